From an optimization exercise on the open Yosys and OpenROAD flow, aimed at small area and a short achievable clock period; shortcuts taken in it are not production practice.
Where RTL was checked, it was by simulation tests only, not by an equivalence proof against the original.
The runs stand in the order in which they began. Some may have run side by side, so a run need not build on the results above it, and the first need not be the original design.
The series may have gaps, and a smaller design here may also do less where the tests do not look.
The RTL of runs 2, 3 and 5 to 12 was laid out without a check of its function.
Power is estimated from default activity; no workload was simulated.

**config.mk**
```make
export PLATFORM = sky130hd
export DESIGN_NAME = imem_prog_store
export DESIGN_NICKNAME = imem_prog_store
export VERILOG_FILES = /design/flow/design.v
export SDC_FILE = /design/flow/constraint.sdc
export NUM_CORES = 4
export LEC_CHECK = 0
export CAP_MARGIN = 20
export CORE_MARGIN = 2
export CORE_UTILIZATION = 40
export SLEW_MARGIN = 20
```
**constraint.sdc**
```tcl
create_clock -name core_clock -period 5.5 [get_ports {CLK}]
set_input_delay 1.1000 -clock core_clock [delete_from_list [all_inputs] [get_ports {CLK}]]
set_output_delay 1.1000 -clock core_clock [all_outputs]
set_load 0.01 [all_outputs]
```
**design.v**
```verilog
module imem_prog_store #(
  parameter int                INST_W  = 9,
  parameter int                PC_W    = 8,
  parameter int                ADDR_W  = 8,
  parameter int                NPROG   = 4,
  parameter logic [INST_W-1:0] HALT_OP = '1,
  parameter int                SEL_W   = (NPROG > 1) ? $clog2(NPROG) : 1
) (
  input  logic              CLK,
  input  logic              reset_n,
  input  logic              clr,
  input  logic              ld_start,
  input  logic [SEL_W-1:0]  ld_slot,
  input  logic              ld_valid,
  input  logic [INST_W-1:0] ld_data,
  input  logic              ld_last,
  output logic              ld_ready,
  output logic              ld_err,
  input  logic              fetch_en,
  input  logic [SEL_W-1:0]  prog_sel,
  input  logic [PC_W-1:0]   PC,
  output logic              fetch_rdy,
  output logic [INST_W-1:0] inst,
  output logic              inst_vld
);
  typedef enum logic {IDLE = 1'b0, LOAD = 1'b1} state_t;
  state_t            state, state_nxt;
  logic [INST_W-1:0] mem [2**ADDR_W];
  logic [ADDR_W:0]   fill_ptr;
  logic [NPROG-1:0]  slot_vld;
  logic [ADDR_W-1:0] base [NPROG];
  logic [PC_W:0]     len  [NPROG];
  logic [SEL_W-1:0]  cur_slot;
  logic              full;
  logic              beat;
  logic              len_sat;
  logic              mem_we;
  logic              fetch_hit;
  logic [ADDR_W-1:0] fetch_addr;
  assign full       = fill_ptr[ADDR_W];
  assign beat       = ld_valid && ld_ready;
  assign len_sat    = len[cur_slot][PC_W];
  assign mem_we     = beat && !len_sat && !clr;
  assign fetch_addr = base[prog_sel] + ADDR_W'(PC);
  assign fetch_hit  = slot_vld[prog_sel] && ({1'b0, PC} < len[prog_sel]);
  always_ff @(posedge CLK or negedge reset_n) begin
    if (!reset_n) begin
      state <= IDLE;
    end else begin
      state <= state_nxt;
    end
  end
  always_comb begin
    state_nxt = state;
    if (clr) begin
      state_nxt = IDLE;
    end else begin
      case (state)
        IDLE: if (ld_start) state_nxt = LOAD;
        LOAD: begin
          if (beat && ld_last)          state_nxt = IDLE;
          else if (ld_valid && full)    state_nxt = IDLE;
        end
        default: state_nxt = IDLE;
      endcase
    end
  end
  always_comb begin
    ld_ready  = 1'b0;
    fetch_rdy = 1'b0;
    case (state)
      IDLE:    fetch_rdy = 1'b1;
      LOAD:    ld_ready  = !full;
      default: fetch_rdy = 1'b0;
    endcase
  end
  always_ff @(posedge CLK or negedge reset_n) begin
    if (!reset_n) begin
      fill_ptr <= '0;
      slot_vld <= '0;
      cur_slot <= '0;
      ld_err   <= 1'b0;
      inst     <= HALT_OP;
      inst_vld <= 1'b0;
      for (int i = 0; i < NPROG; i++) begin
        base[i] <= '0;
        len[i]  <= '0;
      end
    end else if (clr) begin
      fill_ptr <= '0;
      slot_vld <= '0;
      inst_vld <= 1'b0;
    end else begin
      inst_vld <= 1'b0;
      case (state)
        IDLE: begin
          if (fetch_en) begin
            inst_vld <= 1'b1;
            inst     <= fetch_hit ? mem[fetch_addr] : HALT_OP;
          end
          if (ld_start) begin
            cur_slot          <= ld_slot;
            slot_vld[ld_slot] <= 1'b0;
            base[ld_slot]     <= fill_ptr[ADDR_W-1:0];
            len[ld_slot]      <= '0;
          end
        end
        LOAD: begin
          if (beat) begin
            if (!len_sat) begin
              fill_ptr      <= fill_ptr + 1'b1;
              len[cur_slot] <= len[cur_slot] + 1'b1;
            end
            if (ld_last) slot_vld[cur_slot] <= 1'b1;
          end else if (ld_valid && full) begin
            ld_err <= 1'b1;
          end
        end
        default: ;
      endcase
    end
  end
  always_ff @(posedge CLK) begin
    if (mem_we) mem[fill_ptr[ADDR_W-1:0]] <= ld_data;
  end
endmodule
```
**run.sh**
```bash
#!/bin/bash
# synth_recipe.tcl (not shown) runs the flow's synth.tcl, then flattens the netlist and writes it again
# the make line also repeats each setting of config.mk as NAME=value (left out here)
make -C /OpenROAD-flow-scripts/flow DESIGN_CONFIG=/design/flow/config.mk WORK_HOME=/design/flow/orfs CLKGATE_MAP_FILE= SYNTH_SCRIPT=/design/flow/synth_recipe.tcl finish
```
==> results of run 1 <==
[sequential cells by signal (all words and copies together) (netlist names)]
signal and count:
slot_vld 4, inst 9, fill_ptr 9, state 1, ld_err 1, mem 2304, inst_vld 1, base 32
cur_slot 2, len 36
[worst paths after layout]
kind                        startpoint          to  slack, ps  depth (start not counted)
max                        prog_sel[1]     inst[3]        510                         14
min                            reset_n   len[2][6]        300                          1
max reg2reg                 base[3][0]     inst[3]       1060                         13
min reg2reg                 base[2][0]  base[2][0]        480                          2
max in group asynchronous      reset_n     inst[1]       4140                          2
min in group core_clock     base[2][0]  base[2][0]        480                          2
[per-stage QoR]
stage | setup TNS [ps] | setup slack (ps)
detailed placement | -3130 | -391
floorplan | 0 | 339
CTS | 0 | 560
finish | 0 | 514
global placement | -3050 | -432
global route | 0 | 461
[routing by layer]
metal / GRT usage [%] / share of wire [%] / routed length [um] / vias up
li1: - / - / - / 20364
met1: 29.1 / 42 / 103000 / 26181
met2: 31.6 / 48 / 116000 / 2004
met3: 3.25 / 7.6 / 18500 / 366
met4: 5.89 / 2.8 / 6750 / 0
met5: 0 / 0 / 0 / -
[synth_stat cells (3+ instances only)]
master,count
xnor2_1,7
xor2_1,8
edfxtp_1,2304
nand2_1,336
o2111ai_1,10
buf_4,41
dfstp_2,9
and2_1,3
nor2b_1,9
a2111oi_0,6
buf_8,4
ha_1,20
nor2_1,329
and4_1,3
a21oi_1,97
nor3_1,11
a31oi_1,19
a32oi_1,11
o211ai_1,8
nand3_1,133
a211o_1,8
mux2_2,66
or3_1,4
mux4_2,635
clkbuf_1,94
a21boi_0,4
a311oi_2,3
buf_2,92
dfrtp_1,86
nand4_1,24
o21ai_0,49
a311oi_1,14
a21o_1,6
buf_1,8
nor3_2,3
o22ai_1,14
a21oi_2,4
a41oi_1,7
o31ai_1,6
a211oi_1,14
and3_1,35
inv_1,16
buf_6,39
a22oi_1,15
mux2i_1,26
[critical path, cell delays in order]
cell and delay [ps]:
clkdlybuf4s50_1 630, mux4_2 580, ha_4 190, fa_4 860
buf_4 220, buf_12 210, buf_12 300, mux4_2 280
nand2_1 60, a21oi_1 270, nor2_1 120, o22ai_1 480
o21ai_0 180, a311oi_2 260
[layout make-up]
class                      count  share of cell area [%]
multi-input combinational   1986                    19.7
clock buffer                 284                    5.48
inverter                      16                  0.0542
timing repair buffer         613                    5.12
clock inverter               153                    1.48
sequential                  2399                    64.6
antenna                        5                  0.0113
tap                         3150                    3.56
[cells by family after synthesis]
logic type | share of synthesized area [%]
muxes | 16.1
buffers and inverters | 1.85
and+or+nand+nor | 4.13
adders and majority gates | 0.284
xor gates and xnor gates | 0.138
AOI/OAI and AO/OA | 2.19
DFF | 75.3
[power by group through the flow]
stage	clock network (mW)	logic [mW]	registers (mW)
final	16.1	4.50	20.1
after global routing	17.0	4.78	20.1
after CTS	16.4	4.57	20.1
after detailed placement	0	4.55	20.5
after global placement	0	4.53	20.5
after floorplan	0	2.82	20.5
==> impl_metrics.tcl, run 1 <==
set metrics [dict create \
    multi_input_area_um2 21900 \
    fin_crit_ps 4990 \
    totalWireLength_um 244000 \
    syn_nets 4731 \
    instances_no_fill 8606 \
    yosysUniqueCellTypes 78 \
    p_total_mw 40.7 \
    post_cts.repair.setup_buffers 0 \
    synth_top_area_share_pct 72.8 \
    leakagePower_nw 35.9 \
    ys_seq_elements 2399 \
    min_path_type "input pin to asynchronous set/reset pin" \
    coreArea_um2 236000 \
    clkPwrFrac_pct 39.6 \
    cts_root_buf "clkbuf_16" \
    yosysTopAreaCell "edfxtp_1" \
    path_clk_slew_ps 60 \
    initialDrtViolationCount 5870 \
    drive_gt1_share_pct 30.7 \
    relSlewSlack_pct 23.2 \
    synth-async-reset-ratio_pct 3.96 \
    cts_tree "built" \
    rsz0062_at_grt "false" \
    cts-buffers-inserted 233 \
    fillers 19445 \
    syn_to_final_growth_pct 16.6 \
    numPlacedInstances 8164 \
    drv_cap 0 \
    fin_skew_ps 71.0 \
    p_per_area_nw_per_um2 367 \
    synthesis.instances 4682 \
    routed_via_density 5.68 \
    die_h_um 492 \
    route.antenna.remaining_nets 0 \
    setup_viol 0 \
    crit_type "input pin to register" \
    seq_power_share_pct 49.4 \
    tightest_slew_ps 1150 \
    h-tree-depth 4 \
    p_int_mw 31.3 \
    track_usage_pct 20.1 \
    clk-insertion-delay-late_ps 910 \
    gp_congestion 0.862 \
    cts.sinks 2399 \
    finalNetCount 5298 \
    cp-end-kind "register" \
    first_pass_iters 6 \
    swShare_pct 23.1 \
    num_rows 178 \
    finalCritPeriodShare_pct 90.7 \
    final_cell_mix "edfxtp_1 (2304), mux4_2 (635), buf_4 (499)" \
    ys.flop_type "edfxtp_1" \
    vdd_drop_max_mv 0.287 \
    pwr-share-comb_pct 11.1 \
    grt_pass1_vias 49310 \
    worst_ep_arrival_time_ps 5800 \
    grt_overflow 0 \
    grt_pass1_wl_um 354000 \
    die_w_um 492 \
    whs_ps 302 \
    avgSynthCellArea_um2 20.3 \
    io_buffers 40 \
    status "complete, no violations" \
    layout_commonest_cell "edfxtp_1" \
    hpwl_um 153000 \
    fin_util_pct 47.0 \
    start_util_pct 40.3 \
    fmax_mhz 201 \
    startpoint_type "input pin" \
    die-area_um2 242000 \
    regArea_um2 71600 \
    antenna_found_initial 4 \
    final_hold_viol_count 0 \
    vias 48915 \
    dpl_cell_area_um2 103000 \
    clk_path_buf_depth 3 \
    grt_start_max_net_pins 157 \
    ios 41 \
    yosys_warnings 3 \
    final-max-slew-violation-count 0 \
    crit_required_ps 6310 \
    switching_power_mw 9.38 \
    cts_resized 0 \
    synth_enable_flop_cells 2304 \
    cp_max_fo 44 \
    final_cell_area_um2 111000 \
    drc 0 \
    yosysSeqAreaShare_pct 75.3 \
    drt-wirelength-per-cell_um 28.4 \
    ys_top_cells_by_area "edfxtp_1 (73%), mux4_2 (15%), dfrtp_1 (2.3%)" \
    synth_area_um2 95100 \
    cts_hold_buf 0 \
]
==> run 2: changes to the inputs <==
==> design.v (replaced) <==
module imem_prog_store #(
  parameter int                INST_W  = 9,
  parameter int                PC_W    = 8,
  parameter int                ADDR_W  = 8,
  parameter int                NPROG   = 4,
  parameter logic [INST_W-1:0] HALT_OP = '1,
  parameter int                SEL_W   = (NPROG > 1) ? $clog2(NPROG) : 1
) (
  input  logic              CLK,
  input  logic              reset_n,
  input  logic              clr,
  input  logic              ld_start,
  input  logic [SEL_W-1:0]  ld_slot,
  input  logic              ld_valid,
  input  logic [INST_W-1:0] ld_data,
  input  logic              ld_last,
  output logic              ld_ready,
  output logic              ld_err,
  input  logic              fetch_en,
  input  logic [SEL_W-1:0]  prog_sel,
  input  logic [PC_W-1:0]   PC,
  output logic              fetch_rdy,
  output logic [INST_W-1:0] inst,
  output logic              inst_vld
);
  logic              state;
  logic [INST_W-1:0] mem [2**ADDR_W];
  logic [ADDR_W:0]   fill_ptr;
  logic [NPROG-1:0]  slot_vld;
  logic [ADDR_W-1:0] base [NPROG];
  logic [PC_W-1:0]   lst  [NPROG];
  logic [PC_W-1:0]   cnt;
  logic [SEL_W-1:0]  cur_slot;
  logic              full;
  logic              beat;
  logic              fetch_hit;
  logic [ADDR_W-1:0] fetch_addr;
  logic [INST_W-1:0] rdata;
  assign full       = fill_ptr[ADDR_W];
  assign fetch_rdy  = !state;
  assign ld_ready   = state && !full;
  assign beat       = ld_valid && ld_ready;
  assign fetch_addr = base[prog_sel] + ADDR_W'(PC);
  assign fetch_hit  = slot_vld[prog_sel] && (PC <= lst[prog_sel]);
  logic [INST_W-1:0] lv1 [64];
  logic [INST_W-1:0] lv2 [16];
  logic [INST_W-1:0] lv3 [4];
  always_comb begin
    for (int k = 0; k < 64; k++) lv1[k] = mem[{k[5:0], fetch_addr[1:0]}];
    for (int k = 0; k < 16; k++) lv2[k] = lv1[{k[3:0], fetch_addr[3:2]}];
    for (int k = 0; k < 4; k++)  lv3[k] = lv2[{k[1:0], fetch_addr[5:4]}];
    rdata = lv3[fetch_addr[7:6]];
  end
  always_ff @(posedge CLK or negedge reset_n) begin
    if (!reset_n) begin
      state    <= 1'b0;
      fill_ptr <= '0;
      slot_vld <= '0;
      ld_err   <= 1'b0;
      inst     <= HALT_OP;
      inst_vld <= 1'b0;
    end else if (clr) begin
      state    <= 1'b0;
      fill_ptr <= '0;
      slot_vld <= '0;
      inst_vld <= 1'b0;
    end else if (!state) begin
      inst_vld <= fetch_en;
      if (fetch_en) inst <= rdata | {INST_W{!fetch_hit}};
      if (ld_start) begin
        state             <= 1'b1;
        slot_vld[ld_slot] <= 1'b0;
      end
    end else begin
      inst_vld <= 1'b0;
      if (beat) begin
        fill_ptr <= fill_ptr + 1'b1;
        if (ld_last) begin
          state              <= 1'b0;
          slot_vld[cur_slot] <= 1'b1;
        end
      end else if (ld_valid) begin
        state  <= 1'b0;
        ld_err <= 1'b1;
      end
    end
  end
  always_ff @(posedge CLK) begin
    if (!clr) begin
      if (!state) begin
        if (ld_start) begin
          cur_slot      <= ld_slot;
          base[ld_slot] <= fill_ptr[ADDR_W-1:0];
          cnt           <= '0;
        end
      end else if (beat) begin
        cnt <= cnt + 1'b1;
        if (ld_last) lst[cur_slot] <= cnt;
      end
    end
  end
  always_ff @(posedge CLK) begin
    if (beat) mem[fill_ptr[ADDR_W-1:0]] <= ld_data;
  end
endmodule
==> impl_metrics.tcl, run 2 <==
set metrics [dict create \
    gp_congestion 0.883 \
    yosys-top-cells-count "edfxtp_1 (2378), mux4_2 (639), nand2_1 (431)" \
    io_buffers 40 \
    num_rows 177 \
    instances_no_fill 8388 \
    status "complete, no violations" \
    drc 0 \
    syn_nets 4622 \
    largest_reg_flops 2304 \
    syn_to_final_growth_pct 16.4 \
    p_per_area_nw_per_um2 379 \
    track_usage_pct 20.8 \
    setup_tns_ps 0 \
    cts_hold_buf 0 \
    yosysTopAreaCell "edfxtp_1" \
    die-area_um2 239000 \
    yosysSeqAreaShare_pct 76.7 \
    cts-buffers-inserted 230 \
    synth_top_area_share_pct 76.0 \
    finalNetCount 5100 \
    yosys_warnings 4 \
    setup_viol 0 \
    fillers 19335 \
    cts_root_buf "clkbuf_16" \
    layout_commonest_cell "edfxtp_1" \
    post_cts.repair.setup_buffers 0 \
    drt-wirelength-per-cell_um 29.6 \
    synth_enable_flop_cells 2378 \
    cp_max_fo 8 \
    worst_ep_arrival_time_ps 6110 \
    path_clk_slew_ps 70 \
    start_util_pct 40.3 \
    finalCritPeriodShare_pct 96.3 \
    fin_crit_ps 5300 \
    routed_via_density 5.72 \
    synth-async-reset-ratio_pct 1.04 \
    drv_cap 0 \
    route.antenna.remaining_nets 0 \
    antenna_found_initial 10 \
    ys_seq_elements 2403 \
    grt_pass1_wl_um 357000 \
    numPlacedInstances 7950 \
    fin_util_pct 46.9 \
    relSlewSlack_pct 23.3 \
    die_w_um 489 \
    fmax_mhz 189 \
    tightest_slew_ps 1150 \
    cts_tree "built" \
    rsz0062_at_grt "false" \
    grt_overflow 0 \
    vdd_drop_max_mv 0.325 \
    h-tree-depth 4 \
    cts.sinks 2403 \
    grt_start_max_net_pins 177 \
    crit_type "input pin to register" \
    p_total_mw 41.4 \
    ys_top_cells_by_area "edfxtp_1 (76%), mux4_2 (15%), nand2_1 (1.7%)" \
    yosysUniqueCellTypes 68 \
    hpwl_um 157000 \
    leakagePower_nw 34.8 \
    fin_skew_ps 32.9 \
    totalWireLength_um 248000 \
    synthesis.instances 4573 \
    coreArea_um2 233000 \
    grt_pass1_vias 48159 \
    cts_resized 0 \
    min_path_type "register to register" \
    avgSynthCellArea_um2 20.5 \
    crit_required_ps 6320 \
    ios 41 \
    final_cell_mix "edfxtp_1 (2378), mux4_2 (639), nand2_1 (422)" \
    first_pass_iters 5 \
    whs_ps 471 \
    drive_gt1_share_pct 28.9 \
    die_h_um 489 \
    synth_area_um2 93900 \
    clk-insertion-delay-late_ps 880 \
    startpoint_type "input pin" \
    vias 47943 \
    initialDrtViolationCount 5893 \
    final-max-slew-violation-count 0 \
    cp-end-kind "register" \
    synth_most_common_cell "edfxtp_1" \
    final_hold_viol_count 0 \
    ys.flop_type "edfxtp_1" \
    clk_path_buf_depth 3 \
]
run 2: cell count changes after synthesis, sizes merged, moves of 10 or more:
| cell | delta |
|---|---|
| buf | -37 |
| and3 | -21 |
| edfxtp | +74 |
| mux2 | -64 |
| clkbuf | +21 |
| a21oi | +22 |
| nand3 | -50 |
| o22ai | -13 |
| nand2 | +93 |
| and2 | +10 |
| nand4 | +21 |
| mux2i | -21 |
| dfrtp | -70 |
| nor2 | -43 |
run 2: area by class of cell:
cell class	instances	area [um^2]	share of cell area, %
diodes	5	12.5	0.0114
multi-input cells	1881	20700	18.9
well taps	3132	3920	3.58
inverters	24	90.1	0.0824
repair buffers	511	4980	4.55
clock inverters	139	1500	1.37
flip-flops and latches	2403	72000	65.9
clock buffers	293	6160	5.64
run 2: final timing paths:
check                            start  endpoint  slack, ps  depth (start not counted)
hold reg to reg                 ld_err    ld_err        470                          1
max in group asynchronous      reset_n   inst[5]       4450                          2
hold / removal                  ld_err    ld_err        470                          1
setup reg to reg            base[2][0]   inst[6]        720                         15
setup / recovery           prog_sel[0]   inst[6]        200                         16
min in group asynchronous      reset_n    ld_err        650                          2
run 2: stage by stage:
step / setup slack [ps] / cell area, um^2
2_1_floorplan: 449 / 93900
3_3_place_gp: -705 / 102000
3_5_place_dp: -702 / 102000
4_1_cts: 212 / 109000
5_1_grt: 91.9 / 109000
6_report: 203 / 109000
run 2: cells by family (layout without fill, tap and decap cells):
family / count (synthesis) / after routing / synth area share [%]
AO/OA/AOI/OAI: 289 / 289 / 1.93
XOR/XNOR: 16 / 16 / 0.173
adder cells (fa/ha/maj): 21 / 21 / 0.288
buffers and inverters: 289 / 967 / 1.47
flip-flops: 2403 / 2403 / 76.7
multiplexers: 646 / 646 / 15.4
other: 0 / 5 / 0
AND/OR/NAND/NOR: 909 / 909 / 4.03
run 2: layer usage:
metal	part of all wire (%)	GRT usage (%)	up-vias
li1	-	-	19726
met3	8.4	4.19	372
met4	3.5	7.04	4
met5	0.0064	0	-
met1	41	29.3	25796
met2	47	32.7	2045
run 2: report_power, final:
part,switching [mW],internal [mW],leakage (nW)
logic,3.05,2.15,9.32
clock network,6.88,9.20,3.76
registers,0.0194,20.1,21.7
total,9.94,31.5,34.8
run 2: critical path: stages:
cell and delay, ps:
clkdlybuf4s50_1 580, mux4_2 560, ha_4 180, inv_1 60
fa_4 730, buf_12 210, mux4_2 330, a2111oi_0 910
buf_4 240, a31oi_1 40, buf_4 180, a32oi_1 360
buf_4 200, a211o_1 110, a31oi_1 90, a31o_1 220
==> run 3: changes to the inputs <==
--- a/config.mk
+++ b/config.mk
@@ -8,4 +8,7 @@
 export CAP_MARGIN = 20
 export CORE_MARGIN = 2
 export CORE_UTILIZATION = 40
+export CTS_BUF_LIST = sky130_fd_sc_hd__clkbuf_8
+export CTS_CLUSTER_SIZE = 30
+export SETUP_SLACK_MARGIN = 1.5
 export SLEW_MARGIN = 20
==> impl_metrics.tcl, run 3 <==
set metrics [dict create \
    status "complete, no violations" \
    yosys-top-cells-count "edfxtp_1 (2378), mux4_2 (639), nand2_1 (431)" \
    yosys_warnings 4 \
    clk-insertion-delay-late_ps 1090 \
    drive_gt1_share_pct 30.5 \
    drv_cap 0 \
    first_pass_iters 5 \
    p_int_mw 29.9 \
    fin_skew_ps 91.9 \
    cp_max_fo 24 \
    cts-buffers-inserted 398 \
    grt_pass1_vias 49854 \
    largest_reg_flops 2304 \
    grt_overflow 0 \
    syn_nets 4622 \
    seq_power_share_pct 50.2 \
    cp_cell_sequence "clkdlybuf4s50_1 -> mux4_2 -> ha_4 -> inv_2 -> fa_4 -> buf_12 -> buf_16 -> mux4_2 -> nand2_1 -> a21oi_1 -> o21ai_1 -> buf_4 -> nand4_1 -> a22o_1 -> o32a_1" \
    path_clk_slew_ps 70 \
    startpoint_type "input pin" \
    tightest_slew_ps 1140 \
    gp_congestion 0.887 \
    fin_crit_ps 4240 \
    yosysTopAreaCell "edfxtp_1" \
    yosysUniqueCellTypes 68 \
    fillers 19475 \
    synth-async-reset-ratio_pct 1.04 \
    cpMaxStageDelayCell "fa_4" \
    crit_path_frequent_cell "mux4_2" \
    avgSynthCellArea_um2 20.5 \
    grt_pass1_wl_um 365000 \
    swShare_pct 25.6 \
    crit_buf_inv 5 \
    initialDrtViolationCount 6202 \
    cts_root_buf "clkbuf_8" \
    pwr-share-comb_pct 13.8 \
    crit_required_ps 6510 \
    synth_top_area_share_pct 76.0 \
    p_per_area_nw_per_um2 368 \
    final-max-slew-violation-count 0 \
    num_rows 177 \
    routed_via_density 5.66 \
    dpl_cell_area_um2 101000 \
    switching_power_mw 10.3 \
    drc 0 \
    ys_top_cells_by_area "edfxtp_1 (76%), mux4_2 (15%), nand2_1 (1.7%)" \
    instances_no_fill 8626 \
    antenna_found_initial 5 \
    route.antenna.remaining_nets 0 \
    final_cell_mix "edfxtp_1 (2378), mux4_2 (639), clkbuf_8 (408)" \
    cts.sinks 2403 \
    die_h_um 489 \
    relSlewSlack_pct 24.0 \
    leakagePower_nw 35.2 \
    ys_seq_elements 2403 \
    layout_commonest_cell "edfxtp_1" \
    totalWireLength_um 256000 \
    synth_most_common_cell "edfxtp_1" \
    cts_tree "built" \
    cp_top_family "buffers and inverters" \
    grt_start_max_net_pins 147 \
    hpwl_um 158000 \
    finalCritPeriodShare_pct 77.1 \
    synth_enable_flop_cells 2378 \
    cpPeakStageDelay_ps 910 \
    ys.flop_type "edfxtp_1" \
    min_path_type "input pin to register" \
    final_hold_viol_count 0 \
    fmax_mhz 236 \
    syn_to_final_growth_pct 16.2 \
    clk_path_buf_depth 4 \
    numPlacedInstances 7904 \
    coreArea_um2 233000 \
    ios 41 \
    rsz0062_at_grt "true" \
    worst_ep_arrival_time_ps 5250 \
    fin_util_pct 46.9 \
    clkPwrFrac_pct 36.0 \
    final_cell_area_um2 109000 \
    drt-wirelength-per-cell_um 29.6 \
    synthesis.instances 4573 \
    io_buffers 40 \
    finalNetCount 5242 \
    vias 48831 \
    yosysSeqAreaShare_pct 76.7 \
    die_w_um 489 \
    p_total_mw 40.2 \
    h-tree-depth 5 \
    vdd_drop_max_mv 0.221 \
    setup_viol 0 \
    cp-end-kind "register" \
    track_usage_pct 21.4 \
    start_util_pct 40.3 \
    die-area_um2 239000 \
    crit_type "input pin to register" \
    synth_area_um2 93900 \
]
## run 3: cell counts after synthesis
No cell type changed its count.
## run 3: final timing paths
kind / from / to / slack (ps) / cells past startpoint
worst max-delay path: prog_sel[1] / inst[5] / 1260 / 15
worst min-delay path: ld_data[7] / mem[65][7] / 420 / 1
worst max register to register: base[3][0] / inst[6] / 1320 / 15
worst min register to register: ld_err / ld_err / 480 / 1
max in group asynchronous: reset_n / inst_vld / 4400 / 2
min in group asynchronous: reset_n / ld_err / 600 / 2
## run 3: logic make-up after synthesis
group           count (synthesis)  synth area share, %
flops                        2403                 76.7
fa+ha+maj                      21                0.288
compound gates                289                 1.93
simple gates                  909                 4.03
xor+xnor                       16                0.173
mux                           646                 15.4
buf+inv                       289                 1.47
## run 3: area by class of cell
type	count	area (um^2)	share of cell area, %
Clock inverter	292	1540	1.41
Clock buffer	407	5600	5.13
Multi-Input combinational cell	1881	21000	19.3
Antenna cell	2	5.00	0.00458
Tap cell	3132	3920	3.59
Sequential cell	2403	72000	66.0
Inverter	24	90.1	0.0825
Timing Repair Buffer	485	4950	4.54
## run 3: metal layers
layer  vias to the layer above  track usage (%)  routed length (um)
li1                      20051                -                   -
met1                     26044             30.0              105000
met2                      2335             33.3              120000
met3                       399             5.12               23600
met4                         2             6.61                7270
met5                         -                0                  13
## run 3: repair_timing
| action | in CTS | in global routing |
|---|---|---|
| hold endpoints to repair | 14 | 0 |
| gates resized for setup | 126 | 24 |
| pin swaps | 27 | 7 |
| setup endpoints to repair | 89 | 9 |
| gates cloned | 9 | 1 |
| setup buffers | 8 | 1 |
| hold buffers | 1 | 0 |
## run 3: per-stage QoR
stage          worst slack, ps  TNS [ps]  hold slack [ps]
6_report                  1260         0              418
5_1_grt                   1240         0              361
4_1_cts                   1300         0              318
2_1_floorplan             1100         0              474
3_5_place_dp              -403     -2720              466
3_3_place_gp              -376     -2420              456
## run 3: worst register-to-register path, cell delays in order, from the launching register on
cell and delay [ps]:
edfxtp_1 350, mux4_2 510, ha_4 190, inv_2 50, fa_4 720, buf_12 230
buf_8 160, mux4_2 270, and2_1 170, a2111oi_2 330, buf_4 160, a31oi_1 80
a32oi_2 340, a211o_1 230, a31oi_1 100, a31o_1 210
## run 3: power groups by stage
stage	Clock (mW)	Combinational, mW	Sequential (mW)
after CTS	14.7	5.52	20.2
after floorplan	0	2.82	20.5
final	14.5	5.56	20.2
after global placement	0	5.18	20.5
after detailed placement	0	5.20	20.5
after global routing	15.5	5.79	20.2
==> run 4: changes to the inputs <==
--- a/design.v
+++ b/design.v
@@ -34,22 +34,80 @@
   logic              full;
   logic              beat;
   logic              fetch_hit;
+  logic [INST_W-1:0] rdata;
+  assign full      = fill_ptr[ADDR_W];
+  assign fetch_rdy = !state;
+  assign ld_ready  = state && !full;
+  assign beat      = ld_valid && ld_ready;
+  function automatic logic [2:0] add2(input logic [1:0] x, input logic [1:0] y);
+    case ({x, y})
+      4'h0: add2 = 3'd0; 4'h1: add2 = 3'd1; 4'h2: add2 = 3'd2; 4'h3: add2 = 3'd3;
+      4'h4: add2 = 3'd1; 4'h5: add2 = 3'd2; 4'h6: add2 = 3'd3; 4'h7: add2 = 3'd4;
+      4'h8: add2 = 3'd2; 4'h9: add2 = 3'd3; 4'hA: add2 = 3'd4; 4'hB: add2 = 3'd5;
+      4'hC: add2 = 3'd3; 4'hD: add2 = 3'd4; 4'hE: add2 = 3'd5; default: add2 = 3'd6;
+    endcase
+  endfunction
+  function automatic logic [1:0] inc2(input logic [1:0] x, input logic c);
+    case ({c, x})
+      3'b100: inc2 = 2'd1; 3'b101: inc2 = 2'd2; 3'b110: inc2 = 2'd3; 3'b111: inc2 = 2'd0;
+      default: inc2 = x;
+    endcase
+  endfunction
+  function automatic logic [1:0] cmp2(input logic [1:0] x, input logic [1:0] y);
+    case ({x, y})
+      4'h0, 4'h5, 4'hA, 4'hF:               cmp2 = 2'b01;
+      4'h4, 4'h8, 4'h9, 4'hC, 4'hD, 4'hE:   cmp2 = 2'b10;
+      default:                              cmp2 = 2'b00;
+    endcase
+  endfunction
+  logic [ADDR_W-1:0] b;
   logic [ADDR_W-1:0] fetch_addr;
-  logic [INST_W-1:0] rdata;
-  assign full       = fill_ptr[ADDR_W];
-  assign fetch_rdy  = !state;
-  assign ld_ready   = state && !full;
-  assign beat       = ld_valid && ld_ready;
-  assign fetch_addr = base[prog_sel] + ADDR_W'(PC);
-  assign fetch_hit  = slot_vld[prog_sel] && (PC <= lst[prog_sel]);
+  logic [2:0]        d [4];
+  logic [4:0]        c;
+  always_comb begin
+    b = base[prog_sel];
+    for (int k = 0; k < 4; k++) d[k] = add2(b[2*k+:2], PC[2*k+:2]);
+    c[0] = 1'b0;
+    c[1] = d[0][2];
+    c[2] = d[1][2] | (d[1][1:0] == 2'd3) & d[0][2];
+    c[3] = d[2][2] | (d[2][1:0] == 2'd3) & (d[1][2] | (d[1][1:0] == 2'd3) & d[0][2]);
+    c[4] = 1'b0;
+    for (int k = 0; k < 4; k++) fetch_addr[2*k+:2] = inc2(d[k][1:0], c[k]);
+  end
+  logic [PC_W-1:0] l;
+  logic [1:0]      e [4];
+  always_comb begin
+    l = lst[prog_sel];
+    for (int k = 0; k < 4; k++) e[k] = cmp2(PC[2*k+:2], l[2*k+:2]);
+    fetch_hit = slot_vld[prog_sel] &&
+                !(e[3][1] || e[3][0] && (e[2][1] || e[2][0] && (e[1][1] || e[1][0] && e[0][1])));
+  end
+  logic [3:0]        oh [4];
   logic [INST_W-1:0] lv1 [64];
   logic [INST_W-1:0] lv2 [16];
   logic [INST_W-1:0] lv3 [4];
-  always_comb begin
-    for (int k = 0; k < 64; k++) lv1[k] = mem[{k[5:0], fetch_addr[1:0]}];
-    for (int k = 0; k < 16; k++) lv2[k] = lv1[{k[3:0], fetch_addr[3:2]}];
-    for (int k = 0; k < 4; k++)  lv3[k] = lv2[{k[1:0], fetch_addr[5:4]}];
-    rdata = lv3[fetch_addr[7:6]];
+  always_comb
+    for (int k = 0; k < 4; k++) oh[k] = 4'b1 << fetch_addr[2*k+:2];
+  for (genvar k = 0; k < 64; k++) begin : g_lv1
+    for (genvar i = 0; i < INST_W; i++) begin : g_bit
+      imem_sel4 u_sel (.o(oh[0]), .w({mem[4*k+3][i], mem[4*k+2][i], mem[4*k+1][i], mem[4*k][i]}),
+                       .y(lv1[k][i]));
+    end
+  end
+  for (genvar k = 0; k < 16; k++) begin : g_lv2
+    for (genvar i = 0; i < INST_W; i++) begin : g_bit
+      imem_sel4 u_sel (.o(oh[1]), .w({lv1[4*k+3][i], lv1[4*k+2][i], lv1[4*k+1][i], lv1[4*k][i]}),
+                       .y(lv2[k][i]));
+    end
+  end
+  for (genvar k = 0; k < 4; k++) begin : g_lv3
+    for (genvar i = 0; i < INST_W; i++) begin : g_bit
+      imem_sel4 u_sel (.o(oh[2]), .w({lv2[4*k+3][i], lv2[4*k+2][i], lv2[4*k+1][i], lv2[4*k][i]}),
+                       .y(lv3[k][i]));
+    end
+  end
+  for (genvar i = 0; i < INST_W; i++) begin : g_lv4
+    imem_sel4 u_sel (.o(oh[3]), .w({lv3[3][i], lv3[2][i], lv3[1][i], lv3[0][i]}), .y(rdata[i]));
   end
   always_ff @(posedge CLK or negedge reset_n) begin
     if (!reset_n) begin
@@ -103,3 +161,10 @@
     if (beat) mem[fill_ptr[ADDR_W-1:0]] <= ld_data;
   end
 endmodule
+module imem_sel4 (
+  input  logic [3:0] o,
+  input  logic [3:0] w,
+  output logic       y
+);
+  assign y = |(w & o);
+endmodule
--- a/config.mk
+++ b/config.mk
@@ -8,7 +8,6 @@
 export CAP_MARGIN = 20
 export CORE_MARGIN = 2
 export CORE_UTILIZATION = 40
-export CTS_BUF_LIST = sky130_fd_sc_hd__clkbuf_8
-export CTS_CLUSTER_SIZE = 30
-export SETUP_SLACK_MARGIN = 1.5
+export SETUP_SLACK_MARGIN = 2.5
 export SLEW_MARGIN = 20
+export SYNTH_HIERARCHICAL = 1
==> impl_metrics.tcl, run 4 <==
set metrics [dict create \
    drt-wirelength-per-cell_um 28.4 \
    p_total_mw 41.8 \
    syn_nets 5288 \
    r2r-start "base[3][0]" \
    grt_overflow 0 \
    setup_tns_ps 0 \
    gp_congestion 0.880 \
    final_cell_area_um2 108000 \
    vdd_drop_max_mv 0.276 \
    clk-insertion-delay-late_ps 880 \
    final-max-slew-violation-count 0 \
    reg2reg_to "inst[1]" \
    worst_ep_arrival_time_ps 4810 \
    dpl_cell_area_um2 96400 \
    fin_util_pct 48.5 \
    startpoint_type "input pin" \
    crit_type "input pin to register" \
    coreArea_um2 222000 \
    final_cell_mix "edfxtp_1 (2378), a22oi_1 (1305), nand2_1 (741)" \
    syn_to_final_growth_pct 20.4 \
    synth_most_common_cell "edfxtp_1" \
    grt_pass1_wl_um 363000 \
    leakagePower_nw 34.9 \
    ys.flop_type "edfxtp_1" \
    relSlewSlack_pct 28.1 \
    yosysSeqAreaShare_pct 80.5 \
    reg2reg_slack_ps 1510 \
    die_w_um 477 \
    clkPwrFrac_pct 37.3 \
    rr_worst_depth 17 \
    crit_path_frequent_cell "nand2_1" \
    finalCritPeriodShare_pct 73.0 \
    num_rows 173 \
    path_clk_slew_ps 60 \
    drv_cap 0 \
    switching_power_mw 10.8 \
    final_hold_viol_count 0 \
    cts_hold_buf 0 \
    crit_buf_inv 4 \
    largest_reg_flops 2304 \
    startpoint "prog_sel[0]" \
    vias 53502 \
    n_antenna_cell 0 \
    p_per_area_nw_per_um2 388 \
    initialDrtViolationCount 6829 \
    crit_required_ps 6290 \
    routed_via_density 5.94 \
    synthesis.instances 5249 \
    rsz0062_at_grt "true" \
    cts-buffers-inserted 233 \
    fillers 18302 \
    yosysTopAreaCell "edfxtp_1" \
    hpwl_um 143000 \
    p_int_mw 30.9 \
    finalNetCount 5874 \
    tightest_slew_ps 1080 \
    cts.sinks 2403 \
    status "complete, no violations" \
    cpPeakStageDelay_ps 590 \
    cts_tree "built" \
    cts_root_buf "clkbuf_16" \
    drc 0 \
    fin_crit_ps 4020 \
    avgSynthCellArea_um2 17.0 \
    seq_power_share_pct 48.2 \
    clk_path_buf_depth 3 \
    yosysUniqueCellTypes 44 \
    h-tree-depth 4 \
    synth_enable_flop_cells 2378 \
    io_buffers 40 \
    grt_pass1_vias 51633 \
    yosys_warnings 16 \
    route.antenna.remaining_nets 0 \
    swShare_pct 25.9 \
    grt_start_max_net_pins 147 \
    ys_seq_elements 2403 \
    die_h_um 477 \
    fmax_mhz 249 \
    synth_top_area_share_pct 79.8 \
    worstSetupEndpoint "inst[1]" \
    drive_gt1_share_pct 21.0 \
    regArea_um2 72000 \
    first_pass_iters 6 \
    pwr-share-comb_pct 14.4 \
    instances_no_fill 9010 \
    synth_area_um2 89500 \
    ios 41 \
    cp_cell_sequence "buf_4 -> mux4_2 -> nor2_4 -> a21oi_4 -> buf_12 -> xnor2_4 -> nor2_4 -> clkbuf_16 -> buf_16 -> a22oi_1 -> nand2_1 -> a22oi_2 -> nand2_1 -> a22oi_2 -> nand2_2 -> a22oi_1 -> nand2_1 -> o22a_1" \
    track_usage_pct 21.5 \
    fin_skew_ps 39.3 \
    ys_top_cells_by_area "edfxtp_1 (80%), a22oi_1 (13%), nand2_1 (3.3%)" \
    cpMaxStageDelayCell "mux4_2" \
    layout_commonest_cell "edfxtp_1" \
    multi_input_area_um2 19700 \
    min_path_type "register to register" \
    cp-end-kind "register" \
    synth-async-reset-ratio_pct 1.04 \
    totalWireLength_um 256000 \
    cp_max_fo 33 \
    numPlacedInstances 8492 \
    die-area_um2 227000 \
    antenna_found_initial 2 \
    yosys-top-cells-count "edfxtp_1 (2378), a22oi_1 (1534), nand2_1 (787)" \
    worst-path-stages 18 \
    cp_top_family "compound AO/OA/AOI/OAI gates" \
    setup_viol 0 \
    start_util_pct 40.2 \
]
[run 4: timing repair]
action                                  in CTS  in global routing
setup buffers                               27                 22
cloned                                      17                 17
gates resized for setup                    436                251
pin swaps                                   34                 84
endpoints found under the setup margin    2123               1207
[run 4: kinds of logic after synthesis]
kind of cell,Yosys count,synth area share (%)
and+or+nand+nor,1140,4.93
muxes,28,0.582
xor gates and xnor gates,29,0.305
adders and majority gates,12,0.165
buffers and inverters,66,0.291
DFF,2403,80.5
AOI/OAI and AO/OA,1571,13.2
[run 4: through the flow]
step	hold WS, ps	worst slack (ps)
4_1_cts	501	1590
6_report	503	1480
5_1_grt	530	1370
3_3_place_gp	492	-416
2_1_floorplan	474	-4380
3_5_place_dp	484	-445
[run 4: final cells by class]
type,count,share of cell area [%]
repair buffers,396,4.45
flip-flops and latches,2403,66.9
inverters,17,0.0627
clock inverters,141,1.17
clock buffers,294,5.70
multi-input cells,2784,18.3
well taps,2975,3.45
[run 4: worst min-delay path by stage]
stage                      end   startpoint  cells past startpoint  slack, ps
floorplan           base[0][2]  fill_ptr[2]                      0        470
global placement        ld_err       ld_err                      1        490
detailed placement      ld_err       ld_err                      1        480
CTS                     ld_err       ld_err                      1        500
global route            ld_err       ld_err                      1        530
finish                  ld_err       ld_err                      1        500
[run 4: per-module statistics from Yosys (local to each module, per instance)]
module	cells	copies in the design
imem_sel4	3	765
imem_prog_store	2954	1
[run 4: power by group through the flow]
stage | clock network [mW] | logic, mW | registers [mW]
after global placement | 0 | 5.00 | 20.5
after floorplan | 0 | 2.88 | 20.5
after global routing | 16.5 | 6.32 | 20.1
after detailed placement | 0 | 5.03 | 20.5
after CTS | 15.7 | 5.54 | 20.2
final | 15.6 | 6.03 | 20.2
[run 4: routing by layer]
metal / up-vias / routed length, um / track usage, % / share of wire [%]
li1: 22899 / - / - / -
met1: 27580 / 105000 / 30.4 / 41
met2: 2607 / 120000 / 33.6 / 47
met3: 416 / 22300 / 3.54 / 8.7
met4: 0 / 9010 / 7.67 / 3.5
met5: - / 0 / 0 / 0
==> run 5: changes to the inputs <==
--- a/design.v
+++ b/design.v
@@ -85,7 +85,6 @@
   logic [3:0]        oh [4];
   logic [INST_W-1:0] lv1 [64];
   logic [INST_W-1:0] lv2 [16];
-  logic [INST_W-1:0] lv3 [4];
   always_comb
     for (int k = 0; k < 4; k++) oh[k] = 4'b1 << fetch_addr[2*k+:2];
   for (genvar k = 0; k < 64; k++) begin : g_lv1
@@ -100,14 +99,26 @@
                        .y(lv2[k][i]));
     end
   end
+  logic [INST_W-1:0] rd2 [16];
+  logic [3:0]        roh2, roh3;
+  logic              rmiss;
+  logic [INST_W-1:0] rl3 [4];
   for (genvar k = 0; k < 4; k++) begin : g_lv3
     for (genvar i = 0; i < INST_W; i++) begin : g_bit
-      imem_sel4 u_sel (.o(oh[2]), .w({lv2[4*k+3][i], lv2[4*k+2][i], lv2[4*k+1][i], lv2[4*k][i]}),
-                       .y(lv3[k][i]));
+      imem_sel4 u_sel (.o(roh2), .w({rd2[4*k+3][i], rd2[4*k+2][i], rd2[4*k+1][i], rd2[4*k][i]}),
+                       .y(rl3[k][i]));
     end
   end
   for (genvar i = 0; i < INST_W; i++) begin : g_lv4
-    imem_sel4 u_sel (.o(oh[3]), .w({lv3[3][i], lv3[2][i], lv3[1][i], lv3[0][i]}), .y(rdata[i]));
+    imem_sel4 u_sel (.o(roh3), .w({rl3[3][i], rl3[2][i], rl3[1][i], rl3[0][i]}), .y(rdata[i]));
+  end
+  assign inst = rdata | {INST_W{rmiss}};
+  always_ff @(posedge CLK) begin
+    if (!clr && !state && fetch_en) begin
+      for (int k = 0; k < 16; k++) rd2[k] <= lv2[k];
+      roh2 <= oh[2];
+      roh3 <= oh[3];
+    end
   end
   always_ff @(posedge CLK or negedge reset_n) begin
     if (!reset_n) begin
@@ -115,7 +126,7 @@
       fill_ptr <= '0;
       slot_vld <= '0;
       ld_err   <= 1'b0;
-      inst     <= HALT_OP;
+      rmiss    <= 1'b1;
       inst_vld <= 1'b0;
     end else if (clr) begin
       state    <= 1'b0;
@@ -124,7 +135,7 @@
       inst_vld <= 1'b0;
     end else if (!state) begin
       inst_vld <= fetch_en;
-      if (fetch_en) inst <= rdata | {INST_W{!fetch_hit}};
+      if (fetch_en) rmiss <= !fetch_hit;
       if (ld_start) begin
         state             <= 1'b1;
         slot_vld[ld_slot] <= 1'b0;
==> impl_metrics.tcl, run 5 <==
set metrics [dict create \
    cp-end-kind "output port" \
    grt_pass1_vias 55340 \
    p_per_area_nw_per_um2 390 \
    ys_top_cells_by_area "edfxtp_1 (81%), a22oi_1 (12%), nand2_1 (3.2%)" \
    syn_nets 5449 \
    synth_area_um2 93900 \
    drc 0 \
    vdd_drop_max_mv 0.333 \
    relSlewSlack_pct 27.9 \
    vias 57368 \
    num_rows 177 \
    yosysTopAreaCell "edfxtp_1" \
    drive_gt1_share_pct 31.8 \
    instances_no_fill 9430 \
    clk-insertion-delay-late_ps 920 \
    first_pass_iters 6 \
    die_h_um 488 \
    grt_overflow 0 \
    track_usage_pct 23.8 \
    hpwl_um 142000 \
    yosysSeqAreaShare_pct 81.4 \
    synth_top_area_share_pct 81.0 \
    synth_most_common_cell "edfxtp_1" \
    die-area_um2 239000 \
    totalWireLength_um 292000 \
    whs_ps 479 \
    cpPeakStageDelay_ps 410 \
    synth_mux_area_share_pct 0.539 \
    startpoint_type "register" \
    min_to "ld_err" \
    numPlacedInstances 8721 \
    leakagePower_nw 38.4 \
    synth-async-reset-ratio_pct 0.667 \
    cp_max_fo 5 \
    io_buffers 40 \
    final_cell_mix "edfxtp_1 (2530), a22oi_2 (799), a22oi_1 (731)" \
    finalCritPeriodShare_pct 74.5 \
    clkPwrFrac_pct 38.2 \
    min_from "ld_err" \
    cpMaxStageDelayCell "edfxtp_1" \
    swShare_pct 25.3 \
    cp_cell_sequence "buf_12 -> buf_16 -> a22oi_2 -> nand2_2 -> a22oi_2 -> nand2_2 -> or2_4 -> buf_6" \
    pre_cts_ws_ps 429 \
    grt_pass1_wl_um 411000 \
    final-max-slew-violation-count 0 \
    syn_to_final_growth_pct 27.6 \
    pwr-share-comb_pct 15.3 \
    ys_seq_elements 2547 \
    fin_util_pct 51.4 \
    ios 41 \
    reg2reg_slack_ps 2250 \
    hold_path_depth 1 \
    yosys-top-cells-count "edfxtp_1 (2530), a22oi_1 (1530), nand2_1 (795)" \
    reg2reg_to "rd2[2][7]" \
    fmax_mhz 244 \
    gp_congestion 0.832 \
    r2r-start "base[3][0]" \
    final_hold_viol_count 0 \
    synth-compound-area-share_pct 12.6 \
    initialDrtViolationCount 7247 \
    start_util_pct 40.3 \
    min_path_type "register to register" \
    path_clk_slew_ps 60 \
    final_cell_area_um2 120000 \
    worst_ep_arrival_time_ps 3000 \
    clk_path_buf_depth 4 \
    finalNetCount 6156 \
    yosys_warnings 18 \
    synthAdderAreaFrac_pct 0.147 \
    tightest_slew_ps 1080 \
    synthesis.instances 5410 \
    yosys.area_share.simple_pct 4.80 \
    seq_power_share_pct 46.5 \
    fin_crit_ps 4100 \
    dpl_cell_area_um2 100000 \
    layout_setup_ws_ps 1400 \
    ys.flop_type "edfxtp_1" \
    p_int_mw 34.9 \
    cts-buffers-inserted 275 \
    switching_power_mw 11.8 \
    synth_enable_flop_cells 2530 \
    coreArea_um2 233000 \
    cts.sinks 2547 \
    route.antenna.remaining_nets 0 \
    die_w_um 488 \
    drt-wirelength-per-cell_um 31.0 \
    largest_reg_flops 2304 \
    grt_start_max_net_pins 159 \
    cts_root_buf "clkbuf_16" \
    synth-xor-area-share_pct 0.261 \
    setup_viol 0 \
    crit_required_ps 4400 \
    fin_skew_ps 61.9 \
    antenna_found_initial 3 \
    layout_commonest_cell "edfxtp_1" \
    routed_via_density 6.08 \
    cts_tree "built" \
    yosysUniqueCellTypes 48 \
    fillers 18443 \
    rr_worst_depth 15 \
    h-tree-depth 5 \
    rsz0062_at_grt "true" \
    synth_comb_area_leader "compound AO/OA/AOI/OAI gates" \
    crit_type "register to output port" \
    status "complete, no violations" \
    avgSynthCellArea_um2 17.3 \
    drv_cap 0 \
]
[run 5: cell count changes in the layout (fill, tap and decap cells not counted), sizes merged, moves of 6 or more]
cell and delta:
nand2 +8, clkbuf +50, or2 +7, nor2 +8, xnor2 -6, dfstp -8, clkinv -28, o22a -9
buf +78, edfxtp +152, dlygate4sd2 -6
[run 5: stage by stage]
| stage | power, mW | setup TNS (ps) |
|---|---|---|
| 3_3_place_gp | 26.4 | 0 |
| 5_1_grt | 47.8 | 0 |
| 2_1_floorplan | 24.8 | -570830 |
| 6_report | 46.7 | 0 |
| 4_1_cts | 46.2 | 0 |
| 3_5_place_dp | 26.4 | 0 |
[run 5: cell families (layout without fill, tap and decap cells)]
| family | count (synthesis) | in the layout |
|---|---|---|
| flops | 2547 | 2547 |
| fa+ha+maj | 11 | 11 |
| buf+inv | 65 | 950 |
| compound gates | 1570 | 1570 |
| other cells | 0 | 2 |
| simple gates | 1164 | 1165 |
| mux | 28 | 28 |
| xor+xnor | 25 | 25 |
[run 5: per-module statistics from Yosys (local to each module, per instance)]
module,cells,area (um^2),times used
imem_sel4,3,18.8,765
imem_prog_store,3115,79500,1
[run 5: cell type report]
class / count / area (um^2) / area share (%)
Inverter: 20 / 83.8 / 0.0700
Timing Repair Buffer: 474 / 8180 / 6.83
Tap cell: 3132 / 3920 / 3.27
Multi-Input combinational cell: 2799 / 22700 / 19.0
Antenna cell: 2 / 5.00 / 0.00418
Sequential cell: 2547 / 76400 / 63.8
Clock inverter: 116 / 1170 / 0.976
Clock buffer: 340 / 7280 / 6.08
[run 5: critical path, delay by kind of cell, from the launching register on]
family	cells	cell delay, ps
buf+inv	3	470
flops	1	410
compound gates	2	560
simple gates	3	590
[run 5: layer usage]
layer  routed length, um  up-vias  global-route usage (%)
met2              140000     3110                    37.8
met1              113000    29785                    32.5
met3               27000      619                    4.08
met4               12500        2                    9.77
li1                    -    23852                       -
met5                  13        -                       0
[run 5: worst max-delay path by stage]
stage / start / end / slack, ps
after global placement: prog_sel[0] / rd2[4][7] / 480
after global routing: roh2[0] / inst[8] / 1420
after floorplan: prog_sel[0] / rd2[0][1] / -4000
after CTS: roh2[0] / inst[8] / 1410
final: roh2[0] / inst[6] / 1400
after detailed placement: prog_sel[0] / rd2[4][5] / 430
[run 5: repair_timing]
action / 4_1_cts / 5_1_grt
endpoints found under the setup margin: 1729 / 1219
gates resized for setup: 1094 / 483
setup buffers: 100 / 14
pin swaps: 446 / 330
gates cloned: 116 / 21
hold buffers: 0 / 0
[run 5: power groups by stage]
stage	Combinational (mW)	Clock, mW	Sequential, mW
final	7.17	17.8	21.7
after global routing	7.43	18.7	21.7
after CTS	6.56	17.9	21.7
after detailed placement	4.31	0	22.1
after global placement	4.28	0	22.1
after floorplan	2.73	0	22.0
==> run 6: changes to the inputs <==
--- a/design.v
+++ b/design.v
@@ -39,20 +39,6 @@
   assign fetch_rdy = !state;
   assign ld_ready  = state && !full;
   assign beat      = ld_valid && ld_ready;
-  function automatic logic [2:0] add2(input logic [1:0] x, input logic [1:0] y);
-    case ({x, y})
-      4'h0: add2 = 3'd0; 4'h1: add2 = 3'd1; 4'h2: add2 = 3'd2; 4'h3: add2 = 3'd3;
-      4'h4: add2 = 3'd1; 4'h5: add2 = 3'd2; 4'h6: add2 = 3'd3; 4'h7: add2 = 3'd4;
-      4'h8: add2 = 3'd2; 4'h9: add2 = 3'd3; 4'hA: add2 = 3'd4; 4'hB: add2 = 3'd5;
-      4'hC: add2 = 3'd3; 4'hD: add2 = 3'd4; 4'hE: add2 = 3'd5; default: add2 = 3'd6;
-    endcase
-  endfunction
-  function automatic logic [1:0] inc2(input logic [1:0] x, input logic c);
-    case ({c, x})
-      3'b100: inc2 = 2'd1; 3'b101: inc2 = 2'd2; 3'b110: inc2 = 2'd3; 3'b111: inc2 = 2'd0;
-      default: inc2 = x;
-    endcase
-  endfunction
   function automatic logic [1:0] cmp2(input logic [1:0] x, input logic [1:0] y);
     case ({x, y})
       4'h0, 4'h5, 4'hA, 4'hF:               cmp2 = 2'b01;
@@ -60,20 +46,39 @@
       default:                              cmp2 = 2'b00;
     endcase
   endfunction
-  logic [ADDR_W-1:0] b;
-  logic [ADDR_W-1:0] fetch_addr;
-  logic [2:0]        d [4];
-  logic [4:0]        c;
-  always_comb begin
-    b = base[prog_sel];
-    for (int k = 0; k < 4; k++) d[k] = add2(b[2*k+:2], PC[2*k+:2]);
-    c[0] = 1'b0;
-    c[1] = d[0][2];
-    c[2] = d[1][2] | (d[1][1:0] == 2'd3) & d[0][2];
-    c[3] = d[2][2] | (d[2][1:0] == 2'd3) & (d[1][2] | (d[1][1:0] == 2'd3) & d[0][2]);
-    c[4] = 1'b0;
-    for (int k = 0; k < 4; k++) fetch_addr[2*k+:2] = inc2(d[k][1:0], c[k]);
-  end
+  function automatic logic [15:0] fetch_oh(input logic [1:0] sel, input logic [7:0] pc,
+      input logic [7:0] b0, input logic [7:0] b1, input logic [7:0] b2, input logic [7:0] b3);
+    logic [3:0] ps;
+    logic [3:0] pd, bd, sd;
+    logic [3:0] gen, prp, cin;
+    logic [3:0] sdk [4];
+    ps = 4'b1 << sel;
+    for (int k = 0; k < 4; k++) begin
+      pd = 4'b1 << pc[2*k+:2];
+      bd = ((4'b1 << b0[2*k+:2]) & {4{ps[0]}}) | ((4'b1 << b1[2*k+:2]) & {4{ps[1]}}) |
+           ((4'b1 << b2[2*k+:2]) & {4{ps[2]}}) | ((4'b1 << b3[2*k+:2]) & {4{ps[3]}});
+      sd[0] = bd[0] & pd[0] | bd[1] & pd[3] | bd[2] & pd[2] | bd[3] & pd[1];
+      sd[1] = bd[0] & pd[1] | bd[1] & pd[0] | bd[2] & pd[3] | bd[3] & pd[2];
+      sd[2] = bd[0] & pd[2] | bd[1] & pd[1] | bd[2] & pd[0] | bd[3] & pd[3];
+      sd[3] = bd[0] & pd[3] | bd[1] & pd[2] | bd[2] & pd[1] | bd[3] & pd[0];
+      gen[k] = bd[1] & pd[3] | bd[2] & (pd[2] | pd[3]) | bd[3] & (pd[1] | pd[2] | pd[3]);
+      prp[k] = sd[3];
+      sdk[k] = sd;
+    end
+    cin[0] = 1'b0;
+    cin[1] = gen[0];
+    cin[2] = gen[1] | prp[1] & gen[0];
+    cin[3] = gen[2] | prp[2] & gen[1] | prp[2] & prp[1] & gen[0];
+    for (int k = 0; k < 4; k++)
+      fetch_oh[4*k+:4] = cin[k] ? {sdk[k][2:0], sdk[k][3]} : sdk[k];
+  endfunction
+  logic [15:0] foh;
+  logic [3:0]  oh [4];
+  assign foh = fetch_oh(prog_sel, PC, base[0], base[1], base[2], base[3]);
+  assign oh[0] = foh[3:0];
+  assign oh[1] = foh[7:4];
+  assign oh[2] = foh[11:8];
+  assign oh[3] = foh[15:12];
   logic [PC_W-1:0] l;
   logic [1:0]      e [4];
   always_comb begin
@@ -82,11 +87,8 @@
     fetch_hit = slot_vld[prog_sel] &&
                 !(e[3][1] || e[3][0] && (e[2][1] || e[2][0] && (e[1][1] || e[1][0] && e[0][1])));
   end
-  logic [3:0]        oh [4];
   logic [INST_W-1:0] lv1 [64];
   logic [INST_W-1:0] lv2 [16];
-  always_comb
-    for (int k = 0; k < 4; k++) oh[k] = 4'b1 << fetch_addr[2*k+:2];
   for (genvar k = 0; k < 64; k++) begin : g_lv1
     for (genvar i = 0; i < INST_W; i++) begin : g_bit
       imem_sel4 u_sel (.o(oh[0]), .w({mem[4*k+3][i], mem[4*k+2][i], mem[4*k+1][i], mem[4*k][i]}),
==> impl_metrics.tcl, run 6 <==
set metrics [dict create \
    path_clk_slew_ps 60 \
    synth-xor-area-share_pct 0.111 \
    grt_pass1_wl_um 373000 \
    initialDrtViolationCount 7182 \
    fillers 19451 \
    cts_root_buf "clkbuf_16" \
    rsz0062_at_grt "true" \
    yosys_warnings 18 \
    totalWireLength_um 269000 \
    start_util_pct 40.2 \
    met3_length_um 24800 \
    drt-wirelength-per-cell_um 28.5 \
    ys_top_cells_by_area "edfxtp_1 (80%), a22oi_1 (12%), nand2_1 (3.3%)" \
    antenna_found_initial 7 \
    leakagePower_nw 36.8 \
    fin_util_pct 48.3 \
    cts-buffers-inserted 236 \
    tightest_slew_ps 1110 \
    cts.sinks 2547 \
    synth_enable_flop_cells 2530 \
    drive_gt1_share_pct 19.8 \
    coreArea_um2 235000 \
    final_hold_viol_count 0 \
    min_path_type "register to register" \
    worst_ep_arrival_time_ps 3020 \
    synthAdderAreaFrac_pct 0.0662 \
    fin_crit_ps 4120 \
    top_layer_used "met4" \
    synth_mux_area_share_pct 0.570 \
    yosysSeqAreaShare_pct 80.9 \
    p_per_area_nw_per_um2 368 \
    track_usage_pct 21.1 \
    relSlewSlack_pct 26.1 \
    status "complete, no violations" \
    fmax_mhz 243 \
    whs_ps 502 \
    yosys.area_share.simple_pct 5.16 \
    drv_cap 0 \
    synth_area_um2 94400 \
    setup_viol 0 \
    io_buffers 40 \
    route.antenna.remaining_nets 0 \
    regArea_um2 76400 \
    yosysUniqueCellTypes 66 \
    avgSynthCellArea_um2 17.2 \
    first_pass_iters 6 \
    cp_max_fo 36 \
    die-area_um2 240000 \
    yosysTopAreaCell "edfxtp_1" \
    gp_congestion 0.829 \
    vdd_drop_max_mv 0.280 \
    synthesis.instances 5506 \
    finalCritPeriodShare_pct 74.9 \
    cts_tree "built" \
    startpoint_type "register" \
    fin_skew_ps 52.7 \
    synth-async-reset-ratio_pct 0.667 \
    vias 56095 \
    clk-insertion-delay-late_ps 890 \
    layout_commonest_cell "edfxtp_1" \
    ios 41 \
    finalNetCount 6133 \
    num_rows 178 \
    synth_top_area_share_pct 80.4 \
    die_h_um 490 \
    grt_pass1_vias 53642 \
    die_w_um 490 \
    h-tree-depth 4 \
    grt_overflow 0 \
    synth_most_common_cell "edfxtp_1" \
    routed_via_density 5.93 \
    synth-compound-area-share_pct 12.8 \
    final-max-slew-violation-count 0 \
    synth_comb_area_leader "compound AO/OA/AOI/OAI gates" \
    wl_met1_um 109000 \
    crit_type "register to output port" \
    largest_reg_flops 2304 \
    yosys-top-cells-count "edfxtp_1 (2530), a22oi_1 (1530), nand2_1 (821)" \
    ys_seq_elements 2547 \
    final_cell_mix "edfxtp_1 (2530), a22oi_1 (1318), nand2_1 (756)" \
    cts_hold_buf 0 \
    cp-end-kind "output port" \
    syn_to_final_growth_pct 20.3 \
    crit_required_ps 4400 \
    syn_nets 5539 \
    multi_input_area_um2 20200 \
    hpwl_um 142000 \
    drc 0 \
    ys.flop_type "edfxtp_1" \
    wl_met2_um 127000 \
    grt_start_max_net_pins 151 \
    clk_path_buf_depth 3 \
]
[run 6: cell types whose count changed in the layout (fill, tap and decap cells not counted), sizes merged, moves of 14 or more]
cell / previous run / this run
buf: 424 / 355
clkbuf: 360 / 310
clkinv: 82 / 125
nand2: 795 / 821
a21oi: 7 / 26
nand3: 27 / 13
[run 6: what timing repair did]
| action | CTS | global route |
|---|---|---|
| pin swaps | 73 | 64 |
| setup endpoints to repair | 2057 | 939 |
| cloned | 14 | 35 |
| hold endpoints to repair | 0 | 0 |
| setup buffers | 28 | 41 |
| gates resized for setup | 422 | 288 |
[run 6: where the power goes]
part | leakage [nW] | internal [mW] | switching (mW)
Sequential | 23.0 | 21.5 | 0.0781
Combinational | 10.0 | 1.29 | 2.64
Clock | 3.72 | 9.04 | 7.19
Total | 36.8 | 31.8 | 9.91
[run 6: path summary, 6_finish.rpt]
check                           slack [ps]  depth (start not counted)         from           to
min in group asynchronous              720                          1      reset_n       ld_err
max in group asynchronous             4140                          1      reset_n  fill_ptr[6]
worst max-delay path                  1380                          7      roh2[1]      inst[8]
worst min-delay path                   500                          1       ld_err       ld_err
worst min register to register         500                          1       ld_err       ld_err
worst max register to register        2400                          3  fill_ptr[5]   mem[43][3]
[run 6: modules after synthesis, one instance, submodules excluded]
module           cells  times used
imem_sel4            3         765
imem_prog_store   3211           1
[run 6: area by class of cell]
class                   count  share of cell area [%]
clock buffers             276                    5.35
multi-input cells        2881                    17.8
diodes                      2                 0.00441
flip-flops and latches   2547                    67.3
clock inverters           166                    1.40
inverters                  26                  0.0992
repair buffers            408                    4.61
well taps                3150                    3.47
[run 6: worst max-delay path: stages, from the launching register on]
cell,delay [ps]
edfxtp_1,390
buf_8,210
a22oi_2,440
nand2_2,190
a22oi_1,220
nand2_2,140
or2_4,280
buf_6,120
[run 6: per-stage QoR]
stage                     worst slack [ps]  TNS, ps  std cells  area, um^2  total power [mW]
after floorplan                      -4620  -665190       5506       94600              23.9
after global placement                 682        0       8892      101000              25.1
after detailed placement               694        0       8894      101000              25.2
after CTS                             1380        0       9378      111000              41.4
after global routing                  1350        0       9455      114000              42.9
final                                 1380        0       9456      114000              41.8
[run 6: cells by family (layout without fill, tap and decap cells)]
kind of cell	count (synthesis)	after routing
and+or+nand+nor	1215	1215
muxes	37	37
adders and majority gates	5	5
other	0	2
AOI/OAI and AO/OA	1612	1612
buffers and inverters	78	876
xor gates and xnor gates	12	12
DFF	2547	2547
[run 6: layer usage]
layer	vias to the layer above	global-route usage, %
met5	-	0
met4	0	6.71
met3	428	3.39
met2	2802	33.7
met1	28930	29.9
li1	23935	-
==> run 7: changes to the inputs <==
==> design.v (replaced) <==
module imem_prog_store #(
  parameter int                INST_W  = 9,
  parameter int                PC_W    = 8,
  parameter int                ADDR_W  = 8,
  parameter int                NPROG   = 4,
  parameter logic [INST_W-1:0] HALT_OP = '1,
  parameter int                SEL_W   = (NPROG > 1) ? $clog2(NPROG) : 1
) (
  input  logic              CLK,
  input  logic              reset_n,
  input  logic              clr,
  input  logic              ld_start,
  input  logic [SEL_W-1:0]  ld_slot,
  input  logic              ld_valid,
  input  logic [INST_W-1:0] ld_data,
  input  logic              ld_last,
  output logic              ld_ready,
  output logic              ld_err,
  input  logic              fetch_en,
  input  logic [SEL_W-1:0]  prog_sel,
  input  logic [PC_W-1:0]   PC,
  output logic              fetch_rdy,
  output logic [INST_W-1:0] inst,
  output logic              inst_vld
);
  logic              state;
  logic [INST_W-1:0] mem [2**ADDR_W];
  logic [ADDR_W:0]   fill_ptr;
  logic [NPROG-1:0]  slot_vld;
  logic [ADDR_W-1:0] base [NPROG];
  logic [PC_W-1:0]   lst  [NPROG];
  logic [PC_W-1:0]   cnt;
  logic [SEL_W-1:0]  cur_slot;
  logic              full;
  logic              beat;
  logic              fetch_hit;
  assign full      = fill_ptr[ADDR_W];
  assign fetch_rdy = !state;
  assign ld_ready  = state && !full;
  assign beat      = ld_valid && ld_ready;
  function automatic logic [3:0] add3(input logic [2:0] x, input logic [2:0] y);
    case ({x, y})
      6'o00: add3 = 4'd0; 6'o01: add3 = 4'd1; 6'o02: add3 = 4'd2; 6'o03: add3 = 4'd3;
      6'o04: add3 = 4'd4; 6'o05: add3 = 4'd5; 6'o06: add3 = 4'd6; 6'o07: add3 = 4'd7;
      6'o10: add3 = 4'd1; 6'o11: add3 = 4'd2; 6'o12: add3 = 4'd3; 6'o13: add3 = 4'd4;
      6'o14: add3 = 4'd5; 6'o15: add3 = 4'd6; 6'o16: add3 = 4'd7; 6'o17: add3 = 4'd8;
      6'o20: add3 = 4'd2; 6'o21: add3 = 4'd3; 6'o22: add3 = 4'd4; 6'o23: add3 = 4'd5;
      6'o24: add3 = 4'd6; 6'o25: add3 = 4'd7; 6'o26: add3 = 4'd8; 6'o27: add3 = 4'd9;
      6'o30: add3 = 4'd3; 6'o31: add3 = 4'd4; 6'o32: add3 = 4'd5; 6'o33: add3 = 4'd6;
      6'o34: add3 = 4'd7; 6'o35: add3 = 4'd8; 6'o36: add3 = 4'd9; 6'o37: add3 = 4'd10;
      6'o40: add3 = 4'd4; 6'o41: add3 = 4'd5; 6'o42: add3 = 4'd6; 6'o43: add3 = 4'd7;
      6'o44: add3 = 4'd8; 6'o45: add3 = 4'd9; 6'o46: add3 = 4'd10; 6'o47: add3 = 4'd11;
      6'o50: add3 = 4'd5; 6'o51: add3 = 4'd6; 6'o52: add3 = 4'd7; 6'o53: add3 = 4'd8;
      6'o54: add3 = 4'd9; 6'o55: add3 = 4'd10; 6'o56: add3 = 4'd11; 6'o57: add3 = 4'd12;
      6'o60: add3 = 4'd6; 6'o61: add3 = 4'd7; 6'o62: add3 = 4'd8; 6'o63: add3 = 4'd9;
      6'o64: add3 = 4'd10; 6'o65: add3 = 4'd11; 6'o66: add3 = 4'd12; 6'o67: add3 = 4'd13;
      6'o70: add3 = 4'd7; 6'o71: add3 = 4'd8; 6'o72: add3 = 4'd9; 6'o73: add3 = 4'd10;
      6'o74: add3 = 4'd11; 6'o75: add3 = 4'd12; 6'o76: add3 = 4'd13; 6'o77: add3 = 4'd14;
      default: add3 = 4'd0;
    endcase
  endfunction
  function automatic logic [2:0] add2(input logic [1:0] x, input logic [1:0] y);
    case ({x, y})
      4'h0: add2 = 3'd0; 4'h1: add2 = 3'd1; 4'h2: add2 = 3'd2; 4'h3: add2 = 3'd3;
      4'h4: add2 = 3'd1; 4'h5: add2 = 3'd2; 4'h6: add2 = 3'd3; 4'h7: add2 = 3'd4;
      4'h8: add2 = 3'd2; 4'h9: add2 = 3'd3; 4'hA: add2 = 3'd4; 4'hB: add2 = 3'd5;
      4'hC: add2 = 3'd3; 4'hD: add2 = 3'd4; 4'hE: add2 = 3'd5; default: add2 = 3'd6;
    endcase
  endfunction
  function automatic logic [1:0] cmp2(input logic [1:0] x, input logic [1:0] y);
    case ({x, y})
      4'h0, 4'h5, 4'hA, 4'hF:               cmp2 = 2'b01;
      4'h4, 4'h8, 4'h9, 4'hC, 4'hD, 4'hE:   cmp2 = 2'b10;
      default:                              cmp2 = 2'b00;
    endcase
  endfunction
  logic [ADDR_W-1:0] b;
  logic [3:0]        d0, d1;
  logic [2:0]        d2;
  logic              c3, c6;
  logic [2:0]        a0, a1;
  logic [1:0]        a2;
  logic [7:0]        oh0, oh1;
  logic [3:0]        oh2;
  always_comb begin
    b   = base[prog_sel];
    d0  = add3(b[2:0], PC[2:0]);
    d1  = add3(b[5:3], PC[5:3]);
    d2  = add2(b[7:6], PC[7:6]);
    c3  = d0[3];
    c6  = d1[3] | (d1[2:0] == 3'd7) & d0[3];
    a0  = d0[2:0];
    a1  = c3 ? add3(d1[2:0], 3'd1) : d1[2:0];
    a2  = c6 ? add2(d2[1:0], 2'd1) : d2[1:0];
    oh0 = 8'b1 << a0;
    oh1 = 8'b1 << a1;
    oh2 = 4'b1 << a2;
  end
  logic [PC_W-1:0] l;
  logic [1:0]      e [4];
  always_comb begin
    l = lst[prog_sel];
    for (int k = 0; k < 4; k++) e[k] = cmp2(PC[2*k+:2], l[2*k+:2]);
    fetch_hit = slot_vld[prog_sel] &&
                !(e[3][1] || e[3][0] && (e[2][1] || e[2][0] && (e[1][1] || e[1][0] && e[0][1])));
  end
  logic [INST_W-1:0] lv1 [32];
  logic [INST_W-1:0] lv2 [4];
  for (genvar k = 0; k < 32; k++) begin : g_lv1
    for (genvar i = 0; i < INST_W; i++) begin : g_bit
      imem_sel8 u_sel (.o(oh0), .w({mem[8*k+7][i], mem[8*k+6][i], mem[8*k+5][i], mem[8*k+4][i],
                                    mem[8*k+3][i], mem[8*k+2][i], mem[8*k+1][i], mem[8*k][i]}),
                       .y(lv1[k][i]));
    end
  end
  for (genvar k = 0; k < 4; k++) begin : g_lv2
    for (genvar i = 0; i < INST_W; i++) begin : g_bit
      imem_sel8 u_sel (.o(oh1), .w({lv1[8*k+7][i], lv1[8*k+6][i], lv1[8*k+5][i], lv1[8*k+4][i],
                                    lv1[8*k+3][i], lv1[8*k+2][i], lv1[8*k+1][i], lv1[8*k][i]}),
                       .y(lv2[k][i]));
    end
  end
  logic [INST_W-1:0] nrd2 [4];
  logic [3:0]        roh2;
  logic [INST_W-1:0] nrdata;
  for (genvar i = 0; i < INST_W; i++) begin : g_lv3
    imem_sel4 u_sel (.o(roh2), .w({nrd2[3][i], nrd2[2][i], nrd2[1][i], nrd2[0][i]}),
                     .y(nrdata[i]));
  end
  assign inst = ~nrdata;
  always_ff @(posedge CLK) begin
    if (!clr && !state && fetch_en) begin
      for (int k = 0; k < 4; k++) nrd2[k] <= ~lv2[k];
    end
  end
  always_ff @(posedge CLK or negedge reset_n) begin
    if (!reset_n) begin
      roh2 <= '0;
    end else if (!clr && !state && fetch_en) begin
      roh2 <= oh2 & {4{fetch_hit}};
    end
  end
  always_ff @(posedge CLK or negedge reset_n) begin
    if (!reset_n) begin
      state    <= 1'b0;
      fill_ptr <= '0;
      slot_vld <= '0;
      ld_err   <= 1'b0;
      inst_vld <= 1'b0;
    end else if (clr) begin
      state    <= 1'b0;
      fill_ptr <= '0;
      slot_vld <= '0;
      inst_vld <= 1'b0;
    end else if (!state) begin
      inst_vld <= fetch_en;
      if (ld_start) begin
        state             <= 1'b1;
        slot_vld[ld_slot] <= 1'b0;
      end
    end else begin
      inst_vld <= 1'b0;
      if (beat) begin
        fill_ptr <= fill_ptr + 1'b1;
        if (ld_last) begin
          state              <= 1'b0;
          slot_vld[cur_slot] <= 1'b1;
        end
      end else if (ld_valid) begin
        state  <= 1'b0;
        ld_err <= 1'b1;
      end
    end
  end
  always_ff @(posedge CLK) begin
    if (!clr) begin
      if (!state) begin
        if (ld_start) begin
          cur_slot      <= ld_slot;
          base[ld_slot] <= fill_ptr[ADDR_W-1:0];
          cnt           <= '0;
        end
      end else if (beat) begin
        cnt <= cnt + 1'b1;
        if (ld_last) lst[cur_slot] <= cnt;
      end
    end
  end
  always_ff @(posedge CLK) begin
    if (beat) mem[fill_ptr[ADDR_W-1:0]] <= ld_data;
  end
endmodule
module imem_sel4 (
  input  logic [3:0] o,
  input  logic [3:0] w,
  output logic       y
);
  assign y = |(w & o);
endmodule
module imem_sel8 (
  input  logic [7:0] o,
  input  logic [7:0] w,
  output logic       y
);
  assign y = |(w & o);
endmodule
==> impl_metrics.tcl, run 7 <==
set metrics [dict create \
    status "complete, no violations" \
    cts_tree "built" \
    route.antenna.remaining_nets 0 \
    cp-end-kind "register" \
    leakagePower_nw 32.4 \
    dpl_cell_area_um2 96000 \
    die_w_um 475 \
    p_total_mw 40.9 \
    drc 0 \
    swShare_pct 24.7 \
    start_util_pct 40.3 \
    hpwl_um 149000 \
    synth_enable_flop_cells 2414 \
    grt_overflow 0 \
    worst_ep_arrival_time_ps 4670 \
    ios 41 \
    seq_power_share_pct 50.2 \
    p_int_mw 30.8 \
    cpMaxStageDelayCell "a222oi_1" \
    fin_skew_ps 47.7 \
    coreArea_um2 220000 \
    ys.flop_type "edfxtp_1" \
    ys_seq_elements 2434 \
    yosys_warnings 13 \
    fmax_mhz 257 \
    layout_commonest_cell "edfxtp_1" \
    crit_buf_inv 10 \
    cts-buffers-inserted 232 \
    yosysUniqueCellTypes 60 \
    cts.sinks 2434 \
    final-max-slew-violation-count 0 \
    finalCritPeriodShare_pct 70.9 \
    final_hold_viol_count 0 \
    fillers 18027 \
    numPlacedInstances 7994 \
    synthesis.instances 4760 \
    cp_top_family "buffers and inverters" \
    die-area_um2 225000 \
    die_h_um 475 \
    clkPwrFrac_pct 37.7 \
    synth_area_um2 88600 \
    pre_cts_ws_ps 146 \
    cpPeakStageDelay_ps 340 \
    avgSynthCellArea_um2 18.6 \
    whs_ps 189 \
    path_clk_slew_ps 70 \
    rsz0062_at_grt "true" \
    synth-async-reset-ratio_pct 0.822 \
    drive_gt1_share_pct 23.4 \
    vias 51665 \
    crit_type "input pin to register" \
    setup_tns_ps 0 \
    grt_start_max_net_pins 121 \
    initialDrtViolationCount 6788 \
    cp_cell_sequence "buf_4 -> ha_4 -> nand2b_1 -> o22ai_4 -> nor3_2 -> a21o_1 -> a222oi_1 -> buf_4 -> xnor2_4 -> buf_6 -> buf_6 -> nor2_4 -> buf_6 -> buf_12 -> buf_12 -> clkbuf_16 -> a22oi_2 -> nand4_1 -> a22oi_1 -> buf_4 -> nand4_1 -> inv_1" \
    layout_setup_ws_ps 1600 \
    synth_most_common_cell "edfxtp_1" \
    p_per_area_nw_per_um2 381 \
    track_usage_pct 22.2 \
    ys_top_cells_by_area "edfxtp_1 (82%), a22oi_1 (11%), nand4_1 (2.3%)" \
    yosysSeqAreaShare_pct 82.3 \
    cts_hold_buf 0 \
    final_cell_mix "edfxtp_1 (2414), a22oi_1 (1060), nand4_1 (329)" \
    clk-insertion-delay-late_ps 880 \
    synth_top_area_share_pct 81.8 \
    setup_viol 0 \
    min_path_type "input pin to asynchronous set/reset pin" \
    fin_util_pct 48.8 \
    yosys-top-cells-count "edfxtp_1 (2414), a22oi_1 (1314), nand4_1 (329)" \
    finalNetCount 5433 \
    fin_crit_ps 3900 \
    final_cell_area_um2 107000 \
    grt_pass1_wl_um 363000 \
    crit_required_ps 6270 \
    num_rows 172 \
    routed_via_density 6.06 \
    io_buffers 40 \
    totalWireLength_um 259000 \
    instances_no_fill 8526 \
    startpoint_type "input pin" \
    drt-wirelength-per-cell_um 30.4 \
    relSlewSlack_pct 26.7 \
    drv_cap 0 \
    tightest_slew_ps 1100 \
    yosysTopAreaCell "edfxtp_1" \
    switching_power_mw 10.1 \
    grt_pass1_vias 49650 \
    pwr-share-comb_pct 12.1 \
    gp_congestion 0.867 \
    syn_to_final_growth_pct 21.1 \
    first_pass_iters 6 \
    vdd_drop_max_mv 0.281 \
    h-tree-depth 4 \
    antenna_found_initial 8 \
    clk_path_buf_depth 3 \
    largest_reg_flops 2304 \
    cts_root_buf "clkbuf_16" \
    syn_nets 4807 \
    cp_max_fo 5 \
    reg2reg_slack_ps 1640 \
]
==> run 7: changes by cell type in the layout (fill, tap and decap cells not counted), sizes merged, moves of 17 or more <==
cell,change
inv,+42
nand4,+323
buf,+54
a21oi,-17
edfxtp,-116
nand2,-774
clkinv,-28
a22oi,-216
==> run 7: power groups by stage <==
stage / clock, mW / combinational [mW] / sequential [mW]
2_1_floorplan: 0 / 1.98 / 20.9
4_1_cts: 15.6 / 4.64 / 20.5
6_report: 15.4 / 4.94 / 20.6
3_5_place_dp: 0 / 4.07 / 20.9
5_1_grt: 16.3 / 5.15 / 20.5
3_3_place_gp: 0 / 4.05 / 20.9
==> run 7: Yosys stat by module, one instance, submodules excluded <==
module,cell area (um^2),flip-flops and latches
imem_sel4,18.8,0
imem_prog_store,76700,2434
imem_sel8,36.3,0
==> run 7: path summary, 6_finish.rpt <==
| kind | end | depth (start not counted) | startpoint |
|---|---|---|---|
| min in group core_clock | ld_err | 1 | ld_err |
| max in group asynchronous | roh2[2] | 1 | reset_n |
| worst min register to register | ld_err | 1 | ld_err |
| worst max-delay path | nrd2[1][4] | 22 | PC[0] |
| worst min-delay path | slot_vld[1] | 1 | reset_n |
| worst max register to register | nrd2[1][4] | 20 | base[1][1] |
==> run 7: worst register-to-register path, stage by stage (launching register included) <==
cell	delay, ps
edfxtp_1	420
mux2_2	330
o22ai_4	140
nor3_2	60
a21o_1	160
a222oi_1	340
buf_4	230
xnor2_4	150
buf_6	170
buf_6	100
nor2_4	50
buf_6	170
buf_12	160
buf_12	170
clkbuf_16	180
a22oi_2	160
nand4_1	230
a22oi_1	210
buf_4	160
nand4_1	110
inv_1	70
==> run 7: logic make-up (layout without fill, tap and decap cells) <==
| family | after synthesis | count (layout) | share of synthesized area (%) |
|---|---|---|---|
| flip-flops | 2434 | 2434 | 82.3 |
| AO/OA/AOI/OAI | 1375 | 1375 | 11.7 |
| AND/OR/NAND/NOR | 756 | 756 | 4.35 |
| buffers and inverters | 122 | 928 | 0.563 |
| multiplexers | 30 | 30 | 0.572 |
| XOR/XNOR | 22 | 22 | 0.217 |
| adder cells (fa/ha/maj) | 21 | 21 | 0.292 |
| other | 0 | 2 | 0 |
==> run 7: timing repair <==
| item | CTS | global route |
|---|---|---|
| endpoints found under the hold margin | 0 | 0 |
| pin swaps | 111 | 121 |
| gates cloned | 22 | 14 |
| endpoints found under the setup margin | 1396 | 1462 |
| setup buffers | 58 | 22 |
| gates resized for setup | 426 | 259 |
==> run 7: layout make-up <==
cell class / count / area [um^2] / area share [%]
tap: 2958 / 3700 / 3.45
multi-input combinational: 2204 / 17800 / 16.6
inverter: 68 / 259 / 0.241
antenna: 2 / 5.00 / 0.00466
clock inverter: 127 / 1230 / 1.15
sequential: 2434 / 73000 / 68.0
timing repair buffer: 446 / 5370 / 5.00
clock buffer: 287 / 6030 / 5.62
==> run 7: routing by layer <==
| layer | track usage, % | vias up | part of all wire, % |
|---|---|---|---|
| li1 | - | 21756 | - |
| met4 | 7.85 | 2 | 3.8 |
| met2 | 34.8 | 2656 | 47 |
| met1 | 31.2 | 26786 | 41 |
| met3 | 3.97 | 465 | 8.8 |
| met5 | 0 | - | 0.0050 |
==> run 8: changes to the inputs <==
==> design.v (replaced) <==
module imem_prog_store #(
  parameter int                INST_W  = 9,
  parameter int                PC_W    = 8,
  parameter int                ADDR_W  = 8,
  parameter int                NPROG   = 4,
  parameter logic [INST_W-1:0] HALT_OP = '1,
  parameter int                SEL_W   = (NPROG > 1) ? $clog2(NPROG) : 1
) (
  input  logic              CLK,
  input  logic              reset_n,
  input  logic              clr,
  input  logic              ld_start,
  input  logic [SEL_W-1:0]  ld_slot,
  input  logic              ld_valid,
  input  logic [INST_W-1:0] ld_data,
  input  logic              ld_last,
  output logic              ld_ready,
  output logic              ld_err,
  input  logic              fetch_en,
  input  logic [SEL_W-1:0]  prog_sel,
  input  logic [PC_W-1:0]   PC,
  output logic              fetch_rdy,
  output logic [INST_W-1:0] inst,
  output logic              inst_vld
);
  logic              state;
  logic [INST_W-1:0] mem [2**ADDR_W];
  logic [ADDR_W:0]   fill_ptr;
  logic [NPROG-1:0]  slot_vld;
  logic [ADDR_W-1:0] base [NPROG];
  logic [PC_W-1:0]   lst  [NPROG];
  logic [PC_W-1:0]   cnt;
  logic [SEL_W-1:0]  cur_slot;
  logic              full;
  logic              beat;
  logic              fetch_hit;
  assign full      = fill_ptr[ADDR_W];
  assign fetch_rdy = !state;
  assign ld_ready  = state && !full;
  assign beat      = ld_valid && ld_ready;
  function automatic logic [1:0] cmp2(input logic [1:0] x, input logic [1:0] y);
    case ({x, y})
      4'h0, 4'h5, 4'hA, 4'hF:               cmp2 = 2'b01;
      4'h4, 4'h8, 4'h9, 4'hC, 4'hD, 4'hE:   cmp2 = 2'b10;
      default:                              cmp2 = 2'b00;
    endcase
  endfunction
  function automatic logic [15:0] fetch_oh(input logic [1:0] sel, input logic [7:0] pc,
      input logic [7:0] b0, input logic [7:0] b1, input logic [7:0] b2, input logic [7:0] b3);
    logic [3:0] ps;
    logic [3:0] pd, bd, sd;
    logic [3:0] gen, prp, cin;
    logic [3:0] sdk [4];
    ps = 4'b1 << sel;
    for (int k = 0; k < 4; k++) begin
      pd = 4'b1 << pc[2*k+:2];
      bd = ((4'b1 << b0[2*k+:2]) & {4{ps[0]}}) | ((4'b1 << b1[2*k+:2]) & {4{ps[1]}}) |
           ((4'b1 << b2[2*k+:2]) & {4{ps[2]}}) | ((4'b1 << b3[2*k+:2]) & {4{ps[3]}});
      sd[0] = bd[0] & pd[0] | bd[1] & pd[3] | bd[2] & pd[2] | bd[3] & pd[1];
      sd[1] = bd[0] & pd[1] | bd[1] & pd[0] | bd[2] & pd[3] | bd[3] & pd[2];
      sd[2] = bd[0] & pd[2] | bd[1] & pd[1] | bd[2] & pd[0] | bd[3] & pd[3];
      sd[3] = bd[0] & pd[3] | bd[1] & pd[2] | bd[2] & pd[1] | bd[3] & pd[0];
      gen[k] = bd[1] & pd[3] | bd[2] & (pd[2] | pd[3]) | bd[3] & (pd[1] | pd[2] | pd[3]);
      prp[k] = sd[3];
      sdk[k] = sd;
    end
    cin[0] = 1'b0;
    cin[1] = gen[0];
    cin[2] = gen[1] | prp[1] & gen[0];
    cin[3] = gen[2] | prp[2] & gen[1] | prp[2] & prp[1] & gen[0];
    for (int k = 0; k < 4; k++)
      fetch_oh[4*k+:4] = cin[k] ? {sdk[k][2:0], sdk[k][3]} : sdk[k];
  endfunction
  logic [15:0] foh;
  logic [3:0]  oh [4];
  assign foh = fetch_oh(prog_sel, PC, base[0], base[1], base[2], base[3]);
  assign oh[0] = foh[3:0];
  assign oh[1] = foh[7:4];
  assign oh[2] = foh[11:8];
  assign oh[3] = foh[15:12];
  logic [PC_W-1:0] l;
  logic [1:0]      e [4];
  always_comb begin
    l = lst[prog_sel];
    for (int k = 0; k < 4; k++) e[k] = cmp2(PC[2*k+:2], l[2*k+:2]);
    fetch_hit = slot_vld[prog_sel] &&
                !(e[3][1] || e[3][0] && (e[2][1] || e[2][0] && (e[1][1] || e[1][0] && e[0][1])));
  end
  logic [INST_W-1:0] lv1 [64];
  logic [INST_W-1:0] lv2 [16];
  logic [INST_W-1:0] lv3 [4];
  for (genvar k = 0; k < 64; k++) begin : g_lv1
    for (genvar i = 0; i < INST_W; i++) begin : g_bit
      imem_sel4 u_sel (.o(oh[0]), .w({mem[4*k+3][i], mem[4*k+2][i], mem[4*k+1][i], mem[4*k][i]}),
                       .y(lv1[k][i]));
    end
  end
  for (genvar k = 0; k < 16; k++) begin : g_lv2
    for (genvar i = 0; i < INST_W; i++) begin : g_bit
      imem_sel4 u_sel (.o(oh[1]), .w({lv1[4*k+3][i], lv1[4*k+2][i], lv1[4*k+1][i], lv1[4*k][i]}),
                       .y(lv2[k][i]));
    end
  end
  for (genvar k = 0; k < 4; k++) begin : g_lv3
    for (genvar i = 0; i < INST_W; i++) begin : g_bit
      imem_sel4 u_sel (.o(oh[2]), .w({lv2[4*k+3][i], lv2[4*k+2][i], lv2[4*k+1][i], lv2[4*k][i]}),
                       .y(lv3[k][i]));
    end
  end
  logic [INST_W-1:0] nrd3 [4];
  logic [3:0]        roh3;
  logic [INST_W-1:0] nrdata;
  for (genvar i = 0; i < INST_W; i++) begin : g_lv4
    imem_sel4 u_sel (.o(roh3), .w({nrd3[3][i], nrd3[2][i], nrd3[1][i], nrd3[0][i]}),
                     .y(nrdata[i]));
  end
  assign inst = ~nrdata;
  always_ff @(posedge CLK) begin
    if (!clr && !state && fetch_en) begin
      for (int k = 0; k < 4; k++) nrd3[k] <= ~lv3[k];
    end
  end
  always_ff @(posedge CLK or negedge reset_n) begin
    if (!reset_n) begin
      roh3 <= '0;
    end else if (!clr && !state && fetch_en) begin
      roh3 <= oh[3] & {4{fetch_hit}};
    end
  end
  always_ff @(posedge CLK or negedge reset_n) begin
    if (!reset_n) begin
      state    <= 1'b0;
      fill_ptr <= '0;
      slot_vld <= '0;
      ld_err   <= 1'b0;
      inst_vld <= 1'b0;
    end else if (clr) begin
      state    <= 1'b0;
      fill_ptr <= '0;
      slot_vld <= '0;
      inst_vld <= 1'b0;
    end else if (!state) begin
      inst_vld <= fetch_en;
      if (ld_start) begin
        state             <= 1'b1;
        slot_vld[ld_slot] <= 1'b0;
      end
    end else begin
      inst_vld <= 1'b0;
      if (beat) begin
        fill_ptr <= fill_ptr + 1'b1;
        if (ld_last) begin
          state              <= 1'b0;
          slot_vld[cur_slot] <= 1'b1;
        end
      end else if (ld_valid) begin
        state  <= 1'b0;
        ld_err <= 1'b1;
      end
    end
  end
  always_ff @(posedge CLK) begin
    if (!clr) begin
      if (!state) begin
        if (ld_start) begin
          cur_slot      <= ld_slot;
          base[ld_slot] <= fill_ptr[ADDR_W-1:0];
          cnt           <= '0;
        end
      end else if (beat) begin
        cnt <= cnt + 1'b1;
        if (ld_last) lst[cur_slot] <= cnt;
      end
    end
  end
  always_ff @(posedge CLK) begin
    if (beat) mem[fill_ptr[ADDR_W-1:0]] <= ld_data;
  end
endmodule
module imem_sel4 (
  input  logic [3:0] o,
  input  logic [3:0] w,
  output logic       y
);
  assign y = |(w & o);
endmodule
==> impl_metrics.tcl, run 8 <==
set metrics [dict create \
    path_clk_slew_ps 60 \
    synth_most_common_cell "edfxtp_1" \
    clk-insertion-delay-late_ps 880 \
    synth_enable_flop_cells 2414 \
    fin_util_pct 50.0 \
    ys_seq_elements 2434 \
    die-area_um2 232000 \
    syn_nets 5476 \
    finalCritPeriodShare_pct 63.2 \
    startpoint_type "register" \
    synth_area_um2 91100 \
    yosys_warnings 18 \
    r2r-start "base[2][0]" \
    grt_pass1_wl_um 401000 \
    final-max-slew-violation-count 0 \
    fin_crit_ps 3470 \
    final_cell_mix "edfxtp_1 (2414), a22oi_1 (1134), nand2_1 (727)" \
    num_rows 175 \
    gp_congestion 0.858 \
    rsz0062_at_grt "true" \
    clk_path_buf_depth 3 \
    ios 41 \
    yosys-top-cells-count "edfxtp_1 (2414), a22oi_1 (1530), nand2_1 (802)" \
    drt-wirelength-per-cell_um 30.6 \
    rr_worst_depth 16 \
    die_h_um 481 \
    h-tree-depth 4 \
    hpwl_um 145000 \
    die_w_um 481 \
    synthesis.instances 5443 \
    ys.flop_type "edfxtp_1" \
    cts.sinks 2434 \
    regArea_um2 73000 \
    cts_tree "built" \
    first_pass_iters 6 \
    reg2reg_to "nrd3[1][1]" \
    layout_commonest_cell "edfxtp_1" \
    synth_top_area_share_pct 79.6 \
    min_path_type "input pin to asynchronous set/reset pin" \
    fillers 18465 \
    grt_pass1_vias 54614 \
    finalNetCount 6133 \
    crit_type "register to register" \
    fin_skew_ps 39.2 \
    p_total_mw 41.5 \
    grt_start_max_net_pins 145 \
    crit_required_ps 6230 \
    setup_viol 0 \
    antenna_found_initial 3 \
    cp-end-kind "register" \
    drv_cap 0 \
    avgSynthCellArea_um2 16.7 \
    track_usage_pct 23.9 \
    ys_top_cells_by_area "edfxtp_1 (80%), a22oi_1 (13%), nand2_1 (3.3%)" \
    largest_reg_flops 2304 \
    yosysTopAreaCell "edfxtp_1" \
    tightest_slew_ps 1110 \
    p_per_area_nw_per_um2 366 \
    multi_input_area_um2 21000 \
    routed_via_density 6.09 \
    route.antenna.remaining_nets 0 \
    drive_gt1_share_pct 25.4 \
    yosysUniqueCellTypes 58 \
    relSlewSlack_pct 26.3 \
    vias 56612 \
    initialDrtViolationCount 7752 \
    syn_to_final_growth_pct 24.4 \
    fmax_mhz 288 \
    worst_ep_arrival_time_ps 4200 \
    cp_max_fo 9 \
    io_buffers 40 \
    status "complete, no violations" \
    start_util_pct 40.2 \
    final_hold_viol_count 0 \
    reg2reg_slack_ps 2030 \
    yosysSeqAreaShare_pct 80.1 \
    drc 0 \
    totalWireLength_um 285000 \
    grt_overflow 0 \
    coreArea_um2 227000 \
    vdd_drop_max_mv 0.276 \
    cts_root_buf "clkbuf_16" \
    synth-async-reset-ratio_pct 0.822 \
    leakagePower_nw 36.9 \
    cts-buffers-inserted 229 \
]
## run 8: cell count changes after synthesis, sizes merged, moves of 10 or more
cell   delta
ha       -14
xnor2    -10
nand2   +755
nand4   -324
a22oi   +216
a21oi    +10
nor2     +11
o21ai    +12
## run 8: cell type report
cell class                 count  share of cell area [%]
antenna                        2                 0.00441
clock buffer                 281                    5.28
clock inverter               133                   0.999
inverter                      73                   0.253
multi-input combinational   2880                    18.5
sequential                  2434                    64.4
tap                         3009                    3.32
timing repair buffer         482                    7.28
## run 8: Yosys stat by module (local to each module, per instance)
module | cells | flip-flops and latches | copies in the design | cell area, um^2
imem_prog_store | 3148 | 2434 | 1 | 76800
imem_sel4 | 3 | 0 | 765 | 18.8
## run 8: logic make-up (layout without fill, tap and decap cells)
| kind of cell | after synthesis | in the layout | synth area share (%) |
|---|---|---|---|
| adder cells (fa/ha/maj) | 5 | 5 | 0.0687 |
| multiplexers | 41 | 41 | 0.669 |
| XOR/XNOR | 12 | 12 | 0.115 |
| AND/OR/NAND/NOR | 1211 | 1211 | 5.25 |
| buffers and inverters | 129 | 969 | 0.559 |
| other | 0 | 2 | 0 |
| flip-flops | 2434 | 2434 | 80.1 |
| AO/OA/AOI/OAI | 1611 | 1611 | 13.2 |
## run 8: critical path, stage by stage (launching register included)
cell and delay, ps:
edfxtp_1 430, nand3b_1 150, a21oi_2 70, a311o_2 400, buf_6 150, mux2i_4 220
mux2i_4 150, buf_12 210, buf_16 160, buf_16 150, a22oi_2 160, nand2_2 100
a22oi_2 250, nand2_1 120, a22oi_2 400, nand2_1 110, inv_1 80
## run 8: what timing repair did
action / in CTS / in global routing
setup buffers: 124 / 21
resized for setup: 910 / 233
gates cloned: 100 / 25
endpoints found under the setup margin: 2229 / 972
pin swaps: 247 / 141
hold buffers: 0 / 0
## run 8: worst max path at each step
stage	start	end	slack, ps	cells past startpoint
finish	base[2][0]	nrd3[1][1]	2030	16
global route	base[2][0]	nrd3[1][1]	1930	17
CTS	base[0][1]	nrd3[2][0]	2080	16
detailed placement	prog_sel[1]	nrd3[1][1]	110	16
global placement	prog_sel[1]	nrd3[1][1]	110	16
floorplan	prog_sel[0]	nrd3[0][0]	-5630	14
## run 8: where the power goes
part / switching [mW] / internal (mW)
sequential: 0.0673 / 20.5
clock: 6.83 / 8.44
combinational: 3.47 / 2.19
## run 8: routing by layer
metal,GRT usage [%],part of all wire [%],vias to the layer above
met2,37.6,47,3181
met4,9.62,4.3,2
met1,32.8,39,29136
met3,4.32,9.5,517
li1,-,-,23776
met5,0,0.0025,-
## run 8: per-stage QoR
| step | TNS, ps | area (um^2) | hold WS [ps] | instances | setup WS, ps |
|---|---|---|---|---|---|
| final | 0 | 113000 | 201 | 9294 | 2030 |
| after global routing | 0 | 113000 | 213 | 9293 | 1930 |
| after CTS | 0 | 112000 | 485 | 9246 | 2080 |
| after detailed placement | 0 | 97200 | 465 | 8608 | 111 |
| after global placement | 0 | 97200 | 449 | 8608 | 107 |
| after floorplan | -202570 | 91200 | 474 | 5443 | -5630 |
==> run 9: changes to the inputs <==
--- a/design.v
+++ b/design.v
@@ -45,39 +45,10 @@
       default:                              cmp2 = 2'b00;
     endcase
   endfunction
-  function automatic logic [15:0] fetch_oh(input logic [1:0] sel, input logic [7:0] pc,
-      input logic [7:0] b0, input logic [7:0] b1, input logic [7:0] b2, input logic [7:0] b3);
-    logic [3:0] ps;
-    logic [3:0] pd, bd, sd;
-    logic [3:0] gen, prp, cin;
-    logic [3:0] sdk [4];
-    ps = 4'b1 << sel;
-    for (int k = 0; k < 4; k++) begin
-      pd = 4'b1 << pc[2*k+:2];
-      bd = ((4'b1 << b0[2*k+:2]) & {4{ps[0]}}) | ((4'b1 << b1[2*k+:2]) & {4{ps[1]}}) |
-           ((4'b1 << b2[2*k+:2]) & {4{ps[2]}}) | ((4'b1 << b3[2*k+:2]) & {4{ps[3]}});
-      sd[0] = bd[0] & pd[0] | bd[1] & pd[3] | bd[2] & pd[2] | bd[3] & pd[1];
-      sd[1] = bd[0] & pd[1] | bd[1] & pd[0] | bd[2] & pd[3] | bd[3] & pd[2];
-      sd[2] = bd[0] & pd[2] | bd[1] & pd[1] | bd[2] & pd[0] | bd[3] & pd[3];
-      sd[3] = bd[0] & pd[3] | bd[1] & pd[2] | bd[2] & pd[1] | bd[3] & pd[0];
-      gen[k] = bd[1] & pd[3] | bd[2] & (pd[2] | pd[3]) | bd[3] & (pd[1] | pd[2] | pd[3]);
-      prp[k] = sd[3];
-      sdk[k] = sd;
-    end
-    cin[0] = 1'b0;
-    cin[1] = gen[0];
-    cin[2] = gen[1] | prp[1] & gen[0];
-    cin[3] = gen[2] | prp[2] & gen[1] | prp[2] & prp[1] & gen[0];
-    for (int k = 0; k < 4; k++)
-      fetch_oh[4*k+:4] = cin[k] ? {sdk[k][2:0], sdk[k][3]} : sdk[k];
-  endfunction
-  logic [15:0] foh;
-  logic [3:0]  oh [4];
-  assign foh = fetch_oh(prog_sel, PC, base[0], base[1], base[2], base[3]);
-  assign oh[0] = foh[3:0];
-  assign oh[1] = foh[7:4];
-  assign oh[2] = foh[11:8];
-  assign oh[3] = foh[15:12];
+  logic [7:0] oh0, oh1;
+  logic [3:0] oh2;
+  imem_fetch_oh u_foh (.sel(prog_sel), .pc(PC), .b0(base[0]), .b1(base[1]), .b2(base[2]),
+                       .b3(base[3]), .oh0(oh0), .oh1(oh1), .oh2(oh2));
   logic [PC_W-1:0] l;
   logic [1:0]      e [4];
   always_comb begin
@@ -86,45 +57,40 @@
     fetch_hit = slot_vld[prog_sel] &&
                 !(e[3][1] || e[3][0] && (e[2][1] || e[2][0] && (e[1][1] || e[1][0] && e[0][1])));
   end
-  logic [INST_W-1:0] lv1 [64];
-  logic [INST_W-1:0] lv2 [16];
-  logic [INST_W-1:0] lv3 [4];
-  for (genvar k = 0; k < 64; k++) begin : g_lv1
+  logic [INST_W-1:0] lv1 [32];
+  logic [INST_W-1:0] lv2 [4];
+  for (genvar k = 0; k < 32; k++) begin : g_lv1
     for (genvar i = 0; i < INST_W; i++) begin : g_bit
-      imem_sel4 u_sel (.o(oh[0]), .w({mem[4*k+3][i], mem[4*k+2][i], mem[4*k+1][i], mem[4*k][i]}),
+      imem_sel8 u_sel (.o(oh0), .w({mem[8*k+7][i], mem[8*k+6][i], mem[8*k+5][i], mem[8*k+4][i],
+                                    mem[8*k+3][i], mem[8*k+2][i], mem[8*k+1][i], mem[8*k][i]}),
                        .y(lv1[k][i]));
     end
   end
-  for (genvar k = 0; k < 16; k++) begin : g_lv2
+  for (genvar k = 0; k < 4; k++) begin : g_lv2
     for (genvar i = 0; i < INST_W; i++) begin : g_bit
-      imem_sel4 u_sel (.o(oh[1]), .w({lv1[4*k+3][i], lv1[4*k+2][i], lv1[4*k+1][i], lv1[4*k][i]}),
+      imem_sel8 u_sel (.o(oh1), .w({lv1[8*k+7][i], lv1[8*k+6][i], lv1[8*k+5][i], lv1[8*k+4][i],
+                                    lv1[8*k+3][i], lv1[8*k+2][i], lv1[8*k+1][i], lv1[8*k][i]}),
                        .y(lv2[k][i]));
     end
   end
-  for (genvar k = 0; k < 4; k++) begin : g_lv3
-    for (genvar i = 0; i < INST_W; i++) begin : g_bit
-      imem_sel4 u_sel (.o(oh[2]), .w({lv2[4*k+3][i], lv2[4*k+2][i], lv2[4*k+1][i], lv2[4*k][i]}),
-                       .y(lv3[k][i]));
-    end
-  end
-  logic [INST_W-1:0] nrd3 [4];
-  logic [3:0]        roh3;
+  logic [INST_W-1:0] nrd2 [4];
+  logic [3:0]        roh2;
   logic [INST_W-1:0] nrdata;
-  for (genvar i = 0; i < INST_W; i++) begin : g_lv4
-    imem_sel4 u_sel (.o(roh3), .w({nrd3[3][i], nrd3[2][i], nrd3[1][i], nrd3[0][i]}),
+  for (genvar i = 0; i < INST_W; i++) begin : g_lv3
+    imem_sel4 u_sel (.o(roh2), .w({nrd2[3][i], nrd2[2][i], nrd2[1][i], nrd2[0][i]}),
                      .y(nrdata[i]));
   end
   assign inst = ~nrdata;
   always_ff @(posedge CLK) begin
     if (!clr && !state && fetch_en) begin
-      for (int k = 0; k < 4; k++) nrd3[k] <= ~lv3[k];
+      for (int k = 0; k < 4; k++) nrd2[k] <= ~lv2[k];
     end
   end
   always_ff @(posedge CLK or negedge reset_n) begin
     if (!reset_n) begin
-      roh3 <= '0;
+      roh2 <= '0;
     end else if (!clr && !state && fetch_en) begin
-      roh3 <= oh[3] & {4{fetch_hit}};
+      roh2 <= oh2 & {4{fetch_hit}};
     end
   end
   always_ff @(posedge CLK or negedge reset_n) begin
@@ -184,3 +150,65 @@
 );
   assign y = |(w & o);
 endmodule
+module imem_sel8 (
+  input  logic [7:0] o,
+  input  logic [7:0] w,
+  output logic       y
+);
+  assign y = |(w & o);
+endmodule
+module imem_fetch_oh (
+  input  logic [1:0] sel,
+  input  logic [7:0] pc,
+  input  logic [7:0] b0,
+  input  logic [7:0] b1,
+  input  logic [7:0] b2,
+  input  logic [7:0] b3,
+  output logic [7:0] oh0,
+  output logic [7:0] oh1,
+  output logic [3:0] oh2
+);
+  logic [3:0] ps;
+  logic [7:0] b [4];
+  logic [7:0] bs0, bs1, p0, p1;       
+  logic [3:0] bs2, p2;
+  logic [7:0] th0, th1;               
+  logic [7:0] s0, s1;
+  logic [3:0] s2;
+  logic       c3, g1, c6;
+  always_comb begin
+    b[0] = b0; b[1] = b1; b[2] = b2; b[3] = b3;
+    ps = 4'b1 << sel;
+    p0 = 8'b1 << pc[2:0];
+    p1 = 8'b1 << pc[5:3];
+    p2 = 4'b1 << pc[7:6];
+    bs0 = '0; bs1 = '0; bs2 = '0;
+    for (int t = 0; t < 4; t++) begin
+      bs0 |= (8'b1 << b[t][2:0]) & {8{ps[t]}};
+      bs1 |= (8'b1 << b[t][5:3]) & {8{ps[t]}};
+      bs2 |= (4'b1 << b[t][7:6]) & {4{ps[t]}};
+    end
+    for (int k = 0; k < 8; k++) begin
+      th0[k] = (pc[2:0] >= 3'(k));
+      th1[k] = (pc[5:3] >= 3'(k));
+    end
+    s0 = '0; s1 = '0; s2 = '0;
+    for (int x = 0; x < 8; x++)
+      for (int y = 0; y < 8; y++) begin
+        s0[(x+y)%8] |= bs0[x] & p0[y];
+        s1[(x+y)%8] |= bs1[x] & p1[y];
+      end
+    for (int x = 0; x < 4; x++)
+      for (int y = 0; y < 4; y++) s2[(x+y)%4] |= bs2[x] & p2[y];
+    c3 = 1'b0;
+    g1 = 1'b0;
+    for (int x = 1; x < 8; x++) begin
+      c3 |= bs0[x] & th0[8-x];
+      g1 |= bs1[x] & th1[8-x];
+    end
+    c6 = g1 | s1[7] & c3;
+    oh0 = s0;
+    oh1 = c3 ? {s1[6:0], s1[7]} : s1;
+    oh2 = c6 ? {s2[2:0], s2[3]} : s2;
+  end
+endmodule
==> impl_metrics.tcl, run 9 <==
set metrics [dict create \
    start_util_pct 40.3 \
    finalCritPeriodShare_pct 64.4 \
    vias 54709 \
    largest_reg_flops 2304 \
    cts-buffers-inserted 233 \
    num_rows 173 \
    synth_top_area_share_pct 81.0 \
    track_usage_pct 24.3 \
    fin_util_pct 49.6 \
    die-area_um2 228000 \
    wl_met2_um 128000 \
    die_w_um 477 \
    syn_to_final_growth_pct 23.1 \
    ys_top_cells_by_area "edfxtp_1 (81%), a22oi_1 (11%), nand4_1 (2.3%)" \
    final-max-slew-violation-count 0 \
    dpl_cell_area_um2 95700 \
    hpwl_um 147000 \
    fin_crit_ps 3540 \
    fin_skew_ps 29.5 \
    grt_start_max_net_pins 144 \
    cp-end-kind "register" \
    final_cell_area_um2 110000 \
    cts_hold_buf 0 \
    met3_length_um 32100 \
    ys_seq_elements 2434 \
    drt-wirelength-per-cell_um 32.6 \
    synthesis.instances 4917 \
    gp_congestion 0.883 \
    tightest_slew_ps 1180 \
    ios 41 \
    leakagePower_nw 33.7 \
    synth_most_common_cell "edfxtp_1" \
    die_h_um 477 \
    path_clk_slew_ps 60 \
    drive_gt1_share_pct 24.3 \
    synth-async-reset-ratio_pct 0.822 \
    first_pass_iters 5 \
    route.antenna.remaining_nets 0 \
    min_path_type "input pin to asynchronous set/reset pin" \
    initialDrtViolationCount 7987 \
    routed_via_density 6.28 \
    layout_commonest_cell "edfxtp_1" \
    wl_met1_um 112000 \
    ys.flop_type "edfxtp_1" \
    cts_tree "built" \
    rsz0062_at_grt "true" \
    cp_top_family "compound AO/OA/AOI/OAI gates" \
    yosys_warnings 15 \
    crit_buf_inv 5 \
    vdd_drop_max_mv 0.426 \
    antenna_found_initial 4 \
    yosysSeqAreaShare_pct 81.5 \
    h-tree-depth 4 \
    top_layer_used "met5" \
    worst_ep_arrival_time_ps 4310 \
    syn_nets 4950 \
    final_cell_mix "edfxtp_1 (2414), a22oi_1 (1072), nand4_1 (331)" \
    drc 0 \
    grt_pass1_wl_um 398000 \
    fillers 17863 \
    io_buffers 40 \
    p_per_area_nw_per_um2 364 \
    cpPeakStageDelay_ps 440 \
    synth_area_um2 89500 \
    cp_max_fo 24 \
    yosys-top-cells-count "edfxtp_1 (2414), a22oi_1 (1315), nand4_1 (331)" \
    cpMaxStageDelayCell "a22oi_2" \
    status "complete, no violations" \
    relSlewSlack_pct 21.4 \
    synth_enable_flop_cells 2414 \
    clk-insertion-delay-late_ps 890 \
    cts_root_buf "clkbuf_16" \
    finalNetCount 5559 \
    startpoint_type "input pin" \
    avgSynthCellArea_um2 18.2 \
    drv_cap 0 \
    fmax_mhz 282 \
    clk_path_buf_depth 3 \
    crit_type "input pin to register" \
    grt_overflow 0 \
    cts.sinks 2434 \
    cp_cell_sequence "buf_4 -> or3b_4 -> nor2_1 -> a211oi_2 -> mux2i_1 -> mux2i_2 -> mux2i_4 -> buf_4 -> buf_12 -> buf_16 -> a22oi_2 -> nand4_1 -> a22oi_2 -> nand4_1 -> inv_1" \
    yosysTopAreaCell "edfxtp_1" \
    totalWireLength_um 284000 \
    coreArea_um2 222000 \
    final_hold_viol_count 0 \
    grt_pass1_vias 52212 \
    yosysUniqueCellTypes 72 \
    crit_required_ps 6260 \
    setup_viol 0 \
]
-- run 9: cell types whose count changed in the layout (fill, tap and decap cells not counted), moves of 16 or more --
cell and change:
nand2_1 -689, nand4_1 +326, a22oi_2 -152, a22oi_1 -62, nand2_2 -57, buf_16 -23, clkbuf_16 -16
-- run 9: modules after synthesis (local to each module, per instance) --
module,cells,cell area [um^2]
imem_prog_store,2969,75600
imem_fetch_oh,301,2020
imem_sel8,5,36.3
imem_sel4,3,18.8
-- run 9: worst paths after layout --
| check | startpoint | to | depth (start not counted) | slack, ps |
|---|---|---|---|---|
| hold / removal | reset_n | inst_vld | 1 | 200 |
| setup reg to reg | base[1][2] | nrd2[1][8] | 15 | 1980 |
| min in group core_clock | ld_err | ld_err | 1 | 480 |
| max in group asynchronous | reset_n | roh2[1] | 1 | 4890 |
| hold reg to reg | ld_err | ld_err | 1 | 480 |
| setup / recovery | prog_sel[1] | nrd2[1][8] | 15 | 1960 |
-- run 9: area by class of cell --
type | count | area, um^2 | area share, %
Timing Repair Buffer | 438 | 7130 | 6.48
Inverter | 70 | 272 | 0.246
Tap cell | 2975 | 3720 | 3.38
Clock buffer | 284 | 6060 | 5.50
Clock inverter | 154 | 1460 | 1.32
Timing Repair inverter | 1 | 5.00 | 0.00454
Multi-Input combinational cell | 2348 | 18500 | 16.8
Sequential cell | 2434 | 73000 | 66.3
Antenna cell | 2 | 5.00 | 0.00454
-- run 9: per-layer routing --
| metal | track usage [%] | up-vias |
|---|---|---|
| met5 | 0 | - |
| met3 | 5.27 | 548 |
| met1 | 34.5 | 28378 |
| li1 | - | 22438 |
| met4 | 9.62 | 6 |
| met2 | 36.4 | 3339 |
-- run 9: kinds of logic (layout without fill, tap and decap cells) --
group / Yosys count / after routing / share of synthesized area (%)
DFF: 2434 / 2434 / 81.5
xor gates and xnor gates: 16 / 16 / 0.157
AOI/OAI and AO/OA: 1446 / 1446 / 12.1
buffers and inverters: 135 / 947 / 0.626
muxes: 50 / 50 / 0.727
other: 0 / 2 / 0
and+or+nand+nor: 831 / 831 / 4.78
adders and majority gates: 5 / 5 / 0.0699
-- run 9: metrics by stage --
step                      instances  TNS (ps)  setup slack [ps]  hold WS, ps  power (mW)
final                          8706         0              1960          199        40.1
after global routing           8704         0              1900          213        41.0
after CTS                      8689         0              2080          480        40.1
after detailed placement       8050         0               170          467        23.5
after global placement         8050         0               120          457        23.5
after floorplan                4917   -291900             -8110          471        22.3
-- run 9: timing repair --
action | 4_1_cts | 5_1_grt
pin swaps | 255 | 53
gates cloned | 84 | 6
resized for setup | 850 | 75
setup endpoints to repair | 2331 | 1470
setup buffers | 117 | 9
-- run 9: power breakdown --
part,switching [mW],internal (mW)
sequential,0.0555,20.5
combinational,2.33,1.33
clock,6.99,8.96
==> run 10: changes to the inputs <==
--- a/design.v
+++ b/design.v
@@ -75,12 +75,10 @@
   end
   logic [INST_W-1:0] nrd2 [4];
   logic [3:0]        roh2;
-  logic [INST_W-1:0] nrdata;
   for (genvar i = 0; i < INST_W; i++) begin : g_lv3
-    imem_sel4 u_sel (.o(roh2), .w({nrd2[3][i], nrd2[2][i], nrd2[1][i], nrd2[0][i]}),
-                     .y(nrdata[i]));
-  end
-  assign inst = ~nrdata;
+    imem_sel4n u_sel (.o(roh2), .w({nrd2[3][i], nrd2[2][i], nrd2[1][i], nrd2[0][i]}),
+                      .y(inst[i]));
+  end
   always_ff @(posedge CLK) begin
     if (!clr && !state && fetch_en) begin
       for (int k = 0; k < 4; k++) nrd2[k] <= ~lv2[k];
@@ -142,13 +140,6 @@
   always_ff @(posedge CLK) begin
     if (beat) mem[fill_ptr[ADDR_W-1:0]] <= ld_data;
   end
-endmodule
-module imem_sel4 (
-  input  logic [3:0] o,
-  input  logic [3:0] w,
-  output logic       y
-);
-  assign y = |(w & o);
 endmodule
 module imem_sel8 (
   input  logic [7:0] o,
@@ -212,3 +203,10 @@
     oh2 = c6 ? {s2[2:0], s2[3]} : s2;
   end
 endmodule
+module imem_sel4n (
+  input  logic [3:0] o,
+  input  logic [3:0] w,
+  output logic       y
+);
+  assign y = ~|(w & o);
+endmodule
==> impl_metrics.tcl, run 10 <==
set metrics [dict create \
    status "complete, no violations" \
    tightest_slew_ps 1080 \
    yosysTopAreaCell "edfxtp_1" \
    finalCritPeriodShare_pct 65.8 \
    crit_required_ps 4400 \
    layout_commonest_cell "edfxtp_1" \
    clk_path_buf_depth 3 \
    reg2reg_slack_ps 1890 \
    pre_cts_ws_ps -102 \
    min_path_type "input pin to asynchronous set/reset pin" \
    coreArea_um2 222000 \
    num_rows 173 \
    synth_enable_flop_cells 2414 \
    dpl_cell_area_um2 96200 \
    start_util_pct 40.2 \
    h-tree-depth 4 \
    yosys_warnings 15 \
    reg2reg_to "nrd2[1][7]" \
    synthesis.instances 4894 \
    final_hold_viol_count 0 \
    fmax_mhz 276 \
    synth_area_um2 89500 \
    initialDrtViolationCount 7501 \
    fin_crit_ps 3620 \
    ys_seq_elements 2434 \
    pwr-share-comb_pct 8.9 \
    final_cell_area_um2 111000 \
    hpwl_um 151000 \
    ios 41 \
    whs_ps 214 \
    die_w_um 477 \
    drt-wirelength-per-cell_um 31.6 \
    layout_setup_ws_ps 1880 \
    rr_worst_depth 17 \
    cts-buffers-inserted 232 \
    grt_overflow 0 \
    relSlewSlack_pct 28.1 \
    vias 54199 \
    syn_to_final_growth_pct 23.6 \
    path_clk_slew_ps 60 \
    vdd_drop_max_mv 0.455 \
    route.antenna.remaining_nets 0 \
    routed_via_density 6.20 \
    r2r-start "base[2][1]" \
    ys.flop_type "edfxtp_1" \
    fin_skew_ps 55.9 \
    drc 0 \
    fillers 17870 \
    grt_pass1_vias 51945 \
    yosysSeqAreaShare_pct 81.6 \
    crit_type "register to output port" \
    ys_top_cells_by_area "edfxtp_1 (81%), a22oi_1 (11%), nand4_1 (2.3%)" \
    die_h_um 477 \
    fin_util_pct 49.8 \
    p_int_mw 30.3 \
    largest_reg_flops 2304 \
    die-area_um2 227000 \
    drv_cap 0 \
    grt_pass1_wl_um 391000 \
    switching_power_mw 9.22 \
    grt_start_max_net_pins 131 \
    seq_power_share_pct 51.9 \
    io_buffers 40 \
    leakagePower_nw 33.9 \
    track_usage_pct 23.6 \
    cts_root_buf "clkbuf_16" \
    p_per_area_nw_per_um2 358 \
    clkPwrFrac_pct 39.2 \
    antenna_found_initial 4 \
    cts.sinks 2434 \
    swShare_pct 23.3 \
    drive_gt1_share_pct 24.8 \
    worst_ep_arrival_time_ps 2520 \
    final-max-slew-violation-count 0 \
    p_total_mw 39.6 \
    startpoint_type "register" \
    final_cell_mix "edfxtp_1 (2414), a22oi_1 (1039), nand4_1 (333)" \
    cts_tree "built" \
    synth-async-reset-ratio_pct 0.822 \
    cp-end-kind "output port" \
    setup_viol 0 \
    clk-insertion-delay-late_ps 890 \
    yosys-top-cells-count "edfxtp_1 (2414), a22oi_1 (1297), nand4_1 (333)" \
    rsz0062_at_grt "true" \
    synth_top_area_share_pct 81.0 \
    totalWireLength_um 276000 \
    cts_hold_buf 0 \
    gp_congestion 0.899 \
    cp_max_fo 6 \
    finalNetCount 5600 \
    avgSynthCellArea_um2 18.3 \
    synth_most_common_cell "edfxtp_1" \
    yosysUniqueCellTypes 71 \
    syn_nets 4927 \
    first_pass_iters 6 \
]
run 10: cells by family (layout without fill, tap and decap cells):
group / Yosys count / after routing / synth area share, %
flops: 2434 / 2434 / 81.6
compound gates: 1441 / 1441 / 12.2
simple gates: 818 / 818 / 4.71
buf+inv: 131 / 996 / 0.599
mux: 50 / 50 / 0.736
xor+xnor: 15 / 15 / 0.147
fa+ha+maj: 5 / 5 / 0.0699
other cells: 0 / 1 / 0
run 10: routing by layer:
| layer | part of all wire [%] | up-vias | GRT usage, % |
|---|---|---|---|
| li1 | - | 22471 | - |
| met1 | 40 | 28133 | 33.5 |
| met2 | 46 | 3146 | 36.4 |
| met3 | 11 | 445 | 4.72 |
| met4 | 3.4 | 4 | 7.93 |
| met5 | 0.029 | - | 0 |
run 10: worst max-delay path by stage:
stage	from	end	slack [ps]	cells past startpoint
after detailed placement	prog_sel[0]	nrd2[3][5]	-100	13
after global placement	prog_sel[0]	nrd2[3][5]	-8	14
after global routing	base[1][2]	nrd2[1][7]	1790	17
final	roh2[0]	inst[1]	1880	3
after floorplan	prog_sel[1]	nrd2[0][0]	-8110	13
after CTS	roh2[0]	inst[6]	1880	4
run 10: cell type report:
cell class	instances	area (um^2)	area share, %
antenna	1	2.50	0.00226
clock buffer	278	6020	5.44
clock inverter	148	1280	1.16
inverter	67	265	0.240
multi-input combinational	2329	18900	17.1
sequential	2434	73000	66.0
tap	2975	3720	3.37
timing repair buffer	503	7420	6.70
run 10: per-module statistics from Yosys, one instance, submodules excluded:
| module | copies in the design | cells | flops+latches | cell area (um^2) |
|---|---|---|---|---|
| imem_prog_store | 1 | 2955 | 2434 | 75500 |
| imem_sel8 | 324 | 5 | 0 | 36.3 |
| imem_sel4n | 9 | 2 | 0 | 23.8 |
| imem_fetch_oh | 1 | 301 | 0 | 2020 |
run 10: power groups by stage:
stage / Sequential, mW / Clock [mW] / Combinational [mW]
3_5_place_dp: 20.9 / 0 / 2.61
6_report: 20.5 / 15.5 / 3.54
3_3_place_gp: 20.9 / 0 / 2.59
4_1_cts: 20.5 / 15.6 / 3.40
5_1_grt: 20.5 / 16.4 / 3.65
2_1_floorplan: 20.9 / 0 / 1.41
run 10: critical path, cell delays in order (launching register included):
cell,delay [ps]
dfrtp_4,590
a22o_4,340
a221oi_4,490
buf_2,250
run 10: what timing repair did:
action,in CTS,in global routing
cloned,71,3
setup buffers,124,25
endpoints found under the hold margin,0,0
resized for setup,720,221
pin swaps,242,133
setup endpoints to repair,1885,1399
run 10: metrics by stage:
step                      TNS (ps)  cells
after floorplan            -291900   4894
after global placement       -14.8   8085
after detailed placement      -184   8085
after CTS                        0   8706
after global routing             0   8735
final                            0   8735
==> run 11: changes to the inputs <==
--- a/design.v
+++ b/design.v
@@ -73,22 +73,16 @@
                        .y(lv2[k][i]));
     end
   end
-  logic [INST_W-1:0] nrd2 [4];
-  logic [3:0]        roh2;
-  for (genvar i = 0; i < INST_W; i++) begin : g_lv3
-    imem_sel4n u_sel (.o(roh2), .w({nrd2[3][i], nrd2[2][i], nrd2[1][i], nrd2[0][i]}),
-                      .y(inst[i]));
-  end
-  always_ff @(posedge CLK) begin
-    if (!clr && !state && fetch_en) begin
-      for (int k = 0; k < 4; k++) nrd2[k] <= ~lv2[k];
-    end
+  logic [3:0] sel_q [INST_W];
+  for (genvar i = 0; i < INST_W; i++) begin : g_out
+    assign inst[i] = ~|sel_q[i];
   end
   always_ff @(posedge CLK or negedge reset_n) begin
     if (!reset_n) begin
-      roh2 <= '0;
+      for (int i = 0; i < INST_W; i++) sel_q[i] <= '0;
     end else if (!clr && !state && fetch_en) begin
-      roh2 <= oh2 & {4{fetch_hit}};
+      for (int i = 0; i < INST_W; i++)
+        for (int j = 0; j < 4; j++) sel_q[i][j] <= oh2[j] && fetch_hit && !lv2[j][i];
     end
   end
   always_ff @(posedge CLK or negedge reset_n) begin
@@ -203,10 +197,3 @@
     oh2 = c6 ? {s2[2:0], s2[3]} : s2;
   end
 endmodule
-module imem_sel4n (
-  input  logic [3:0] o,
-  input  logic [3:0] w,
-  output logic       y
-);
-  assign y = ~|(w & o);
-endmodule
==> impl_metrics.tcl, run 11 <==
set metrics [dict create \
    status "complete, no violations" \
    pre_cts_ws_ps 26.4 \
    yosys-top-cells-count "edfxtp_1 (2378), a22oi_1 (1296), nor2_1 (330)" \
    cts_tree "built" \
    multi_input_area_um2 20000 \
    synth-async-reset-ratio_pct 2.14 \
    grt_start_max_net_pins 146 \
    coreArea_um2 224000 \
    route.antenna.remaining_nets 0 \
    yosysTopAreaCell "edfxtp_1" \
    finalNetCount 5544 \
    syn_nets 5030 \
    vdd_drop_max_mv 0.289 \
    final_hold_viol_count 0 \
    drc 0 \
    crit_type "input pin to register" \
    fillers 18374 \
    cts-buffers-inserted 232 \
    p_total_mw 39.8 \
    path_clk_slew_ps 70 \
    drv_cap 0 \
    final_cell_mix "edfxtp_1 (2378), a22oi_1 (1035), nand4_1 (326)" \
    cp-end-kind "register" \
    die_w_um 478 \
    io_buffers 40 \
    fin_crit_ps 4060 \
    drt-wirelength-per-cell_um 31.1 \
    grt_use_met3_pct 4.37 \
    vias 54118 \
    use_met2_pct 34.8 \
    start_util_pct 40.2 \
    setup_tns_ps 0 \
    leakagePower_nw 33.1 \
    num_rows 174 \
    totalWireLength_um 271000 \
    synth_enable_flop_cells 2378 \
    layout_setup_ws_ps 1440 \
    startpoint_type "input pin" \
    grt.busiest_layer "met2" \
    track_usage_pct 22.6 \
    finalCritPeriodShare_pct 73.8 \
    final-max-slew-violation-count 0 \
    worst_ep_arrival_time_ps 4810 \
    min_path_type "input pin to asynchronous set/reset pin" \
    die-area_um2 229000 \
    fmax_mhz 246 \
    largest_reg_flops 2304 \
    syn_to_final_growth_pct 20.8 \
    routed_via_density 6.21 \
    synth_top_area_share_pct 79.3 \
    regArea_um2 72700 \
    cp_max_fo 15 \
    die_h_um 478 \
    synth_area_um2 90000 \
    antenna_found_initial 2 \
    avgSynthCellArea_um2 18.0 \
    cts_root_buf "clkbuf_16" \
    yosysUniqueCellTypes 83 \
    ys_seq_elements 2430 \
    crit_required_ps 6250 \
    rsz0062_at_grt "true" \
    yosys_warnings 15 \
    fin_util_pct 48.5 \
    fin_skew_ps 69.0 \
    yosysSeqAreaShare_pct 80.8 \
    synth_most_common_cell "edfxtp_1" \
    drive_gt1_share_pct 24.1 \
    layout_commonest_cell "edfxtp_1" \
    setup_viol 0 \
    clk_path_buf_depth 3 \
    synthesis.instances 4997 \
    tightest_slew_ps 1180 \
    initialDrtViolationCount 7271 \
    h-tree-depth 4 \
    ys_top_cells_by_area "edfxtp_1 (79%), a22oi_1 (11%), nand4_1 (2.3%)" \
    grt_use_met1_pct 32.7 \
    cts.sinks 2430 \
    gp_congestion 0.859 \
    grt_pass1_vias 51603 \
    ys.flop_type "edfxtp_1" \
    relSlewSlack_pct 21.1 \
    first_pass_iters 5 \
    cts_hold_buf 0 \
    p_per_area_nw_per_um2 366 \
    hpwl_um 149000 \
    grt_pass1_wl_um 378000 \
    clk-insertion-delay-late_ps 890 \
    grt_overflow 0 \
    ios 41 \
]
==> run 11: area by class of cell <==
type / count / share of cell area, %
multi-input combinational: 2464 / 18.4
clock inverter: 132 / 1.30
timing repair buffer: 361 / 4.25
antenna: 2 / 0.00460
sequential: 2430 / 66.9
inverter: 22 / 0.0828
tap: 2992 / 3.44
clock buffer: 305 / 5.68
==> run 11: power by group <==
group / switching (mW) / internal [mW] / total, mW / leakage (nW)
clock network: 7.06 / 8.77 / 15.8 / 3.64
logic: 2.41 / 1.20 / 3.61 / 7.33
registers: 0.0172 / 20.3 / 20.3 / 22.1
total: 9.49 / 30.3 / 39.8 / 33.1
==> run 11: per-layer routing <==
layer | routed length, um | up-vias
met4 | 8000 | 0
met3 | 26400 | 414
met1 | 111000 | 28326
met5 | 0 | -
li1 | - | 22536
met2 | 125000 | 2842
==> run 11: worst paths after layout <==
check	depth (start not counted)	endpoint	slack [ps]	startpoint
setup / recovery	17	sel_q[1][2]	1440	prog_sel[1]
hold / removal	2	inst_vld	420	reset_n
setup reg to reg	14	sel_q[7][1]	1470	base[2][1]
hold reg to reg	1	ld_err	500	ld_err
max in group asynchronous	2	sel_q[6][1]	4270	reset_n
min in group core_clock	1	ld_err	500	ld_err
==> run 11: worst max-delay path, stage by stage <==
cell and delay, ps:
buf_4 150, buf_6 130, nand3b_1 190, o32ai_2 110, a221o_1 350, mux2_2 310, nand2_2 100, a21oi_1 100
a221o_4 350, buf_12 180, buf_16 220, a22oi_2 200, nand4_1 170, a22oi_2 340, nand4_1 260, nand2b_1 210
o41ai_1 230
==> run 11: Yosys stat by module, one instance, submodules excluded <==
module	flops+latches	cells inside	cell area (um^2)
imem_fetch_oh	0	336	2220
imem_sel8	0	5	36.3
imem_prog_store	2430	3041	76100
==> run 11: cells by family (layout without fill, tap and decap cells) <==
family | Yosys count | after routing | synth area share [%]
compound gates | 1470 | 1470 | 12.5
xor+xnor | 15 | 15 | 0.146
fa+ha+maj | 5 | 5 | 0.0695
buf+inv | 104 | 820 | 0.546
flops | 2430 | 2430 | 80.8
mux | 51 | 52 | 0.774
other cells | 0 | 2 | 0
simple gates | 922 | 922 | 5.24
==> run 11: stage by stage <==
step                      instance area (um^2)  hold slack (ps)  cells
after floorplan                          90300              444   4997
after global placement                   96200              448   8142
after detailed placement                 96200              488   8142
after CTS                               107000              417   8661
after global routing                    109000              445   8706
final                                   109000              415   8708
==> run 11: repair_timing <==
item,in CTS,in global routing
pin swaps,111,153
gates cloned,20,19
setup buffers,62,24
endpoints found under the setup margin,2080,1132
gates resized for setup,489,286
==> run 12: changes to the inputs <==
--- a/design.v
+++ b/design.v
@@ -153,47 +153,73 @@
   output logic [7:0] oh1,
   output logic [3:0] oh2
 );
-  logic [3:0] ps;
-  logic [7:0] b [4];
-  logic [7:0] bs0, bs1, p0, p1;       
-  logic [3:0] bs2, p2;
-  logic [7:0] th0, th1;               
-  logic [7:0] s0, s1;
-  logic [3:0] s2;
-  logic       c3, g1, c6;
+  logic [3:0]  ps;
+  logic [7:0]  b [4];
+  logic [31:0] bd0, bd1;              
+  logic [15:0] bd2;
+  logic [7:0]  bs0, bs1, p0, p1;      
+  logic [3:0]  bs2, p2;
+  logic [7:0]  th0, th1;              
+  logic [7:0]  s0, s1;
+  logic [3:0]  s2;
+  logic        c3, g1, c6;
   always_comb begin
     b[0] = b0; b[1] = b1; b[2] = b2; b[3] = b3;
     ps = 4'b1 << sel;
     p0 = 8'b1 << pc[2:0];
     p1 = 8'b1 << pc[5:3];
     p2 = 4'b1 << pc[7:6];
-    bs0 = '0; bs1 = '0; bs2 = '0;
     for (int t = 0; t < 4; t++) begin
-      bs0 |= (8'b1 << b[t][2:0]) & {8{ps[t]}};
-      bs1 |= (8'b1 << b[t][5:3]) & {8{ps[t]}};
-      bs2 |= (4'b1 << b[t][7:6]) & {4{ps[t]}};
+      bd0[8*t+:8] = 8'b1 << b[t][2:0];
+      bd1[8*t+:8] = 8'b1 << b[t][5:3];
+      bd2[4*t+:4] = 4'b1 << b[t][7:6];
     end
     for (int k = 0; k < 8; k++) begin
       th0[k] = (pc[2:0] >= 3'(k));
       th1[k] = (pc[5:3] >= 3'(k));
     end
-    s0 = '0; s1 = '0; s2 = '0;
-    for (int x = 0; x < 8; x++)
-      for (int y = 0; y < 8; y++) begin
-        s0[(x+y)%8] |= bs0[x] & p0[y];
-        s1[(x+y)%8] |= bs1[x] & p1[y];
-      end
-    for (int x = 0; x < 4; x++)
-      for (int y = 0; y < 4; y++) s2[(x+y)%4] |= bs2[x] & p2[y];
+  end
+  imem_pick #(.N(8)) u_pick0 (.ps(ps), .d(bd0), .y(bs0));
+  imem_pick #(.N(8)) u_pick1 (.ps(ps), .d(bd1), .y(bs1));
+  imem_pick #(.N(4)) u_pick2 (.ps(ps), .d(bd2), .y(bs2));
+  imem_rot  #(.N(8)) u_rot0  (.x(bs0), .y(p0), .s(s0));
+  imem_rot  #(.N(8)) u_rot1  (.x(bs1), .y(p1), .s(s1));
+  imem_rot  #(.N(4)) u_rot2  (.x(bs2), .y(p2), .s(s2));
+  always_comb begin
     c3 = 1'b0;
     g1 = 1'b0;
     for (int x = 1; x < 8; x++) begin
       c3 |= bs0[x] & th0[8-x];
       g1 |= bs1[x] & th1[8-x];
     end
-    c6 = g1 | s1[7] & c3;
+    c6  = g1 | s1[7] & c3;
     oh0 = s0;
     oh1 = c3 ? {s1[6:0], s1[7]} : s1;
     oh2 = c6 ? {s2[2:0], s2[3]} : s2;
   end
 endmodule
+module imem_pick #(
+  parameter int N = 8
+) (
+  input  logic [3:0]     ps,
+  input  logic [4*N-1:0] d,
+  output logic [N-1:0]   y
+);
+  assign y = d[0+:N] & {N{ps[0]}} | d[N+:N] & {N{ps[1]}} | d[2*N+:N] & {N{ps[2]}} |
+             d[3*N+:N] & {N{ps[3]}};
+endmodule
+module imem_rot #(
+  parameter int N = 8
+) (
+  input  logic [N-1:0] x,
+  input  logic [N-1:0] y,
+  output logic [N-1:0] s
+);
+  for (genvar k = 0; k < N; k++) begin : g_s
+    logic [N-1:0] t;
+    for (genvar i = 0; i < N; i++) begin : g_t
+      assign t[i] = x[i] & y[(k-i+N)%N];
+    end
+    assign s[k] = |t;
+  end
+endmodule
==> impl_metrics.tcl, run 12 <==
set metrics [dict create \
    syn_to_final_growth_pct 20.6 \
    grt_start_max_net_pins 138 \
    coreArea_um2 225000 \
    ys.flop_type "edfxtp_1" \
    cp_top_family "buffers and inverters" \
    cp_cell_sequence "dlygate4sd2_1 -> nor2_1 -> a22oi_1 -> nand4_1 -> buf_6 -> buf_12 -> buf_4 -> a22oi_1 -> nand4_1 -> a22oi_2 -> nand4_1 -> nand2b_4 -> o41ai_2" \
    status "complete, no violations" \
    cts.sinks 2430 \
    crit_buf_inv 4 \
    crit_path_frequent_cell "nand4_1" \
    ios 41 \
    p_per_area_nw_per_um2 365 \
    fin_skew_ps 43.3 \
    track_usage_pct 23.4 \
    clk_path_buf_depth 3 \
    synth_enable_flop_cells 2378 \
    antenna_found_initial 4 \
    r2r-start "base[0][1]" \
    cts_root_buf "clkbuf_16" \
    h-tree-depth 4 \
    min_path_type "input pin to asynchronous set/reset pin" \
    seq_power_share_pct 51.2 \
    setup_viol 0 \
    swShare_pct 22.8 \
    die_h_um 479 \
    cp-end-kind "register" \
    startpoint_type "input pin" \
    worst_ep_arrival_time_ps 4570 \
    pwr-share-comb_pct 7.5 \
    grt_pass1_wl_um 391000 \
    routed_via_density 6.28 \
    p_int_mw 30.7 \
    drive_gt1_share_pct 23.6 \
    path_clk_slew_ps 70 \
    reg2reg_to "sel_q[7][0]" \
    drc 0 \
    clk-insertion-delay-late_ps 900 \
    tightest_slew_ps 1050 \
    crit_type "input pin to register" \
    die-area_um2 230000 \
    grt_overflow 0 \
    clkPwrFrac_pct 41.2 \
    switching_power_mw 9.07 \
    cts-buffers-inserted 238 \
    vias 54995 \
    vdd_drop_max_mv 0.464 \
    dpl_cell_area_um2 96300 \
    num_rows 174 \
    first_pass_iters 6 \
    setup_tns_ps 0 \
    drv_cap 0 \
    crit_required_ps 6270 \
    fmax_mhz 263 \
    route.antenna.remaining_nets 0 \
    hpwl_um 154000 \
    totalWireLength_um 277000 \
    synth_area_um2 90300 \
    synthesis.instances 5007 \
    rsz0062_at_grt "true" \
    final-max-slew-violation-count 0 \
    finalNetCount 5587 \
    ys_seq_elements 2430 \
    synth-async-reset-ratio_pct 2.14 \
    cts_tree "built" \
    relSlewSlack_pct 29.8 \
    fin_crit_ps 3800 \
    initialDrtViolationCount 7933 \
    synth_most_common_cell "edfxtp_1" \
    rr_worst_depth 15 \
    drt-wirelength-per-cell_um 31.6 \
    yosys-top-cells-count "edfxtp_1 (2378), a22oi_1 (1408), nand4_1 (341)" \
    die_w_um 479 \
    leakagePower_nw 33.2 \
    reg2reg_slack_ps 1700 \
    cts_hold_buf 0 \
    yosysSeqAreaShare_pct 80.5 \
    layout_commonest_cell "edfxtp_1" \
    cpMaxStageDelayCell "dlygate4sd2_1" \
    avgSynthCellArea_um2 18.0 \
    io_buffers 40 \
    final_cell_mix "edfxtp_1 (2378), a22oi_1 (1170), nand4_1 (341)" \
    yosysUniqueCellTypes 61 \
    final_cell_area_um2 109000 \
    cpPeakStageDelay_ps 570 \
    finalCritPeriodShare_pct 69.1 \
    cp_max_fo 72 \
    yosys_warnings 15 \
    gp_congestion 0.898 \
    syn_nets 5040 \
    ys_top_cells_by_area "edfxtp_1 (79%), a22oi_1 (12%), nand4_1 (2.4%)" \
    final_hold_viol_count 0 \
    yosysTopAreaCell "edfxtp_1" \
    synth_top_area_share_pct 79.1 \
    largest_reg_flops 2304 \
    grt_pass1_vias 52624 \
    start_util_pct 40.2 \
]
## run 12: layout make-up
class                   count  area, um^2
fillers                 18425      116000
flip-flops and latches   2430       72700
multi-input cells        2464       19500
clock buffers             303        6300
repair buffers            406        4980
well taps                2992        3740
clock inverters           142        1550
inverters                  14        56.3
diodes                      1        2.50
## run 12: per-module statistics from Yosys, one instance, submodules excluded, excerpt
| module | flip-flops and latches | cells inside |
|---|---|---|
| imem_fetch_oh | 0 | 154 |
| imem_sel8 | 0 | 5 |
| imem_prog_store | 2430 | 3041 |
## run 12: worst max-delay path by stage
stage,start,cells after the start,endpoint
after detailed placement,prog_sel[1],17,sel_q[8][1]
after floorplan,prog_sel[0],13,sel_q[2][0]
after CTS,base[0][1],15,sel_q[6][1]
after global routing,base[0][1],15,sel_q[4][0]
final,PC[0],13,sel_q[7][0]
after global placement,prog_sel[0],16,sel_q[2][2]
## run 12: worst register-to-register path: cells and delay by family, from the launching register on
family          cells  cell delay, ps
compound gates      5            1090
simple gates        6            1060
buf+inv             4            1040
flops               1             480
## run 12: cell families after synthesis
group / count (synthesis) / synth area share, %
compound gates: 1485 / 12.6
fa+ha+maj: 5 / 0.0693
mux: 27 / 0.475
xor+xnor: 15 / 0.146
buf+inv: 115 / 0.811
flops: 2430 / 80.5
simple gates: 930 / 5.37
## run 12: per-stage QoR
step | power [mW] | std cells | hold WS, ps | setup slack [ps] | utilization [%]
2_1_floorplan | 22.0 | 5007 | 444 | -4790 | -
3_3_place_gp | 23.1 | 8174 | 451 | 32.0 | 42.9
3_5_place_dp | 23.1 | 8174 | 478 | 53.7 | 42.9
4_1_cts | 39.7 | 8733 | 397 | 1910 | 48.1
5_1_grt | 40.7 | 8751 | 214 | 1620 | 48.5
6_report | 39.7 | 8752 | 229 | 1700 | 48.5
## run 12: per-layer routing
metal / GRT usage (%) / share of wire [%]
met4: 7.84 / 3.5
met3: 4.44 / 10
met5: 0 / 0
met1: 33.1 / 40
met2: 36.4 / 47
## run 12: power groups by stage
stage	Clock, mW	Sequential (mW)	Combinational [mW]
5_1_grt	17.2	20.3	3.10
3_5_place_dp	0	20.7	2.38
3_3_place_gp	0	20.7	2.36
2_1_floorplan	0	20.7	1.29
6_report	16.4	20.4	2.99
4_1_cts	16.5	20.3	2.84
## run 12: what timing repair did
item	4_1_cts	5_1_grt
resized for setup	565	163
pin swaps	159	89
cloned	34	7
setup endpoints to repair	2175	518
setup buffers	80	11
==> run 13: changes to the inputs <==
==> design.v (replaced) <==
module imem_prog_store #(
  parameter int                INST_W  = 9,
  parameter int                PC_W    = 8,
  parameter int                ADDR_W  = 8,
  parameter int                NPROG   = 4,
  parameter logic [INST_W-1:0] HALT_OP = '1,
  parameter int                SEL_W   = (NPROG > 1) ? $clog2(NPROG) : 1
) (
  input  logic              CLK,
  input  logic              reset_n,
  input  logic              clr,
  input  logic              ld_start,
  input  logic [SEL_W-1:0]  ld_slot,
  input  logic              ld_valid,
  input  logic [INST_W-1:0] ld_data,
  input  logic              ld_last,
  output logic              ld_ready,
  output logic              ld_err,
  input  logic              fetch_en,
  input  logic [SEL_W-1:0]  prog_sel,
  input  logic [PC_W-1:0]   PC,
  output logic              fetch_rdy,
  output logic [INST_W-1:0] inst,
  output logic              inst_vld
);
  logic              state;
  logic [INST_W-1:0] mem [2**ADDR_W];
  logic [ADDR_W:0]   fill_ptr;
  logic [NPROG-1:0]  slot_vld;
  logic [ADDR_W-1:0] base [NPROG];
  logic [PC_W-1:0]   lst  [NPROG];
  logic [PC_W-1:0]   cnt;
  logic [SEL_W-1:0]  cur_slot;
  logic              full;
  logic              beat;
  logic              fetch_hit;
  assign full      = fill_ptr[ADDR_W];
  assign fetch_rdy = !state;
  assign ld_ready  = state && !full;
  assign beat      = ld_valid && ld_ready;
  function automatic logic [1:0] cmp2(input logic [1:0] x, input logic [1:0] y);
    case ({x, y})
      4'h0, 4'h5, 4'hA, 4'hF:               cmp2 = 2'b01;
      4'h4, 4'h8, 4'h9, 4'hC, 4'hD, 4'hE:   cmp2 = 2'b10;
      default:                              cmp2 = 2'b00;
    endcase
  endfunction
  logic [15:0] foh;
  logic [3:0]  oh [4];
  imem_fetch_oh u_foh (.sel(prog_sel), .pc(PC), .b0(base[0]), .b1(base[1]), .b2(base[2]),
                       .b3(base[3]), .oh(foh));
  assign oh[0] = foh[3:0];
  assign oh[1] = foh[7:4];
  assign oh[2] = foh[11:8];
  assign oh[3] = foh[15:12];
  logic [PC_W-1:0] l;
  logic [1:0]      e [4];
  always_comb begin
    l = lst[prog_sel];
    for (int k = 0; k < 4; k++) e[k] = cmp2(PC[2*k+:2], l[2*k+:2]);
    fetch_hit = slot_vld[prog_sel] &&
                !(e[3][1] || e[3][0] && (e[2][1] || e[2][0] && (e[1][1] || e[1][0] && e[0][1])));
  end
  logic [INST_W-1:0] lv1 [64];
  logic [INST_W-1:0] lv2 [16];
  logic [INST_W-1:0] lv3 [4];
  for (genvar k = 0; k < 64; k++) begin : g_lv1
    for (genvar i = 0; i < INST_W; i++) begin : g_bit
      imem_sel4 u_sel (.o(oh[0]), .w({mem[4*k+3][i], mem[4*k+2][i], mem[4*k+1][i], mem[4*k][i]}),
                       .y(lv1[k][i]));
    end
  end
  for (genvar k = 0; k < 16; k++) begin : g_lv2
    for (genvar i = 0; i < INST_W; i++) begin : g_bit
      imem_sel4 u_sel (.o(oh[1]), .w({lv1[4*k+3][i], lv1[4*k+2][i], lv1[4*k+1][i], lv1[4*k][i]}),
                       .y(lv2[k][i]));
    end
  end
  for (genvar k = 0; k < 4; k++) begin : g_lv3
    for (genvar i = 0; i < INST_W; i++) begin : g_bit
      imem_sel4 u_sel (.o(oh[2]), .w({lv2[4*k+3][i], lv2[4*k+2][i], lv2[4*k+1][i], lv2[4*k][i]}),
                       .y(lv3[k][i]));
    end
  end
  logic [INST_W-1:0] nrd3 [4];
  logic [3:0]        roh3;
  logic [INST_W-1:0] nrdata;
  for (genvar i = 0; i < INST_W; i++) begin : g_lv4
    imem_sel4 u_sel (.o(roh3), .w({nrd3[3][i], nrd3[2][i], nrd3[1][i], nrd3[0][i]}),
                     .y(nrdata[i]));
  end
  assign inst = ~nrdata;
  always_ff @(posedge CLK) begin
    if (!clr && !state && fetch_en) begin
      for (int k = 0; k < 4; k++) nrd3[k] <= ~lv3[k];
    end
  end
  always_ff @(posedge CLK or negedge reset_n) begin
    if (!reset_n) begin
      roh3 <= '0;
    end else if (!clr && !state && fetch_en) begin
      roh3 <= oh[3] & {4{fetch_hit}};
    end
  end
  always_ff @(posedge CLK or negedge reset_n) begin
    if (!reset_n) begin
      state    <= 1'b0;
      fill_ptr <= '0;
      slot_vld <= '0;
      ld_err   <= 1'b0;
      inst_vld <= 1'b0;
    end else if (clr) begin
      state    <= 1'b0;
      fill_ptr <= '0;
      slot_vld <= '0;
      inst_vld <= 1'b0;
    end else if (!state) begin
      inst_vld <= fetch_en;
      if (ld_start) begin
        state             <= 1'b1;
        slot_vld[ld_slot] <= 1'b0;
      end
    end else begin
      inst_vld <= 1'b0;
      if (beat) begin
        fill_ptr <= fill_ptr + 1'b1;
        if (ld_last) begin
          state              <= 1'b0;
          slot_vld[cur_slot] <= 1'b1;
        end
      end else if (ld_valid) begin
        state  <= 1'b0;
        ld_err <= 1'b1;
      end
    end
  end
  always_ff @(posedge CLK) begin
    if (!clr) begin
      if (!state) begin
        if (ld_start) begin
          cur_slot      <= ld_slot;
          base[ld_slot] <= fill_ptr[ADDR_W-1:0];
          cnt           <= '0;
        end
      end else if (beat) begin
        cnt <= cnt + 1'b1;
        if (ld_last) lst[cur_slot] <= cnt;
      end
    end
  end
  always_ff @(posedge CLK) begin
    if (beat) mem[fill_ptr[ADDR_W-1:0]] <= ld_data;
  end
endmodule
module imem_sel4 (
  input  logic [3:0] o,
  input  logic [3:0] w,
  output logic       y
);
  assign y = |(w & o);
endmodule
module imem_fetch_oh (
  input  logic [1:0]  sel,
  input  logic [7:0]  pc,
  input  logic [7:0]  b0,
  input  logic [7:0]  b1,
  input  logic [7:0]  b2,
  input  logic [7:0]  b3,
  output logic [15:0] oh
);
  function automatic logic [3:0] rot(input logic [3:0] x, input logic [3:0] y);
    rot[0] = x[0] & y[0] | x[1] & y[3] | x[2] & y[2] | x[3] & y[1];
    rot[1] = x[0] & y[1] | x[1] & y[0] | x[2] & y[3] | x[3] & y[2];
    rot[2] = x[0] & y[2] | x[1] & y[1] | x[2] & y[0] | x[3] & y[3];
    rot[3] = x[0] & y[3] | x[1] & y[2] | x[2] & y[1] | x[3] & y[0];
  endfunction
  function automatic logic cy(input logic [3:0] x, input logic [3:0] y);
    cy = x[1] & y[3] | x[2] & (y[2] | y[3]) | x[3] & (y[1] | y[2] | y[3]);
  endfunction
  logic [3:0] ps;
  logic [3:0] pd [4];
  logic [7:0] b [4];
  logic [3:0] bd [4][4];      
  logic [3:0] bs [4];         
  logic [3:0] sd [4];         
  logic [3:0] g, t, c;
  always_comb begin
    b[0] = b0; b[1] = b1; b[2] = b2; b[3] = b3;
    ps = 4'b1 << sel;
    for (int k = 0; k < 4; k++) pd[k] = 4'b1 << pc[2*k+:2];
    for (int s = 0; s < 4; s++)
      for (int k = 0; k < 4; k++) bd[s][k] = 4'b1 << b[s][2*k+:2];
    for (int k = 0; k < 4; k++) begin
      bs[k] = bd[0][k] & {4{ps[0]}} | bd[1][k] & {4{ps[1]}} | bd[2][k] & {4{ps[2]}} |
              bd[3][k] & {4{ps[3]}};
      sd[k] = rot(bs[k], pd[k]);
      g[k]  = cy(bs[k], pd[k]);
      t[k]  = sd[k][3];
    end
    c[0] = 1'b0;
    c[1] = g[0];
    c[2] = g[1] | t[1] & g[0];
    c[3] = g[2] | t[2] & g[1] | t[2] & t[1] & g[0];
    oh[3:0] = rot(bd[0][0], pd[0]) & {4{ps[0]}} | rot(bd[1][0], pd[0]) & {4{ps[1]}} |
              rot(bd[2][0], pd[0]) & {4{ps[2]}} | rot(bd[3][0], pd[0]) & {4{ps[3]}};
    for (int k = 1; k < 4; k++) oh[4*k+:4] = c[k] ? {sd[k][2:0], sd[k][3]} : sd[k];
  end
endmodule
==> impl_metrics.tcl, run 13 <==
set metrics [dict create \
    finalCritPeriodShare_pct 64.0 \
    clk_path_buf_depth 3 \
    coreArea_um2 227000 \
    layout_commonest_cell "edfxtp_1" \
    p_int_mw 30.3 \
    synth-xor-area-share_pct 0.218 \
    track_usage_pct 23.2 \
    rsz0062_at_grt "true" \
    ios 41 \
    yosys-top-cells-count "edfxtp_1 (2414), a22oi_1 (1531), nand2_1 (807)" \
    routed_via_density 6.08 \
    pwr-share-comb_pct 11.7 \
    synth_most_common_cell "edfxtp_1" \
    syn_nets 5510 \
    synthAdderAreaFrac_pct 0.0684 \
    drive_gt1_share_pct 22.1 \
    finalNetCount 6106 \
    synthesis.instances 5477 \
    cts_root_buf "clkbuf_16" \
    fin_skew_ps 41.4 \
    swShare_pct 24.7 \
    cts-buffers-inserted 229 \
    syn_to_final_growth_pct 21.4 \
    grt_overflow 0 \
    final-max-slew-violation-count 0 \
    synth_area_um2 91400 \
    clk-insertion-delay-late_ps 870 \
    worst_ep_arrival_time_ps 4260 \
    final_cell_mix "edfxtp_1 (2414), a22oi_1 (1258), nand2_1 (740)" \
    ys.flop_type "edfxtp_1" \
    ys_top_cells_by_area "edfxtp_1 (79%), a22oi_1 (13%), nand2_1 (3.3%)" \
    cp-end-kind "register" \
    avgSynthCellArea_um2 16.7 \
    h-tree-depth 4 \
    yosys.area_share.simple_pct 5.29 \
    first_pass_iters 6 \
    cpPeakStageDelay_ps 440 \
    io_buffers 40 \
    path_clk_slew_ps 70 \
    start_util_pct 40.2 \
    status "complete, no violations" \
    synth-compound-area-share_pct 13.2 \
    min_path_type "input pin to asynchronous set/reset pin" \
    final_hold_viol_count 0 \
    yosys_warnings 22 \
    synth_comb_area_leader "compound AO/OA/AOI/OAI gates" \
    clkPwrFrac_pct 37.2 \
    switching_power_mw 9.92 \
    fillers 18741 \
    synth_enable_flop_cells 2414 \
    cpMaxStageDelayCell "a221o_2" \
    fin_crit_ps 3520 \
    layout_setup_ws_ps 1980 \
    cp_top_family "compound AO/OA/AOI/OAI gates" \
    seq_power_share_pct 51.1 \
    synth_mux_area_share_pct 0.826 \
    yosysUniqueCellTypes 64 \
    cts_tree "built" \
    crit_buf_inv 7 \
    numPlacedInstances 8692 \
    crit_path_frequent_cell "buf_12" \
    relSlewSlack_pct 29.5 \
    yosysSeqAreaShare_pct 79.8 \
    cts_hold_buf 0 \
    pre_cts_ws_ps 593 \
    die-area_um2 232000 \
    grt_pass1_vias 54119 \
    whs_ps 217 \
    totalWireLength_um 278000 \
    vias 56329 \
    gp_congestion 0.863 \
    route.antenna.remaining_nets 0 \
    hpwl_um 148000 \
    die_w_um 482 \
    setup_tns_ps 0 \
    grt_pass1_wl_um 391000 \
    instances_no_fill 9271 \
    cts.sinks 2434 \
    final_cell_area_um2 111000 \
    synth_top_area_share_pct 79.3 \
    fmax_mhz 284 \
    die_h_um 482 \
    cp_max_fo 14 \
    cp_cell_sequence "buf_16 -> nor2b_4 -> and3_4 -> a311o_1 -> a221o_2 -> buf_12 -> mux2i_4 -> mux2i_4 -> buf_12 -> buf_12 -> buf_12 -> buf_16 -> a22oi_1 -> nand2_1 -> a22oi_1 -> nand2_1 -> inv_1" \
    initialDrtViolationCount 7712 \
    tightest_slew_ps 1060 \
    ys_seq_elements 2434 \
    vdd_drop_max_mv 0.302 \
    crit_required_ps 6240 \
    largest_reg_flops 2304 \
    startpoint_type "input pin" \
    num_rows 175 \
    setup_viol 0 \
    drv_cap 0 \
    crit_type "input pin to register" \
    grt_start_max_net_pins 141 \
    synth-async-reset-ratio_pct 0.822 \
    yosysTopAreaCell "edfxtp_1" \
    dpl_cell_area_um2 98100 \
    drt-wirelength-per-cell_um 30.0 \
    drc 0 \
    leakagePower_nw 36.2 \
    antenna_found_initial 7 \
    p_per_area_nw_per_um2 362 \
]
[run 13: layout make-up]
| class | instances | area [um^2] | share of cell area, % |
|---|---|---|---|
| Multi-Input combinational cell | 2903 | 20700 | 18.6 |
| Clock buffer | 294 | 6040 | 5.44 |
| Antenna cell | 3 | 7.51 | 0.00676 |
| Sequential cell | 2434 | 73000 | 65.8 |
| Inverter | 77 | 294 | 0.265 |
| Timing Repair Buffer | 428 | 6300 | 5.68 |
| Clock inverter | 123 | 911 | 0.820 |
| Tap cell | 3009 | 3760 | 3.39 |
[run 13: worst paths after layout]
kind / endpoint / start / slack [ps] / depth (start not counted)
setup / recovery: nrd3[2][5] / prog_sel[1] / 1980 / 17
hold / removal: inst_vld / reset_n / 220 / 1
setup reg to reg: nrd3[2][5] / base[2][1] / 2000 / 15
hold reg to reg: ld_err / ld_err / 510 / 1
max in group asynchronous: roh3[2] / reset_n / 4870 / 1
min in group core_clock: ld_err / ld_err / 510 / 1
[run 13: through the flow]
stage / utilization [%] / power, mW
final: 48.8 / 40.2
after detailed placement: 43.2 / 24.3
after floorplan: - / 22.9
after CTS: 48.2 / 39.9
after global routing: 48.8 / 41.2
after global placement: 43.2 / 24.3
[run 13: power groups by stage]
stage | Clock, mW | Combinational [mW] | Sequential, mW
2_1_floorplan | 0 | 2.04 | 20.9
4_1_cts | 15.1 | 4.37 | 20.5
5_1_grt | 15.8 | 4.90 | 20.5
3_5_place_dp | 0 | 3.41 | 20.9
3_3_place_gp | 0 | 3.38 | 20.9
6_report | 15.0 | 4.71 | 20.5
[run 13: cell families after synthesis]
| kind of cell | count (synthesis) |
|---|---|
| adders and majority gates | 5 |
| AOI/OAI and AO/OA | 1606 |
| DFF | 2434 |
| buffers and inverters | 140 |
| and+or+nand+nor | 1216 |
| muxes | 55 |
| xor gates and xnor gates | 21 |
[run 13: per-layer routing]
metal	vias up	wire length (um)	share of wire [%]	GRT usage, %
met1	29009	111000	40	32.9
met4	2	10100	3.6	8.33
li1	23736	-	-	-
met5	-	12	0.0043	0
met3	523	28500	10	4.17
met2	3059	128000	46	35.8
[run 13: what timing repair did]
action	in CTS	in global routing
endpoints found under the setup margin	2103	972
pin swaps	109	92
setup buffers	78	14
cloned	51	16
endpoints found under the hold margin	0	0
resized for setup	670	201
[run 13: Yosys stat by module (local to each module, per instance)]
module,times used,cells inside,cell area [um^2]
imem_sel4,765,3,18.8
imem_prog_store,1,2963,75500
imem_fetch_oh,1,219,1560
==> run 14: changes to the inputs <==
--- a/config.mk
+++ b/config.mk
@@ -7,7 +7,7 @@
 export LEC_CHECK = 0
 export CAP_MARGIN = 20
 export CORE_MARGIN = 2
-export CORE_UTILIZATION = 40
+export CORE_UTILIZATION = 55
 export SETUP_SLACK_MARGIN = 2.5
 export SLEW_MARGIN = 20
 export SYNTH_HIERARCHICAL = 1
==> impl_metrics.tcl, run 14 <==
set metrics [dict create \
    ios 41 \
    fmax_mhz 286 \
    numPlacedInstances 7889 \
    ys_top_cells_by_area "edfxtp_1 (79%), a22oi_1 (13%), nand2_1 (3.3%)" \
    cts-buffers-inserted 234 \
    clk-insertion-delay-late_ps 870 \
    synth-async-reset-ratio_pct 0.822 \
    cp_cell_sequence "buf_6 -> buf_12 -> a22oi_2 -> nand2_2 -> inv_2 -> buf_6" \
    ys_seq_elements 2434 \
    grt_pass1_vias 54198 \
    drc 0 \
    synth_enable_flop_cells 2414 \
    finalNetCount 6210 \
    grt_pass1_wl_um 388000 \
    pwr-share-comb_pct 12.0 \
    die_w_um 412 \
    ys.flop_type "edfxtp_1" \
    clkPwrFrac_pct 37.4 \
    antenna_found_initial 5 \
    leakagePower_nw 37.0 \
    whs_ps 213 \
    clk_path_buf_depth 3 \
    relSlewSlack_pct 30.7 \
    final-max-slew-violation-count 0 \
    swShare_pct 24.2 \
    min_path_type "input pin to asynchronous set/reset pin" \
    switching_power_mw 9.83 \
    rr_worst_depth 15 \
    fillers 11084 \
    die-area_um2 170000 \
    instances_no_fill 8558 \
    final_cell_mix "edfxtp_1 (2414), a22oi_1 (1130), nand2_1 (726)" \
    dpl_cell_area_um2 97000 \
    syn_to_final_growth_pct 22.6 \
    final_hold_viol_count 0 \
    status "complete, no violations" \
    vdd_drop_max_mv 0.396 \
    crit_required_ps 4400 \
    fin_skew_ps 40.4 \
    crit_buf_inv 4 \
    yosys_warnings 22 \
    cts.sinks 2434 \
    worst_ep_arrival_time_ps 2390 \
    path_clk_slew_ps 60 \
    vias 56693 \
    coreArea_um2 165000 \
    cp_top_family "flip-flops" \
    synth_top_area_share_pct 79.3 \
    synth_most_common_cell "edfxtp_1" \
    fin_crit_ps 3490 \
    cts_root_buf "clkbuf_16" \
    layout_commonest_cell "edfxtp_1" \
    yosys-top-cells-count "edfxtp_1 (2414), a22oi_1 (1531), nand2_1 (807)" \
    finalCritPeriodShare_pct 63.5 \
    start_util_pct 55.4 \
    worst-path-stages 6 \
    cts_tree "built" \
    multi_input_area_um2 21400 \
    totalWireLength_um 278000 \
    routed_via_density 6.62 \
    setup_viol 0 \
    initialDrtViolationCount 7591 \
    num_rows 149 \
    h-tree-depth 4 \
    cpPeakStageDelay_ps 570 \
    p_per_area_nw_per_um2 362 \
    gp_congestion 0.864 \
    tightest_slew_ps 1040 \
    reg2reg_to "nrd3[1][5]" \
    yosysUniqueCellTypes 64 \
    crit_type "register to output port" \
    route.antenna.remaining_nets 0 \
    largest_reg_flops 2304 \
    die_h_um 412 \
    r2r-start "base[1][0]" \
    avgSynthCellArea_um2 16.7 \
    drt-wirelength-per-cell_um 32.5 \
    yosysSeqAreaShare_pct 79.8 \
    syn_nets 5510 \
    startpoint "roh3[0]" \
    first_pass_iters 6 \
    cpMaxStageDelayCell "dfrtp_4" \
    hpwl_um 144000 \
    cp_max_fo 5 \
    synth_area_um2 91400 \
    p_int_mw 30.7 \
    track_usage_pct 31.8 \
    seq_power_share_pct 50.6 \
    yosysTopAreaCell "edfxtp_1" \
    final_cell_area_um2 112000 \
    drive_gt1_share_pct 25.2 \
    cp-end-kind "output port" \
    synthesis.instances 5477 \
    regArea_um2 73000 \
    grt_start_max_net_pins 138 \
    worstSetupEndpoint "inst[5]" \
    crit_path_frequent_cell "buf_6" \
    drv_cap 0 \
    grt_overflow 0 \
    p_total_mw 40.6 \
    rsz0062_at_grt "true" \
    io_buffers 40 \
    reg2reg_slack_ps 2020 \
    startpoint_type "register" \
]
==> run 14: cell types whose count changed in the layout (fill, tap and decap cells not counted), moves of 5 or more <==
cell	previous run	this run
buf_4	196	245
clkbuf_16	248	258
a22oi_1	1258	1130
nand2_2	66	80
buf_6	27	51
buf_16	66	85
a22oi_2	274	402
clkinv_1	60	74
clkinv_2	39	31
nor2_2	173	153
nor2_1	78	101
nand2_1	740	726
buf_12	75	69
buf_8	17	22
==> run 14: timing repair <==
| action | in CTS | in global routing |
|---|---|---|
| pin swaps | 268 | 178 |
| setup buffers | 96 | 57 |
| hold buffers | 0 | 0 |
| cloned | 64 | 24 |
| setup endpoints to repair | 2213 | 1148 |
| gates resized for setup | 854 | 242 |
==> run 14: layout make-up <==
cell class | instances | share of cell area [%]
multi-input cells | 2905 | 19.1
clock buffers | 302 | 5.58
repair buffers | 525 | 6.73
diodes | 1 | 0.00223
inverters | 77 | 0.261
flip-flops and latches | 2434 | 65.1
well taps | 2189 | 2.44
clock inverters | 125 | 0.774
==> run 14: power groups by stage <==
stage / clock (mW) / sequential [mW] / combinational [mW]
finish: 15.2 / 20.5 / 4.86
global route: 16.0 / 20.5 / 5.04
CTS: 15.3 / 20.5 / 4.34
detailed placement: 0 / 20.9 / 3.30
global placement: 0 / 20.9 / 3.29
floorplan: 0 / 20.9 / 2.04
==> run 14: worst min-delay path by stage <==
stage	endpoint	depth (start not counted)	start
6_report	fill_ptr[8]	1	reset_n
5_1_grt	ld_err	1	reset_n
4_1_cts	ld_err	1	ld_err
3_5_place_dp	ld_err	1	ld_err
3_3_place_gp	ld_err	1	ld_err
2_1_floorplan	base[0][2]	0	fill_ptr[2]
==> run 14: kinds of logic (layout without fill, tap and decap cells) <==
family                     Yosys count  count (layout)  share of synthesized area, %
xor gates and xnor gates            21              21                         0.218
and+or+nand+nor                   1216            1216                          5.29
muxes                               55              56                         0.826
other                                0               1                             0
DFF                               2434            2434                          79.8
AOI/OAI and AO/OA                 1606            1607                          13.2
adders and majority gates            5               5                        0.0684
buffers and inverters              140            1029                         0.624
==> run 14: per-module statistics from Yosys, one instance, submodules excluded <==
module | area (um^2) | cells | copies in the design | flip-flops and latches
imem_prog_store | 75500 | 2963 | 1 | 2434
imem_sel4 | 18.8 | 3 | 765 | 0
imem_fetch_oh | 1560 | 219 | 1 | 0
==> run 14: routing by layer <==
metal	vias up	part of all wire (%)	track usage (%)
met1	29146	40	46.1
li1	23959	-	-
met4	8	3.8	11.1
met2	3069	46	48.9
met3	511	9.8	5.89
met5	-	0.020	0
==> run 14: metrics by stage <==
stage	utilization (%)	setup slack [ps]	TNS, ps
2_1_floorplan	-	-4800	-172690
3_3_place_gp	58.8	357	0
3_5_place_dp	58.8	324	0
4_1_cts	66.7	1950	0
5_1_grt	67.9	1960	0
6_report	67.9	2010	0
==> run 15: changes to the inputs <==
--- a/config.mk
+++ b/config.mk
@@ -7,7 +7,7 @@
 export LEC_CHECK = 0
 export CAP_MARGIN = 20
 export CORE_MARGIN = 2
-export CORE_UTILIZATION = 55
-export SETUP_SLACK_MARGIN = 2.5
+export CORE_UTILIZATION = 40
+export SETUP_SLACK_MARGIN = 3.5
 export SLEW_MARGIN = 20
 export SYNTH_HIERARCHICAL = 1
==> impl_metrics.tcl, run 15 <==
set metrics [dict create \
    largest_reg_flops 2304 \
    cp-end-kind "register" \
    synth_enable_flop_cells 2414 \
    initialDrtViolationCount 8472 \
    ys_top_cells_by_area "edfxtp_1 (79%), a22oi_1 (13%), nand2_1 (3.3%)" \
    grt_pass1_wl_um 426000 \
    grt_pass1_vias 58656 \
    drv_cap 0 \
    vias 61491 \
    pwr-share-comb_pct 12.2 \
    setup_tns_ps 0 \
    h-tree-depth 4 \
    yosysTopAreaCell "edfxtp_1" \
    final_hold_viol_count 0 \
    grt_overflow 0 \
    drt-wirelength-per-cell_um 31.5 \
    cp_top_family "compound AO/OA/AOI/OAI gates" \
    fin_crit_ps 3530 \
    numPlacedInstances 8639 \
    yosysSeqAreaShare_pct 79.8 \
    syn_to_final_growth_pct 36.9 \
    gp_congestion 0.811 \
    pre_cts_ws_ps 264 \
    final-max-slew-violation-count 0 \
    finalCritPeriodShare_pct 64.1 \
    cts.sinks 2434 \
    drive_gt1_share_pct 34.0 \
    p_per_area_nw_per_um2 335 \
    synth_top_area_share_pct 79.3 \
    relSlewSlack_pct 25.7 \
    p_int_mw 31.5 \
    route.antenna.remaining_nets 0 \
    cts-buffers-inserted 234 \
    finalNetCount 6763 \
    leakagePower_nw 41.9 \
    yosys_warnings 22 \
    cp_cell_sequence "buf_4 -> buf_4 -> xnor2_2 -> nor3_2 -> a21oi_2 -> o32ai_2 -> a211oi_2 -> a31oi_4 -> buf_12 -> buf_4 -> buf_12 -> a22oi_2 -> nand2_1 -> a22oi_2 -> nand2_2 -> a22oi_2 -> nand2_1 -> inv_1" \
    synth_most_common_cell "edfxtp_1" \
    ys_seq_elements 2434 \
    rsz0062_at_grt "true" \
    cts_tree "built" \
    clkPwrFrac_pct 38.8 \
    io_buffers 40 \
    startpoint_type "register" \
    instances_no_fill 9943 \
    layout_setup_ws_ps 1970 \
    hpwl_um 143000 \
    cpMaxStageDelayCell "edfxtp_1" \
    seq_power_share_pct 49.0 \
    coreArea_um2 227000 \
    crit_type "register to register" \
    min_path_type "input pin to asynchronous set/reset pin" \
    fmax_mhz 284 \
    cts_hold_buf 0 \
    switching_power_mw 10.4 \
    worst_ep_arrival_time_ps 4290 \
    clk_path_buf_depth 3 \
    grt_start_max_net_pins 129 \
    syn_nets 5510 \
    status "complete, no violations" \
    fin_util_pct 55.1 \
    clk-insertion-delay-late_ps 900 \
    swShare_pct 24.8 \
    yosys-top-cells-count "edfxtp_1 (2414), a22oi_1 (1531), nand2_1 (807)" \
    totalWireLength_um 313000 \
    layout_commonest_cell "edfxtp_1" \
    fin_skew_ps 33.9 \
    antenna_found_initial 7 \
    setup_viol 0 \
    num_rows 175 \
    die_h_um 482 \
    crit_buf_inv 6 \
    ys.flop_type "edfxtp_1" \
    final_cell_mix "edfxtp_1 (2414), a22oi_1 (1048), nand2_1 (731)" \
    cp_max_fo 71 \
    start_util_pct 40.2 \
    path_clk_slew_ps 70 \
    drc 0 \
    first_pass_iters 8 \
    synth-async-reset-ratio_pct 0.822 \
    avgSynthCellArea_um2 16.7 \
    cpPeakStageDelay_ps 430 \
    synthesis.instances 5477 \
    ios 41 \
    cts_root_buf "clkbuf_16" \
    yosysUniqueCellTypes 64 \
    vdd_drop_max_mv 0.271 \
    tightest_slew_ps 1110 \
    synth_area_um2 91400 \
    die-area_um2 232000 \
    whs_ps 211 \
    die_w_um 482 \
    routed_via_density 6.18 \
    track_usage_pct 25.3 \
    crit_required_ps 6260 \
]
==> run 15: stage by stage <==
step / area (um^2) / total power [mW]
floorplan: 92000 / 22.9
global placement: 97900 / 24.2
detailed placement: 97900 / 24.2
CTS: 121000 / 41.3
global route: 125000 / 42.8
finish: 125000 / 41.9
==> run 15: worst register-to-register path: cells and delay by family (launching register included) <==
kind	cells	cell delay (ps)
AO/OA/AOI/OAI	7	1490
XOR/XNOR	1	170
flip-flops	1	430
AND/OR/NAND/NOR	4	420
buffers and inverters	6	910
==> run 15: power by group through the flow <==
stage / Sequential, mW / Clock, mW / Combinational (mW)
final: 20.5 / 16.3 / 5.11
after global routing: 20.5 / 17.0 / 5.25
after floorplan: 20.9 / 0 / 2.04
after CTS: 20.5 / 16.3 / 4.54
after detailed placement: 20.9 / 0 / 3.31
after global placement: 20.9 / 0 / 3.28
==> run 15: cell families (layout without fill, tap and decap cells) <==
group | Yosys count | after routing | synth area share, %
and+or+nand+nor | 1216 | 1237 | 5.29
adders and majority gates | 5 | 5 | 0.0684
buffers and inverters | 140 | 1571 | 0.624
DFF | 2434 | 2434 | 79.8
AOI/OAI and AO/OA | 1606 | 1606 | 13.2
other | 0 | 3 | 0
muxes | 55 | 57 | 0.826
xor gates and xnor gates | 21 | 21 | 0.218
==> run 15: repair_timing <==
action / CTS / global route
setup buffers: 604 / 111
pin swaps: 468 / 330
setup endpoints to repair: 2475 / 2435
gates resized for setup: 1379 / 597
gates cloned: 113 / 36
==> run 15: Yosys stat by module (local to each module, per instance) <==
module,flops+latches,area [um^2],times used
imem_prog_store,2434,75500,1
imem_fetch_oh,0,1560,1
imem_sel4,0,18.8,765
==> run 15: layout make-up <==
class	count	area [um^2]
Antenna cell	3	7.51
Clock buffer	287	6130
Clock inverter	150	1530
Fill cell	16660	102000
Inverter	77	295
Multi-Input combinational cell	2926	23600
Sequential cell	2434	73000
Tap cell	3009	3760
Timing Repair Buffer	1057	16900
==> run 15: path summary, 6_finish.rpt <==
kind	from	end	slack (ps)	cells after the start
worst min-delay path	reset_n	slot_vld[3]	210	1
min in group core_clock	ld_err	ld_err	550	2
max in group asynchronous	reset_n	fill_ptr[5]	4850	1
worst max-delay path	base[0][0]	nrd3[1][6]	1970	18
worst min register to register	ld_err	ld_err	550	2
worst max register to register	base[0][0]	nrd3[1][6]	1970	18
==> run 15: routing by layer <==
metal	share of wire (%)	up-vias	routed length [um]	global-route usage (%)
met2	46	4023	143000	39.0
met5	0.0089	-	28	0
met3	12	758	38500	5.43
met1	37	31560	116000	35.0
met4	4.9	4	15400	10.5
li1	-	25146	-	-
==> run 16: changes to the inputs <==
==> design.v (replaced) <==
module imem_prog_store #(
  parameter int                INST_W  = 9,
  parameter int                PC_W    = 8,
  parameter int                ADDR_W  = 8,
  parameter int                NPROG   = 4,
  parameter logic [INST_W-1:0] HALT_OP = '1,
  parameter int                SEL_W   = (NPROG > 1) ? $clog2(NPROG) : 1
) (
  input  logic              CLK,
  input  logic              reset_n,
  input  logic              clr,
  input  logic              ld_start,
  input  logic [SEL_W-1:0]  ld_slot,
  input  logic              ld_valid,
  input  logic [INST_W-1:0] ld_data,
  input  logic              ld_last,
  output logic              ld_ready,
  output logic              ld_err,
  input  logic              fetch_en,
  input  logic [SEL_W-1:0]  prog_sel,
  input  logic [PC_W-1:0]   PC,
  output logic              fetch_rdy,
  output logic [INST_W-1:0] inst,
  output logic              inst_vld
);
  logic              state;
  logic [INST_W-1:0] mem [2**ADDR_W];
  logic [ADDR_W:0]   fill_ptr;
  logic [NPROG-1:0]  slot_vld;
  logic [ADDR_W-1:0] base [NPROG];
  logic [PC_W-1:0]   lst  [NPROG];
  logic [PC_W-1:0]   cnt;
  logic [SEL_W-1:0]  cur_slot;
  logic              full;
  logic              beat;
  logic              fetch_hit;
  logic [INST_W-1:0] rdata;
  assign full      = fill_ptr[ADDR_W];
  assign fetch_rdy = !state;
  assign ld_ready  = state && !full;
  assign beat      = ld_valid && ld_ready;
  function automatic logic [2:0] add2(input logic [1:0] x, input logic [1:0] y);
    case ({x, y})
      4'h0: add2 = 3'd0; 4'h1: add2 = 3'd1; 4'h2: add2 = 3'd2; 4'h3: add2 = 3'd3;
      4'h4: add2 = 3'd1; 4'h5: add2 = 3'd2; 4'h6: add2 = 3'd3; 4'h7: add2 = 3'd4;
      4'h8: add2 = 3'd2; 4'h9: add2 = 3'd3; 4'hA: add2 = 3'd4; 4'hB: add2 = 3'd5;
      4'hC: add2 = 3'd3; 4'hD: add2 = 3'd4; 4'hE: add2 = 3'd5; default: add2 = 3'd6;
    endcase
  endfunction
  function automatic logic [1:0] inc2(input logic [1:0] x, input logic c);
    case ({c, x})
      3'b100: inc2 = 2'd1; 3'b101: inc2 = 2'd2; 3'b110: inc2 = 2'd3; 3'b111: inc2 = 2'd0;
      default: inc2 = x;
    endcase
  endfunction
  function automatic logic [1:0] cmp2(input logic [1:0] x, input logic [1:0] y);
    case ({x, y})
      4'h0, 4'h5, 4'hA, 4'hF:               cmp2 = 2'b01;
      4'h4, 4'h8, 4'h9, 4'hC, 4'hD, 4'hE:   cmp2 = 2'b10;
      default:                              cmp2 = 2'b00;
    endcase
  endfunction
  logic [ADDR_W-1:0] b;
  logic [ADDR_W-1:0] fetch_addr;
  logic [2:0]        d [4];
  logic [4:0]        c;
  always_comb begin
    b = base[prog_sel];
    for (int k = 0; k < 4; k++) d[k] = add2(b[2*k+:2], PC[2*k+:2]);
    c[0] = 1'b0;
    c[1] = d[0][2];
    c[2] = d[1][2] | (d[1][1:0] == 2'd3) & d[0][2];
    c[3] = d[2][2] | (d[2][1:0] == 2'd3) & (d[1][2] | (d[1][1:0] == 2'd3) & d[0][2]);
    c[4] = 1'b0;
    for (int k = 0; k < 4; k++) fetch_addr[2*k+:2] = inc2(d[k][1:0], c[k]);
  end
  logic [PC_W-1:0] l;
  logic [1:0]      e [4];
  always_comb begin
    l = lst[prog_sel];
    for (int k = 0; k < 4; k++) e[k] = cmp2(PC[2*k+:2], l[2*k+:2]);
    fetch_hit = slot_vld[prog_sel] &&
                !(e[3][1] || e[3][0] && (e[2][1] || e[2][0] && (e[1][1] || e[1][0] && e[0][1])));
  end
  logic [3:0]        oh [4];
  logic [INST_W-1:0] lv1 [64];
  logic [INST_W-1:0] lv2 [16];
  logic [INST_W-1:0] lv3 [4];
  always_comb
    for (int k = 0; k < 4; k++) oh[k] = 4'b1 << fetch_addr[2*k+:2];
  for (genvar k = 0; k < 64; k++) begin : g_lv1
    for (genvar i = 0; i < INST_W; i++) begin : g_bit
      imem_sel4 u_sel (.o(oh[0]), .w({mem[4*k+3][i], mem[4*k+2][i], mem[4*k+1][i], mem[4*k][i]}),
                       .y(lv1[k][i]));
    end
  end
  for (genvar k = 0; k < 16; k++) begin : g_lv2
    for (genvar i = 0; i < INST_W; i++) begin : g_bit
      imem_sel4 u_sel (.o(oh[1]), .w({lv1[4*k+3][i], lv1[4*k+2][i], lv1[4*k+1][i], lv1[4*k][i]}),
                       .y(lv2[k][i]));
    end
  end
  for (genvar k = 0; k < 4; k++) begin : g_lv3
    for (genvar i = 0; i < INST_W; i++) begin : g_bit
      imem_sel4 u_sel (.o(oh[2]), .w({lv2[4*k+3][i], lv2[4*k+2][i], lv2[4*k+1][i], lv2[4*k][i]}),
                       .y(lv3[k][i]));
    end
  end
  logic [INST_W-1:0] rd3 [4];
  logic [3:0]        roh3;
  logic              rmiss;
  for (genvar i = 0; i < INST_W; i++) begin : g_lv4
    imem_sel4 u_sel (.o(roh3), .w({rd3[3][i], rd3[2][i], rd3[1][i], rd3[0][i]}), .y(rdata[i]));
  end
  assign inst = rdata | {INST_W{rmiss}};
  always_ff @(posedge CLK) begin
    if (!clr && !state && fetch_en) begin
      for (int k = 0; k < 4; k++) rd3[k] <= lv3[k];
      roh3 <= oh[3];
    end
  end
  always_ff @(posedge CLK or negedge reset_n) begin
    if (!reset_n) begin
      state    <= 1'b0;
      fill_ptr <= '0;
      slot_vld <= '0;
      ld_err   <= 1'b0;
      rmiss    <= 1'b1;
      inst_vld <= 1'b0;
    end else if (clr) begin
      state    <= 1'b0;
      fill_ptr <= '0;
      slot_vld <= '0;
      inst_vld <= 1'b0;
    end else if (!state) begin
      inst_vld <= fetch_en;
      if (fetch_en) rmiss <= !fetch_hit;
      if (ld_start) begin
        state             <= 1'b1;
        slot_vld[ld_slot] <= 1'b0;
      end
    end else begin
      inst_vld <= 1'b0;
      if (beat) begin
        fill_ptr <= fill_ptr + 1'b1;
        if (ld_last) begin
          state              <= 1'b0;
          slot_vld[cur_slot] <= 1'b1;
        end
      end else if (ld_valid) begin
        state  <= 1'b0;
        ld_err <= 1'b1;
      end
    end
  end
  always_ff @(posedge CLK) begin
    if (!clr) begin
      if (!state) begin
        if (ld_start) begin
          cur_slot      <= ld_slot;
          base[ld_slot] <= fill_ptr[ADDR_W-1:0];
          cnt           <= '0;
        end
      end else if (beat) begin
        cnt <= cnt + 1'b1;
        if (ld_last) lst[cur_slot] <= cnt;
      end
    end
  end
  always_ff @(posedge CLK) begin
    if (beat) mem[fill_ptr[ADDR_W-1:0]] <= ld_data;
  end
endmodule
module imem_sel4 (
  input  logic [3:0] o,
  input  logic [3:0] w,
  output logic       y
);
  assign y = |(w & o);
endmodule
--- a/config.mk
+++ b/config.mk
@@ -8,6 +8,6 @@
 export CAP_MARGIN = 20
 export CORE_MARGIN = 2
 export CORE_UTILIZATION = 40
-export SETUP_SLACK_MARGIN = 3.5
+export SETUP_SLACK_MARGIN = 2.5
 export SLEW_MARGIN = 20
 export SYNTH_HIERARCHICAL = 1
==> impl_metrics.tcl, run 16 <==
set metrics [dict create \
    die_w_um 480 \
    wl_met2_um 136000 \
    largest_reg_flops 2304 \
    finalCritPeriodShare_pct 66.7 \
    layout_commonest_cell "edfxtp_1" \
    p_int_mw 31.3 \
    numPlacedInstances 8481 \
    cpMaxStageDelayCell "mux4_2" \
    cp-end-kind "register" \
    routed_via_density 6.16 \
    n_antenna_cell 0 \
    synth_enable_flop_cells 2418 \
    rr_worst_depth 14 \
    gp_congestion 0.852 \
    drive_gt1_share_pct 24.6 \
    clk_path_buf_depth 3 \
    syn_nets 5352 \
    p_per_area_nw_per_um2 383 \
    instances_no_fill 9135 \
    clk-insertion-delay-late_ps 880 \
    synth_area_um2 90500 \
    h-tree-depth 4 \
    coreArea_um2 225000 \
    yosys_warnings 18 \
    grt_pass1_wl_um 389000 \
    cts-buffers-inserted 232 \
    route.antenna.remaining_nets 0 \
    synth-async-reset-ratio_pct 0.698 \
    final_hold_viol_count 0 \
    met3_length_um 31000 \
    final-max-slew-violation-count 0 \
    leakagePower_nw 36.2 \
    drc 0 \
    cts_root_buf "clkbuf_16" \
    tightest_slew_ps 1270 \
    crit_type "register to register" \
    yosysTopAreaCell "edfxtp_1" \
    grt_start_max_net_pins 132 \
    finalNetCount 5989 \
    relSlewSlack_pct 15.2 \
    swShare_pct 26.7 \
    wl_met1_um 112000 \
    fmax_mhz 272 \
    seq_power_share_pct 48.1 \
    drv_cap 0 \
    worstSetupEndpoint "rd3[0][7]" \
    ios 41 \
    final_cell_mix "edfxtp_1 (2418), a22oi_1 (1101), nand2_1 (729)" \
    synth_top_area_share_pct 80.2 \
    crit_required_ps 6100 \
    path_clk_slew_ps 60 \
    synth_most_common_cell "edfxtp_1" \
    cts_tree "built" \
    antenna_found_initial 4 \
    cts.sinks 2435 \
    start_util_pct 40.3 \
    synthesis.instances 5313 \
    clkPwrFrac_pct 36.2 \
    cpPeakStageDelay_ps 620 \
    totalWireLength_um 289000 \
    setup_viol 0 \
    startpoint_type "register" \
    die-area_um2 230000 \
    cp_cell_sequence "mux4_2 -> buf_6 -> buf_6 -> mux2_4 -> a21oi_4 -> or2_4 -> buf_12 -> and3_4 -> buf_12 -> buf_16 -> a22oi_1 -> nand2_1 -> a22oi_2 -> nand2_1" \
    hpwl_um 145000 \
    pwr-share-comb_pct 15.7 \
    yosysUniqueCellTypes 54 \
    p_total_mw 42.8 \
    yosys-top-cells-count "edfxtp_1 (2418), a22oi_1 (1530), nand2_1 (793)" \
    fin_crit_ps 3670 \
    reg2reg_slack_ps 1830 \
    ys_top_cells_by_area "edfxtp_1 (80%), a22oi_1 (13%), nand2_1 (3.3%)" \
    fin_skew_ps 68.5 \
    switching_power_mw 11.4 \
    r2r-start "base[3][0]" \
    num_rows 174 \
    grt_overflow 0 \
    vdd_drop_max_mv 0.285 \
    pre_cts_ws_ps 16.1 \
    startpoint "base[3][0]" \
    reg2reg_to "rd3[0][7]" \
    initialDrtViolationCount 7628 \
    rsz0062_at_grt "true" \
    track_usage_pct 23.2 \
    vias 56235 \
    avgSynthCellArea_um2 17.0 \
    cp_max_fo 8 \
    status "complete, no violations" \
    yosysSeqAreaShare_pct 80.7 \
    worst_ep_arrival_time_ps 4270 \
    drt-wirelength-per-cell_um 31.6 \
    top_layer_used "met5" \
    syn_to_final_growth_pct 23.3 \
    die_h_um 480 \
    first_pass_iters 7 \
    layout_setup_ws_ps 1830 \
    io_buffers 40 \
    grt_pass1_vias 53225 \
    min_path_type "register to register" \
    ys.flop_type "edfxtp_1" \
    ys_seq_elements 2435 \
]
run 16: changes by cell type in the layout (fill, tap and decap cells not counted), moves of 55 or more:
cell,change
buf_12,-264
buf_6,-256
nor2_4,-190
a22oi_2,-55
nor2_1,+66
nor2_2,+111
run 16: per-module statistics from Yosys (local to each module, per instance):
module / area, um^2 / copies in the design
imem_prog_store: 76200 / 1
imem_sel4: 18.8 / 765
run 16: worst min-delay path by stage:
| stage | depth (start not counted) | from | slack, ps | end |
|---|---|---|---|---|
| finish | 1 | ld_err | 470 | ld_err |
| global route | 1 | ld_err | 520 | ld_err |
| CTS | 1 | ld_err | 480 | ld_err |
| detailed placement | 1 | ld_err | 460 | ld_err |
| global placement | 1 | ld_err | 460 | ld_err |
| floorplan | 0 | fill_ptr[2] | 470 | base[0][2] |
run 16: what timing repair did:
| action | 4_1_cts | 5_1_grt |
|---|---|---|
| resized for setup | 622 | 364 |
| pin swaps | 196 | 181 |
| hold endpoints to repair | 0 | 0 |
| cloned | 46 | 42 |
| hold buffers | 0 | 0 |
| setup buffers | 79 | 60 |
| endpoints found under the setup margin | 1442 | 974 |
run 16: cell families after synthesis:
group	synth area share, %
AOI/OAI and AO/OA	13.1
xor gates and xnor gates	0.260
adders and majority gates	0.152
buffers and inverters	0.310
DFF	80.7
muxes	0.503
and+or+nand+nor	5.03
run 16: final cells by class:
class	instances	area, um^2
Fill cell	18253	113000
Clock buffer	283	6020
Sequential cell	2435	73000
Tap cell	2992	3740
Timing Repair Buffer	451	6660
Clock inverter	144	1260
Inverter	16	62.6
Multi-Input combinational cell	2814	20900
run 16: layer usage:
layer / vias up / track usage [%]
met5: - / 0
met4: 4 / 7.51
met3: 526 / 4.54
met2: 3261 / 36.8
met1: 29181 / 32.2
li1: 23263 / -
run 16: critical path, delay by kind of cell (launching register included):
family	cells	cell delay [ps]
AOI/OAI and AO/OA	3	570
muxes	2	820
DFF	1	390
and+or+nand+nor	4	770
buffers and inverters	5	810
run 16: power groups by stage:
| stage | logic (mW) | clock network [mW] | registers, mW |
|---|---|---|---|
| floorplan | 2.79 | 0 | 20.9 |
| global placement | 4.50 | 0 | 20.9 |
| detailed placement | 4.51 | 0 | 20.9 |
| CTS | 5.78 | 15.6 | 20.6 |
| global route | 6.94 | 16.3 | 20.5 |
| finish | 6.73 | 15.5 | 20.6 |
run 16: metrics by stage:
step	TNS (ps)	hold WS, ps	utilization (%)	cell area, um^2
global route	0	517	49.7	112000
floorplan	-149040	474	-	90900
finish	0	470	49.7	112000
CTS	0	477	48.3	109000
global placement	0	456	43.1	96800
detailed placement	0	459	43.1	96900

re-timing with driven ports:
No port has a modelled driver above. Below, the same layouts with a new extraction and two added sets of constraints.
Step 1 sets driving cells, clkbuf_16 on the clock port and buf_2 on the other inputs (assumed; they add their load-dependent delay and slew).
Step 2 moves the port delays by t, midway between the first and last clock arrival at a register: inputs arrive t later, outputs are due t later. That takes back most of the time a late clock gives input paths.
Three values: ideal ports, drivers, drivers and shift; two values: the first two.
run	t (ns)	setup slack, ns	worst setup path after step 2	clock arrival spread, ns
run 1	0.966	0.514 / 0.578 / -0.388	input to register	0.073 / 0.073
run 2	0.958	0.203 / 0.259 / -0.699	input to register	0.039 / 0.038
run 3	1.140	1.258 / 1.298 / 0.158	input to register	0.114 / 0.114
run 4	0.943	1.484 / 1.510 / 0.590	input to register	0.040 / 0.040
run 5	0.976	1.404 / 1.319 / 1.315	input to register	0.076 / 0.075
run 6	0.962	1.380 / 1.292 / 1.534	input to register	0.068 / 0.068
run 7	0.959	1.603 / 1.642 / 0.705	input to register	0.067 / 0.067
run 8	0.964	2.026 / 1.975 / 1.105	input to register	0.047 / 0.047
run 9	0.962	1.957 / 1.982 / 1.055	input to register	0.037 / 0.037
run 10	0.947	1.882 / 1.795 / 0.986	input to register	0.060 / 0.060
run 11	0.958	1.441 / 1.471 / 0.555	input to register	0.080 / 0.079
run 12	0.964	1.701 / 1.705 / 0.799	input to register	0.045 / 0.045
run 13	0.943	1.981 / 1.971 / 1.029	input to register	0.057 / 0.057
run 14	0.943	2.007 / 1.918 / 1.106	input to register	0.041 / 0.041
run 15	0.993	1.975 / 1.875 / 1.068	input to register	0.042 / 0.042
run 16	0.933	1.830 / 1.830 / 0.960	input to register	0.079 / 0.078
With both steps, setup timing fails in run 1 and run 2, where it was met with ideal ports. For run 3, which loses most, drivers alone change the setup slack by +0.040 ns; drivers and shift together by -1.100 ns.
